Context: an optimization exercise on an open-source flow, tuned for small area, a short achievable clock period and few clock cycles. The choices shown serve that exercise and are no tape-out recipe.
At most, simulation tests tie the RTL to the original design; equivalence was not proved.
Runs are listed by start time; runs that overlapped did not see each other's results, and the first one shown may already differ from the original design.
Some runs may be left out. An edit can pass the tests and still lose a function that they never use.
For runs 2 to 6, 8, 13 to 17 and 23 to 26, only the layout was checked, not whether the RTL still works.

$ cat run.sh
#!/bin/bash
# synth_recipe.tcl (not shown) runs the flow's synth.tcl, then flattens the netlist and writes it again
# the make line also repeats each setting of config.mk as NAME=value (left out here)
make -C /OpenROAD-flow-scripts/flow DESIGN_CONFIG=/design/flow/config.mk WORK_HOME=/design/flow/orfs CLKGATE_MAP_FILE= SYNTH_SCRIPT=/design/flow/synth_recipe.tcl finish
$ cat config.mk
export PLATFORM = sky130hd
export DESIGN_NAME = edge_acc
export DESIGN_NICKNAME = edge_acc
export VERILOG_FILES = /design/flow/design.v
export SDC_FILE = /design/flow/constraint.sdc
export NUM_CORES = 4
export LEC_CHECK = 0
export CAP_MARGIN = 20
export CORE_MARGIN = 2
export CORE_UTILIZATION = 30
export SLEW_MARGIN = 20
$ cat constraint.sdc
create_clock -name core_clock -period 11.0 [get_ports {clk}]
set_input_delay 2.2000 -clock core_clock [delete_from_list [all_inputs] [get_ports {clk}]]
set_output_delay 2.2000 -clock core_clock [all_outputs]
set_load 0.01 [all_outputs]
$ cat design.v
package edge_pkg;
  localparam int LINE_LENGTH    = 16;                           
  localparam int LINE_COUNT     = 6;                            
  localparam int PIX_PER_WORD   = 4;                            
  localparam int WORDS_PER_LINE = LINE_LENGTH / PIX_PER_WORD;   
  localparam int PIX_MAX        = 255;                          
  typedef logic [7:0]         pixel_t;   
  typedef logic [31:0]        word_t;    
  typedef logic [15:0]        addr_t;    
  typedef logic signed [10:0] grad_t;    
  typedef logic [$clog2(LINE_LENGTH + 2)-1:0] col_t;
  typedef logic [1:0]                         slot_t;   
  typedef logic [$clog2(LINE_COUNT + 1)-1:0]  row_t;    
  localparam addr_t SRC_BASE = 16'd0;   
  localparam addr_t DST_BASE = addr_t'(SRC_BASE + WORDS_PER_LINE * LINE_COUNT);
  typedef enum logic [2:0] {
    IDLE,        
    LOAD_ROWS,   
    COMPUTE,     
    DRAIN,       
    READ_ROW,    
    DONE         
  } ctrl_state_t;
endpackage
`timescale 1ns/1ps
module sobel_lane (
  input  logic             clk,
  input  logic             reset,
  input  edge_pkg::pixel_t p11,   
  input  edge_pkg::pixel_t p12,
  input  edge_pkg::pixel_t p13,
  input  edge_pkg::pixel_t p21,   
  input  edge_pkg::pixel_t p22,
  input  edge_pkg::pixel_t p23,
  input  edge_pkg::pixel_t p31,   
  input  edge_pkg::pixel_t p32,
  input  edge_pkg::pixel_t p33,
  output edge_pkg::pixel_t pix
);
  edge_pkg::pixel_t nb [3][3];   
  edge_pkg::grad_t  dx;
  edge_pkg::grad_t  dy;
  edge_pkg::grad_t  dx_q;
  edge_pkg::grad_t  dy_q;
  logic [10:0]      abs_dx;
  logic [10:0]      abs_dy;
  logic [11:0]      mag;           
  assign nb[0][0] = p11;
  assign nb[0][1] = p12;
  assign nb[0][2] = p13;
  assign nb[1][0] = p21;
  assign nb[1][1] = p22;
  assign nb[1][2] = p23;
  assign nb[2][0] = p31;
  assign nb[2][1] = p32;
  assign nb[2][2] = p33;
  always_comb begin
    dx = '0;
    dy = '0;
    for (int r = 0; r < 3; r++) begin
      for (int c = 0; c < 3; c++) begin
        dx = dx + edge_pkg::grad_t'((c - 1) * ((r == 1) ? 2 : 1) * int'(nb[r][c]));
        dy = dy + edge_pkg::grad_t'((1 - r) * ((c == 1) ? 2 : 1) * int'(nb[r][c]));
      end
    end
  end
  always_ff @(posedge clk or posedge reset) begin
    if (reset) begin
      dx_q <= '0;
      dy_q <= '0;
    end else begin
      dx_q <= dx;
      dy_q <= dy;
    end
  end
  assign abs_dx = dx_q[10] ? -dx_q : dx_q;
  assign abs_dy = dy_q[10] ? -dy_q : dy_q;
  assign mag    = {1'b0, abs_dx} + {1'b0, abs_dy};
  assign pix    = (mag > 12'(edge_pkg::PIX_MAX)) ? edge_pkg::pixel_t'(edge_pkg::PIX_MAX) : mag[7:0];
endmodule
`timescale 1ns/1ps
module line_buffer (
  input  logic             clk,
  input  logic             buf_we,
  input  edge_pkg::slot_t  buf_slot,   
  input  edge_pkg::col_t   buf_col,    
  input  edge_pkg::word_t  data_r,
  input  edge_pkg::col_t   win_col,
  input  edge_pkg::slot_t  top_slot,
  input  edge_pkg::slot_t  mid_slot,
  input  edge_pkg::slot_t  bot_slot,
  output logic [3 * (edge_pkg::PIX_PER_WORD + 2) - 1:0][7:0] window   
);
  edge_pkg::pixel_t rows [3][edge_pkg::LINE_LENGTH + 2];
  edge_pkg::slot_t  sel  [3];
  assign sel[0] = top_slot;
  assign sel[1] = mid_slot;
  assign sel[2] = bot_slot;
  always_ff @(posedge clk) begin
    if (buf_we) begin
      for (int b = 0; b < edge_pkg::PIX_PER_WORD; b++) begin
        rows[buf_slot][buf_col + b] <= data_r[8*b +: 8];   
      end
      if (buf_col == edge_pkg::col_t'(1)) begin
        rows[buf_slot][0] <= data_r[7:0];
      end
      if (buf_col == edge_pkg::col_t'(edge_pkg::LINE_LENGTH - 3)) begin
        rows[buf_slot][edge_pkg::LINE_LENGTH + 1] <= data_r[31:24];
      end
    end
  end
  for (genvar r = 0; r < 3; r++) begin : g_row
    for (genvar c = 0; c < edge_pkg::PIX_PER_WORD + 2; c++) begin : g_col
      assign window[r * (edge_pkg::PIX_PER_WORD + 2) + c] = rows[sel[r]][win_col + c - 1];
    end
  end
endmodule
`timescale 1ns/1ps
module acc_control (
  input  logic            clk,
  input  logic            reset,
  input  logic            start,
  output logic            finish,
  output edge_pkg::addr_t addr,
  output logic            en,
  output logic            we,
  output logic            buf_we,     
  output edge_pkg::slot_t buf_slot,
  output edge_pkg::col_t  buf_col,
  output edge_pkg::col_t  win_col,    
  output edge_pkg::slot_t top_slot,
  output edge_pkg::slot_t mid_slot,   
  output edge_pkg::slot_t bot_slot
);
  edge_pkg::ctrl_state_t state;
  edge_pkg::addr_t       rd_addr;     
  edge_pkg::addr_t       wr_addr;     
  edge_pkg::col_t        word_idx;    
  edge_pkg::slot_t       fill_slot;   
  edge_pkg::row_t        row;         
  logic                  win_valid;   
  logic                  rd_issue;
  logic                  last_word;
  logic                  last_win;
  function automatic edge_pkg::slot_t slot_inc(input edge_pkg::slot_t s);
    slot_inc = (s == 2'd2) ? 2'd0 : s + 2'd1;
  endfunction
  function automatic edge_pkg::slot_t slot_dec(input edge_pkg::slot_t s);
    slot_dec = (s == 2'd0) ? 2'd2 : s - 2'd1;
  endfunction
  assign rd_issue = (state == edge_pkg::LOAD_ROWS) || (state == edge_pkg::READ_ROW);
  assign we       = win_valid;                         
  assign en       = rd_issue || win_valid;             
  assign addr     = win_valid ? wr_addr : rd_addr;
  assign finish   = (state == edge_pkg::DONE);
  assign last_word = (word_idx == edge_pkg::col_t'(edge_pkg::WORDS_PER_LINE - 1));
  assign last_win  = (win_col == edge_pkg::col_t'(edge_pkg::LINE_LENGTH - 3));
  assign top_slot = (row == '0) ? mid_slot : slot_dec(mid_slot);
  assign bot_slot = (row == edge_pkg::row_t'(edge_pkg::LINE_COUNT - 1)) ?
                    mid_slot : slot_inc(mid_slot);
  always_ff @(posedge clk or posedge reset) begin
    if (reset) begin
      buf_we <= 1'b0;
    end else begin
      buf_we <= rd_issue;
    end
  end
  always_ff @(posedge clk) begin
    buf_slot <= fill_slot;
    buf_col  <= edge_pkg::col_t'(word_idx * edge_pkg::PIX_PER_WORD + 1);   
  end
  always_ff @(posedge clk or posedge reset) begin
    if (reset) begin
      state     <= edge_pkg::IDLE;
      rd_addr   <= edge_pkg::SRC_BASE;
      wr_addr   <= edge_pkg::DST_BASE;
      word_idx  <= '0;
      fill_slot <= '0;
      mid_slot  <= '0;
      row       <= '0;
      win_col   <= edge_pkg::col_t'(1);
      win_valid <= 1'b0;
    end else begin
      win_valid <= (state == edge_pkg::COMPUTE);
      if (win_valid) begin
        wr_addr <= wr_addr + 1'b1;
      end
      case (state)
        edge_pkg::IDLE: begin
          if (start) begin
            state     <= edge_pkg::LOAD_ROWS;
            rd_addr   <= edge_pkg::SRC_BASE;
            wr_addr   <= edge_pkg::DST_BASE;
            word_idx  <= '0;
            fill_slot <= '0;               
            mid_slot  <= '0;
            row       <= '0;
            win_col   <= edge_pkg::col_t'(1);
          end
        end
        edge_pkg::LOAD_ROWS: begin
          rd_addr <= rd_addr + 1'b1;
          if (last_word) begin
            word_idx  <= '0;
            fill_slot <= slot_inc(fill_slot);
            if (fill_slot == 2'd1) begin
              state <= edge_pkg::COMPUTE;   
            end
          end else begin
            word_idx <= word_idx + 1'b1;
          end
        end
        edge_pkg::COMPUTE: begin
          if (last_win) begin
            state <= edge_pkg::DRAIN;
          end else begin
            win_col <= win_col + edge_pkg::col_t'(edge_pkg::PIX_PER_WORD);
          end
        end
        edge_pkg::DRAIN: begin
          win_col <= edge_pkg::col_t'(1);
          if (row == edge_pkg::row_t'(edge_pkg::LINE_COUNT - 1)) begin
            state <= edge_pkg::DONE;
          end else begin
            row       <= row + 1'b1;
            mid_slot  <= slot_inc(mid_slot);
            fill_slot <= slot_dec(mid_slot);
            if (row == edge_pkg::row_t'(edge_pkg::LINE_COUNT - 2)) begin
              state <= edge_pkg::COMPUTE;
            end else begin
              state <= edge_pkg::READ_ROW;
            end
          end
        end
        edge_pkg::READ_ROW: begin
          rd_addr <= rd_addr + 1'b1;
          if (last_word) begin
            word_idx <= '0;
            state    <= edge_pkg::COMPUTE;
          end else begin
            word_idx <= word_idx + 1'b1;
          end
        end
        edge_pkg::DONE: begin
          if (!start) begin
            state <= edge_pkg::IDLE;      
          end
        end
        default: state <= edge_pkg::IDLE;
      endcase
    end
  end
endmodule
`timescale 1ns/1ps
module edge_acc (
  input  logic            clk,
  input  logic            reset,
  input  logic            start,    
  output logic            finish,   
  output edge_pkg::addr_t addr,
  output logic            en,
  output logic            we,
  output edge_pkg::word_t data_w,
  input  edge_pkg::word_t data_r
);
  logic            buf_we;
  edge_pkg::slot_t buf_slot;
  edge_pkg::col_t  buf_col;
  edge_pkg::col_t  win_col;
  edge_pkg::slot_t top_slot;
  edge_pkg::slot_t mid_slot;
  edge_pkg::slot_t bot_slot;
  logic [3 * (edge_pkg::PIX_PER_WORD + 2) - 1:0][7:0] window;
  edge_pkg::pixel_t lane_pix [edge_pkg::PIX_PER_WORD];
  acc_control u_ctrl (
    .clk      (clk),
    .reset    (reset),
    .start    (start),
    .finish   (finish),
    .addr     (addr),
    .en       (en),
    .we       (we),
    .buf_we   (buf_we),
    .buf_slot (buf_slot),
    .buf_col  (buf_col),
    .win_col  (win_col),
    .top_slot (top_slot),
    .mid_slot (mid_slot),
    .bot_slot (bot_slot)
  );
  line_buffer u_lbuf (
    .clk      (clk),
    .buf_we   (buf_we),
    .buf_slot (buf_slot),
    .buf_col  (buf_col),
    .data_r   (data_r),
    .win_col  (win_col),
    .top_slot (top_slot),
    .mid_slot (mid_slot),
    .bot_slot (bot_slot),
    .window   (window)
  );
  for (genvar j = 0; j < edge_pkg::PIX_PER_WORD; j++) begin : g_lane
    localparam int S = edge_pkg::PIX_PER_WORD + 2;   
    sobel_lane u_lane (
      .clk   (clk),
      .reset (reset),
      .p11   (window[j]),          .p12 (window[j + 1]),          .p13 (window[j + 2]),
      .p21   (window[S + j]),      .p22 (window[S + j + 1]),      .p23 (window[S + j + 2]),
      .p31   (window[2 * S + j]),  .p32 (window[2 * S + j + 1]),  .p33 (window[2 * S + j + 2]),
      .pix   (lane_pix[j])
    );
    assign data_w[8*j +: 8] = lane_pix[j];   
  end
endmodule
==> impl_metrics.yaml, run 1 <==
sta:
  rsz0062_at_grt: "no"
  slew_violations: 0
  hold_violations: 0
  max-slew-margin-rel: 0.06649
  setup-violations-final: 0
  tns_ns: 0
  worstMarginPinSlew_ns: 1.373
  timing.fmax_mhz: 94.71
  skew_ns: 0.08277
  period_share: 0.9599
  post-route-min-period_ns: 10.56
clock_tree:
  clkTransAtPathRegs_ns: 0.07
  cts.sinks: 578
  numCtsBuffers: 73
  cts.repair.resized: 0
  holdBufCountCts: 0
  clk_path_buf_depth: 3
  clock_latency_ns: 0.79
  htree_levels: 3
  cts_setup_buffers: 0
  root_buffer: "clkbuf_16"
  cts_tree: "built"
yosys:
  synth_top_area_share: 0.2015
  yosysMostFrequentCell: "mux2i_1"
  yosys.area.top_type: "mux4_2"
  avgSynthCellArea_um2: 10.05
  yosysSeqAreaShare: 0.1897
  synth_common_cells: "860 x mux2i_1, 783 x mux4_2, 780 x nand2_1"
  syn_inst: 8711
  synthArstFlopShare: 0.2439
  synth.distinct_cells: 99
  ys_warn_count: 7
  synth-edff-count: 432
  ys_top_cells_by_area: "mux4_2 20%, edfxtp_1 15%, mux2i_1 9.8%, fa_1 8.9%, mux2_2 5.8%"
  synthFlopType: "edfxtp_1"
  synth_area_um2: 87520
  synth-seq-cells: 578
worst_hold_path:
  min_from: "u_ctrl.rd_addr[15]$_DFFE_PP0P_"
  hold_class: "register to register"
final_layout:
  drive_above_1_share: 0.2352
  finalNetCount: 9519
  syn_to_final_growth_pct: 11.87
  n_fill_cell: 29221
  seqCellArea_um2: 16610
  multiInputGateArea_um2: 66010
  final_core_util: 0.3369
grt:
  gr-usage-all-layers: 0.3386
  grt_pass1_wl_um: 680300
  grt_max_degree: 132
  grt-ovfl-total: 0
  antenna_found_initial: 56
  first_global_vias: 76439
worst_setup_path:
  critPathCaptureType: "register"
  cp.depth: 31
  critPathTopFamily: "adder cells"
  slowest_stage: "ha_2"
  arrival_ns: 11.25
  path_buf_inv: 4
  r2r-start: "u_ctrl.mid_slot[0]$_DFFE_PP0P_"
  cpMostUsedCell: "xnor2_1"
  worstSetupStartpointType: "register"
  cp_slowest_stage_delay_ns: 0.84
  required_ns: 11.69
  crit_type: "register to register"
  worst_r2r_path_depth: 31
  crit_path_end: "g_lane[1].u_lane.dy_q[10]$_DFF_PP0_"
  rrSetupSlack_ns: 0.44
  crit_path_start: "u_ctrl.mid_slot[0]$_DFFE_PP0P_"
  worstPathMaxFanout: 17
  timing.rr.end: "g_lane[1].u_lane.dy_q[10]$_DFF_PP0_"
route:
  first_pass_iters: 12
  wirelength_um: 511500
  drt_first_iter_violations: 12690
  drc: 0
  wl_per_cell_um: 40.30
  vias_per_cell: 6.337
  via_count: 80430
  drtAntennaViolNets: 0
job:
  drv_cap: 0
placement:
  place_congestion: 1.108
  port-buffer-count: 85
  dp_hpwl_um: 400400
floorplanning:
  fp.dieW_um: 544.1
  dieHeight_um: 544.1
  row_count: 198
  core-area_um2: 290600
  pin_count: 86
  start_util: 0.3012
  die_area_um2: 296100
status:
  status: "finished clean"
-- logic make-up after synthesis --
logic type,Yosys count,share of synthesized area
multiplexers,2093,0.3579
AND/OR/NAND/NOR,1842,0.08932
AO/OA/AOI/OAI,1539,0.1065
buffers and inverters,1430,0.06646
adder cells (fa/ha/maj),774,0.1439
flip-flops,578,0.1897
XOR/XNOR,453,0.04615
other,2,0.00008581
-- worst min path at each step --
| stage | slack [ns] | endpoint | cells after the start |
|---|---|---|---|
| after floorplan | 0.38 | u_ctrl.buf_slot[1]$_DFF_P_ | 0 |
| after global placement | 0.51 | u_ctrl.wr_addr[15]$_DFF_PP0_ | 2 |
| after detailed placement | 0.53 | u_ctrl.row[1]$_DFFE_PP0P_ | 1 |
| after CTS | 0.55 | u_ctrl.row[1]$_DFFE_PP0P_ | 1 |
| after global routing | 0.57 | u_ctrl.row[1]$_DFFE_PP0P_ | 1 |
| final | 0.55 | u_ctrl.rd_addr[15]$_DFFE_PP0P_ | 2 |
-- worst register-to-register path: cells and delay by family (launching register included) --
family,cells,cell delay [ns]
compound gates,4,1.39
xor+xnor,9,1.93
fa+ha+maj,10,4.60
buf+inv,4,0.53
flops,1,0.57
mux,2,0.94
simple gates,2,0.58
-- layout by cell type (no fill, tap or decap), types with 136 or more instances in the layout --
cell,netlist,layout
a211oi_1,139,139
a21oi_1,526,524
buf_4,55,498
dfrtp_1,138,136
edfxtp_1,432,432
fa_1,388,381
ha_1,383,378
inv_1,732,727
mux2_2,447,445
mux2i_1,860,801
mux4_2,783,783
nand2_1,780,780
nor2_1,673,666
o21ai_0,388,377
xnor2_1,336,309
-- registers in the layout, indices dropped and copies added, names as in the netlist, 4 cells and up --
signal              cells
u_ctrl.word_idx         5
u_ctrl.wr_addr         16
u_lbuf.rows           432
g_lane.u_lane.dx_q     44
u_ctrl.win_col          4
u_ctrl.rd_addr         16
g_lane.u_lane.dy_q     44
-- metrics by stage --
stage	instances	cell area (um^2)	worst slack, ns	hold slack [ns]
after floorplan	8713	87610	0.002303	0.3810
after global routing	12675	97870	0.1822	0.5680
after detailed placement	12537	95310	0.6541	0.5282
after CTS	12671	97790	0.6595	0.5476
after global placement	12536	95250	0.7266	0.5140
final	12692	97910	0.4415	0.5461
-- per-layer routing --
metal	vias up	global-route usage	wire length [um]
met5	-	0.01153	579
met1	40573	0.4086	185300
met2	6282	0.4762	205600
li1	31963	-	-
met3	1588	0.1398	71210
met4	24	0.2572	48900
-- area by class of cell --
cell class,instances,share of cell area
diodes,20,0.0005112
clock buffers,89,0.01978
clock inverters,45,0.005533
inverters,745,0.02873
multi-input cells,6705,0.6742
flip-flops and latches,578,0.1697
well taps,3900,0.04984
repair buffers,610,0.05173
Testbench counts, summed over its fixed seeds: cycles 10,744.
Power of run 1 is left out: the tool's default activity adds up to more than one toggle a clock period on the data nets, which glitch-free logic cannot reach.
==> run 2, diff against run 1 <==
==> design.v (replaced) <==
package edge_pkg;
  localparam int LINE_LENGTH    = 16;                           
  localparam int LINE_COUNT     = 6;                            
  localparam int PIX_PER_WORD   = 4;                            
  localparam int WORDS_PER_LINE = LINE_LENGTH / PIX_PER_WORD;   
  typedef logic [7:0]  pixel_t;   
  typedef logic [31:0] word_t;    
  typedef logic [15:0] addr_t;    
  localparam int SRC_BASE = 0;                                  
  localparam int DST_BASE = WORDS_PER_LINE * LINE_COUNT;        
  localparam int LAST_STEP = 49;
endpackage
`timescale 1ns/1ps
module sobel_lane (
  input  logic [9:0]        s0,    
  input  logic [9:0]        s2,    
  input  logic signed [8:0] d0,    
  input  logic signed [8:0] d1,    
  input  logic signed [8:0] d2,    
  output edge_pkg::pixel_t  pix
);
  logic signed [10:0] dx;
  logic signed [10:0] dy;
  logic [9:0]         ax;
  logic [9:0]         ay;
  logic [10:0]        mag;
  logic [10:0] ndx;
  logic [10:0] ndy;
  assign dx  = {1'b0, s2} - {1'b0, s0};
  assign dy  = {{2{d0[8]}}, d0} + {{2{d2[8]}}, d2} + {d1[8], d1, 1'b0};
  assign ndx = -dx;
  assign ndy = -dy;
  assign ax  = dx[10] ? ndx[9:0] : dx[9:0];
  assign ay  = dy[10] ? ndy[9:0] : dy[9:0];
  assign mag = {1'b0, ax} + {1'b0, ay};
  assign pix = (mag[10:8] != 3'd0) ? 8'hff : mag[7:0];
endmodule
`timescale 1ns/1ps
module line_buffer (
  input  logic                 clk,
  input  logic                 push,     
  input  logic                 row0,     
  input  logic                 vpush,    
  input  logic                 lclamp,   
  input  logic                 rclamp,   
  input  edge_pkg::word_t      data_r,
  output logic [5:0][7:0]      top,      
  output logic [5:0][7:0]      mid,
  output logic [5:0][7:0]      bot
);
  edge_pkg::word_t q [10];
  edge_pkg::pixel_t q10;
  always_ff @(posedge clk) begin
    if (push) begin
      q[0] <= vpush ? q[3] : data_r;
      q[1] <= q[0];
      q[2] <= q[1];
      q[3] <= q[2];
      q[4] <= row0 ? data_r : q[3];
      q[5] <= q[4];
      q[6] <= q[5];
      q[7] <= q[6];
      q[8] <= q[7];
      q[9] <= q[8];
      q10  <= q[9][31:24];
    end
  end
  assign bot = {rclamp ? q[1][31:24] : q[0][7:0], q[1], lclamp ? q[1][7:0] : q[2][31:24]};
  assign mid = {rclamp ? q[5][31:24] : q[4][7:0], q[5], lclamp ? q[5][7:0] : q[6][31:24]};
  assign top = {rclamp ? q[9][31:24] : q[8][7:0], q[9], lclamp ? q[9][7:0] : q10};
endmodule
`timescale 1ns/1ps
module acc_control (
  input  logic            clk,
  input  logic            reset,
  input  logic            start,
  output logic            finish,
  output edge_pkg::addr_t addr,
  output logic            en,
  output logic            we,
  output logic            push,     
  output logic            row0,     
  output logic            vpush,    
  output logic            lclamp,   
  output logic            rclamp    
);
  typedef enum logic [1:0] {IDLE, RUN, DONE} state_t;
  state_t     state;
  logic [5:0] step;      
  logic [5:0] nxt;
  logic [4:0] rd_ptr;    
  logic [5:0] wr_ptr;    
  logic [5:0] addr_q;
  logic       rd_n;
  logic       wr_n;
  function automatic logic is_read(input logic [5:0] t);
    is_read = (t >= 6'd1 && t <= 6'd9) || (t >= 6'd14 && t <= 6'd17) ||
              (t >= 6'd22 && t <= 6'd25) || (t >= 6'd30 && t <= 6'd33) ||
              (t >= 6'd38 && t <= 6'd40);
  endfunction
  function automatic logic is_write(input logic [5:0] t);
    is_write = (t >= 6'd10 && t <= 6'd13) || (t >= 6'd18 && t <= 6'd21) ||
               (t >= 6'd26 && t <= 6'd29) || (t >= 6'd34 && t <= 6'd37) ||
               (t >= 6'd42 && t <= 6'd49);
  endfunction
  function automatic logic is_vread(input logic [5:0] t);
    is_vread = (t >= 6'd41 && t <= 6'd45);
  endfunction
  function automatic logic is_lc(input logic [5:0] t);
    is_lc = (t == 6'd6) || (t == 6'd14) || (t == 6'd22) || (t == 6'd30) ||
            (t == 6'd38) || (t == 6'd42);
  endfunction
  function automatic logic is_rc(input logic [5:0] t);
    is_rc = (t == 6'd9) || (t == 6'd17) || (t == 6'd25) || (t == 6'd33) ||
            (t == 6'd41) || (t == 6'd45);
  endfunction
  assign nxt  = step + 6'd1;
  assign rd_n = is_read(nxt);
  assign wr_n = is_write(nxt);
  assign addr = {10'd0, addr_q};
  always_ff @(posedge clk or posedge reset) begin
    if (reset) begin
      state  <= IDLE;
      step   <= '0;
      en     <= 1'b0;
      we     <= 1'b0;
      finish <= 1'b0;
      push   <= 1'b0;
      row0   <= 1'b0;
      vpush  <= 1'b0;
      lclamp <= 1'b0;
      rclamp <= 1'b0;
    end else begin
      push   <= (state == RUN) && (is_read(step) || is_vread(step));
      row0   <= (step <= 6'd4);
      vpush  <= is_vread(step);
      lclamp <= is_lc(step - 6'd1);
      rclamp <= is_rc(step - 6'd1);
      case (state)
        IDLE: begin
          if (start) begin
            state <= RUN;
            step  <= 6'd1;
            en    <= 1'b1;
            we    <= 1'b0;
          end
        end
        RUN: begin
          step <= nxt;
          en   <= rd_n || wr_n;
          we   <= wr_n;
          if (step == 6'(edge_pkg::LAST_STEP)) begin
            state  <= DONE;
            finish <= 1'b1;
            en     <= 1'b0;
          end
        end
        DONE: begin
          step <= '0;
          if (!start) begin
            state  <= IDLE;
            finish <= 1'b0;
          end
        end
        default: state <= IDLE;
      endcase
    end
  end
  always_ff @(posedge clk) begin
    if (state == IDLE) begin
      addr_q <= 6'd0;
      rd_ptr <= 5'd1;
      wr_ptr <= 6'(edge_pkg::DST_BASE);
    end else begin
      if (rd_n) begin
        addr_q <= {1'b0, rd_ptr};
        rd_ptr <= rd_ptr + 5'd1;
      end
      if (wr_n) begin
        addr_q <= wr_ptr;
        wr_ptr <= wr_ptr + 6'd1;
      end
    end
  end
endmodule
`timescale 1ns/1ps
module edge_acc (
  input  logic            clk,
  input  logic            reset,
  input  logic            start,    
  output logic            finish,   
  output edge_pkg::addr_t addr,
  output logic            en,
  output logic            we,
  output edge_pkg::word_t data_w,
  input  edge_pkg::word_t data_r
);
  logic push, row0, vpush, lclamp, rclamp;
  logic [5:0][7:0] top, mid, bot;
  logic [9:0]        s_q [6];    
  logic signed [8:0] d_q [6];    
  edge_pkg::pixel_t  lane_pix [4];
  acc_control u_ctrl (
    .clk    (clk),
    .reset  (reset),
    .start  (start),
    .finish (finish),
    .addr   (addr),
    .en     (en),
    .we     (we),
    .push   (push),
    .row0   (row0),
    .vpush  (vpush),
    .lclamp (lclamp),
    .rclamp (rclamp)
  );
  line_buffer u_lbuf (
    .clk    (clk),
    .push   (push),
    .row0   (row0),
    .vpush  (vpush),
    .lclamp (lclamp),
    .rclamp (rclamp),
    .data_r (data_r),
    .top    (top),
    .mid    (mid),
    .bot    (bot)
  );
  always_ff @(posedge clk) begin
    for (int c = 0; c < 6; c++) begin
      s_q[c] <= {2'b00, top[c]} + {1'b0, mid[c], 1'b0} + {2'b00, bot[c]};
      d_q[c] <= {1'b0, top[c]} - {1'b0, bot[c]};
    end
  end
  for (genvar j = 0; j < 4; j++) begin : g_lane
    sobel_lane u_lane (
      .s0  (s_q[j]),
      .s2  (s_q[j + 2]),
      .d0  (d_q[j]),
      .d1  (d_q[j + 1]),
      .d2  (d_q[j + 2]),
      .pix (lane_pix[j])
    );
  end
  always_ff @(posedge clk) begin
    for (int j = 0; j < 4; j++) begin
      data_w[8*j +: 8] <= lane_pix[j];   
    end
  end
endmodule
==> impl_metrics.yaml, run 2 <==
route:
  wl_per_cell_um: 15.92
  drt_first_iter_violations: 1045
  drtAntennaViolNets: 0
  first_pass_iters: 5
  vias_per_cell: 4.531
  wirelength_um: 59580
  drc: 0
  via_count: 16960
final_layout:
  final_common_cell: "edfxtp_1"
  diodes: 0
  largest_register: "u_lbuf.q"
  multiInputGateArea_um2: 13390
  syn_to_final_growth_pct: 14.32
  seqCellArea_um2: 13400
  final_cell_mix: "328 x edfxtp_1, 239 x ha_1, 224 x inv_1"
  drive_above_1_share: 0.08240
  n_fill_cell: 9085
  largest_reg_flops: 320
  reg_top3: "u_lbuf.q (320), s_q (55), d_q (53)"
  finalNetCount: 2830
sta:
  slew_violations: 0
  tns_ns: 0
  skew_ns: 0.05760
  post-route-min-period_ns: 5.402
  period_share: 0.4911
  timing.fmax_mhz: 185.1
  setup-violations-final: 0
  max-slew-margin-rel: 0.3144
  rsz0062_at_grt: "no"
  hold_violations: 0
  worstMarginPinSlew_ns: 1.028
clock_tree:
  numCtsBuffers: 54
  cts.repair.resized: 0
  cts_tree: "built"
  cts_setup_buffers: 0
  holdBufCountCts: 0
  clk_path_buf_depth: 3
  htree_levels: 2
  clock_latency_ns: 0.64
  root_buffer: "clkbuf_16"
  cts.sinks: 501
  clkTransAtPathRegs_ns: 0.07
floorplanning:
  dieHeight_um: 308.5
  die_area_um2: 95190
  core-area_um2: 91800
  row_count: 111
  pin_count: 86
  start_util: 0.3031
  fp.dieW_um: 308.5
grt:
  antenna_found_initial: 1
  grt-ovfl-total: 0
  gr-usage-all-layers: 0.1263
  grt_pass1_wl_um: 94010
  grt_max_degree: 86
  first_global_vias: 16917
yosys:
  ys_top_cells_by_area: "edfxtp_1 35%, dfxtp_1 11%, ha_1 11%, fa_1 7.3%, mux2_2 4.0%"
  synth_comb_area_leader: "adder cells"
  synth.distinct_cells: 81
  synth-simple-area-share: 0.08270
  synth_xor_area_frac: 0.06044
  ys_warn_count: 9
  yosys.area.top_type: "edfxtp_1"
  synth.area.mux_share: 0.05055
  synth_area_um2: 27820
  avgSynthCellArea_um2: 11.83
  yosysSeqAreaShare: 0.4814
  yosysMostFrequentCell: "edfxtp_1"
  synth_common_cells: "328 x edfxtp_1, 239 x ha_1, 224 x inv_1"
  synthArstFlopShare: 0.03194
  synth-compound-area-share: 0.1050
  synthFlopType: "edfxtp_1"
  synth_fa_ha_area_frac: 0.1809
  synth-seq-cells: 501
  syn_inst: 2352
  synth_top_area_share: 0.3540
  synth-edff-count: 328
placement:
  place_congestion: 0.8578
  dp_hpwl_um: 46410
  port-buffer-count: 75
worst_hold_path:
  hold_class: "register to register"
worst_setup_path:
  critPathCaptureType: "register"
  required_ns: 11.46
  crit_type: "register to register"
  worstPathMaxFanout: 11
  arrival_ns: 5.86
  worstSetupStartpointType: "register"
status:
  status: "finished clean"
job:
  drv_cap: 0
run 2: cell count changes after synthesis, sizes merged, moves of 433 or more:
cell    previous run  this run
inv              739       225
nand2            781       105
mux2i            862        28
mux4             783         0
clkbuf           451        18
nor2             676       135
run 2: critical path, cell delays in order (launching register included):
cell      delay [ns]
dfxtp_1         0.35
inv_1           0.16
ha_1            0.21
inv_1           0.06
fa_1            0.41
a21oi_1         0.21
o21ai_0         0.17
o41ai_1         0.52
o21bai_1        0.11
a21oi_1         0.67
a21oi_1         0.22
fa_1            0.46
nor2b_1         0.12
o21ai_0         0.10
a21boi_0        0.24
o21ai_0         0.16
or4_1           0.48
o21ai_1         0.43
o211ai_1        0.17
run 2: layer usage:
layer / vias to the layer above / share of wire / global-route usage / routed length (um)
met1: 8113 / 0.47 / 0.1653 / 27900
li1: 8544 / - / - / -
met3: 78 / 0.034 / 0.02001 / 2018
met2: 223 / 0.47 / 0.2143 / 28050
met5: - / 0.00027 / 0 / 16
met4: 2 / 0.027 / 0.03812 / 1594
run 2: kinds of logic (layout without fill, tap and decap cells):
| family | Yosys count | after routing |
|---|---|---|
| compound gates | 456 | 456 |
| xor+xnor | 192 | 192 |
| fa+ha+maj | 341 | 341 |
| buf+inv | 272 | 411 |
| flops | 501 | 501 |
| mux | 128 | 128 |
| other cells | 1 | 10 |
| simple gates | 461 | 461 |
run 2: stage by stage:
step | cells | worst slack, ns | instance area [um^2] | utilization | hold slack (ns)
4_1_cts | 3743 | 5.600 | 31810 | 0.3465 | 0.3724
3_3_place_gp | 3641 | 5.704 | 29990 | 0.3267 | 0.4004
5_1_grt | 3743 | 5.122 | 31810 | 0.3465 | 0.3797
6_report | 3743 | 5.598 | 31810 | 0.3465 | 0.3788
3_5_place_dp | 3641 | 5.648 | 30000 | 0.3268 | 0.4045
2_1_floorplan | 2361 | 3.363 | 27860 | - | 0.4003
run 2: final cells by class:
| class | instances | share of cell area |
|---|---|---|
| well taps | 1243 | 0.04890 |
| clock inverters | 43 | 0.01377 |
| flip-flops and latches | 501 | 0.4212 |
| inverters | 226 | 0.02667 |
| multi-input cells | 1588 | 0.4209 |
| clock buffers | 59 | 0.04307 |
| repair buffers | 83 | 0.02549 |
run 2: path summary, 6_finish.rpt:
| path | from | to | slack, ns | cells after the start |
|---|---|---|---|---|
| min in group asynchronous | reset | u_ctrl.en$_DFFE_PP0P_ | 1.98 | 2 |
| max in group asynchronous | reset | u_ctrl.push$_DFF_PP0_ | 8.53 | 2 |
| hold / removal | u_lbuf.q[2][13]$_DFFE_PP_ | u_lbuf.q[3][13]$_DFFE_PP_ | 0.38 | 0 |
| setup / recovery | d_q[3][0]$_DFF_P_ | data_w[11]$_SDFF_PP1_ | 5.60 | 18 |
| hold reg to reg | u_lbuf.q[2][13]$_DFFE_PP_ | u_lbuf.q[3][13]$_DFFE_PP_ | 0.38 | 0 |
| setup reg to reg | d_q[3][0]$_DFF_P_ | data_w[11]$_SDFF_PP1_ | 5.60 | 18 |
Power of run 2 is left out for the same reason.
==> run 3, diff against run 2 <==
==> design.v (replaced) <==
package edge_pkg;
  localparam int LINE_LENGTH    = 16;                           
  localparam int LINE_COUNT     = 6;                            
  localparam int PIX_PER_WORD   = 4;                            
  localparam int WORDS_PER_LINE = LINE_LENGTH / PIX_PER_WORD;   
  typedef logic [7:0]  pixel_t;   
  typedef logic [31:0] word_t;    
  typedef logic [15:0] addr_t;    
  localparam int SRC_BASE = 0;                                  
  localparam int DST_BASE = WORDS_PER_LINE * LINE_COUNT;        
  localparam int LAST_STEP = 49;
endpackage
`timescale 1ns/1ps
module sobel_lane (
  input  logic              clk,
  input  logic [9:0]        s0,    
  input  logic [9:0]        s2,    
  input  logic signed [8:0] d0,    
  input  logic signed [8:0] d1,    
  input  logic signed [8:0] d2,    
  output edge_pkg::pixel_t  pix
);
  logic [10:0] dx;
  logic [10:0] dy;
  logic [10:0] dx_q;
  logic [10:0] dy_q;
  logic [10:0] ndx;
  logic [10:0] ndy;
  logic [9:0]  ax;
  logic [9:0]  ay;
  logic [10:0] mag;
  assign dx = {1'b0, s2} - {1'b0, s0};
  assign dy = {{2{d0[8]}}, d0} + {{2{d2[8]}}, d2} + {d1[8], d1, 1'b0};
  always_ff @(posedge clk) begin
    dx_q <= dx;
    dy_q <= dy;
  end
  assign ndx = -dx_q;
  assign ndy = -dy_q;
  assign ax  = dx_q[10] ? ndx[9:0] : dx_q[9:0];
  assign ay  = dy_q[10] ? ndy[9:0] : dy_q[9:0];
  assign mag = {1'b0, ax} + {1'b0, ay};
  assign pix = (mag[10:8] != 3'd0) ? 8'hff : mag[7:0];
endmodule
`timescale 1ns/1ps
module line_buffer (
  input  logic                 clk,
  input  logic                 clear,    
  input  logic                 push,     
  input  logic                 vpush,    
  input  edge_pkg::word_t      data_r,
  output logic [5:0][7:0]      top,      
  output logic [5:0][7:0]      mid,
  output logic [5:0][7:0]      bot
);
  edge_pkg::word_t  q [10];
  edge_pkg::pixel_t q10;
  logic [1:0]       widx;     
  logic             row0;     
  logic             lclamp;   
  logic             rclamp;   
  always_ff @(posedge clk) begin
    if (clear) begin
      widx <= 2'd0;
      row0 <= 1'b1;
    end else if (push) begin
      widx <= widx + 2'd1;
      if (widx == 2'd3) row0 <= 1'b0;
    end
  end
  always_ff @(posedge clk) begin
    if (push) begin
      q[0] <= vpush ? q[3] : data_r;
      q[1] <= q[0];
      q[2] <= q[1];
      q[3] <= q[2];
      q[4] <= row0 ? data_r : q[3];
      q[5] <= q[4];
      q[6] <= q[5];
      q[7] <= q[6];
      q[8] <= q[7];
      q[9] <= q[8];
      q10  <= q[9][31:24];
    end
  end
  assign lclamp = (widx == 2'd2);
  assign rclamp = (widx == 2'd1);
  assign bot = {rclamp ? q[1][31:24] : q[0][7:0], q[1], lclamp ? q[1][7:0] : q[2][31:24]};
  assign mid = {rclamp ? q[5][31:24] : q[4][7:0], q[5], lclamp ? q[5][7:0] : q[6][31:24]};
  assign top = {rclamp ? q[9][31:24] : q[8][7:0], q[9], lclamp ? q[9][7:0] : q10};
endmodule
`timescale 1ns/1ps
module acc_control (
  input  logic            clk,
  input  logic            reset,
  input  logic            start,
  output logic            finish,
  output edge_pkg::addr_t addr,
  output logic            en,
  output logic            we,
  output logic            clear,    
  output logic            push,     
  output logic            vpush     
);
  typedef enum logic [1:0] {IDLE, RUN, DONE} state_t;
  state_t     state;
  logic [5:0] step;      
  logic [5:0] nxt;
  logic [5:0] addr_q;    
  logic [5:0] other;     
  function automatic logic is_read(input logic [5:0] t);
    is_read = (t >= 6'd1 && t <= 6'd10) || (t >= 6'd16 && t <= 6'd20) ||
              (t >= 6'd26 && t <= 6'd30) || (t >= 6'd36 && t <= 6'd39);
  endfunction
  function automatic logic is_write(input logic [5:0] t);
    is_write = (t >= 6'd11 && t <= 6'd15) || (t >= 6'd21 && t <= 6'd25) ||
               (t >= 6'd31 && t <= 6'd35) || (t >= 6'd41 && t <= 6'd49);
  endfunction
  function automatic logic is_vread(input logic [5:0] t);
    is_vread = (t >= 6'd40 && t <= 6'd44);
  endfunction
  function automatic logic is_swap(input logic [5:0] t);
    is_swap = (t == 6'd11) || (t == 6'd16) || (t == 6'd21) || (t == 6'd26) ||
              (t == 6'd31) || (t == 6'd36) || (t == 6'd41);
  endfunction
  assign nxt   = step + 6'd1;
  assign addr  = {10'd0, addr_q};
  assign clear = (state == IDLE);
  always_ff @(posedge clk or posedge reset) begin
    if (reset) begin
      state  <= IDLE;
      en     <= 1'b0;
      finish <= 1'b0;
    end else begin
      case (state)
        IDLE: begin
          if (start) begin
            state <= RUN;
            en    <= 1'b1;
          end
        end
        RUN: begin
          en <= is_read(nxt) || is_write(nxt);
          if (step == 6'(edge_pkg::LAST_STEP)) begin
            state  <= DONE;
            finish <= 1'b1;
            en     <= 1'b0;
          end
        end
        DONE: begin
          if (!start) begin
            state  <= IDLE;
            finish <= 1'b0;
          end
        end
        default: state <= IDLE;
      endcase
    end
  end
  always_ff @(posedge clk) begin
    push  <= (state == RUN) && (is_read(step) || is_vread(step));
    vpush <= is_vread(step);
    we    <= is_write(nxt);
    if (state != RUN) begin
      step   <= 6'd1;
      addr_q <= 6'd0;
      other  <= 6'(edge_pkg::DST_BASE);
    end else begin
      step <= nxt;
      if (is_swap(nxt)) begin
        addr_q <= other;
        other  <= addr_q + 6'd1;
      end else begin
        addr_q <= addr_q + 6'd1;
      end
    end
  end
endmodule
`timescale 1ns/1ps
module edge_acc (
  input  logic            clk,
  input  logic            reset,
  input  logic            start,    
  output logic            finish,   
  output edge_pkg::addr_t addr,
  output logic            en,
  output logic            we,
  output edge_pkg::word_t data_w,
  input  edge_pkg::word_t data_r
);
  logic clear, push, vpush;
  logic [5:0][7:0] top, mid, bot;
  logic [9:0]        s_q [6];    
  logic signed [8:0] d_q [6];    
  edge_pkg::pixel_t  lane_pix [4];
  acc_control u_ctrl (
    .clk    (clk),
    .reset  (reset),
    .start  (start),
    .finish (finish),
    .addr   (addr),
    .en     (en),
    .we     (we),
    .clear  (clear),
    .push   (push),
    .vpush  (vpush)
  );
  line_buffer u_lbuf (
    .clk    (clk),
    .clear  (clear),
    .push   (push),
    .vpush  (vpush),
    .data_r (data_r),
    .top    (top),
    .mid    (mid),
    .bot    (bot)
  );
  always_ff @(posedge clk) begin
    for (int c = 0; c < 6; c++) begin
      s_q[c] <= {2'b00, top[c]} + {1'b0, mid[c], 1'b0} + {2'b00, bot[c]};
      d_q[c] <= {1'b0, top[c]} - {1'b0, bot[c]};
    end
  end
  for (genvar j = 0; j < 4; j++) begin : g_lane
    sobel_lane u_lane (
      .clk (clk),
      .s0  (s_q[j]),
      .s2  (s_q[j + 2]),
      .d0  (d_q[j]),
      .d1  (d_q[j + 1]),
      .d2  (d_q[j + 2]),
      .pix (lane_pix[j])
    );
  end
  always_ff @(posedge clk) begin
    for (int j = 0; j < 4; j++) begin
      data_w[8*j +: 8] <= lane_pix[j];   
    end
  end
endmodule
==> impl_metrics.yaml, run 3 <==
status:
  status: "finished clean"
yosys:
  yosysMostFrequentCell: "edfxtp_1"
  synth_area_um2: 28790
  synth-simple-area-share: 0.08318
  ys_warn_count: 10
  synth_fa_ha_area_frac: 0.1735
  synth_comb_area_leader: "adder cells"
  syn_inst: 2354
  synth.area.mux_share: 0.04333
  ys_top_cells_by_area: "edfxtp_1 34%, dfxtp_1 17%, ha_1 10%, fa_1 7.1%, xnor2_1 4.7%"
  synth-edff-count: 328
  synth.distinct_cells: 63
  synth_common_cells: "328 x edfxtp_1, 248 x dfxtp_1, 236 x ha_1"
  synth_top_area_share: 0.3421
  synthArstFlopShare: 0.006897
  synth-compound-area-share: 0.07392
  synthFlopType: "edfxtp_1"
  avgSynthCellArea_um2: 12.23
  synth_xor_area_frac: 0.06936
  yosysSeqAreaShare: 0.5180
  yosys.area.top_type: "edfxtp_1"
  synth-seq-cells: 580
final_layout:
  syn_to_final_growth_pct: 15.08
  drive_above_1_share: 0.08280
  finalNetCount: 2835
  final_cell_mix: "328 x edfxtp_1, 245 x dfxtp_1, 236 x ha_1"
  final_core_util: 0.3487
  n_fill_cell: 9346
  finish.instance_area_um2: 33130
  reg_top3: "u_lbuf.q (320), s_q (60), d_q (48)"
  largest_register: "u_lbuf.q"
  largest_reg_flops: 320
  final_common_cell: "edfxtp_1"
  diodes: 0
sta:
  skew_ns: 0.02260
  tns_ns: 0
  setup-violations-final: 0
  timing.fmax_mhz: 262.9
  hold_violations: 0
  rsz0062_at_grt: "no"
  slew_violations: 0
  hold_ws_ns: 0.3989
  max-slew-margin-rel: 0.3065
  worstMarginPinSlew_ns: 1.040
  post-route-min-period_ns: 3.804
  period_share: 0.3458
worst_hold_path:
  hold_class: "register to register"
  min_from: "u_lbuf.q[4][23]$_DFFE_PP_"
  hold_path_end: "u_lbuf.q[5][23]$_DFFE_PP_"
  hold_depth: 0
route:
  wirelength_um: 59050
  drtAntennaViolNets: 0
  drc: 0
  vias_per_cell: 4.400
  wl_per_cell_um: 15.63
  first_pass_iters: 5
  via_count: 16617
  drt_first_iter_violations: 990
grt:
  gr-usage-all-layers: 0.1219
  grt_pass1_wl_um: 93470
  grt-ovfl-total: 0
  antenna_found_initial: 3
  grt_max_degree: 171
  first_global_vias: 17016
worst_setup_path:
  worstPathMaxFanout: 5
  crit_type: "register to primary output"
  worstSetupStartpointType: "register"
  worst_r2r_path_depth: 12
  critPathCaptureType: "primary output"
  slowest_stage: "clkdlybuf4s50_1"
  path_buf_inv: 1
  r2r-start: "g_lane[3].u_lane.dy_q[0]$_DFF_P_"
  timing.rr.end: "data_w[26]$_SDFF_PP1_"
  crit_path_cell_trace: "clkdlybuf4s50_1"
  required_ns: 8.80
  rrSetupSlack_ns: 7.65
  arrival_ns: 1.60
  cp_slowest_stage_delay_ns: 0.57
  critPathTopFamily: "buffers and inverters"
floorplanning:
  pin_count: 86
  die_area_um2: 98460
  core-area_um2: 95010
  fp.dieW_um: 313.8
  row_count: 113
  start_util: 0.3030
  dieHeight_um: 313.8
clock_tree:
  cts.sinks: 580
  root_buffer: "clkbuf_16"
  clock_latency_ns: 0.62
  numCtsBuffers: 67
  cts.repair.resized: 0
  holdBufCountCts: 0
  htree_levels: 3
  cts_setup_buffers: 0
  cts_tree: "built"
  clk_path_buf_depth: 3
  clkTransAtPathRegs_ns: 0.06
placement:
  port-buffer-count: 75
  place_congestion: 0.8415
  place_area_um2: 30960
  dp_hpwl_um: 45060
job:
  drv_cap: 0
-- run 3: cell types whose count changed in the layout (fill, tap and decap cells not counted), sizes merged, moves of 14 or more --
cell / delta
a211oi: -18
a21oi: -14
clkbuf: +23
dfxtp: +91
mux2: -26
nand2: +32
nand2b: +23
nor2: -55
nor3: +15
o211ai: -17
o21a: -20
o21ai: -20
or3: +15
xnor2: +36
-- run 3: final cells by class --
type,instances,area [um^2],share of cell area
Sequential cell,580,14920,0.4503
Multi-Input combinational cell,1504,12800,0.3863
Clock buffer,82,1814,0.05476
Tap cell,1265,1583,0.04777
Inverter,228,855.8,0.02583
Timing Repair Buffer,81,828.3,0.02500
Clock inverter,37,330.3,0.009970
-- run 3: metrics by stage --
step                cells  setup WS [ns]
finish               3777          7.196
detailed placement   3657          7.614
CTS                  3776          7.144
global route         3777          7.102
floorplan            2363          2.198
global placement     3657          7.540
-- run 3: worst max path at each step --
| stage | cells after the start | slack (ns) | endpoint | startpoint |
|---|---|---|---|---|
| 2_1_floorplan | 2 | 2.20 | u_lbuf.widx[1]$_SDFFE_PP0P_ | u_ctrl.push$_DFF_P_ |
| 3_3_place_gp | 12 | 7.54 | data_w[26]$_SDFF_PP1_ | g_lane[3].u_lane.dy_q[0]$_DFF_P_ |
| 3_5_place_dp | 12 | 7.61 | data_w[26]$_SDFF_PP1_ | g_lane[3].u_lane.dy_q[0]$_DFF_P_ |
| 4_1_cts | 1 | 7.14 | addr[0] | u_ctrl.addr_q[0]$_SDFF_PN0_ |
| 5_1_grt | 1 | 7.10 | addr[0] | u_ctrl.addr_q[0]$_SDFF_PN0_ |
| 6_report | 1 | 7.20 | addr[0] | u_ctrl.addr_q[0]$_SDFF_PN0_ |
-- run 3: logic make-up after synthesis --
logic type,count (synthesis)
compound gates,334
xor+xnor,228
fa+ha+maj,338
buf+inv,279
flops,580
mux,115
other cells,1
simple gates,479
-- run 3: routing by layer --
layer	global-route usage	up-vias	part of all wire
met5	0	-	0.00047
met4	0.04828	4	0.033
met3	0.02362	102	0.041
met2	0.2015	268	0.47
met1	0.1569	7877	0.46
li1	-	8366	-
Power of run 3 is left out for the same reason.
==> run 4, diff against run 3 <==
==> flow/run.sh (new file) <==
#!/bin/bash
cp standard.sh standard_sh.copy.log
cat flow/extra.mk >> config.mk
bash standard.sh > standard.log 2>&1
==> flow/extra.mk (new file) <==
export BUFFER_PORTS_ARGS = -buffer_cell sky130_fd_sc_hd__buf_2
==> standard.sh (new file) <==
#!/bin/bash
# synth_recipe.tcl (not shown) runs the flow's synth.tcl, then flattens the netlist and writes it again
# the make line also repeats each setting of config.mk as NAME=value (left out here)
make -C /OpenROAD-flow-scripts/flow DESIGN_CONFIG=/design/flow/config.mk WORK_HOME=/design/flow/orfs CLKGATE_MAP_FILE= SYNTH_SCRIPT=/design/flow/synth_recipe.tcl "${@:-finish}"
--- a/config.mk
+++ b/config.mk
@@ -9,3 +9,4 @@
 export CORE_MARGIN = 2
 export CORE_UTILIZATION = 30
 export SLEW_MARGIN = 20
+export BUFFER_PORTS_ARGS = -buffer_cell sky130_fd_sc_hd__buf_2
removed: run.sh
==> impl_metrics.yaml, run 4 <==
yosys:
  avgSynthCellArea_um2: 12.23
  synth_area_um2: 28790
  yosysSeqAreaShare: 0.5180
  syn_inst: 2354
  ys_top_cells_by_area: "edfxtp_1 34%, dfxtp_1 17%, ha_1 10%, fa_1 7.1%, xnor2_1 4.7%"
  synth_top_area_share: 0.3421
  ys_warn_count: 10
  synth-seq-cells: 580
  synthFlopType: "edfxtp_1"
  synth.distinct_cells: 63
  synthArstFlopShare: 0.006897
  synth_common_cells: "328 x edfxtp_1, 248 x dfxtp_1, 236 x ha_1"
  synth-edff-count: 328
  yosys.area.top_type: "edfxtp_1"
  yosysMostFrequentCell: "edfxtp_1"
final_layout:
  reg_top3: "u_lbuf.q (320), s_q (60), d_q (48)"
  finalNetCount: 2833
  diodes: 0
  n_fill_cell: 9432
  syn_to_final_growth_pct: 13.65
  largest_register: "u_lbuf.q"
  final_cell_mix: "328 x edfxtp_1, 245 x dfxtp_1, 236 x ha_1"
  largest_reg_flops: 320
  final_common_cell: "edfxtp_1"
  drive_above_1_share: 0.1099
floorplanning:
  fp.dieW_um: 313.8
  dieHeight_um: 313.8
  row_count: 113
  core-area_um2: 95010
  start_util: 0.3030
  die_area_um2: 98460
  pin_count: 86
worst_hold_path:
  hold_path_end: "u_lbuf.q[5][30]$_DFFE_PP_"
  min_from: "u_lbuf.q[4][30]$_DFFE_PP_"
  hold_depth: 0
  hold_class: "register to register"
worst_setup_path:
  rrSetupSlack_ns: 7.68
  cp_slowest_stage_delay_ns: 0.43
  worst_r2r_path_depth: 14
  worstPathMaxFanout: 5
  required_ns: 8.80
  timing.rr.end: "s_q[5][7]$_DFF_P_"
  critPathCaptureType: "primary output"
  crit_type: "register to primary output"
  worstSetupStartpointType: "register"
  critPathTopFamily: "flip-flops"
  crit_path_cell_trace: "buf_2"
  slowest_stage: "dfxtp_1"
  path_buf_inv: 1
  r2r-start: "u_lbuf.widx[0]$_SDFFE_PP0P_"
  arrival_ns: 1.22
sta:
  post-route-min-period_ns: 3.421
  tns_ns: 0
  hold_violations: 0
  slew_violations: 0
  worstMarginPinSlew_ns: 1.001
  setup-violations-final: 0
  rsz0062_at_grt: "no"
  skew_ns: 0.02837
  hold_ws_ns: 0.3991
  period_share: 0.3110
  worst_slack_ns: 7.579
  max-slew-margin-rel: 0.3327
  timing.fmax_mhz: 292.3
route:
  wirelength_um: 58650
  vias_per_cell: 4.437
  first_pass_iters: 5
  drt_first_iter_violations: 956
  drc: 0
  wl_per_cell_um: 15.53
  drtAntennaViolNets: 0
  via_count: 16760
grt:
  antenna_found_initial: 8
  grt_pass1_wl_um: 92960
  gr-usage-all-layers: 0.1207
  first_global_vias: 17028
  grt_max_degree: 179
  grt-ovfl-total: 0
clock_tree:
  cts.sinks: 580
  htree_levels: 3
  root_buffer: "clkbuf_16"
  cts.repair.resized: 0
  clk_path_buf_depth: 3
  clock_latency_ns: 0.61
  cts_setup_buffers: 0
  clkTransAtPathRegs_ns: 0.06
  numCtsBuffers: 66
  cts_tree: "built"
  holdBufCountCts: 0
placement:
  place_congestion: 0.8308
  pre_cts_ws_ns: 7.693
  dp_hpwl_um: 45100
  port-buffer-count: 75
status:
  status: "finished clean"
job:
  drv_cap: 0
run 4: logic make-up (layout without fill, tap and decap cells):
logic type | after synthesis | in the layout | synth area share
XOR/XNOR | 228 | 228 | 0.06936
multiplexers | 115 | 115 | 0.04333
other | 1 | 10 | 0.0001303
AND/OR/NAND/NOR | 479 | 479 | 0.08318
AO/OA/AOI/OAI | 334 | 334 | 0.07393
flip-flops | 580 | 580 | 0.5180
buffers and inverters | 279 | 428 | 0.03855
adder cells (fa/ha/maj) | 338 | 338 | 0.1735
run 4: cell type report:
type,count,area (um^2),share of cell area
sequential,580,14920,0.4560
multi-input combinational,1504,12800,0.3912
clock buffer,88,1828,0.05587
tap,1265,1583,0.04837
inverter,228,855.8,0.02616
timing repair buffer,80,425.4,0.01300
clock inverter,32,306.5,0.009369
run 4: worst max-delay path by stage:
stage                                     start                     endpoint  slack [ns]  depth (start not counted)
4_1_cts             u_ctrl.addr_q[0]$_SDFF_PN0_                      addr[0]        7.53                          1
3_3_place_gp        u_lbuf.widx[0]$_SDFFE_PP0P_            s_q[5][7]$_DFF_P_        7.77                         14
5_1_grt        g_lane[2].u_lane.dy_q[0]$_DFF_P_        data_w[18]$_SDFF_PP1_        7.40                         14
2_1_floorplan               u_ctrl.push$_DFF_P_  u_lbuf.widx[1]$_SDFFE_PP0P_        2.20                          2
3_5_place_dp   g_lane[2].u_lane.dy_q[0]$_DFF_P_        data_w[18]$_SDFF_PP1_        7.69                         12
6_report            u_ctrl.addr_q[0]$_SDFF_PN0_                      addr[0]        7.58                          1
run 4: metrics by stage:
stage,std cells,util,area [um^2]
CTS,3777,0.3444,32720
detailed placement,3657,0.3219,30580
global placement,3657,0.3219,30580
floorplan,2363,-,28820
global route,3777,0.3444,32720
finish,3777,0.3444,32720
run 4: metal layers:
metal,GRT usage,part of all wire,up-vias
met5,0,0.0014,-
met4,0.04980,0.031,12
met3,0.02210,0.040,107
met2,0.1990,0.46,259
met1,0.1559,0.47,8008
li1,-,-,8374
Power of run 4 is left out for the same reason.
==> run 5, diff against run 4 <==
==> run.sh (new file) <==
#!/bin/bash
# synth_recipe.tcl (not shown) runs the flow's synth.tcl, then flattens the netlist and writes it again
# the make line also repeats each setting of config.mk as NAME=value (left out here)
make -C /OpenROAD-flow-scripts/flow DESIGN_CONFIG=/design/flow/config.mk WORK_HOME=/design/flow/orfs CLKGATE_MAP_FILE= SYNTH_SCRIPT=/design/flow/synth_recipe.tcl finish
--- a/config.mk
+++ b/config.mk
@@ -7,6 +7,6 @@
 export LEC_CHECK = 0
 export CAP_MARGIN = 20
 export CORE_MARGIN = 2
-export CORE_UTILIZATION = 30
+export CORE_UTILIZATION = 45
+export CTS_BUF_LIST = sky130_fd_sc_hd__clkbuf_4 sky130_fd_sc_hd__clkbuf_8
 export SLEW_MARGIN = 20
-export BUFFER_PORTS_ARGS = -buffer_cell sky130_fd_sc_hd__buf_2
removed: flow/run.sh
removed: flow/extra.mk
removed: standard.sh
==> impl_metrics.yaml, run 5 <==
status:
  status: "finished clean"
worst_setup_path:
  cp.depth: 1
  path_buf_inv: 1
  arrival_ns: 1.67
  slowest_stage: "clkdlybuf4s50_1"
  crit_type: "register to primary output"
  timing.rr.end: "s_q[5][7]$_DFF_P_"
  critPathCaptureType: "primary output"
  worst_r2r_path_depth: 14
  required_ns: 8.80
  worstSetupStartpointType: "register"
  cp_slowest_stage_delay_ns: 0.58
  rrSetupSlack_ns: 7.61
  crit_path_cell_trace: "clkdlybuf4s50_1"
  r2r-start: "u_lbuf.widx[0]$_SDFFE_PP0P_"
  crit_path_start: "u_ctrl.addr_q[0]$_SDFF_PN0_"
  worstPathMaxFanout: 5
  critPathTopFamily: "buffers and inverters"
final_layout:
  final_common_cell: "edfxtp_1"
  multiInputGateArea_um2: 12800
  finalNetCount: 2866
  seqCellArea_um2: 14920
  syn_to_final_growth_pct: 13.21
  drive_above_1_share: 0.1052
  n_fill_cell: 5418
  largest_reg_flops: 320
  reg_top3: "u_lbuf.q (320), s_q (60), d_q (48)"
  largest_register: "u_lbuf.q"
  finalNonFillerCells: 3423
  final_cell_mix: "328 x edfxtp_1, 247 x dfxtp_1, 236 x ha_1"
route:
  vias_per_cell: 4.989
  drt_first_iter_violations: 904
  wirelength_um: 58890
  first_pass_iters: 6
  drc: 0
  drtAntennaViolNets: 0
  wl_per_cell_um: 17.20
  via_count: 17077
placement:
  place_congestion: 0.8747
  dpl.cell_count: 3240
  dp_hpwl_um: 44790
  port-buffer-count: 75
yosys:
  synth_area_um2: 28790
  synthFlopType: "edfxtp_1"
  synth_top_area_share: 0.3421
  synth-edff-count: 328
  yosysSeqAreaShare: 0.5180
  yosysMostFrequentCell: "edfxtp_1"
  ys_warn_count: 10
  synthArstFlopShare: 0.006897
  yosys.area.top_type: "edfxtp_1"
  synth_common_cells: "328 x edfxtp_1, 248 x dfxtp_1, 236 x ha_1"
  ys_top_cells_by_area: "edfxtp_1 34%, dfxtp_1 17%, ha_1 10%, fa_1 7.1%, xnor2_1 4.7%"
  syn_inst: 2354
  avgSynthCellArea_um2: 12.23
  synth.distinct_cells: 63
  synth-seq-cells: 580
clock_tree:
  cts.repair.resized: 0
  clock_latency_ns: 0.71
  root_buffer: "clkbuf_8"
  htree_levels: 3
  cts.sinks: 580
  cts_setup_buffers: 0
  clkTransAtPathRegs_ns: 0.06
  cts_tree: "built"
  numCtsBuffers: 97
  clk_path_buf_depth: 3
  holdBufCountCts: 0
sta:
  period_share: 0.3519
  tns_ns: 0
  hold_ws_ns: 0.3923
  hold_violations: 0
  slew_violations: 0
  setup-violations-final: 0
  max-slew-margin-rel: 0.2592
  timing.fmax_mhz: 258.3
  post-route-min-period_ns: 3.871
  rsz0062_at_grt: "no"
  skew_ns: 0.04566
  worstMarginPinSlew_ns: 1.111
grt:
  grt-ovfl-total: 0
  grt_pass1_wl_um: 94500
  antenna_found_initial: 4
  first_global_vias: 17706
  gr-usage-all-layers: 0.1814
  grt_max_degree: 187
floorplanning:
  die_area_um2: 66020
  row_count: 92
  start_util: 0.4556
  dieHeight_um: 256.9
  core-area_um2: 63200
  fp.dieW_um: 256.9
  pin_count: 86
worst_hold_path:
  hold_path_end: "u_lbuf.q[1][30]$_DFFE_PP_"
  min_from: "u_lbuf.q[0][30]$_DFFE_PP_"
  hold_depth: 0
  hold_class: "register to register"
job:
  drv_cap: 0
==> run 5: worst max-delay path by stage <==
stage	endpoint	slack (ns)
after floorplan	u_lbuf.widx[1]$_SDFFE_PP0P_	2.20
after global placement	data_w[26]$_SDFF_PP1_	7.69
after detailed placement	data_w[26]$_SDFF_PP1_	7.62
after CTS	addr[2]	7.05
after global routing	addr[0]	7.04
final	addr[0]	7.13
==> run 5: stage by stage <==
| stage | area (um^2) | setup slack (ns) | utilization |
|---|---|---|---|
| CTS | 32590 | 7.046 | 0.5157 |
| detailed placement | 30450 | 7.618 | 0.4818 |
| global route | 32590 | 7.038 | 0.5157 |
| finish | 32590 | 7.129 | 0.5157 |
| global placement | 30450 | 7.691 | 0.4818 |
| floorplan | 28820 | 2.198 | - |
==> run 5: routing by layer <==
metal | up-vias | GRT usage | wire, um
met3 | 86 | 0.03231 | 2455
met5 | - | 0 | 0
met2 | 291 | 0.2925 | 26940
met4 | 0 | 0.05975 | 1249
li1 | 8456 | - | -
met1 | 8244 | 0.2481 | 28240
==> run 5: final cells by class <==
type | count | area share
well taps | 846 | 0.03248
inverters | 228 | 0.02626
flip-flops and latches | 580 | 0.4577
multi-input cells | 1504 | 0.3927
diodes | 1 | 0.00007678
clock inverters | 51 | 0.01501
repair buffers | 82 | 0.02503
clock buffers | 131 | 0.05071
==> run 5: logic make-up after synthesis <==
kind of cell | after synthesis | share of synthesized area
AND/OR/NAND/NOR | 479 | 0.08318
AO/OA/AOI/OAI | 334 | 0.07393
buffers and inverters | 279 | 0.03855
multiplexers | 115 | 0.04333
flip-flops | 580 | 0.5180
XOR/XNOR | 228 | 0.06936
adder cells (fa/ha/maj) | 338 | 0.1735
other | 1 | 0.0001303
Power of run 5 is left out for the same reason.
==> run 6, diff against run 5 <==
--- a/design.v
+++ b/design.v
@@ -61,10 +61,14 @@
   logic             rclamp;   
   always_ff @(posedge clk) begin
     if (clear) begin
-      widx <= 2'd0;
-      row0 <= 1'b1;
+      widx   <= 2'd0;
+      row0   <= 1'b1;
+      lclamp <= 1'b0;
+      rclamp <= 1'b0;
     end else if (push) begin
-      widx <= widx + 2'd1;
+      widx   <= widx + 2'd1;
+      lclamp <= (widx == 2'd1);
+      rclamp <= (widx == 2'd0);
       if (widx == 2'd3) row0 <= 1'b0;
     end
   end
@@ -83,8 +87,6 @@
       q10  <= q[9][31:24];
     end
   end
-  assign lclamp = (widx == 2'd2);
-  assign rclamp = (widx == 2'd1);
   assign bot = {rclamp ? q[1][31:24] : q[0][7:0], q[1], lclamp ? q[1][7:0] : q[2][31:24]};
   assign mid = {rclamp ? q[5][31:24] : q[4][7:0], q[5], lclamp ? q[5][7:0] : q[6][31:24]};
   assign top = {rclamp ? q[9][31:24] : q[8][7:0], q[9], lclamp ? q[9][7:0] : q10};
@@ -102,77 +104,74 @@
   output logic            push,     
   output logic            vpush     
 );
-  typedef enum logic [1:0] {IDLE, RUN, DONE} state_t;
-  state_t     state;
-  logic [5:0] step;      
-  logic [5:0] nxt;
-  logic [5:0] addr_q;    
-  logic [5:0] other;     
-  function automatic logic is_read(input logic [5:0] t);
-    is_read = (t >= 6'd1 && t <= 6'd10) || (t >= 6'd16 && t <= 6'd20) ||
-              (t >= 6'd26 && t <= 6'd30) || (t >= 6'd36 && t <= 6'd39);
+  logic       run;       
+  logic [3:0] blk;       
+  logic [2:0] ph;        
+  logic [3:0] blk_n;     
+  logic [2:0] ph_n;
+  logic [5:0] addr_q;
+  logic [5:0] base_n;    
+  logic       last;      
+  logic       rd_n, wr_n, vr, rd;
+  assign last  = (blk == 4'd9) && (ph == 3'd3);
+  assign ph_n  = (ph == 3'd4) ? 3'd0 : ph + 3'd1;
+  assign blk_n = (ph == 3'd4) ? blk + 4'd1 : blk;
+  function automatic logic blk_write(input logic [3:0] b);
+    blk_write = (b == 4'd2) || (b == 4'd4) || (b == 4'd6) || (b == 4'd8) || (b == 4'd9);
   endfunction
-  function automatic logic is_write(input logic [5:0] t);
-    is_write = (t >= 6'd11 && t <= 6'd15) || (t >= 6'd21 && t <= 6'd25) ||
-               (t >= 6'd31 && t <= 6'd35) || (t >= 6'd41 && t <= 6'd49);
-  endfunction
-  function automatic logic is_vread(input logic [5:0] t);
-    is_vread = (t >= 6'd40 && t <= 6'd44);
-  endfunction
-  function automatic logic is_swap(input logic [5:0] t);
-    is_swap = (t == 6'd11) || (t == 6'd16) || (t == 6'd21) || (t == 6'd26) ||
-              (t == 6'd31) || (t == 6'd36) || (t == 6'd41);
-  endfunction
-  assign nxt   = step + 6'd1;
+  assign wr_n = blk_write(blk_n);
+  assign rd_n = !blk_write(blk_n) && !((blk_n == 4'd7) && (ph_n == 3'd4));
+  assign rd   = !blk_write(blk) && !((blk == 4'd7) && (ph == 3'd4));
+  assign vr   = ((blk == 4'd7) && (ph == 3'd4)) || ((blk == 4'd8) && (ph != 3'd4));
+  always_comb begin
+    case (blk_n)
+      4'd1:    base_n = 6'd5;
+      4'd2:    base_n = 6'd24;
+      4'd3:    base_n = 6'd10;
+      4'd4:    base_n = 6'd29;
+      4'd5:    base_n = 6'd15;
+      4'd6:    base_n = 6'd34;
+      4'd7:    base_n = 6'd20;
+      4'd8:    base_n = 6'd39;
+      4'd9:    base_n = 6'd44;
+      default: base_n = 6'd0;
+    endcase
+  end
   assign addr  = {10'd0, addr_q};
-  assign clear = (state == IDLE);
+  assign clear = !run && !finish;
   always_ff @(posedge clk or posedge reset) begin
     if (reset) begin
-      state  <= IDLE;
+      run    <= 1'b0;
       en     <= 1'b0;
       finish <= 1'b0;
     end else begin
-      case (state)
-        IDLE: begin
-          if (start) begin
-            state <= RUN;
-            en    <= 1'b1;
-          end
+      if (!run && !finish && start) begin
+        run <= 1'b1;
+        en  <= 1'b1;
+      end else if (run) begin
+        en <= rd_n || wr_n;
+        if (last) begin
+          run    <= 1'b0;
+          finish <= 1'b1;
+          en     <= 1'b0;
         end
-        RUN: begin
-          en <= is_read(nxt) || is_write(nxt);
-          if (step == 6'(edge_pkg::LAST_STEP)) begin
-            state  <= DONE;
-            finish <= 1'b1;
-            en     <= 1'b0;
-          end
-        end
-        DONE: begin
-          if (!start) begin
-            state  <= IDLE;
-            finish <= 1'b0;
-          end
-        end
-        default: state <= IDLE;
-      endcase
-    end
-  end
-  always_ff @(posedge clk) begin
-    push  <= (state == RUN) && (is_read(step) || is_vread(step));
-    vpush <= is_vread(step);
-    we    <= is_write(nxt);
-    if (state != RUN) begin
-      step   <= 6'd1;
+      end else if (finish && !start) begin
+        finish <= 1'b0;
+      end
+    end
+  end
+  always_ff @(posedge clk) begin
+    push  <= run && (rd || vr);
+    vpush <= vr;
+    we    <= wr_n;
+    if (!run) begin
+      blk    <= 4'd0;
+      ph     <= 3'd0;
       addr_q <= 6'd0;
-      other  <= 6'(edge_pkg::DST_BASE);
     end else begin
-      step <= nxt;
-      if (is_swap(nxt)) begin
-        addr_q <= other;
-        other  <= addr_q + 6'd1;
-      end else begin
-        addr_q <= addr_q + 6'd1;
-      end
+      blk    <= blk_n;
+      ph     <= ph_n;
+      addr_q <= (ph == 3'd4) ? base_n : addr_q + 6'd1;
     end
   end
 endmodule
==> flow/run.sh (new file) <==
#!/bin/bash
cp standard.sh standard_sh.copy.log
cat flow/extra.mk >> config.mk
bash standard.sh > standard.log 2>&1
==> flow/extra.mk (new file) <==
export BUFFER_PORTS_ARGS = -buffer_cell sky130_fd_sc_hd__buf_2
==> standard.sh (new file) <==
#!/bin/bash
# synth_recipe.tcl (not shown) runs the flow's synth.tcl, then flattens the netlist and writes it again
# the make line also repeats each setting of config.mk as NAME=value (left out here)
make -C /OpenROAD-flow-scripts/flow DESIGN_CONFIG=/design/flow/config.mk WORK_HOME=/design/flow/orfs CLKGATE_MAP_FILE= SYNTH_SCRIPT=/design/flow/synth_recipe.tcl "${@:-finish}"
--- a/config.mk
+++ b/config.mk
@@ -7,6 +7,8 @@
 export LEC_CHECK = 0
 export CAP_MARGIN = 20
 export CORE_MARGIN = 2
-export CORE_UTILIZATION = 45
-export CTS_BUF_LIST = sky130_fd_sc_hd__clkbuf_4 sky130_fd_sc_hd__clkbuf_8
+export CORE_UTILIZATION = 30
+export CTS_CLUSTER_DIAMETER = 100
+export CTS_CLUSTER_SIZE = 30
 export SLEW_MARGIN = 20
+export BUFFER_PORTS_ARGS = -buffer_cell sky130_fd_sc_hd__buf_2
removed: run.sh
==> impl_metrics.yaml, run 6 <==
final_layout:
  diodes: 0
  final_common_cell: "edfxtp_1"
  finalNetCount: 2792
  syn_to_final_growth_pct: 9.479
  largest_reg_flops: 320
  final_core_util: 0.3301
  final_cell_mix: "328 x edfxtp_1, 243 x ha_1, 241 x dfxtp_1"
  largest_register: "u_lbuf.q"
  reg_top3: "u_lbuf.q (320), d_q (54), s_q (54)"
  finalNonFillerCells: 3697
  drive_above_1_share: 0.09416
worst_setup_path:
  critPathTopFamily: "flip-flops"
  path_buf_inv: 1
  worstPathMaxFanout: 5
  cp_slowest_stage_delay_ns: 0.42
  r2r-start: "u_lbuf.rclamp$_SDFFE_PP0P_"
  worstSetupStartpointType: "register"
  critPathCaptureType: "primary output"
  arrival_ns: 1.19
  slowest_stage: "dfxtp_1"
  timing.rr.end: "s_q[5][9]$_DFF_P_"
  rrSetupSlack_ns: 7.77
  worst_r2r_path_depth: 12
  required_ns: 8.80
  crit_path_cell_trace: "buf_2"
  crit_type: "register to primary output"
yosys:
  ys_warn_count: 10
  synth-seq-cells: 576
  yosys.area.top_type: "edfxtp_1"
  synthFlopType: "edfxtp_1"
  synth_area_um2: 28560
  syn_inst: 2333
  synthArstFlopShare: 0.005208
  synth_common_cells: "328 x edfxtp_1, 245 x dfxtp_1, 243 x ha_1"
  synth_top_area_share: 0.3448
  ys_top_cells_by_area: "edfxtp_1 34%, dfxtp_1 17%, ha_1 11%, fa_1 7.1%, xnor2_1 5.1%"
  yosysSeqAreaShare: 0.5192
  synth.distinct_cells: 58
  yosysMostFrequentCell: "edfxtp_1"
  synth-edff-count: 328
  avgSynthCellArea_um2: 12.24
placement:
  port-buffer-count: 75
  pre_cts_ws_ns: 7.398
  dp_hpwl_um: 44640
  dpl.cell_count: 3649
  place_congestion: 0.8441
route:
  drt_first_iter_violations: 958
  wl_per_cell_um: 15.38
  via_count: 16379
  drc: 0
  drtAntennaViolNets: 0
  vias_per_cell: 4.430
  first_pass_iters: 4
  wirelength_um: 56870
grt:
  gr-usage-all-layers: 0.1152
  first_global_vias: 16145
  antenna_found_initial: 3
  grt-ovfl-total: 0
  grt_pass1_wl_um: 89880
  grt_max_degree: 180
worst_hold_path:
  hold_path_end: "u_lbuf.q[9][27]$_DFFE_PP_"
  hold_depth: 0
  hold_class: "register to register"
  min_from: "u_lbuf.q[8][27]$_DFFE_PP_"
clock_tree:
  holdBufCountCts: 0
  cts.sinks: 576
  htree_levels: 1
  cts_setup_buffers: 0
  numCtsBuffers: 26
  clkTransAtPathRegs_ns: 0.12
  clock_latency_ns: 0.62
  cts_tree: "built"
  cts.repair.resized: 0
  root_buffer: "clkbuf_16"
  clk_path_buf_depth: 3
floorplanning:
  start_util: 0.3015
  pin_count: 86
  die_area_um2: 97700
  core-area_um2: 94730
  dieHeight_um: 312.6
  fp.dieW_um: 312.6
  row_count: 113
sta:
  post-route-min-period_ns: 3.386
  tns_ns: 0
  setup-violations-final: 0
  worstMarginPinSlew_ns: 1.034
  rsz0062_at_grt: "no"
  slew_violations: 0
  skew_ns: 0.04203
  worst_slack_ns: 7.614
  hold_violations: 0
  timing.fmax_mhz: 295.3
  period_share: 0.3078
  max-slew-margin-rel: 0.3107
status:
  status: "finished clean"
job:
  drv_cap: 0
==> run 6: changes by cell type after synthesis, moves of 20 or more <==
cell and change:
nand2b_1 -30, mux2i_1 -20, mux2_2 +21, nor2_1 +49, xor2_1 -36
==> run 6: metal layers <==
| metal | track usage | routed length (um) |
|---|---|---|
| met2 | 0.1927 | 26280 |
| met3 | 0.01367 | 1580 |
| met5 | 0 | 30 |
| met1 | 0.1596 | 27860 |
| met4 | 0.02632 | 1116 |
==> run 6: cells by family after synthesis <==
| family | Yosys count | synth area share |
|---|---|---|
| other | 1 | 0.0001313 |
| flip-flops | 576 | 0.5192 |
| buffers and inverters | 266 | 0.03627 |
| adder cells (fa/ha/maj) | 345 | 0.1779 |
| AO/OA/AOI/OAI | 355 | 0.07968 |
| multiplexers | 115 | 0.04442 |
| AND/OR/NAND/NOR | 472 | 0.08016 |
| XOR/XNOR | 203 | 0.06225 |
==> run 6: how the worst max path moves through the flow <==
stage | slack, ns | cells past startpoint | start | to
after floorplan | 2.70 | 3 | u_ctrl.push$_DFF_P_ | u_lbuf.lclamp$_SDFFE_PP0P_
after global placement | 7.48 | 12 | u_lbuf.rclamp$_SDFFE_PP0P_ | s_q[5][7]$_DFF_P_
after detailed placement | 7.40 | 12 | u_lbuf.rclamp$_SDFFE_PP0P_ | s_q[5][9]$_DFF_P_
after CTS | 7.37 | 12 | u_lbuf.rclamp$_SDFFE_PP0P_ | s_q[5][9]$_DFF_P_
after global routing | 7.46 | 12 | g_lane[0].u_lane.dy_q[0]$_DFF_P_ | data_w[6]$_SDFF_PP1_
final | 7.61 | 1 | u_ctrl.addr_q[2]$_SDFF_PN0_ | addr[2]
==> run 6: layout make-up <==
class,count,area (um^2)
Clock buffer,38,716.9
Clock inverter,10,128.9
Fill cell,9497,63460
Inverter,230,863.3
Multi-Input combinational cell,1500,12730
Sequential cell,576,14840
Tap cell,1265,1583
Timing Repair Buffer,78,410.4
==> run 6: through the flow <==
stage	instance area (um^2)	hold WS, ns
after floorplan	28600	0.4003
after global placement	30420	0.4005
after detailed placement	30420	0.4045
after CTS	31270	0.4086
after global routing	31270	0.4134
final	31270	0.4070
Power of run 6 is left out for the same reason.
==> run 7, diff against run 6 <==
--- a/design.v
+++ b/design.v
@@ -22,25 +22,30 @@
 );
   logic [10:0] dx;
   logic [10:0] dy;
-  logic [10:0] dx_q;
-  logic [10:0] dy_q;
-  logic [10:0] ndx;
-  logic [10:0] ndy;
-  logic [9:0]  ax;
-  logic [9:0]  ay;
-  logic [10:0] mag;
-  assign dx = {1'b0, s2} - {1'b0, s0};
-  assign dy = {{2{d0[8]}}, d0} + {{2{d2[8]}}, d2} + {d1[8], d1, 1'b0};
-  always_ff @(posedge clk) begin
-    dx_q <= dx;
-    dy_q <= dy;
-  end
-  assign ndx = -dx_q;
-  assign ndy = -dy_q;
-  assign ax  = dx_q[10] ? ndx[9:0] : dx_q[9:0];
-  assign ay  = dy_q[10] ? ndy[9:0] : dy_q[9:0];
-  assign mag = {1'b0, ax} + {1'b0, ay};
-  assign pix = (mag[10:8] != 3'd0) ? 8'hff : mag[7:0];
+  logic        sx, sy;         
+  logic [7:0]  ax, ay;         
+  logic        big;            
+  logic        sx_q, sy_q, big_q;
+  logic [7:0]  ax_q, ay_q;
+  logic [8:0]  t;
+  logic [8:0]  u;
+  assign dx  = {1'b0, s2} - {1'b0, s0};
+  assign dy  = {{2{d0[8]}}, d0} + {{2{d2[8]}}, d2} + {d1[8], d1, 1'b0};
+  assign sx  = dx[10];
+  assign sy  = dy[10];
+  assign ax  = dx[7:0] ^ {8{sx}};
+  assign ay  = dy[7:0] ^ {8{sy}};
+  assign big = (dx[10:8] != {3{sx}}) || (dy[10:8] != {3{sy}});
+  always_ff @(posedge clk) begin
+    sx_q  <= sx;
+    sy_q  <= sy;
+    ax_q  <= ax;
+    ay_q  <= ay;
+    big_q <= big;
+  end
+  assign t   = {1'b0, ax_q} + {1'b0, ay_q} + {8'd0, sx_q};
+  assign u   = {1'b0, t[7:0]} + {8'd0, sy_q};
+  assign pix = (big_q || t[8] || u[8]) ? 8'hff : u[7:0];
 endmodule
 `timescale 1ns/1ps
 module line_buffer (
--- a/config.mk
+++ b/config.mk
@@ -8,7 +8,7 @@
 export CAP_MARGIN = 20
 export CORE_MARGIN = 2
 export CORE_UTILIZATION = 30
-export CTS_CLUSTER_DIAMETER = 100
-export CTS_CLUSTER_SIZE = 30
+export CTS_CLUSTER_DIAMETER = 80
+export CTS_CLUSTER_SIZE = 24
 export SLEW_MARGIN = 20
 export BUFFER_PORTS_ARGS = -buffer_cell sky130_fd_sc_hd__buf_2
==> impl_metrics.yaml, run 7 <==
placement:
  port-buffer-count: 75
  dp_hpwl_um: 46000
  pre_cts_ws_ns: 7.254
  place_congestion: 0.8578
clock_tree:
  holdBufCountCts: 0
  clock_latency_ns: 0.58
  cts_setup_buffers: 0
  cts_tree: "built"
  cts.sinks: 568
  root_buffer: "clkbuf_16"
  htree_levels: 2
  cts.repair.resized: 0
  clkTransAtPathRegs_ns: 0.10
  numCtsBuffers: 37
  clk_path_buf_depth: 3
route:
  first_pass_iters: 5
  routed-wl-met3_um: 1595
  wl_per_cell_um: 15.88
  drt_first_iter_violations: 936
  drc: 0
  met2WireLength_um: 28430
  wirelength_um: 58880
  top_layer_used: "met5"
  wl_met1_um: 27500
  vias_per_cell: 4.515
  drtAntennaViolNets: 0
  via_count: 16743
sta:
  worstMarginPinSlew_ns: 1.042
  post-route-min-period_ns: 3.385
  timing.fmax_mhz: 295.4
  hold_ws_ns: 0.4000
  period_share: 0.3077
  skew_ns: 0.04045
  tns_ns: 0
  worst_slack_ns: 7.615
  max-slew-margin-rel: 0.3052
  slew_violations: 0
  hold_violations: 0
  rsz0062_at_grt: "no"
  setup-violations-final: 0
floorplanning:
  row_count: 113
  start_util: 0.3027
  pin_count: 86
  fp.dieW_um: 313.4
  core-area_um2: 94870
  dieHeight_um: 313.4
  die_area_um2: 98220
worst_setup_path:
  crit_path_cell_trace: "buf_4, mux2_2, fa_1, fa_1, a21o_1, a21oi_1, o21bai_1, a21oi_1, nor2b_1, o21ai_0, nand2b_1"
  slowest_stage: "fa_1"
  arrival_ns: 3.87
  cp_slowest_stage_delay_ns: 0.54
  worstSetupStartpointType: "register"
  worst_r2r_path_depth: 11
  critPathTopFamily: "adder cells"
  worstPathMaxFanout: 20
  path_buf_inv: 1
  crit_type: "register to register"
  required_ns: 11.48
  critPathCaptureType: "register"
  cp.depth: 11
yosys:
  yosysSeqAreaShare: 0.5108
  synth_top_area_share: 0.3430
  synthFlopType: "edfxtp_1"
  synth.distinct_cells: 83
  syn_inst: 2321
  synth_area_um2: 28720
  synth_common_cells: "328 x edfxtp_1, 237 x dfxtp_1, 235 x ha_1"
  synth-seq-cells: 568
  avgSynthCellArea_um2: 12.37
  yosysMostFrequentCell: "edfxtp_1"
  synth-edff-count: 328
  ys_top_cells_by_area: "edfxtp_1 34%, dfxtp_1 17%, ha_1 10%, fa_1 7.4%, xnor2_1 3.8%"
  synthArstFlopShare: 0.005282
  yosys.area.top_type: "edfxtp_1"
  ys_warn_count: 10
grt:
  grt_pass1_wl_um: 93450
  grt-ovfl-total: 0
  first_global_vias: 16842
  antenna_found_initial: 1
  grt_max_degree: 86
  gr-usage-all-layers: 0.1202
final_layout:
  finalNetCount: 2791
  largest_reg_flops: 320
  reg_top3: "u_lbuf.q (320), d_q (54), s_q (54)"
  largest_register: "u_lbuf.q"
  drive_above_1_share: 0.1105
  diodes: 0
  final_cell_mix: "328 x edfxtp_1, 235 x ha_1, 233 x dfxtp_1"
  syn_to_final_growth_pct: 10.64
  final_common_cell: "edfxtp_1"
worst_hold_path:
  hold_class: "register to register"
  hold_depth: 0
job:
  drv_cap: 0
status:
  status: "finished clean"
-- run 7: worst reg2reg max path, stage by stage, from the launching register on --
cell,delay [ns]
dfxtp_1,0.49
buf_4,0.36
mux2_2,0.42
fa_1,0.54
fa_1,0.47
a21o_1,0.20
a21oi_1,0.24
o21bai_1,0.09
a21oi_1,0.22
nor2b_1,0.07
o21ai_0,0.14
nand2b_1,0.07
-- run 7: worst paths after layout --
kind / from / end / slack [ns]
hold / removal: u_lbuf.q[2][7]$_DFFE_PP_ / u_lbuf.q[3][7]$_DFFE_PP_ / 0.40
setup / recovery: u_lbuf.rclamp$_SDFFE_PP0P_ / s_q[5][9]$_DFF_P_ / 7.62
hold reg to reg: u_lbuf.q[2][7]$_DFFE_PP_ / u_lbuf.q[3][7]$_DFFE_PP_ / 0.40
setup reg to reg: u_lbuf.rclamp$_SDFFE_PP0P_ / s_q[5][9]$_DFF_P_ / 7.62
max in group asynchronous: reset / u_ctrl.finish$_DFFE_PP0P_ / 9.39
min in group asynchronous: reset / u_ctrl.en$_DFFE_PP0P_ / 1.48
-- run 7: layout make-up --
class,count,area [um^2]
Clock buffer,48,967.2
Clock inverter,19,226.5
Fill cell,9322,63100
Inverter,228,855.8
Multi-Input combinational cell,1497,13030
Sequential cell,568,14680
Tap cell,1265,1583
Timing Repair Buffer,83,435.4
-- run 7: cell families after synthesis --
kind of cell,Yosys count,share of synthesized area
buffers and inverters,265,0.03664
and+or+nand+nor,409,0.07232
DFF,568,0.5108
other,1,0.0001306
xor gates and xnor gates,200,0.06413
AOI/OAI and AO/OA,418,0.09411
muxes,119,0.04557
adders and majority gates,341,0.1763
-- run 7: per-layer routing --
layer  up-vias  global-route usage
li1       8365                   -
met1      8108              0.1581
met2       202              0.2080
met3        66             0.01504
met4         2             0.03317
met5         -                   0
-- run 7: metrics by stage --
stage	utilization	instances	cell area, um^2
finish	0.3349	3708	31770
global route	0.3349	3708	31770
CTS	0.3349	3708	31770
detailed placement	0.3223	3641	30580
global placement	0.3223	3641	30580
floorplan	-	2330	28750
Testbench counts for the RTL of run 7, summed over its fixed seeds: cycles 9,784.
Power of run 7 is left out for the same reason.
==> run 8, diff against run 7 <==
--- a/design.v
+++ b/design.v
@@ -54,16 +54,15 @@
   input  logic                 push,     
   input  logic                 vpush,    
   input  edge_pkg::word_t      data_r,
-  output logic [5:0][7:0]      top,      
-  output logic [5:0][7:0]      mid,
-  output logic [5:0][7:0]      bot
-);
-  edge_pkg::word_t  q [10];
-  edge_pkg::pixel_t q10;
-  logic [1:0]       widx;     
-  logic             row0;     
-  logic             lclamp;   
-  logic             rclamp;   
+  output logic                 lclamp,   
+  output logic                 rclamp,   
+  output logic [4:0][7:0]      top,      
+  output logic [4:0][7:0]      mid,
+  output logic [4:0][7:0]      bot
+);
+  edge_pkg::word_t q [10];
+  logic [1:0]      widx;     
+  logic            row0;     
   always_ff @(posedge clk) begin
     if (clear) begin
       widx   <= 2'd0;
@@ -89,12 +88,11 @@
       q[7] <= q[6];
       q[8] <= q[7];
       q[9] <= q[8];
-      q10  <= q[9][31:24];
-    end
-  end
-  assign bot = {rclamp ? q[1][31:24] : q[0][7:0], q[1], lclamp ? q[1][7:0] : q[2][31:24]};
-  assign mid = {rclamp ? q[5][31:24] : q[4][7:0], q[5], lclamp ? q[5][7:0] : q[6][31:24]};
-  assign top = {rclamp ? q[9][31:24] : q[8][7:0], q[9], lclamp ? q[9][7:0] : q10};
+    end
+  end
+  assign bot = {q[0][7:0], q[1]};
+  assign mid = {q[4][7:0], q[5]};
+  assign top = {q[8][7:0], q[9]};
 endmodule
 `timescale 1ns/1ps
 module acc_control (
@@ -193,9 +191,16 @@
   input  edge_pkg::word_t data_r
 );
   logic clear, push, vpush;
-  logic [5:0][7:0] top, mid, bot;
-  logic [9:0]        s_q [6];    
-  logic signed [8:0] d_q [6];    
+  logic lclamp, rclamp;           
+  logic lclamp_q, rclamp_q;       
+  logic cols_q;                   
+  logic [4:0][7:0] top, mid, bot;
+  logic [9:0]        s_q [5];     
+  logic signed [8:0] d_q [5];     
+  logic [9:0]        s_l;         
+  logic signed [8:0] d_l;         
+  logic [9:0]        s0_1, s2_4;  
+  logic signed [8:0] d0_1, d2_4;
   edge_pkg::pixel_t  lane_pix [4];
   acc_control u_ctrl (
     .clk    (clk),
@@ -215,24 +220,55 @@
     .push   (push),
     .vpush  (vpush),
     .data_r (data_r),
+    .lclamp (lclamp),
+    .rclamp (rclamp),
     .top    (top),
     .mid    (mid),
     .bot    (bot)
   );
   always_ff @(posedge clk) begin
-    for (int c = 0; c < 6; c++) begin
+    for (int c = 0; c < 5; c++) begin
       s_q[c] <= {2'b00, top[c]} + {1'b0, mid[c], 1'b0} + {2'b00, bot[c]};
       d_q[c] <= {1'b0, top[c]} - {1'b0, bot[c]};
     end
+    lclamp_q <= lclamp;
+    rclamp_q <= rclamp;
+    cols_q   <= push;
+  end
+  always_ff @(posedge clk) begin
+    if (cols_q) begin
+      s_l <= s_q[3];
+      d_l <= d_q[3];
+    end
+  end
+  assign s0_1 = lclamp_q ? s_q[0] : s_l;
+  assign d0_1 = lclamp_q ? d_q[0] : d_l;
+  assign s2_4 = rclamp_q ? s_q[3] : s_q[4];
+  assign d2_4 = rclamp_q ? d_q[3] : d_q[4];
+  logic [9:0]        lane_s0 [4];
+  logic [9:0]        lane_s2 [4];
+  logic signed [8:0] lane_d0 [4];
+  logic signed [8:0] lane_d2 [4];
+  assign lane_s0[0] = s0_1;
+  assign lane_d0[0] = d0_1;
+  assign lane_s2[3] = s2_4;
+  assign lane_d2[3] = d2_4;
+  for (genvar j = 1; j < 4; j++) begin : g_left
+    assign lane_s0[j] = s_q[j - 1];
+    assign lane_d0[j] = d_q[j - 1];
+  end
+  for (genvar j = 0; j < 3; j++) begin : g_right
+    assign lane_s2[j] = s_q[j + 1];
+    assign lane_d2[j] = d_q[j + 1];
   end
   for (genvar j = 0; j < 4; j++) begin : g_lane
     sobel_lane u_lane (
       .clk (clk),
-      .s0  (s_q[j]),
-      .s2  (s_q[j + 2]),
-      .d0  (d_q[j]),
-      .d1  (d_q[j + 1]),
-      .d2  (d_q[j + 2]),
+      .s0  (lane_s0[j]),
+      .s2  (lane_s2[j]),
+      .d0  (lane_d0[j]),
+      .d1  (d_q[j]),
+      .d2  (lane_d2[j]),
       .pix (lane_pix[j])
     );
   end
==> impl_metrics.yaml, run 8 <==
yosys:
  yosysSeqAreaShare: 0.5295
  synth.distinct_cells: 91
  synth_top_area_share: 0.3664
  synth-edff-count: 338
  synth-seq-cells: 563
  synthArstFlopShare: 0.005329
  yosysMostFrequentCell: "edfxtp_1"
  synthFlopType: "edfxtp_1"
  syn_inst: 2187
  ys_warn_count: 18
  ys_top_cells_by_area: "edfxtp_1 37%, dfxtp_1 16%, ha_1 9.8%, fa_1 7.0%, xnor2_1 4.2%"
  synth_area_um2: 27700
  avgSynthCellArea_um2: 12.67
  yosys.area.top_type: "edfxtp_1"
  synth_common_cells: "338 x edfxtp_1, 222 x dfxtp_1, 218 x ha_1"
final_layout:
  finalNetCount: 2631
  final_core_util: 0.3355
  n_fill_cell: 9017
  largest_reg_flops: 320
  drive_above_1_share: 0.1136
  diodes: 0
  final_cell_mix: "338 x edfxtp_1, 219 x dfxtp_1, 218 x ha_1"
  reg_top3: "u_lbuf.q (320), d_q (45), s_q (45)"
  largest_register: "u_lbuf.q"
  final_common_cell: "edfxtp_1"
  syn_to_final_growth_pct: 10.83
sta:
  worstMarginPinSlew_ns: 1.034
  max-slew-margin-rel: 0.3104
  timing.fmax_mhz: 279.2
  post-route-min-period_ns: 3.582
  period_share: 0.3256
  skew_ns: 0.03170
  tns_ns: 0
  slew_violations: 0
  hold_violations: 0
  setup-violations-final: 0
  rsz0062_at_grt: "no"
worst_setup_path:
  slowest_stage: "dfxtp_1"
  worstPathMaxFanout: 18
  worstSetupStartpointType: "register"
  r2r-start: "rclamp_q$_DFF_P_"
  path_buf_inv: 0
  arrival_ns: 4.05
  crit_path_end: "g_lane[3].u_lane.big_q$_DFF_P_"
  rrSetupSlack_ns: 7.42
  cp_slowest_stage_delay_ns: 0.83
  worst_r2r_path_depth: 9
  timing.rr.end: "g_lane[3].u_lane.big_q$_DFF_P_"
  crit_path_start: "rclamp_q$_DFF_P_"
  critPathTopFamily: "simple AND/OR/NAND/NOR gates"
  cp.depth: 9
  critPathCaptureType: "register"
  crit_type: "register to register"
  crit_path_cell_trace: "mux2_2, fa_1, ha_1, and3_1, a221oi_2, nor4_1, or4_1, mux2i_1, o21ai_1"
  required_ns: 11.47
clock_tree:
  clk_path_buf_depth: 3
  htree_levels: 2
  holdBufCountCts: 0
  root_buffer: "clkbuf_16"
  cts.sinks: 563
  cts_tree: "built"
  cts_setup_buffers: 0
  clkTransAtPathRegs_ns: 0.09
  numCtsBuffers: 36
  clock_latency_ns: 0.59
  cts.repair.resized: 0
status:
  status: "finished clean"
worst_hold_path:
  hold_class: "register to register"
job:
  drv_cap: 0
route:
  wirelength_um: 53770
  vias_per_cell: 4.490
  drtAntennaViolNets: 0
  drt_first_iter_violations: 995
  via_count: 15685
  wl_per_cell_um: 15.39
  first_pass_iters: 5
  drc: 0
grt:
  grt_pass1_wl_um: 84940
  first_global_vias: 15582
  grt_max_degree: 184
  gr-usage-all-layers: 0.1140
  grt-ovfl-total: 0
  antenna_found_initial: 6
floorplanning:
  row_count: 111
  pin_count: 86
  fp.dieW_um: 307.9
  core-area_um2: 91520
  dieHeight_um: 307.9
  start_util: 0.3027
  die_area_um2: 94790
placement:
  port-buffer-count: 75
  dp_hpwl_um: 40890
  place_congestion: 0.8453
run 8: cell types whose count changed after synthesis, moves of 11 or more:
cell / before / now
a21o_1: 61 / 50
dfxtp_1: 237 / 222
ha_1: 235 / 218
inv_1: 225 / 195
o21ai_1: 24 / 2
run 8: cells by family (layout without fill, tap and decap cells):
kind of cell / count (synthesis) / after routing / synth area share
AO/OA/AOI/OAI: 386 / 386 / 0.09191
XOR/XNOR: 196 / 196 / 0.06332
adder cells (fa/ha/maj): 315 / 315 / 0.1686
buffers and inverters: 230 / 341 / 0.03297
flip-flops: 563 / 563 / 0.5295
multiplexers: 106 / 106 / 0.04236
other: 1 / 10 / 0.0001354
AND/OR/NAND/NOR: 390 / 390 / 0.07123
run 8: final cells by class:
type	count	area, um^2	share of cell area
timing repair buffer	80	445.4	0.01451
inverter	197	739.5	0.02408
tap	1186	1484	0.04833
clock buffer	49	992.2	0.03231
clock inverter	15	206.4	0.006724
multi-input combinational	1403	12160	0.3961
sequential	563	14680	0.4780
run 8: routing by layer:
| layer | vias up | routed length, um | global-route usage |
|---|---|---|---|
| met5 | - | 35 | 0 |
| met3 | 74 | 1866 | 0.01732 |
| li1 | 7891 | - | - |
| met4 | 8 | 1178 | 0.03040 |
| met1 | 7510 | 25760 | 0.1545 |
| met2 | 202 | 24930 | 0.1897 |
run 8: worst min-delay path by stage:
| stage | to | slack [ns] | cells after the start | startpoint |
|---|---|---|---|---|
| floorplan | lclamp_q$_DFF_P_ | 0.33 | 0 | u_lbuf.lclamp$_SDFFE_PP0P_ |
| global placement | rclamp_q$_DFF_P_ | 0.34 | 0 | u_lbuf.rclamp$_SDFFE_PP0P_ |
| detailed placement | rclamp_q$_DFF_P_ | 0.35 | 0 | u_lbuf.rclamp$_SDFFE_PP0P_ |
| CTS | rclamp_q$_DFF_P_ | 0.36 | 0 | u_lbuf.rclamp$_SDFFE_PP0P_ |
| global route | rclamp_q$_DFF_P_ | 0.37 | 0 | u_lbuf.rclamp$_SDFFE_PP0P_ |
| finish | rclamp_q$_DFF_P_ | 0.36 | 0 | u_lbuf.rclamp$_SDFFE_PP0P_ |
run 8: worst register-to-register path, delay by kind of cell, from the launching register on:
family          cells  cell delay (ns)
fa+ha+maj           2             0.82
compound gates      2             0.41
mux                 2             0.57
flops               1             0.83
simple gates        3             0.86
run 8: per-stage QoR:
step                      cells  cell area [um^2]  setup WS (ns)  hold WS, ns
after floorplan            2196             27740          2.765       0.3301
after global placement     3428             29470          7.427       0.3443
after detailed placement   3428             29480          7.382       0.3488
after CTS                  3492             30680          7.392       0.3630
after global routing       3493             30700          7.186       0.3722
final                      3493             30700          7.418       0.3602
Power of run 8 is left out for the same reason.
==> run 9, diff against run 8 <==
--- a/design.v
+++ b/design.v
@@ -56,11 +56,12 @@
   input  edge_pkg::word_t      data_r,
   output logic                 lclamp,   
   output logic                 rclamp,   
-  output logic [4:0][7:0]      top,      
-  output logic [4:0][7:0]      mid,
-  output logic [4:0][7:0]      bot
-);
-  edge_pkg::word_t q [10];
+  output logic [4:1][7:0]      top,      
+  output logic [4:1][7:0]      mid,
+  output logic [4:1][7:0]      bot
+);
+  edge_pkg::word_t q [9];
+  logic [31:8]     q9;
   logic [1:0]      widx;     
   logic            row0;     
   always_ff @(posedge clk) begin
@@ -87,12 +88,12 @@
       q[6] <= q[5];
       q[7] <= q[6];
       q[8] <= q[7];
-      q[9] <= q[8];
-    end
-  end
-  assign bot = {q[0][7:0], q[1]};
-  assign mid = {q[4][7:0], q[5]};
-  assign top = {q[8][7:0], q[9]};
+      q9   <= q[8][31:8];
+    end
+  end
+  assign bot = {q[0][7:0], q[1][31:8]};
+  assign mid = {q[4][7:0], q[5][31:8]};
+  assign top = {q[8][7:0], q9};
 endmodule
 `timescale 1ns/1ps
 module acc_control (
@@ -191,16 +192,20 @@
   input  edge_pkg::word_t data_r
 );
   logic clear, push, vpush;
-  logic lclamp, rclamp;           
-  logic lclamp_q, rclamp_q;       
+  logic lclamp;                   
+  logic rclamp;                   
   logic cols_q;                   
-  logic [4:0][7:0] top, mid, bot;
-  logic [9:0]        s_q [5];     
-  logic signed [8:0] d_q [5];     
+  logic [4:1][7:0] top, mid, bot;
+  logic [9:0]        s_n [1:4];   
+  logic signed [8:0] d_n [1:4];   
+  logic [9:0]        s_q [1:4];   
+  logic signed [8:0] d_q [1:4];
+  logic [9:0]        s_r;         
+  logic signed [8:0] d_r;         
+  logic [9:0]        s_c;         
+  logic signed [8:0] d_c;
   logic [9:0]        s_l;         
   logic signed [8:0] d_l;         
-  logic [9:0]        s0_1, s2_4;  
-  logic signed [8:0] d0_1, d2_4;
   edge_pkg::pixel_t  lane_pix [4];
   acc_control u_ctrl (
     .clk    (clk),
@@ -226,37 +231,48 @@
     .mid    (mid),
     .bot    (bot)
   );
-  always_ff @(posedge clk) begin
-    for (int c = 0; c < 5; c++) begin
-      s_q[c] <= {2'b00, top[c]} + {1'b0, mid[c], 1'b0} + {2'b00, bot[c]};
-      d_q[c] <= {1'b0, top[c]} - {1'b0, bot[c]};
-    end
-    lclamp_q <= lclamp;
-    rclamp_q <= rclamp;
-    cols_q   <= push;
+  always_comb begin
+    for (int c = 1; c < 5; c++) begin
+      s_n[c] = {2'b00, top[c]} + {1'b0, mid[c], 1'b0} + {2'b00, bot[c]};
+      d_n[c] = {1'b0, top[c]} - {1'b0, bot[c]};
+    end
+  end
+  always_ff @(posedge clk) begin
+    for (int c = 1; c < 5; c++) begin
+      s_q[c] <= s_n[c];
+      d_q[c] <= d_n[c];
+    end
+    s_r    <= rclamp ? s_n[3] : s_n[4];
+    d_r    <= rclamp ? d_n[3] : d_n[4];
+    cols_q <= push;
   end
   always_ff @(posedge clk) begin
     if (cols_q) begin
-      s_l <= s_q[3];
-      d_l <= d_q[3];
-    end
-  end
-  assign s0_1 = lclamp_q ? s_q[0] : s_l;
-  assign d0_1 = lclamp_q ? d_q[0] : d_l;
-  assign s2_4 = rclamp_q ? s_q[3] : s_q[4];
-  assign d2_4 = rclamp_q ? d_q[3] : d_q[4];
+      s_c <= s_q[4];
+      d_c <= d_q[4];
+      s_l <= lclamp ? s_q[4] : s_q[3];
+      d_l <= lclamp ? d_q[4] : d_q[3];
+    end
+  end
   logic [9:0]        lane_s0 [4];
   logic [9:0]        lane_s2 [4];
   logic signed [8:0] lane_d0 [4];
+  logic signed [8:0] lane_d1 [4];
   logic signed [8:0] lane_d2 [4];
-  assign lane_s0[0] = s0_1;
-  assign lane_d0[0] = d0_1;
-  assign lane_s2[3] = s2_4;
-  assign lane_d2[3] = d2_4;
-  for (genvar j = 1; j < 4; j++) begin : g_left
+  assign lane_s0[0] = s_l;
+  assign lane_d0[0] = d_l;
+  assign lane_s0[1] = s_c;
+  assign lane_d0[1] = d_c;
+  assign lane_d1[0] = d_c;
+  for (genvar j = 2; j < 4; j++) begin : g_left
     assign lane_s0[j] = s_q[j - 1];
     assign lane_d0[j] = d_q[j - 1];
   end
+  for (genvar j = 1; j < 4; j++) begin : g_centre
+    assign lane_d1[j] = d_q[j];
+  end
+  assign lane_s2[3] = s_r;
+  assign lane_d2[3] = d_r;
   for (genvar j = 0; j < 3; j++) begin : g_right
     assign lane_s2[j] = s_q[j + 1];
     assign lane_d2[j] = d_q[j + 1];
@@ -267,7 +283,7 @@
       .s0  (lane_s0[j]),
       .s2  (lane_s2[j]),
       .d0  (lane_d0[j]),
-      .d1  (d_q[j]),
+      .d1  (lane_d1[j]),
       .d2  (lane_d2[j]),
       .pix (lane_pix[j])
     );
==> impl_metrics.yaml, run 9 <==
grt:
  grt_max_degree: 193
  grt_pass1_wl_um: 89260
  gr-usage-all-layers: 0.1211
  first_global_vias: 15872
  antenna_found_initial: 1
  grt-ovfl-total: 0
clock_tree:
  numCtsBuffers: 34
  cts_tree: "built"
  htree_levels: 2
  cts.sinks: 571
  root_buffer: "clkbuf_16"
  clkTransAtPathRegs_ns: 0.09
  clk_path_buf_depth: 3
  clock_latency_ns: 0.61
  holdBufCountCts: 0
  cts.repair.resized: 0
  cts_setup_buffers: 0
placement:
  port-buffer-count: 75
  dp_hpwl_um: 43010
  dpl.cell_count: 3325
  place_congestion: 0.8400
yosys:
  syn_inst: 2096
  synthArstFlopShare: 0.005254
  avgSynthCellArea_um2: 12.96
  synth.distinct_cells: 93
  ys_warn_count: 24
  synth-edff-count: 348
  synth_top_area_share: 0.3848
  yosysMostFrequentCell: "edfxtp_1"
  synth-seq-cells: 571
  yosys.area.top_type: "edfxtp_1"
  synthFlopType: "edfxtp_1"
  synth_area_um2: 27160
  ys_top_cells_by_area: "edfxtp_1 38%, dfxtp_1 16%, ha_1 9.3%, fa_1 6.5%, xnor2_1 4.2%"
  synth_common_cells: "348 x edfxtp_1, 220 x dfxtp_1, 201 x ha_1"
  yosysSeqAreaShare: 0.5498
worst_setup_path:
  critPathTopFamily: "flip-flops"
  arrival_ns: 1.20
  path_buf_inv: 1
  crit_type: "register to primary output"
  slowest_stage: "dfxtp_1"
  critPathCaptureType: "primary output"
  required_ns: 8.80
  worstSetupStartpointType: "register"
  cp_slowest_stage_delay_ns: 0.42
  crit_path_cell_trace: "buf_2"
  rrSetupSlack_ns: 7.78
  worstPathMaxFanout: 5
final_layout:
  finalNetCount: 2509
  largest_reg_flops: 288
  final_cell_mix: "348 x edfxtp_1, 216 x dfxtp_1, 201 x ha_1"
  syn_to_final_growth_pct: 10.67
  diodes: 0
  reg_top3: "u_lbuf.q (288), d_q (36), s_q (36)"
  final_common_cell: "edfxtp_1"
  largest_register: "u_lbuf.q"
  finalNonFillerCells: 3387
  final_core_util: 0.3344
  drive_above_1_share: 0.1194
route:
  wirelength_um: 56650
  drc: 0
  vias_per_cell: 4.578
  first_pass_iters: 5
  wl_per_cell_um: 16.73
  drt_first_iter_violations: 847
  drtAntennaViolNets: 0
  via_count: 15506
sta:
  post-route-min-period_ns: 3.396
  skew_ns: 0.03373
  tns_ns: 0
  hold_violations: 0
  worstMarginPinSlew_ns: 1.128
  period_share: 0.3087
  max-slew-margin-rel: 0.2478
  timing.fmax_mhz: 294.5
  rsz0062_at_grt: "no"
  setup-violations-final: 0
  slew_violations: 0
floorplanning:
  row_count: 110
  die_area_um2: 92940
  dieHeight_um: 304.9
  pin_count: 86
  fp.dieW_um: 304.9
  core-area_um2: 89870
  start_util: 0.3022
worst_hold_path:
  hold_class: "register to register"
job:
  drv_cap: 0
status:
  status: "finished clean"
==> run 9: cell count changes after synthesis, sizes merged, moves of 10 or more <==
cell	change
a21oi	-17
edfxtp	+10
ha	-17
nand2	-10
nand2b	-12
nand3	+14
nor2	-10
o21a	-11
xor2	-17
==> run 9: layout make-up <==
type	count	area (um^2)
flip-flops and latches	571	14940
inverters	196	735.7
well taps	1176	1471
fillers	8820	59820
repair buffers	78	410.4
clock inverters	15	227.7
multi-input cells	1304	11360
clock buffers	47	909.6
==> run 9: final timing paths <==
path                                                  start                               end  cells after the start
worst max-delay path            u_ctrl.addr_q[0]$_SDFF_PN0_                           addr[0]                      1
worst min-delay path               u_lbuf.q[7][1]$_DFFE_PP_          u_lbuf.q[8][1]$_DFFE_PP_                      0
worst max register to register            d_q[3][0]$_DFF_P_  g_lane[2].u_lane.ax_q[6]$_DFF_P_                     10
worst min register to register     u_lbuf.q[7][1]$_DFFE_PP_          u_lbuf.q[8][1]$_DFFE_PP_                      0
max in group asynchronous                             reset         u_ctrl.finish$_DFFE_PP0P_                      2
min in group asynchronous                             reset              u_ctrl.run$_DFF_PP0_                      2
==> run 9: cells by family after synthesis <==
| logic type | after synthesis | synth area share |
|---|---|---|
| xor gates and xnor gates | 178 | 0.05934 |
| buffers and inverters | 230 | 0.03396 |
| and+or+nand+nor | 374 | 0.07036 |
| adders and majority gates | 289 | 0.1575 |
| DFF | 571 | 0.5498 |
| muxes | 102 | 0.04197 |
| AOI/OAI and AO/OA | 351 | 0.08699 |
| other | 1 | 0.0001381 |
==> run 9: through the flow <==
step                      instance area [um^2]  hold slack (ns)  setup slack, ns
after floorplan                          27190           0.4003            2.960
after global placement                   28890           0.4012            7.654
after detailed placement                 28890           0.4045            7.515
after CTS                                30030           0.4153            7.500
after global routing                     30050           0.4290            7.492
final                                    30050           0.4220            7.604
==> run 9: metal layers <==
| layer | part of all wire | vias to the layer above | GRT usage |
|---|---|---|---|
| li1 | - | 7591 | - |
| met1 | 0.48 | 7607 | 0.1653 |
| met2 | 0.47 | 240 | 0.2027 |
| met3 | 0.029 | 68 | 0.01502 |
| met4 | 0.021 | 0 | 0.03224 |
| met5 | 0 | - | 0 |
Testbench counts for the RTL of run 9, summed over its fixed seeds: cycles 9,784.
Power of run 9 is left out for the same reason.
==> run 10, diff against run 9 <==
==> flow/extra.mk (replaced) <==
export BUFFER_PORTS_ARGS = -buffer_cell sky130_fd_sc_hd__buf_2
export SETUP_SLACK_MARGIN = 7.85
--- a/config.mk
+++ b/config.mk
@@ -7,8 +7,9 @@
 export LEC_CHECK = 0
 export CAP_MARGIN = 20
 export CORE_MARGIN = 2
-export CORE_UTILIZATION = 30
+export CORE_UTILIZATION = 55
 export CTS_CLUSTER_DIAMETER = 80
 export CTS_CLUSTER_SIZE = 24
 export SLEW_MARGIN = 20
 export BUFFER_PORTS_ARGS = -buffer_cell sky130_fd_sc_hd__buf_2
+export SETUP_SLACK_MARGIN = 7.85
==> impl_metrics.yaml, run 10 <==
status:
  status: "finished clean"
route:
  vias_per_cell: 5.344
  drtAntennaViolNets: 0
  wirelength_um: 53390
  drc: 0
  via_count: 15401
  drt_first_iter_violations: 1019
  first_pass_iters: 5
  wl_per_cell_um: 18.53
final_layout:
  finalNetCount: 2518
  diodes: 0
  syn_to_final_growth_pct: 8.856
  final_common_cell: "edfxtp_1"
  largest_register: "u_lbuf.q"
  reg_top3: "u_lbuf.q (288), d_q (36), s_q (36)"
  largest_reg_flops: 288
  final_core_util: 0.6051
  final_cell_mix: "348 x edfxtp_1, 201 x ha_1, 198 x dfxtp_1"
  drive_above_1_share: 0.1307
sta:
  timing.fmax_mhz: 297.2
  skew_ns: 0.01614
  hold_violations: 0
  setup-violations-final: 0
  worstMarginPinSlew_ns: 1.120
  tns_ns: 0
  post-route-min-period_ns: 3.365
  slew_violations: 0
  rsz0062_at_grt: "yes"
  period_share: 0.3059
  max-slew-margin-rel: 0.2521
  hold_ws_ns: 0.4229
yosys:
  synth_common_cells: "348 x edfxtp_1, 220 x dfxtp_1, 201 x ha_1"
  synth_area_um2: 27160
  synthFlopType: "edfxtp_1"
  yosysSeqAreaShare: 0.5498
  ys_warn_count: 24
  synth_top_area_share: 0.3848
  avgSynthCellArea_um2: 12.96
  synth-seq-cells: 571
  synthArstFlopShare: 0.005254
  ys_top_cells_by_area: "edfxtp_1 38%, dfxtp_1 16%, ha_1 9.3%, fa_1 6.5%, xnor2_1 4.2%"
  synth.distinct_cells: 93
  synth-edff-count: 348
  syn_inst: 2096
  yosys.area.top_type: "edfxtp_1"
  yosysMostFrequentCell: "edfxtp_1"
worst_setup_path:
  crit_type: "register to primary output"
  slowest_stage: "dfrtp_1"
  path_buf_inv: 1
  worstPathMaxFanout: 2
  critPathCaptureType: "primary output"
  arrival_ns: 1.16
  required_ns: 8.80
  worstSetupStartpointType: "register"
  critPathTopFamily: "flip-flops"
  cp_slowest_stage_delay_ns: 0.41
  crit_path_cell_trace: "buf_2"
floorplanning:
  fp.dieW_um: 226.2
  core-area_um2: 48850
  pin_count: 86
  die_area_um2: 51170
  row_count: 81
  start_util: 0.5559
  dieHeight_um: 226.2
placement:
  dp_hpwl_um: 41060
  place_congestion: 0.8775
  port-buffer-count: 75
clock_tree:
  clock_latency_ns: 0.61
  holdBufCountCts: 0
  cts_tree: "built"
  clkTransAtPathRegs_ns: 0.10
  root_buffer: "clkbuf_16"
  numCtsBuffers: 31
  clk_path_buf_depth: 3
  htree_levels: 1
  cts.sinks: 571
grt:
  antenna_found_initial: 7
  grt_max_degree: 197
  first_global_vias: 15223
  grt-ovfl-total: 0
  grt_pass1_wl_um: 83210
  gr-usage-all-layers: 0.2119
job:
  drv_cap: 0
worst_hold_path:
  hold_class: "register to register"
run 10: cells by family (layout without fill, tap and decap cells):
group / Yosys count / in the layout / synth area share
flip-flops: 571 / 571 / 0.5498
AND/OR/NAND/NOR: 374 / 374 / 0.07036
AO/OA/AOI/OAI: 351 / 351 / 0.08699
adder cells (fa/ha/maj): 289 / 289 / 0.1575
buffers and inverters: 230 / 343 / 0.03396
XOR/XNOR: 178 / 178 / 0.05934
multiplexers: 102 / 102 / 0.04197
other: 1 / 10 / 0.0001381
run 10: path summary, 6_finish.rpt:
path                            cells past startpoint                        endpoint                 startpoint  slack [ns]
worst max-delay path                                1                          finish  u_ctrl.finish$_DFFE_PP0P_        7.64
worst min-delay path                                0                s_c[5]$_DFFE_PP_          s_q[4][5]$_DFF_P_        0.42
worst max register to register                     10  g_lane[2].u_lane.big_q$_DFF_P_          d_q[2][0]$_DFF_P_        8.01
worst min register to register                      0                s_c[5]$_DFFE_PP_          s_q[4][5]$_DFF_P_        0.42
max in group asynchronous                           2       u_ctrl.finish$_DFFE_PP0P_                      reset        9.44
min in group asynchronous                           2           u_ctrl.en$_DFFE_PP0P_                      reset        1.43
run 10: stage by stage:
| step | cell area (um^2) | instances | setup WS, ns |
|---|---|---|---|
| floorplan | 27190 | 2105 | 7.922 |
| global placement | 28270 | 2816 | 7.662 |
| detailed placement | 28270 | 2816 | 7.574 |
| CTS | 29430 | 2880 | 7.616 |
| global route | 29560 | 2882 | 7.609 |
| finish | 29560 | 2882 | 7.635 |
run 10: per-layer routing:
metal | vias up | wire length [um] | GRT usage
met1 | 7525 | 24900 | 0.2997
met4 | 0 | 1279 | 0.05475
met3 | 67 | 2281 | 0.03018
met5 | - | 0 | 0
li1 | 7601 | - | -
met2 | 208 | 24930 | 0.3447
run 10: repair_timing:
item | 4_1_cts | 5_1_grt
setup buffers | 7 | 1
setup endpoints to repair | 63 | 54
resized for setup | 21 | 26
endpoints found under the hold margin | 0 | 0
run 10: area by class of cell:
cell class | instances | area [um^2]
clock buffers | 42 | 817.0
inverters | 196 | 735.7
multi-input cells | 1304 | 11380
repair buffers | 90 | 639.4
clock inverters | 15 | 198.9
flip-flops and latches | 571 | 14960
well taps | 664 | 830.8
fillers | 3924 | 19290
Power of run 10 is left out for the same reason.
==> run 11, diff against run 10 <==
==> flow/extra.mk (replaced) <==
export BUFFER_PORTS_ARGS = -buffer_cell sky130_fd_sc_hd__buf_2
--- a/config.mk
+++ b/config.mk
@@ -12,4 +12,3 @@
 export CTS_CLUSTER_SIZE = 24
 export SLEW_MARGIN = 20
 export BUFFER_PORTS_ARGS = -buffer_cell sky130_fd_sc_hd__buf_2
-export SETUP_SLACK_MARGIN = 7.85
==> impl_metrics.yaml, run 11 <==
status:
  status: "finished clean"
final_layout:
  finalNetCount: 2513
  n_fill_cell: 3919
  diodes: 0
  reg_top3: "u_lbuf.q (288), d_q (36), s_q (36)"
  largest_reg_flops: 288
  final_cell_mix: "348 x edfxtp_1, 218 x dfxtp_1, 201 x ha_1"
  syn_to_final_growth_pct: 8.395
  drive_above_1_share: 0.1199
  largest_register: "u_lbuf.q"
  final_common_cell: "edfxtp_1"
sta:
  tns_ns: 0
  setup-violations-final: 0
  worstMarginPinSlew_ns: 1.053
  slew_violations: 0
  period_share: 0.3030
  timing.fmax_mhz: 300.0
  rsz0062_at_grt: "no"
  post-route-min-period_ns: 3.334
  hold_violations: 0
  max-slew-margin-rel: 0.2979
  skew_ns: 0.02643
floorplanning:
  start_util: 0.5559
  die_area_um2: 51170
  core-area_um2: 48850
  pin_count: 86
  fp.dieW_um: 226.2
  dieHeight_um: 226.2
  row_count: 81
grt:
  antenna_found_initial: 6
  grt_pass1_wl_um: 82460
  gr-usage-all-layers: 0.2129
  first_global_vias: 15143
  grt-ovfl-total: 0
  grt_max_degree: 198
worst_setup_path:
  worst_r2r_path_depth: 9
  crit_type: "register to primary output"
  path_buf_inv: 1
  critPathTopFamily: "flip-flops"
  worstPathMaxFanout: 4
  crit_path_cell_trace: "buf_2"
  arrival_ns: 1.13
  critPathCaptureType: "primary output"
  cp_slowest_stage_delay_ns: 0.42
  worstSetupStartpointType: "register"
  rrSetupSlack_ns: 7.82
  slowest_stage: "dfrtp_1"
  cp.depth: 1
  required_ns: 8.80
clock_tree:
  cts_tree: "built"
  numCtsBuffers: 35
  root_buffer: "clkbuf_16"
  cts.repair.resized: 0
  cts.sinks: 571
  holdBufCountCts: 0
  htree_levels: 2
  clock_latency_ns: 0.58
  cts_setup_buffers: 0
  clkTransAtPathRegs_ns: 0.09
  clk_path_buf_depth: 3
yosys:
  synth_top_area_share: 0.3848
  ys_warn_count: 24
  syn_inst: 2096
  yosys.area.top_type: "edfxtp_1"
  synthArstFlopShare: 0.005254
  synth-edff-count: 348
  synth_common_cells: "348 x edfxtp_1, 220 x dfxtp_1, 201 x ha_1"
  synth.distinct_cells: 93
  ys_top_cells_by_area: "edfxtp_1 38%, dfxtp_1 16%, ha_1 9.3%, fa_1 6.5%, xnor2_1 4.2%"
  yosysSeqAreaShare: 0.5498
  synth-seq-cells: 571
  synth_area_um2: 27160
  synthFlopType: "edfxtp_1"
  yosysMostFrequentCell: "edfxtp_1"
  avgSynthCellArea_um2: 12.96
job:
  drv_cap: 0
placement:
  place_congestion: 0.8838
  dp_hpwl_um: 40930
  port-buffer-count: 75
route:
  drc: 0
  wirelength_um: 53510
  via_count: 15467
  first_pass_iters: 5
  wl_per_cell_um: 18.62
  vias_per_cell: 5.382
  drtAntennaViolNets: 0
  drt_first_iter_violations: 831
worst_hold_path:
  hold_class: "register to register"
  hold_depth: 0
[run 11: worst paths after layout]
check | from | end
min | u_lbuf.q[6][25]$_DFFE_PP_ | u_lbuf.q[7][25]$_DFFE_PP_
max in group asynchronous | reset | u_ctrl.run$_DFF_PP0_
max | u_ctrl.finish$_DFFE_PP0P_ | finish
max reg2reg | d_q[1][0]$_DFF_P_ | g_lane[2].u_lane.ax_q[3]$_DFF_P_
min reg2reg | u_lbuf.q[6][25]$_DFFE_PP_ | u_lbuf.q[7][25]$_DFFE_PP_
min in group asynchronous | reset | u_ctrl.en$_DFFE_PP0P_
[run 11: routing by layer]
| metal | vias up | wire length (um) | GRT usage |
|---|---|---|---|
| met5 | - | 16 | 0 |
| met4 | 2 | 1792 | 0.07492 |
| met3 | 87 | 2192 | 0.03773 |
| met2 | 275 | 24520 | 0.3397 |
| met1 | 7504 | 24990 | 0.2940 |
| li1 | 7599 | - | - |
[run 11: area by class of cell]
cell class,count,area (um^2),share of cell area
tap,664,830.8,0.02822
sequential,571,14930,0.5074
timing repair buffer,81,432.9,0.01471
inverter,196,735.7,0.02499
clock buffer,45,1018,0.03460
multi-input combinational,1304,11350,0.3857
clock inverter,13,130.1,0.004421
[run 11: stage by stage]
step,area [um^2],std cells,utilization,hold slack (ns),setup WS [ns]
final,29440,2874,0.6026,0.4150,7.666
after global routing,29440,2874,0.6026,0.4201,7.598
after CTS,29420,2874,0.6022,0.4187,7.544
after detailed placement,28270,2816,0.5787,0.4045,7.584
after global placement,28270,2816,0.5787,0.4003,7.673
after floorplan,27190,2105,-,0.4003,2.960
[run 11: logic make-up after synthesis]
logic type / synth area share
XOR/XNOR: 0.05934
flip-flops: 0.5498
adder cells (fa/ha/maj): 0.1575
other: 0.0001381
buffers and inverters: 0.03396
multiplexers: 0.04197
AO/OA/AOI/OAI: 0.08699
AND/OR/NAND/NOR: 0.07036
Power of run 11 is left out for the same reason.
==> run 12, diff against run 11 <==
--- a/design.v
+++ b/design.v
@@ -109,15 +109,18 @@
   output logic            vpush     
 );
   logic       run;       
+  logic       fin;       
   logic [3:0] blk;       
   logic [2:0] ph;        
   logic [3:0] blk_n;     
   logic [2:0] ph_n;
-  logic [5:0] addr_q;
+  logic [5:0] addr_q;    
   logic [5:0] base_n;    
   logic       last;      
+  logic       go;        
   logic       rd_n, wr_n, vr, rd;
   assign last  = (blk == 4'd9) && (ph == 3'd3);
+  assign go    = !run && !fin && start;
   assign ph_n  = (ph == 3'd4) ? 3'd0 : ph + 3'd1;
   assign blk_n = (ph == 3'd4) ? blk + 4'd1 : blk;
   function automatic logic blk_write(input logic [3:0] b);
@@ -142,26 +145,18 @@
     endcase
   end
   assign addr  = {10'd0, addr_q};
-  assign clear = !run && !finish;
+  assign clear = !run && !fin;
   always_ff @(posedge clk or posedge reset) begin
     if (reset) begin
       run    <= 1'b0;
+      fin    <= 1'b0;
       en     <= 1'b0;
       finish <= 1'b0;
     end else begin
-      if (!run && !finish && start) begin
-        run <= 1'b1;
-        en  <= 1'b1;
-      end else if (run) begin
-        en <= rd_n || wr_n;
-        if (last) begin
-          run    <= 1'b0;
-          finish <= 1'b1;
-          en     <= 1'b0;
-        end
-      end else if (finish && !start) begin
-        finish <= 1'b0;
-      end
+      run    <= go || (run && !last);
+      fin    <= (run && last) || (fin && start);
+      finish <= (run && last) || (finish && start);
+      en     <= go || (run && !last && (rd_n || wr_n));
     end
   end
   always_ff @(posedge clk) begin
@@ -175,7 +170,7 @@
     end else begin
       blk    <= blk_n;
       ph     <= ph_n;
-      addr_q <= (ph == 3'd4) ? base_n : addr_q + 6'd1;
+      addr_q <= base_n + {3'd0, ph_n};
     end
   end
 endmodule
==> flow/extra.mk (replaced) <==
export BUFFER_PORTS_ARGS = -buffer_cell sky130_fd_sc_hd__buf_2
export SETUP_SLACK_MARGIN = 7.8
--- a/config.mk
+++ b/config.mk
@@ -12,3 +12,4 @@
 export CTS_CLUSTER_SIZE = 24
 export SLEW_MARGIN = 20
 export BUFFER_PORTS_ARGS = -buffer_cell sky130_fd_sc_hd__buf_2
+export SETUP_SLACK_MARGIN = 7.8
==> impl_metrics.yaml, run 12 <==
final_layout:
  largest_reg_flops: 288
  finalNonFillerCells: 2857
  drive_above_1_share: 0.1277
  n_fill_cell: 3891
  largest_register: "u_lbuf.q"
  syn_to_final_growth_pct: 9.045
  multiInputGateArea_um2: 11470
  final_common_cell: "edfxtp_1"
  final_core_util: 0.6068
  diodes: 0
  final_cell_mix: "348 x edfxtp_1, 204 x dfxtp_1, 202 x ha_1"
  reg_top3: "u_lbuf.q (288), d_q (36), s_q (36)"
  seqCellArea_um2: 14980
  finalNetCount: 2498
route:
  wirelength_um: 52690
  drt_first_iter_violations: 974
  drc: 0
  vias_per_cell: 5.326
  drtAntennaViolNets: 0
  wl_per_cell_um: 18.44
  first_pass_iters: 5
  via_count: 15216
clock_tree:
  cts.sinks: 572
  numCtsBuffers: 35
  htree_levels: 2
  root_buffer: "clkbuf_16"
  clkTransAtPathRegs_ns: 0.09
  cts_tree: "built"
  holdBufCountCts: 0
  clk_path_buf_depth: 3
  clock_latency_ns: 0.57
grt:
  grt-ovfl-total: 0
  grt_pass1_wl_um: 82260
  gr-usage-all-layers: 0.2101
  first_global_vias: 15011
  grt_max_degree: 202
  antenna_found_initial: 0
worst_setup_path:
  path_buf_inv: 1
  critPathCaptureType: "primary output"
  rrSetupSlack_ns: 7.96
  crit_path_end: "finish"
  critPathTopFamily: "flip-flops"
  required_ns: 8.80
  arrival_ns: 1.10
  cp.depth: 1
  crit_type: "register to primary output"
  worst_r2r_path_depth: 14
  crit_path_cell_trace: "buf_2"
  cp_slowest_stage_delay_ns: 0.39
  worstSetupStartpointType: "register"
  slowest_stage: "dfrtp_1"
  worstPathMaxFanout: 2
  r2r-start: "u_ctrl.ph[0]$_SDFF_PN0_"
  timing.rr.end: "u_ctrl.addr_q[5]$_SDFF_PN0_"
  crit_path_start: "u_ctrl.finish$_DFF_PP0_"
yosys:
  synth_top_area_share: 0.3844
  yosysMostFrequentCell: "edfxtp_1"
  synthArstFlopShare: 0.006993
  syn_inst: 2073
  synth-seq-cells: 572
  ys_top_cells_by_area: "edfxtp_1 38%, dfxtp_1 16%, ha_1 9.3%, fa_1 6.6%, xnor2_1 4.4%"
  yosysSeqAreaShare: 0.5501
  ys_warn_count: 24
  synth-edff-count: 348
  avgSynthCellArea_um2: 13.11
  synth.distinct_cells: 75
  synth_common_cells: "348 x edfxtp_1, 220 x dfxtp_1, 202 x ha_1"
  yosys.area.top_type: "edfxtp_1"
  synthFlopType: "edfxtp_1"
  synth_area_um2: 27180
floorplanning:
  die_area_um2: 51220
  start_util: 0.5565
  row_count: 81
  dieHeight_um: 226.3
  fp.dieW_um: 226.3
  core-area_um2: 48850
  pin_count: 86
sta:
  tns_ns: 0
  hold_violations: 0
  max-slew-margin-rel: 0.2232
  worstMarginPinSlew_ns: 1.165
  post-route-min-period_ns: 3.298
  slew_violations: 0
  timing.fmax_mhz: 303.2
  rsz0062_at_grt: "yes"
  skew_ns: 0.02482
  period_share: 0.2998
  setup-violations-final: 0
placement:
  dp_hpwl_um: 39990
  dpl.cell_count: 2795
  port-buffer-count: 75
  place_congestion: 0.8817
job:
  drv_cap: 0
worst_hold_path:
  hold_class: "register to register"
  min_from: "u_lbuf.q[4][25]$_DFFE_PP_"
status:
  status: "finished clean"
==> run 12: cell count changes in the layout (fill, tap and decap cells not counted), sizes merged, moves of 12 or more <==
cell	change
nand2	-17
o21a	+25
inv	-13
a21oi	+12
o31a	+15
==> run 12: per-layer routing <==
metal,GRT usage,wire [um],share of wire
met5,0,0,0
met4,0.05390,1279,0.024
met3,0.03136,1754,0.033
met2,0.3443,24630,0.47
met1,0.2949,25020,0.47
==> run 12: worst min-delay path by stage <==
stage | endpoint | slack, ns | depth (start not counted)
6_report | u_lbuf.q[5][25]$_DFFE_PP_ | 0.41 | 0
5_1_grt | u_lbuf.q[1][25]$_DFFE_PP_ | 0.42 | 0
4_1_cts | u_lbuf.q[1][25]$_DFFE_PP_ | 0.42 | 0
3_5_place_dp | u_lbuf.q9[10]$_DFFE_PP_ | 0.40 | 0
3_3_place_gp | u_lbuf.q[1][9]$_DFFE_PP_ | 0.40 | 0
2_1_floorplan | u_lbuf.q9[10]$_DFFE_PP_ | 0.40 | 0
==> run 12: per-stage QoR <==
step / worst slack (ns) / hold slack [ns] / area (um^2)
floorplan: 7.916 / 0.4003 / 27220
global placement: 7.839 / 0.4005 / 28300
detailed placement: 7.722 / 0.4045 / 28300
CTS: 7.661 / 0.4179 / 29460
global route: 7.642 / 0.4196 / 29640
finish: 7.702 / 0.4138 / 29640
==> run 12: what timing repair did <==
item,4_1_cts,5_1_grt
pin swaps,0,1
setup buffers,0,4
endpoints found under the setup margin,44,55
gates resized for setup,4,37
==> run 12: logic make-up (layout without fill, tap and decap cells) <==
family,count (synthesis),after routing,synth area share
AO/OA/AOI/OAI,362,362,0.08626
XOR/XNOR,197,197,0.06568
adder cells (fa/ha/maj),291,291,0.1585
buffers and inverters,211,322,0.03139
flip-flops,572,572,0.5501
multiplexers,109,109,0.04451
other,1,10,0.0001380
AND/OR/NAND/NOR,330,330,0.06334
==> run 12: final cells by class <==
type / instances / area share
clock buffer: 42 / 0.03149
clock inverter: 16 / 0.007007
inverter: 180 / 0.02279
multi-input combinational: 1299 / 0.3869
sequential: 572 / 0.5053
tap: 664 / 0.02803
timing repair buffer: 84 / 0.01853
Testbench counts for the RTL of run 12, summed over its fixed seeds: cycles 9,784.
Power of run 12 is left out for the same reason.
==> run 13, diff against run 12 <==
--- a/design.v
+++ b/design.v
@@ -27,8 +27,7 @@
   logic        big;            
   logic        sx_q, sy_q, big_q;
   logic [7:0]  ax_q, ay_q;
-  logic [8:0]  t;
-  logic [8:0]  u;
+  logic [9:0]  u;
   assign dx  = {1'b0, s2} - {1'b0, s0};
   assign dy  = {{2{d0[8]}}, d0} + {{2{d2[8]}}, d2} + {d1[8], d1, 1'b0};
   assign sx  = dx[10];
@@ -43,9 +42,8 @@
     ay_q  <= ay;
     big_q <= big;
   end
-  assign t   = {1'b0, ax_q} + {1'b0, ay_q} + {8'd0, sx_q};
-  assign u   = {1'b0, t[7:0]} + {8'd0, sy_q};
-  assign pix = (big_q || t[8] || u[8]) ? 8'hff : u[7:0];
+  assign u   = {2'b00, ax_q} + {2'b00, ay_q} + {8'd0, sx_q & sy_q, sx_q ^ sy_q};
+  assign pix = (big_q || (u[9:8] != 2'd0)) ? 8'hff : u[7:0];
 endmodule
 `timescale 1ns/1ps
 module line_buffer (
==> flow/extra.mk (replaced) <==
export BUFFER_PORTS_ARGS = -buffer_cell sky130_fd_sc_hd__buf_2
--- a/config.mk
+++ b/config.mk
@@ -12,4 +12,3 @@
 export CTS_CLUSTER_SIZE = 24
 export SLEW_MARGIN = 20
 export BUFFER_PORTS_ARGS = -buffer_cell sky130_fd_sc_hd__buf_2
-export SETUP_SLACK_MARGIN = 7.8
==> impl_metrics.yaml, run 13 <==
status:
  status: "finished clean"
worst_setup_path:
  arrival_ns: 3.87
  crit_type: "register to register"
  critPathCaptureType: "register"
  worstSetupStartpointType: "register"
  required_ns: 11.46
  rrSetupSlack_ns: 7.59
  timing.rr.end: "g_lane[2].u_lane.big_q$_DFF_P_"
  worst_r2r_path_depth: 10
  r2r-start: "d_q[2][4]$_DFF_P_"
  crit_path_end: "g_lane[2].u_lane.big_q$_DFF_P_"
  crit_path_start: "d_q[2][4]$_DFF_P_"
  worstPathMaxFanout: 11
clock_tree:
  cts_tree: "built"
  cts_setup_buffers: 0
  htree_levels: 2
  clock_latency_ns: 0.58
  holdBufCountCts: 0
  cts.repair.resized: 0
  numCtsBuffers: 36
  clk_path_buf_depth: 3
  root_buffer: "clkbuf_16"
  cts.sinks: 572
  clkTransAtPathRegs_ns: 0.09
grt:
  antenna_found_initial: 1
  first_global_vias: 15974
  grt_max_degree: 185
  grt-ovfl-total: 0
  gr-usage-all-layers: 0.2137
  grt_pass1_wl_um: 86170
final_layout:
  final_common_cell: "edfxtp_1"
  drive_above_1_share: 0.1136
  reg_top3: "u_lbuf.q (288), d_q (36), s_q (36)"
  syn_to_final_growth_pct: 8.624
  finalNetCount: 2585
  final_cell_mix: "348 x edfxtp_1, 219 x dfxtp_1, 210 x ha_1"
  largest_reg_flops: 288
  diodes: 0
  largest_register: "u_lbuf.q"
  n_fill_cell: 4062
placement:
  place_congestion: 0.8527
  dp_hpwl_um: 42310
  port-buffer-count: 75
floorplanning:
  start_util: 0.5537
  row_count: 82
  fp.dieW_um: 227.8
  dieHeight_um: 227.8
  pin_count: 86
  core-area_um2: 49760
  die_area_um2: 51900
sta:
  timing.fmax_mhz: 293.7
  setup-violations-final: 0
  hold_violations: 0
  slew_violations: 0
  worstMarginPinSlew_ns: 1.093
  tns_ns: 0
  period_share: 0.3096
  max-slew-margin-rel: 0.2705
  skew_ns: 0.02955
  post-route-min-period_ns: 3.405
  rsz0062_at_grt: "no"
yosys:
  synth_top_area_share: 0.3793
  synth-edff-count: 348
  syn_inst: 2158
  synth_common_cells: "348 x edfxtp_1, 220 x dfxtp_1, 210 x ha_1"
  yosysMostFrequentCell: "edfxtp_1"
  ys_warn_count: 24
  avgSynthCellArea_um2: 12.77
  synth-seq-cells: 572
  synth_area_um2: 27550
  synthFlopType: "edfxtp_1"
  yosysSeqAreaShare: 0.5428
  ys_top_cells_by_area: "edfxtp_1 38%, dfxtp_1 16%, ha_1 9.5%, fa_1 6.5%, mux2_2 4.1%"
  synthArstFlopShare: 0.006993
  yosys.area.top_type: "edfxtp_1"
  synth.distinct_cells: 83
route:
  wl_per_cell_um: 18.57
  vias_per_cell: 5.426
  via_count: 16012
  drtAntennaViolNets: 0
  first_pass_iters: 4
  wirelength_um: 54810
  drc: 0
  drt_first_iter_violations: 922
worst_hold_path:
  hold_class: "register to register"
job:
  drv_cap: 0
-- run 13: per-layer routing --
metal  track usage  up-vias  share of wire
met5             0        -              0
met4       0.08018        0          0.036
met3       0.02938       76          0.037
met2        0.3473      281           0.46
met1        0.2939     7769           0.47
li1              -     7886              -
-- run 13: area by class of cell --
type                    instances  area, um^2  share of cell area
inverters                     169       634.4             0.02120
clock buffers                  48       977.2             0.03265
multi-input cells            1391       11830              0.3953
flip-flops and latches        572       14960              0.4998
clock inverters                18       251.5            0.008404
repair buffers                 81       432.9             0.01447
well taps                     672       840.8             0.02810
-- run 13: worst max-delay path, cell delays in order (launching register included) --
cell and delay (ns):
dfxtp_1 0.45, fa_1 0.46, ha_1 0.40, and2_1 0.18, a31oi_1 0.23, nand4_1 0.20, a2111oi_2 0.33, nor3_1 0.09
buf_4 0.20, or3_1 0.38, a2111o_1 0.37
-- run 13: metrics by stage --
stage / hold slack, ns / worst slack [ns] / utilization / cells / area (um^2)
2_1_floorplan: 0.4003 / 2.960 / - / 2167 / 27580
3_3_place_gp: 0.4006 / 7.721 / 0.5764 / 2885 / 28680
3_5_place_dp: 0.4045 / 7.610 / 0.5766 / 2885 / 28690
4_1_cts: 0.4083 / 7.585 / 0.6013 / 2951 / 29920
5_1_grt: 0.4119 / 7.438 / 0.6014 / 2951 / 29930
6_report: 0.4095 / 7.595 / 0.6014 / 2951 / 29930
-- run 13: how the worst min path moves through the flow --
stage,start,to,slack (ns),cells past startpoint
after global placement,u_lbuf.q[4][17]$_DFFE_PP_,u_lbuf.q[5][17]$_DFFE_PP_,0.40,0
after global routing,u_lbuf.q[0][19]$_DFFE_PP_,u_lbuf.q[1][19]$_DFFE_PP_,0.41,0
after floorplan,u_lbuf.q[8][10]$_DFFE_PP_,u_lbuf.q9[10]$_DFFE_PP_,0.40,0
after detailed placement,u_lbuf.q[8][26]$_DFFE_PP_,u_lbuf.q9[26]$_DFFE_PP_,0.40,0
final,u_lbuf.q[0][19]$_DFFE_PP_,u_lbuf.q[1][19]$_DFFE_PP_,0.41,0
after CTS,u_lbuf.q[0][19]$_DFFE_PP_,u_lbuf.q[1][19]$_DFFE_PP_,0.41,0
-- run 13: logic make-up (layout without fill, tap and decap cells) --
logic type	Yosys count	after routing	synth area share
other	1	10	0.0001361
buffers and inverters	204	316	0.02952
xor gates and xnor gates	177	177	0.05627
AOI/OAI and AO/OA	368	368	0.08811
adders and majority gates	299	299	0.1600
muxes	117	117	0.04710
and+or+nand+nor	420	420	0.07603
DFF	572	572	0.5428
Power of run 13 is left out for the same reason.
==> run 14, diff against run 13 <==
--- a/design.v
+++ b/design.v
@@ -107,7 +107,7 @@
   output logic            vpush     
 );
   logic       run;       
-  logic       fin;       
+  logic       busy;      
   logic [3:0] blk;       
   logic [2:0] ph;        
   logic [3:0] blk_n;     
@@ -118,7 +118,7 @@
   logic       go;        
   logic       rd_n, wr_n, vr, rd;
   assign last  = (blk == 4'd9) && (ph == 3'd3);
-  assign go    = !run && !fin && start;
+  assign go    = !busy && start;
   assign ph_n  = (ph == 3'd4) ? 3'd0 : ph + 3'd1;
   assign blk_n = (ph == 3'd4) ? blk + 4'd1 : blk;
   function automatic logic blk_write(input logic [3:0] b);
@@ -143,17 +143,17 @@
     endcase
   end
   assign addr  = {10'd0, addr_q};
-  assign clear = !run && !fin;
+  assign clear = !busy;
   always_ff @(posedge clk or posedge reset) begin
     if (reset) begin
       run    <= 1'b0;
-      fin    <= 1'b0;
+      busy   <= 1'b0;
       en     <= 1'b0;
       finish <= 1'b0;
     end else begin
       run    <= go || (run && !last);
-      fin    <= (run && last) || (fin && start);
-      finish <= (run && last) || (finish && start);
+      busy   <= start || run;
+      finish <= (run && last) || (busy && !run && start);
       en     <= go || (run && !last && (rd_n || wr_n));
     end
   end
==> impl_metrics.yaml, run 14 <==
placement:
  port-buffer-count: 75
  place_congestion: 0.8846
  dp_hpwl_um: 40830
worst_setup_path:
  worstSetupStartpointType: "register"
  path_buf_inv: 1
  required_ns: 8.80
  crit_type: "register to primary output"
  worst_r2r_path_depth: 13
  crit_path_cell_trace: "buf_2"
  critPathCaptureType: "primary output"
  worstPathMaxFanout: 1
  arrival_ns: 1.08
  critPathTopFamily: "flip-flops"
  rrSetupSlack_ns: 7.83
  cp_slowest_stage_delay_ns: 0.37
  slowest_stage: "dfrtp_1"
  r2r-start: "u_ctrl.ph[0]$_SDFF_PN0_"
  timing.rr.end: "u_ctrl.addr_q[5]$_SDFF_PN0_"
sta:
  hold_violations: 0
  period_share: 0.2986
  slew_violations: 0
  rsz0062_at_grt: "no"
  worstMarginPinSlew_ns: 1.029
  timing.fmax_mhz: 304.4
  tns_ns: 0
  skew_ns: 0.03302
  post-route-min-period_ns: 3.285
  setup-violations-final: 0
  max-slew-margin-rel: 0.3134
grt:
  gr-usage-all-layers: 0.2088
  antenna_found_initial: 0
  grt_max_degree: 208
  grt_pass1_wl_um: 84820
  grt-ovfl-total: 0
  first_global_vias: 15816
floorplanning:
  die_area_um2: 51900
  dieHeight_um: 227.8
  start_util: 0.5537
  pin_count: 86
  fp.dieW_um: 227.8
  row_count: 82
  core-area_um2: 49760
yosys:
  synth-edff-count: 348
  syn_inst: 2131
  synth_common_cells: "348 x edfxtp_1, 220 x dfxtp_1, 210 x ha_1"
  yosysMostFrequentCell: "edfxtp_1"
  ys_top_cells_by_area: "edfxtp_1 38%, dfxtp_1 16%, ha_1 9.5%, fa_1 6.5%, mux2_2 4.0%"
  synth_xor_area_frac: 0.05813
  yosysSeqAreaShare: 0.5428
  synth-seq-cells: 572
  synth_top_area_share: 0.3793
  synth-compound-area-share: 0.08511
  synth.distinct_cells: 92
  synthArstFlopShare: 0.006993
  avgSynthCellArea_um2: 12.93
  synth_area_um2: 27550
  synth-simple-area-share: 0.07412
  synth_fa_ha_area_frac: 0.1600
  yosys.area.top_type: "edfxtp_1"
  synth.area.mux_share: 0.05000
  synth_comb_area_leader: "adder cells"
  synthFlopType: "edfxtp_1"
  ys_warn_count: 24
route:
  top_layer_used: "met4"
  vias_per_cell: 5.425
  wirelength_um: 53720
  drt_first_iter_violations: 1086
  first_pass_iters: 5
  via_count: 15895
  routed-wl-met3_um: 2337
  wl_per_cell_um: 18.34
  drtAntennaViolNets: 0
  met2WireLength_um: 23830
  drc: 0
  wl_met1_um: 25370
worst_hold_path:
  hold_path_end: "u_lbuf.q9[24]$_DFFE_PP_"
  hold_class: "register to register"
  min_from: "u_lbuf.q[8][24]$_DFFE_PP_"
  hold_depth: 0
clock_tree:
  holdBufCountCts: 0
  cts.repair.resized: 0
  root_buffer: "clkbuf_16"
  cts_tree: "built"
  numCtsBuffers: 37
  cts_setup_buffers: 0
  clkTransAtPathRegs_ns: 0.09
  clk_path_buf_depth: 3
  cts.sinks: 572
  htree_levels: 2
  clock_latency_ns: 0.60
final_layout:
  reg_top3: "u_lbuf.q (288), d_q (36), s_q (36)"
  multiInputGateArea_um2: 11820
  final_common_cell: "edfxtp_1"
  diodes: 0
  largest_register: "u_lbuf.q"
  syn_to_final_growth_pct: 8.779
  finalNetCount: 2563
  n_fill_cell: 3987
  drive_above_1_share: 0.1222
  largest_reg_flops: 288
  final_cell_mix: "348 x edfxtp_1, 219 x dfxtp_1, 210 x ha_1"
  seqCellArea_um2: 14960
job:
  drv_cap: 0
status:
  status: "finished clean"
## run 14: changes by cell type in the layout (fill, tap and decap cells not counted), sizes merged, moves of 4 or more
| cell | change |
|---|---|
| nand2b | +7 |
| o31ai | +4 |
| nand2 | -8 |
| a221oi | +4 |
| nand3 | +5 |
| o21a | -6 |
| mux2i | +8 |
| nor2 | -18 |
| a31oi | -4 |
| a21oi | -7 |
| o21ai | -4 |
## run 14: metal layers
metal,vias up,global-route usage
met1,7725,0.2905
li1,7767,-
met4,0,0.08121
met5,-,0
met2,295,0.3281
met3,108,0.03688
## run 14: final cells by class
type | count | area share
tap | 672 | 0.02806
timing repair buffer | 83 | 0.01561
clock buffer | 51 | 0.03511
sequential | 572 | 0.4991
inverter | 170 | 0.02129
clock inverter | 17 | 0.006388
multi-input combinational | 1365 | 0.3944
## run 14: how the worst max path moves through the flow
stage	from	to	slack, ns	depth (start not counted)
6_report	u_ctrl.finish$_DFF_PP0_	finish	7.72	1
5_1_grt	u_ctrl.ph[0]$_SDFF_PN0_	u_ctrl.addr_q[4]$_SDFF_PN0_	7.50	15
4_1_cts	d_c[3]$_DFFE_PP_	g_lane[0].u_lane.big_q$_DFF_P_	7.60	9
3_5_place_dp	d_c[3]$_DFFE_PP_	g_lane[0].u_lane.big_q$_DFF_P_	7.63	9
3_3_place_gp	d_c[2]$_DFFE_PP_	g_lane[0].u_lane.big_q$_DFF_P_	7.71	9
2_1_floorplan	u_ctrl.push$_DFF_P_	cols_q$_DFF_P_	2.96	0
## run 14: logic make-up after synthesis
| group | count (synthesis) |
|---|---|
| flip-flops | 572 |
| other | 1 |
| AO/OA/AOI/OAI | 350 |
| adder cells (fa/ha/maj) | 299 |
| XOR/XNOR | 182 |
| AND/OR/NAND/NOR | 400 |
| buffers and inverters | 203 |
| multiplexers | 124 |
## run 14: metrics by stage
step	worst slack (ns)	cells	hold slack, ns	util	instance area (um^2)
global placement	7.715	2861	0.4003	0.5766	28690
detailed placement	7.630	2861	0.4045	0.5766	28690
finish	7.715	2930	0.4129	0.6023	29970
CTS	7.597	2929	0.4139	0.6016	29930
floorplan	2.960	2140	0.4003	-	27580
global route	7.501	2930	0.4227	0.6023	29970
Power of run 14 is left out for the same reason.
==> run 15, diff against run 14 <==
==> flow/extra.mk (replaced) <==
export BUFFER_PORTS_ARGS = -buffer_cell sky130_fd_sc_hd__buf_2
export SETUP_SLACK_MARGIN = 7.78
--- a/config.mk
+++ b/config.mk
@@ -12,3 +12,4 @@
 export CTS_CLUSTER_SIZE = 24
 export SLEW_MARGIN = 20
 export BUFFER_PORTS_ARGS = -buffer_cell sky130_fd_sc_hd__buf_2
+export SETUP_SLACK_MARGIN = 7.78
==> impl_metrics.yaml, run 15 <==
floorplanning:
  die_area_um2: 51900
  dieHeight_um: 227.8
  row_count: 82
  fp.dieW_um: 227.8
  start_util: 0.5537
  pin_count: 86
  core-area_um2: 49760
route:
  drt_first_iter_violations: 1176
  met2WireLength_um: 24360
  vias_per_cell: 5.398
  routed-wl-met3_um: 1725
  drtAntennaViolNets: 0
  first_pass_iters: 5
  top_layer_used: "met4"
  wl_per_cell_um: 18.54
  wirelength_um: 54230
  drc: 0
  wl_met1_um: 26610
  via_count: 15790
final_layout:
  drive_above_1_share: 0.1300
  final_common_cell: "edfxtp_1"
  reg_top3: "u_lbuf.q (288), d_q (36), s_q (36)"
  finalNetCount: 2561
  final_cell_mix: "348 x edfxtp_1, 210 x ha_1, 204 x dfxtp_1"
  largest_reg_flops: 288
  n_fill_cell: 3992
  syn_to_final_growth_pct: 8.956
  diodes: 0
  seqCellArea_um2: 14980
  largest_register: "u_lbuf.q"
  multiInputGateArea_um2: 11890
  final_core_util: 0.6032
grt:
  grt_pass1_wl_um: 85610
  first_global_vias: 15617
  grt_max_degree: 207
  antenna_found_initial: 0
  grt-ovfl-total: 0
  gr-usage-all-layers: 0.2103
sta:
  setup-violations-final: 0
  worst_slack_ns: 7.731
  slew_violations: 0
  tns_ns: 0
  max-slew-margin-rel: 0.2307
  post-route-min-period_ns: 3.269
  rsz0062_at_grt: "yes"
  skew_ns: 0.01628
  timing.fmax_mhz: 305.9
  hold_violations: 0
  period_share: 0.2972
  worstMarginPinSlew_ns: 1.154
yosys:
  syn_inst: 2131
  synth-edff-count: 348
  yosys.area.top_type: "edfxtp_1"
  synth_top_area_share: 0.3793
  avgSynthCellArea_um2: 12.93
  synth_common_cells: "348 x edfxtp_1, 220 x dfxtp_1, 210 x ha_1"
  yosysMostFrequentCell: "edfxtp_1"
  synthArstFlopShare: 0.006993
  ys_top_cells_by_area: "edfxtp_1 38%, dfxtp_1 16%, ha_1 9.5%, fa_1 6.5%, mux2_2 4.0%"
  synth-seq-cells: 572
  ys_warn_count: 24
  synth.distinct_cells: 92
  yosysSeqAreaShare: 0.5428
  synth_area_um2: 27550
  synthFlopType: "edfxtp_1"
worst_setup_path:
  crit_path_cell_trace: "buf_2"
  cp_slowest_stage_delay_ns: 0.37
  slowest_stage: "dfrtp_1"
  worstSetupStartpointType: "register"
  arrival_ns: 1.07
  rrSetupSlack_ns: 7.96
  required_ns: 8.80
  critPathTopFamily: "flip-flops"
  worstPathMaxFanout: 1
  crit_type: "register to primary output"
  critPathCaptureType: "primary output"
  path_buf_inv: 1
placement:
  pre_cts_ws_ns: 7.701
  place_congestion: 0.8560
  dp_hpwl_um: 40990
  port-buffer-count: 75
clock_tree:
  clock_latency_ns: 0.57
  numCtsBuffers: 36
  cts.sinks: 572
  root_buffer: "clkbuf_16"
  clkTransAtPathRegs_ns: 0.09
  htree_levels: 2
  clk_path_buf_depth: 3
  cts_tree: "built"
  cts_setup_buffers: 0
worst_hold_path:
  hold_class: "register to register"
status:
  status: "finished clean"
job:
  drv_cap: 0
==> run 15: cell counts after synthesis <==
Identical to the previous run, type by type.
==> run 15: area by class of cell <==
| cell class | count | area share |
|---|---|---|
| Multi-Input combinational cell | 1365 | 0.3960 |
| Tap cell | 672 | 0.02801 |
| Clock inverter | 19 | 0.006586 |
| Clock buffer | 45 | 0.03185 |
| Sequential cell | 572 | 0.4989 |
| Timing Repair Buffer | 82 | 0.01738 |
| Inverter | 170 | 0.02126 |
==> run 15: cell families after synthesis <==
kind of cell               count (synthesis)  share of synthesized area
xor gates and xnor gates                 182                    0.05813
and+or+nand+nor                          400                    0.07412
adders and majority gates                299                     0.1600
DFF                                      572                     0.5428
buffers and inverters                    203                    0.02966
AOI/OAI and AO/OA                        350                    0.08511
muxes                                    124                    0.05000
other                                      1                  0.0001361
==> run 15: worst paths after layout <==
| check | start | end | cells after the start |
|---|---|---|---|
| min | u_lbuf.q[2][10]$_DFFE_PP_ | u_lbuf.q[3][10]$_DFFE_PP_ | 0 |
| min in group asynchronous | reset | u_ctrl.finish$_DFF_PP0_ | 2 |
| max reg2reg | d_q[1][6]$_DFF_P_ | g_lane[0].u_lane.big_q$_DFF_P_ | 10 |
| max | u_ctrl.en$_DFF_PP0_ | en | 1 |
| max in group asynchronous | reset | u_ctrl.busy$_DFF_PP0_ | 2 |
| min reg2reg | u_lbuf.q[2][10]$_DFFE_PP_ | u_lbuf.q[3][10]$_DFFE_PP_ | 0 |
==> run 15: repair_timing <==
| action | 4_1_cts | 5_1_grt |
|---|---|---|
| hold buffers | 0 | 0 |
| resized for setup | 8 | 31 |
| endpoints found under the setup margin | 40 | 44 |
==> run 15: per-layer routing <==
metal | vias up | global-route usage
li1 | 7760 | -
met1 | 7677 | 0.3057
met2 | 269 | 0.3316
met3 | 84 | 0.02325
met4 | 0 | 0.07031
met5 | - | 0
==> run 15: per-stage QoR <==
step / cells / hold slack (ns) / area (um^2)
after CTS: 2925 / 0.4209 / 29880
after global routing: 2925 / 0.4174 / 30020
after global placement: 2861 / 0.4004 / 28690
final: 2925 / 0.4168 / 30020
after floorplan: 2140 / 0.4003 / 27590
after detailed placement: 2861 / 0.4045 / 28690
Power of run 15 is left out for the same reason.
==> run 16, diff against run 15 <==
--- a/design.v
+++ b/design.v
@@ -27,7 +27,8 @@
   logic        big;            
   logic        sx_q, sy_q, big_q;
   logic [7:0]  ax_q, ay_q;
-  logic [9:0]  u;
+  logic [8:0]  t;
+  logic [8:0]  u;
   assign dx  = {1'b0, s2} - {1'b0, s0};
   assign dy  = {{2{d0[8]}}, d0} + {{2{d2[8]}}, d2} + {d1[8], d1, 1'b0};
   assign sx  = dx[10];
@@ -42,8 +43,9 @@
     ay_q  <= ay;
     big_q <= big;
   end
-  assign u   = {2'b00, ax_q} + {2'b00, ay_q} + {8'd0, sx_q & sy_q, sx_q ^ sy_q};
-  assign pix = (big_q || (u[9:8] != 2'd0)) ? 8'hff : u[7:0];
+  assign t   = {1'b0, ax_q} + {1'b0, ay_q} + {8'd0, sx_q};
+  assign u   = {1'b0, t[7:0]} + {8'd0, sy_q};
+  assign pix = (big_q || t[8] || u[8]) ? 8'hff : u[7:0];
 endmodule
 `timescale 1ns/1ps
 module line_buffer (
==> impl_metrics.yaml, run 16 <==
worst_setup_path:
  path_buf_inv: 1
  crit_path_cell_trace: "buf_2"
  required_ns: 8.80
  worstSetupStartpointType: "register"
  cp_slowest_stage_delay_ns: 0.38
  critPathCaptureType: "primary output"
  worstPathMaxFanout: 1
  slowest_stage: "dfrtp_1"
  critPathTopFamily: "flip-flops"
  worst_r2r_path_depth: 10
  arrival_ns: 1.09
  cp.depth: 1
  crit_type: "register to primary output"
yosys:
  yosysMostFrequentCell: "edfxtp_1"
  synth-simple-area-share: 0.07992
  synth-compound-area-share: 0.08521
  yosysSeqAreaShare: 0.5446
  synth_fa_ha_area_frac: 0.1569
  synth-edff-count: 348
  synth.distinct_cells: 93
  synth_top_area_share: 0.3806
  synth.area.mux_share: 0.04338
  syn_inst: 2140
  yosys.area.top_type: "edfxtp_1"
  synth_comb_area_leader: "adder cells"
  synth_xor_area_frac: 0.05737
  avgSynthCellArea_um2: 12.83
  synthFlopType: "edfxtp_1"
  ys_warn_count: 24
  synth-seq-cells: 572
  synth_area_um2: 27460
  synth_common_cells: "348 x edfxtp_1, 220 x dfxtp_1, 202 x ha_1"
  synthArstFlopShare: 0.006993
  ys_top_cells_by_area: "edfxtp_1 38%, dfxtp_1 16%, ha_1 9.2%, fa_1 6.5%, xnor2_1 4.0%"
clock_tree:
  cts.sinks: 572
  root_buffer: "clkbuf_16"
  htree_levels: 2
  clkTransAtPathRegs_ns: 0.10
  cts_tree: "built"
  clk_path_buf_depth: 3
  clock_latency_ns: 0.58
  numCtsBuffers: 35
grt:
  grt_pass1_wl_um: 82640
  gr-usage-all-layers: 0.2078
  antenna_found_initial: 0
  grt_max_degree: 187
  grt-ovfl-total: 0
  first_global_vias: 15542
final_layout:
  seqCellArea_um2: 14980
  syn_to_final_growth_pct: 9.205
  finalNetCount: 2564
  largest_register: "u_lbuf.q"
  drive_above_1_share: 0.1325
  diodes: 0
  final_cell_mix: "348 x edfxtp_1, 203 x dfxtp_1, 200 x ha_1"
  multiInputGateArea_um2: 11720
  largest_reg_flops: 288
  finish.instance_area_um2: 29990
  final_common_cell: "edfxtp_1"
  reg_top3: "u_lbuf.q (288), d_q (36), s_q (36)"
  n_fill_cell: 3911
route:
  drtAntennaViolNets: 0
  drc: 0
  drt_first_iter_violations: 932
  wirelength_um: 52560
  vias_per_cell: 5.350
  via_count: 15665
  first_pass_iters: 5
  wl_per_cell_um: 17.95
floorplanning:
  core-area_um2: 49150
  fp.dieW_um: 227.4
  start_util: 0.5586
  dieHeight_um: 227.4
  die_area_um2: 51730
  row_count: 81
  pin_count: 86
worst_hold_path:
  hold_class: "register to register"
  hold_depth: 0
sta:
  rsz0062_at_grt: "yes"
  post-route-min-period_ns: 3.287
  setup-violations-final: 0
  worstMarginPinSlew_ns: 1.030
  slew_violations: 0
  timing.fmax_mhz: 304.2
  max-slew-margin-rel: 0.3123
  skew_ns: 0.01977
  period_share: 0.2988
  tns_ns: 0
  worst_slack_ns: 7.713
  hold_violations: 0
placement:
  dp_hpwl_um: 39660
  place_area_um2: 28580
  place_congestion: 0.8752
  port-buffer-count: 75
  pre_cts_ws_ns: 7.433
job:
  drv_cap: 0
status:
  status: "finished clean"
[run 16: cell families after synthesis]
kind of cell               after synthesis
adders and majority gates              291
other                                    1
buffers and inverters                  222
DFF                                    572
AOI/OAI and AO/OA                      353
xor gates and xnor gates               179
muxes                                  107
and+or+nand+nor                        415
[run 16: per-layer routing]
metal	share of wire	track usage	vias to the layer above
li1	-	-	7770
met1	0.47	0.2890	7641
met2	0.48	0.3471	196
met3	0.032	0.03304	58
met4	0.018	0.04238	0
met5	0	0	-
[run 16: area by class of cell]
cell class,instances,share of cell area
clock buffer,49,0.03321
clock inverter,14,0.005800
inverter,187,0.02341
multi-input combinational,1355,0.3910
sequential,572,0.4995
tap,664,0.02771
timing repair buffer,87,0.01940
[run 16: path summary, 6_finish.rpt]
check                                          start                        to  slack (ns)
setup / recovery                 u_ctrl.en$_DFF_PP0_                        en        7.71
hold / removal              u_lbuf.q[6][3]$_DFFE_PP_  u_lbuf.q[7][3]$_DFFE_PP_        0.42
setup reg to reg           u_lbuf.q[1][25]$_DFFE_PP_            s_r[9]$_DFF_P_        7.92
hold reg to reg             u_lbuf.q[6][3]$_DFFE_PP_  u_lbuf.q[7][3]$_DFFE_PP_        0.42
max in group asynchronous                      reset   u_ctrl.finish$_DFF_PP0_        9.34
min in group asynchronous                      reset     u_ctrl.busy$_DFF_PP0_        1.50
[run 16: through the flow]
step,utilization,instances,hold slack (ns)
4_1_cts,0.6064,2925,0.4179
2_1_floorplan,-,2149,0.4003
6_report,0.6101,2928,0.4164
5_1_grt,0.6101,2928,0.4283
3_3_place_gp,0.5814,2860,0.4003
3_5_place_dp,0.5814,2860,0.4045
[run 16: repair_timing]
item,CTS,global route
setup endpoints to repair,54,48
hold buffers,0,0
setup buffers,2,3
resized for setup,9,41
pin swaps,1,6
Power of run 16 is left out for the same reason.
==> run 17, diff against run 16 <==
==> flow/extra.mk (replaced) <==
export BUFFER_PORTS_ARGS = -buffer_cell sky130_fd_sc_hd__buf_2
--- a/config.mk
+++ b/config.mk
@@ -12,4 +12,3 @@
 export CTS_CLUSTER_SIZE = 24
 export SLEW_MARGIN = 20
 export BUFFER_PORTS_ARGS = -buffer_cell sky130_fd_sc_hd__buf_2
-export SETUP_SLACK_MARGIN = 7.78
==> impl_metrics.yaml, run 17 <==
route:
  vias_per_cell: 5.370
  via_count: 15665
  wirelength_um: 52240
  drc: 0
  drt_first_iter_violations: 992
  drtAntennaViolNets: 0
  wl_per_cell_um: 17.91
  first_pass_iters: 5
clock_tree:
  cts.repair.resized: 0
  cts_setup_buffers: 0
  htree_levels: 2
  clock_latency_ns: 0.58
  root_buffer: "clkbuf_16"
  clkTransAtPathRegs_ns: 0.10
  cts_tree: "built"
  cts.sinks: 572
  clk_path_buf_depth: 3
  holdBufCountCts: 0
  numCtsBuffers: 34
yosys:
  ys_top_cells_by_area: "edfxtp_1 38%, dfxtp_1 16%, ha_1 9.2%, fa_1 6.5%, xnor2_1 4.0%"
  synthFlopType: "edfxtp_1"
  yosysMostFrequentCell: "edfxtp_1"
  synth_area_um2: 27460
  ys_warn_count: 24
  synth-edff-count: 348
  yosys.area.top_type: "edfxtp_1"
  synth_top_area_share: 0.3806
  synthArstFlopShare: 0.006993
  synth-seq-cells: 572
  avgSynthCellArea_um2: 12.83
  synth.distinct_cells: 93
  syn_inst: 2140
  synth_common_cells: "348 x edfxtp_1, 220 x dfxtp_1, 202 x ha_1"
  yosysSeqAreaShare: 0.5446
worst_setup_path:
  critPathTopFamily: "compound AO/OA/AOI/OAI gates"
  crit_path_cell_trace: "fa_1, ha_1, inv_1, fa_1, nor2b_1, o21ai_0, a21boi_0, o221ai_1, nor4_1, o21ai_0, a211o_1"
  cp.depth: 11
  path_buf_inv: 1
  cp_slowest_stage_delay_ns: 0.57
  critPathCaptureType: "register"
  arrival_ns: 3.95
  timing.rr.end: "g_lane[0].u_lane.big_q$_DFF_P_"
  required_ns: 11.46
  worst_r2r_path_depth: 11
  crit_path_end: "g_lane[0].u_lane.big_q$_DFF_P_"
  crit_type: "register to register"
  worstSetupStartpointType: "register"
  crit_path_start: "s_c[0]$_DFFE_PP_"
  slowest_stage: "fa_1"
  rrSetupSlack_ns: 7.51
  r2r-start: "s_c[0]$_DFFE_PP_"
  worstPathMaxFanout: 5
grt:
  grt-ovfl-total: 0
  grt_pass1_wl_um: 83260
  gr-usage-all-layers: 0.2100
  first_global_vias: 15617
  grt_max_degree: 201
  antenna_found_initial: 0
floorplanning:
  die_area_um2: 51730
  fp.dieW_um: 227.4
  dieHeight_um: 227.4
  pin_count: 86
  core-area_um2: 49150
  start_util: 0.5586
  row_count: 81
sta:
  hold_violations: 0
  timing.fmax_mhz: 286.2
  period_share: 0.3177
  setup-violations-final: 0
  max-slew-margin-rel: 0.2765
  worstMarginPinSlew_ns: 1.085
  rsz0062_at_grt: "no"
  slew_violations: 0
  skew_ns: 0.03235
  post-route-min-period_ns: 3.495
  tns_ns: 0
placement:
  dp_hpwl_um: 39530
  place_congestion: 0.8928
  port-buffer-count: 75
final_layout:
  reg_top3: "u_lbuf.q (288), d_q (36), s_q (36)"
  largest_register: "u_lbuf.q"
  finalNetCount: 2558
  drive_above_1_share: 0.1181
  final_cell_mix: "348 x edfxtp_1, 219 x dfxtp_1, 202 x ha_1"
  syn_to_final_growth_pct: 8.015
  diodes: 0
  largest_reg_flops: 288
  final_common_cell: "edfxtp_1"
status:
  status: "finished clean"
worst_hold_path:
  hold_class: "register to register"
job:
  drv_cap: 0
[run 17: worst min-delay path by stage]
stage                                   start                         to  cells past startpoint
global route        u_lbuf.q[4][29]$_DFFE_PP_  u_lbuf.q[5][29]$_DFFE_PP_                      0
detailed placement  u_lbuf.q[8][17]$_DFFE_PP_    u_lbuf.q9[17]$_DFFE_PP_                      0
finish              u_lbuf.q[4][22]$_DFFE_PP_  u_lbuf.q[5][22]$_DFFE_PP_                      0
CTS                  u_lbuf.q[7][9]$_DFFE_PP_   u_lbuf.q[8][9]$_DFFE_PP_                      0
global placement    u_lbuf.q[0][20]$_DFFE_PP_  u_lbuf.q[1][20]$_DFFE_PP_                      0
floorplan           u_lbuf.q[8][10]$_DFFE_PP_    u_lbuf.q9[10]$_DFFE_PP_                      0
[run 17: through the flow]
stage | setup WS, ns | std cells | hold WS (ns) | util | area, um^2
6_report | 7.505 | 2917 | 0.4177 | 0.6034 | 29660
5_1_grt | 7.209 | 2917 | 0.4274 | 0.6034 | 29660
4_1_cts | 7.447 | 2917 | 0.4229 | 0.6031 | 29640
3_5_place_dp | 7.468 | 2860 | 0.4045 | 0.5814 | 28580
3_3_place_gp | 7.594 | 2860 | 0.4001 | 0.5814 | 28580
2_1_floorplan | 2.960 | 2149 | 0.4003 | - | 27490
[run 17: layout make-up]
class | instances | area, um^2
Sequential cell | 572 | 14960
Fill cell | 3960 | 19490
Timing Repair Buffer | 82 | 440.4
Inverter | 187 | 701.9
Multi-Input combinational cell | 1355 | 11660
Tap cell | 664 | 830.8
Clock inverter | 15 | 162.7
Clock buffer | 42 | 902.1
[run 17: logic make-up (layout without fill, tap and decap cells)]
group | Yosys count | in the layout | synth area share
DFF | 572 | 572 | 0.5446
adders and majority gates | 291 | 291 | 0.1569
and+or+nand+nor | 415 | 415 | 0.07992
other | 1 | 10 | 0.0001366
AOI/OAI and AO/OA | 353 | 353 | 0.08521
xor gates and xnor gates | 179 | 179 | 0.05737
buffers and inverters | 222 | 326 | 0.03244
muxes | 107 | 107 | 0.04338
[run 17: per-layer routing]
layer  global-route usage  part of all wire  up-vias
met4              0.07358             0.032        0
met3              0.03046             0.034       76
li1                     -                 -     7755
met5                    0                 0        -
met2               0.3433              0.46      221
met1               0.2879              0.47     7613
Power of run 17 is left out for the same reason.
==> run 18, diff against run 17 <==
--- a/design.v
+++ b/design.v
@@ -109,7 +109,7 @@
   output logic            vpush     
 );
   logic       run;       
-  logic       busy;      
+  logic       fin;       
   logic [3:0] blk;       
   logic [2:0] ph;        
   logic [3:0] blk_n;     
@@ -120,7 +120,7 @@
   logic       go;        
   logic       rd_n, wr_n, vr, rd;
   assign last  = (blk == 4'd9) && (ph == 3'd3);
-  assign go    = !busy && start;
+  assign go    = !run && !fin && start;
   assign ph_n  = (ph == 3'd4) ? 3'd0 : ph + 3'd1;
   assign blk_n = (ph == 3'd4) ? blk + 4'd1 : blk;
   function automatic logic blk_write(input logic [3:0] b);
@@ -145,17 +145,17 @@
     endcase
   end
   assign addr  = {10'd0, addr_q};
-  assign clear = !busy;
+  assign clear = !run && !fin;
   always_ff @(posedge clk or posedge reset) begin
     if (reset) begin
       run    <= 1'b0;
-      busy   <= 1'b0;
+      fin    <= 1'b0;
       en     <= 1'b0;
       finish <= 1'b0;
     end else begin
       run    <= go || (run && !last);
-      busy   <= start || run;
-      finish <= (run && last) || (busy && !run && start);
+      fin    <= (run && last) || (fin && start);
+      finish <= (run && last) || (finish && start);
       en     <= go || (run && !last && (rd_n || wr_n));
     end
   end
==> impl_metrics.yaml, run 18 <==
placement:
  dp_hpwl_um: 40210
  place_congestion: 0.8712
  port-buffer-count: 75
yosys:
  syn_inst: 2073
  avgSynthCellArea_um2: 13.11
  yosysSeqAreaShare: 0.5501
  synth_top_area_share: 0.3844
  synth-edff-count: 348
  yosys.area.top_type: "edfxtp_1"
  synth.distinct_cells: 75
  yosysMostFrequentCell: "edfxtp_1"
  synth_area_um2: 27180
  synth_common_cells: "348 x edfxtp_1, 220 x dfxtp_1, 202 x ha_1"
  synth-seq-cells: 572
  ys_top_cells_by_area: "edfxtp_1 38%, dfxtp_1 16%, ha_1 9.3%, fa_1 6.6%, xnor2_1 4.4%"
  ys_warn_count: 24
  synthFlopType: "edfxtp_1"
  synthArstFlopShare: 0.006993
clock_tree:
  cts.sinks: 572
  cts_setup_buffers: 0
  root_buffer: "clkbuf_16"
  clkTransAtPathRegs_ns: 0.09
  numCtsBuffers: 35
  clk_path_buf_depth: 3
  cts_tree: "built"
  htree_levels: 2
  holdBufCountCts: 0
  clock_latency_ns: 0.58
  cts.repair.resized: 0
worst_setup_path:
  worstPathMaxFanout: 2
  required_ns: 8.80
  cp.depth: 1
  critPathTopFamily: "flip-flops"
  worstSetupStartpointType: "register"
  path_buf_inv: 1
  crit_path_start: "u_ctrl.finish$_DFF_PP0_"
  crit_path_end: "finish"
  crit_type: "register to primary output"
  r2r-start: "u_ctrl.ph[0]$_SDFF_PN0_"
  critPathCaptureType: "primary output"
  slowest_stage: "dfrtp_1"
  crit_path_cell_trace: "buf_2"
  rrSetupSlack_ns: 7.78
  worst_r2r_path_depth: 14
  cp_slowest_stage_delay_ns: 0.39
  arrival_ns: 1.10
  timing.rr.end: "u_ctrl.addr_q[5]$_SDFF_PN0_"
job:
  drv_cap: 0
final_layout:
  syn_to_final_growth_pct: 8.308
  final_cell_mix: "348 x edfxtp_1, 219 x dfxtp_1, 202 x ha_1"
  largest_reg_flops: 288
  largest_register: "u_lbuf.q"
  finalNetCount: 2494
  final_common_cell: "edfxtp_1"
  diodes: 0
  drive_above_1_share: 0.1169
  reg_top3: "u_lbuf.q (288), d_q (36), s_q (36)"
grt:
  gr-usage-all-layers: 0.2094
  grt-ovfl-total: 0
  antenna_found_initial: 0
  grt_max_degree: 189
  first_global_vias: 14600
  grt_pass1_wl_um: 80900
route:
  wirelength_um: 52570
  wl_per_cell_um: 18.42
  first_pass_iters: 4
  drtAntennaViolNets: 0
  drt_first_iter_violations: 897
  via_count: 15134
  drc: 0
  vias_per_cell: 5.303
floorplanning:
  start_util: 0.5565
  core-area_um2: 48850
  fp.dieW_um: 226.3
  die_area_um2: 51220
  pin_count: 86
  row_count: 81
  dieHeight_um: 226.3
worst_hold_path:
  hold_class: "register to register"
sta:
  tns_ns: 0
  hold_violations: 0
  period_share: 0.2998
  worstMarginPinSlew_ns: 1.098
  slew_violations: 0
  max-slew-margin-rel: 0.2669
  setup-violations-final: 0
  post-route-min-period_ns: 3.298
  skew_ns: 0.02838
  timing.fmax_mhz: 303.2
  rsz0062_at_grt: "no"
status:
  status: "finished clean"
[run 18: kinds of logic after synthesis]
group	synth area share
other	0.0001380
adder cells (fa/ha/maj)	0.1585
AO/OA/AOI/OAI	0.08626
XOR/XNOR	0.06568
multiplexers	0.04451
buffers and inverters	0.03139
AND/OR/NAND/NOR	0.06334
flip-flops	0.5501
[run 18: worst min-delay path by stage]
| stage | startpoint | endpoint | depth (start not counted) |
|---|---|---|---|
| 3_3_place_gp | u_lbuf.q[7][12]$_DFFE_PP_ | u_lbuf.q[8][12]$_DFFE_PP_ | 0 |
| 3_5_place_dp | u_lbuf.q[8][12]$_DFFE_PP_ | u_lbuf.q9[12]$_DFFE_PP_ | 0 |
| 2_1_floorplan | u_lbuf.q[8][10]$_DFFE_PP_ | u_lbuf.q9[10]$_DFFE_PP_ | 0 |
| 6_report | u_lbuf.q[7][25]$_DFFE_PP_ | u_lbuf.q[8][25]$_DFFE_PP_ | 0 |
| 5_1_grt | u_lbuf.q[7][25]$_DFFE_PP_ | u_lbuf.q[8][25]$_DFFE_PP_ | 0 |
| 4_1_cts | u_lbuf.q[8][15]$_DFFE_PP_ | u_lbuf.q9[15]$_DFFE_PP_ | 0 |
[run 18: per-stage QoR]
step	setup slack [ns]	utilization	hold slack, ns	std cells	area, um^2
2_1_floorplan	2.960	-	0.4003	2082	27220
3_3_place_gp	7.845	0.5793	0.4004	2795	28300
3_5_place_dp	7.787	0.5793	0.4045	2795	28300
4_1_cts	7.665	0.6027	0.4192	2854	29440
5_1_grt	7.380	0.6027	0.4202	2854	29440
6_report	7.702	0.6027	0.4152	2854	29440
[run 18: worst register-to-register path: cells and delay by family (launching register included)]
kind	cells	cell delay (ns)
AOI/OAI and AO/OA	4	0.70
xor gates and xnor gates	1	0.15
adders and majority gates	3	0.82
buffers and inverters	1	0.06
DFF	1	0.39
muxes	1	0.47
and+or+nand+nor	4	0.54
[run 18: layer usage]
| layer | track usage | part of all wire | up-vias | wire [um] |
|---|---|---|---|---|
| met5 | 0 | 0 | - | 0 |
| met4 | 0.08489 | 0.037 | 0 | 1965 |
| met3 | 0.02566 | 0.029 | 68 | 1499 |
| met2 | 0.3287 | 0.45 | 192 | 23870 |
| met1 | 0.2974 | 0.48 | 7373 | 25240 |
| li1 | - | - | 7501 | - |
[run 18: layout make-up]
| cell class | count | area, um^2 |
|---|---|---|
| inverter | 180 | 675.6 |
| fill | 3955 | 19410 |
| sequential | 572 | 14960 |
| timing repair buffer | 80 | 425.4 |
| tap | 664 | 830.8 |
| multi-input combinational | 1299 | 11410 |
| clock buffer | 43 | 958.4 |
| clock inverter | 16 | 183.9 |
Testbench counts for the RTL of run 18, summed over its fixed seeds: cycles 9,784.
Power of run 18 is left out for the same reason.
==> run 19, diff against run 18 <==
==> flow/extra.mk (replaced) <==
export BUFFER_PORTS_ARGS = -buffer_cell sky130_fd_sc_hd__buf_2
export SETUP_SLACK_MARGIN = 7.78
--- a/config.mk
+++ b/config.mk
@@ -7,8 +7,9 @@
 export LEC_CHECK = 0
 export CAP_MARGIN = 20
 export CORE_MARGIN = 2
-export CORE_UTILIZATION = 55
-export CTS_CLUSTER_DIAMETER = 80
-export CTS_CLUSTER_SIZE = 24
+export CORE_UTILIZATION = 60
+export CTS_CLUSTER_DIAMETER = 90
+export CTS_CLUSTER_SIZE = 28
 export SLEW_MARGIN = 20
 export BUFFER_PORTS_ARGS = -buffer_cell sky130_fd_sc_hd__buf_2
+export SETUP_SLACK_MARGIN = 7.78
==> impl_metrics.yaml, run 19 <==
yosys:
  yosys.area.top_type: "edfxtp_1"
  ys_warn_count: 24
  synth_area_um2: 27180
  yosysSeqAreaShare: 0.5501
  ys_top_cells_by_area: "edfxtp_1 38%, dfxtp_1 16%, ha_1 9.3%, fa_1 6.6%, xnor2_1 4.4%"
  synth_top_area_share: 0.3844
  synth-seq-cells: 572
  synth.distinct_cells: 75
  synthArstFlopShare: 0.006993
  synthFlopType: "edfxtp_1"
  syn_inst: 2073
  synth-edff-count: 348
  synth_common_cells: "348 x edfxtp_1, 220 x dfxtp_1, 202 x ha_1"
  yosysMostFrequentCell: "edfxtp_1"
  avgSynthCellArea_um2: 13.11
placement:
  pre_cts_ws_ns: 7.749
  port-buffer-count: 75
  place_congestion: 0.9191
  dp_hpwl_um: 39700
final_layout:
  final_cell_mix: "348 x edfxtp_1, 211 x dfxtp_1, 202 x ha_1"
  syn_to_final_growth_pct: 7.535
  n_fill_cell: 3324
  largest_reg_flops: 288
  final_common_cell: "edfxtp_1"
  seqCellArea_um2: 14970
  drive_above_1_share: 0.1181
  largest_register: "u_lbuf.q"
  finalNetCount: 2490
  diodes: 0
  multiInputGateArea_um2: 11450
  reg_top3: "u_lbuf.q (288), d_q (36), s_q (36)"
floorplanning:
  core-area_um2: 44510
  row_count: 77
  dieHeight_um: 216.8
  start_util: 0.6107
  pin_count: 86
  die_area_um2: 47020
  fp.dieW_um: 216.8
grt:
  grt_pass1_wl_um: 80560
  antenna_found_initial: 0
  grt-ovfl-total: 0
  first_global_vias: 14853
  gr-usage-all-layers: 0.2212
  grt_max_degree: 180
worst_setup_path:
  r2r-start: "u_ctrl.ph[0]$_SDFF_PN0_"
  worstPathMaxFanout: 2
  critPathTopFamily: "flip-flops"
  slowest_stage: "dfrtp_1"
  crit_path_start: "u_ctrl.finish$_DFF_PP0_"
  crit_path_cell_trace: "buf_2"
  worstSetupStartpointType: "register"
  crit_type: "register to primary output"
  required_ns: 8.80
  cp_slowest_stage_delay_ns: 0.40
  critPathCaptureType: "primary output"
  arrival_ns: 1.12
  path_buf_inv: 1
sta:
  slew_violations: 0
  rsz0062_at_grt: "yes"
  tns_ns: 0
  period_share: 0.3021
  timing.fmax_mhz: 300.9
  post-route-min-period_ns: 3.323
  skew_ns: 0.02928
  hold_violations: 0
  worstMarginPinSlew_ns: 1.096
  setup-violations-final: 0
  max-slew-margin-rel: 0.2681
  worst_slack_ns: 7.677
worst_hold_path:
  min_from: "u_lbuf.q[0][17]$_DFFE_PP_"
  hold_class: "register to register"
clock_tree:
  clock_latency_ns: 0.59
  root_buffer: "clkbuf_16"
  clkTransAtPathRegs_ns: 0.10
  numCtsBuffers: 27
  cts_tree: "built"
  cts.sinks: 572
  clk_path_buf_depth: 3
  htree_levels: 1
route:
  via_count: 15313
  drt_first_iter_violations: 1104
  drtAntennaViolNets: 0
  drc: 0
  vias_per_cell: 5.516
  wl_per_cell_um: 18.74
  wirelength_um: 52040
  first_pass_iters: 5
job:
  drv_cap: 0
status:
  status: "finished clean"
## run 19: timing repair
item                       in CTS  in global routing
hold buffers                    0                  0
resized for setup               7                 16
setup buffers                   1                  3
setup endpoints to repair      44                 43
## run 19: layout make-up
class / count / area share
Clock buffer: 40 / 0.02658
Sequential cell: 572 / 0.5121
Inverter: 180 / 0.02311
Multi-Input combinational cell: 1299 / 0.3917
Clock inverter: 9 / 0.004152
Timing Repair Buffer: 84 / 0.01708
Tap cell: 592 / 0.02534
## run 19: worst paths after layout
check | slack, ns | endpoint | depth (start not counted)
worst max-delay path | 7.68 | finish | 1
worst min-delay path | 0.42 | u_lbuf.q[1][17]$_DFFE_PP_ | 0
worst max register to register | 7.91 | u_ctrl.addr_q[5]$_SDFF_PN0_ | 15
worst min register to register | 0.42 | u_lbuf.q[1][17]$_DFFE_PP_ | 0
max in group asynchronous | 9.39 | u_ctrl.run$_DFF_PP0_ | 2
min in group asynchronous | 1.47 | u_ctrl.finish$_DFF_PP0_ | 2
## run 19: layer usage
metal	track usage	wire length, um	vias to the layer above
met1	0.3100	23980	7478
met2	0.3682	24410	289
li1	-	-	7475
met3	0.02348	2205	71
met4	0.06553	1441	0
met5	0	0	-
## run 19: cell families after synthesis
group,Yosys count,share of synthesized area
buffers and inverters,211,0.03139
xor gates and xnor gates,197,0.06568
and+or+nand+nor,330,0.06334
muxes,109,0.04451
other,1,0.0001380
AOI/OAI and AO/OA,362,0.08626
DFF,572,0.5501
adders and majority gates,291,0.1585
## run 19: per-stage QoR
| stage | area [um^2] | hold WS, ns | utilization | instances |
|---|---|---|---|---|
| after CTS | 29150 | 0.4214 | 0.6548 | 2773 |
| after global placement | 28210 | 0.4003 | 0.6337 | 2723 |
| after global routing | 29230 | 0.4318 | 0.6567 | 2776 |
| after floorplan | 27220 | 0.4003 | - | 2082 |
| final | 29230 | 0.4190 | 0.6567 | 2776 |
| after detailed placement | 28210 | 0.4045 | 0.6337 | 2723 |
Power of run 19 is left out for the same reason.
==> run 20, diff against run 19 <==
--- a/config.mk
+++ b/config.mk
@@ -7,9 +7,9 @@
 export LEC_CHECK = 0
 export CAP_MARGIN = 20
 export CORE_MARGIN = 2
-export CORE_UTILIZATION = 60
-export CTS_CLUSTER_DIAMETER = 90
-export CTS_CLUSTER_SIZE = 28
+export CORE_UTILIZATION = 55
+export CTS_CLUSTER_DIAMETER = 100
+export CTS_CLUSTER_SIZE = 30
 export SLEW_MARGIN = 20
 export BUFFER_PORTS_ARGS = -buffer_cell sky130_fd_sc_hd__buf_2
 export SETUP_SLACK_MARGIN = 7.78
==> impl_metrics.yaml, run 20 <==
status:
  status: "finished clean"
route:
  drt_first_iter_violations: 940
  drc: 0
  via_count: 15168
  first_pass_iters: 5
  wirelength_um: 52250
  vias_per_cell: 5.341
  drtAntennaViolNets: 0
  wl_per_cell_um: 18.40
final_layout:
  largest_reg_flops: 288
  diodes: 0
  syn_to_final_growth_pct: 7.526
  finalNetCount: 2484
  largest_register: "u_lbuf.q"
  reg_top3: "u_lbuf.q (288), d_q (36), s_q (36)"
  final_cell_mix: "348 x edfxtp_1, 205 x dfxtp_1, 202 x ha_1"
  final_common_cell: "edfxtp_1"
  drive_above_1_share: 0.1167
placement:
  port-buffer-count: 75
  place_congestion: 0.8817
  dp_hpwl_um: 39990
yosys:
  synth-simple-area-share: 0.06334
  synthArstFlopShare: 0.006993
  yosysSeqAreaShare: 0.5501
  avgSynthCellArea_um2: 13.11
  synth-compound-area-share: 0.08626
  synth-edff-count: 348
  synth_top_area_share: 0.3844
  synth_comb_area_leader: "adder cells"
  yosysMostFrequentCell: "edfxtp_1"
  ys_top_cells_by_area: "edfxtp_1 38%, dfxtp_1 16%, ha_1 9.3%, fa_1 6.6%, xnor2_1 4.4%"
  synth_fa_ha_area_frac: 0.1585
  syn_inst: 2073
  synth_common_cells: "348 x edfxtp_1, 220 x dfxtp_1, 202 x ha_1"
  synth-seq-cells: 572
  ys_warn_count: 24
  yosys.area.top_type: "edfxtp_1"
  synth.distinct_cells: 75
  synthFlopType: "edfxtp_1"
  synth_xor_area_frac: 0.06568
  synth_area_um2: 27180
  synth.area.mux_share: 0.04451
worst_setup_path:
  worstSetupStartpointType: "register"
  crit_path_cell_trace: "buf_2"
  cp_slowest_stage_delay_ns: 0.40
  crit_type: "register to primary output"
  required_ns: 8.80
  critPathTopFamily: "flip-flops"
  cp.depth: 1
  path_buf_inv: 1
  timing.rr.end: "g_lane[1].u_lane.big_q$_DFF_P_"
  critPathCaptureType: "primary output"
  arrival_ns: 1.13
  r2r-start: "d_c[1]$_DFFE_PP_"
  slowest_stage: "dfrtp_1"
  rrSetupSlack_ns: 7.96
  worstPathMaxFanout: 2
  worst_r2r_path_depth: 11
clock_tree:
  cts.sinks: 572
  clock_latency_ns: 0.60
  clk_path_buf_depth: 3
  clkTransAtPathRegs_ns: 0.11
  numCtsBuffers: 24
  holdBufCountCts: 0
  cts_tree: "built"
  htree_levels: 1
  root_buffer: "clkbuf_16"
sta:
  worstMarginPinSlew_ns: 1.083
  setup-violations-final: 0
  max-slew-margin-rel: 0.2783
  post-route-min-period_ns: 3.333
  period_share: 0.3030
  hold_violations: 0
  timing.fmax_mhz: 300.1
  tns_ns: 0
  slew_violations: 0
  skew_ns: 0.02826
  rsz0062_at_grt: "yes"
grt:
  first_global_vias: 14912
  gr-usage-all-layers: 0.2070
  grt-ovfl-total: 0
  antenna_found_initial: 0
  grt_max_degree: 202
  grt_pass1_wl_um: 81670
job:
  drv_cap: 0
floorplanning:
  fp.dieW_um: 226.3
  pin_count: 86
  core-area_um2: 48850
  dieHeight_um: 226.3
  die_area_um2: 51220
  start_util: 0.5565
  row_count: 81
worst_hold_path:
  hold_class: "register to register"
  min_from: "u_lbuf.q[0][24]$_DFFE_PP_"
  hold_path_end: "u_lbuf.q[1][24]$_DFFE_PP_"
  hold_depth: 0
## run 20: cell type report
cell class                 instances  area (um^2)
timing repair buffer              81        520.5
tap                              664        830.8
fill                            3915        19620
inverter                         180        675.6
sequential                       572        14980
clock inverter                     6        70.07
clock buffer                      38        695.7
multi-input combinational       1299        11460
## run 20: metal layers
metal / GRT usage / share of wire / vias to the layer above
met4: 0.04817 / 0.021 / 0
li1: - / - / 7461
met2: 0.3444 / 0.47 / 228
met3: 0.02501 / 0.034 / 58
met5: 0 / 0 / -
met1: 0.2918 / 0.47 / 7421
## run 20: through the flow
step | setup WS (ns) | area (um^2) | util | instances | hold WS [ns]
floorplan | 7.916 | 27220 | - | 2082 | 0.4003
detailed placement | 7.722 | 28300 | 0.5793 | 2795 | 0.4045
CTS | 7.629 | 29070 | 0.5952 | 2839 | 0.4194
global placement | 7.839 | 28300 | 0.5793 | 2795 | 0.4005
global route | 7.616 | 29230 | 0.5983 | 2840 | 0.4249
finish | 7.667 | 29230 | 0.5983 | 2840 | 0.4154
## run 20: kinds of logic after synthesis
kind of cell	after synthesis
AOI/OAI and AO/OA	362
xor gates and xnor gates	197
adders and majority gates	291
buffers and inverters	211
DFF	572
muxes	109
other	1
and+or+nand+nor	330
## run 20: what timing repair did
| action | in CTS | in global routing |
|---|---|---|
| endpoints found under the setup margin | 44 | 49 |
| setup buffers | 0 | 1 |
| gates resized for setup | 2 | 37 |
## run 20: worst max path at each step
stage | startpoint | to
floorplan | u_ctrl.push$_DFF_P_ | u_lbuf.rclamp$_SDFFE_PP0P_
global placement | u_ctrl.ph[0]$_SDFF_PN0_ | u_ctrl.addr_q[5]$_SDFF_PN0_
detailed placement | u_ctrl.ph[0]$_SDFF_PN0_ | u_ctrl.addr_q[5]$_SDFF_PN0_
CTS | u_ctrl.finish$_DFF_PP0_ | finish
global route | u_ctrl.finish$_DFF_PP0_ | finish
finish | u_ctrl.finish$_DFF_PP0_ | finish
Power of run 20 is left out for the same reason.
==> run 21, diff against run 20 <==
==> flow/extra.mk (replaced) <==
export BUFFER_PORTS_ARGS = -buffer_cell sky130_fd_sc_hd__buf_2
--- a/config.mk
+++ b/config.mk
@@ -12,4 +12,3 @@
 export CTS_CLUSTER_SIZE = 30
 export SLEW_MARGIN = 20
 export BUFFER_PORTS_ARGS = -buffer_cell sky130_fd_sc_hd__buf_2
-export SETUP_SLACK_MARGIN = 7.78
==> impl_metrics.yaml, run 21 <==
worst_setup_path:
  r2r-start: "u_ctrl.ph[0]$_SDFF_PN0_"
  crit_path_start: "u_ctrl.finish$_DFF_PP0_"
  path_buf_inv: 1
  arrival_ns: 1.11
  crit_type: "register to primary output"
  worstPathMaxFanout: 2
  cp.depth: 1
  crit_path_cell_trace: "buf_2"
  cp_slowest_stage_delay_ns: 0.39
  required_ns: 8.80
  worstSetupStartpointType: "register"
  slowest_stage: "dfrtp_1"
  critPathCaptureType: "primary output"
  worst_r2r_path_depth: 14
  critPathTopFamily: "flip-flops"
sta:
  post-route-min-period_ns: 3.307
  setup-violations-final: 0
  hold_violations: 0
  slew_violations: 0
  worstMarginPinSlew_ns: 1.108
  rsz0062_at_grt: "no"
  max-slew-margin-rel: 0.2602
  worst_slack_ns: 7.693
  tns_ns: 0
  timing.fmax_mhz: 302.4
  skew_ns: 0.02298
  period_share: 0.3006
final_layout:
  final_core_util: 0.5946
  final_cell_mix: "348 x edfxtp_1, 219 x dfxtp_1, 202 x ha_1"
  finalNetCount: 2483
  finalNonFillerCells: 2838
  diodes: 0
  final_common_cell: "edfxtp_1"
  largest_reg_flops: 288
  drive_above_1_share: 0.1063
  largest_register: "u_lbuf.q"
  syn_to_final_growth_pct: 6.849
  reg_top3: "u_lbuf.q (288), d_q (36), s_q (36)"
floorplanning:
  pin_count: 86
  dieHeight_um: 226.3
  row_count: 81
  start_util: 0.5565
  fp.dieW_um: 226.3
  die_area_um2: 51220
  core-area_um2: 48850
grt:
  grt_pass1_wl_um: 80220
  gr-usage-all-layers: 0.2060
  grt_max_degree: 189
  grt-ovfl-total: 0
  first_global_vias: 14461
  antenna_found_initial: 0
yosys:
  yosysMostFrequentCell: "edfxtp_1"
  synth_area_um2: 27180
  synth_common_cells: "348 x edfxtp_1, 220 x dfxtp_1, 202 x ha_1"
  synth-edff-count: 348
  yosys.area.top_type: "edfxtp_1"
  synthArstFlopShare: 0.006993
  synthFlopType: "edfxtp_1"
  syn_inst: 2073
  yosysSeqAreaShare: 0.5501
  ys_warn_count: 24
  synth-seq-cells: 572
  synth.distinct_cells: 75
  avgSynthCellArea_um2: 13.11
  synth_top_area_share: 0.3844
  ys_top_cells_by_area: "edfxtp_1 38%, dfxtp_1 16%, ha_1 9.3%, fa_1 6.6%, xnor2_1 4.4%"
placement:
  port-buffer-count: 75
  place_congestion: 0.8712
  pre_cts_ws_ns: 7.787
  dp_hpwl_um: 40210
  dpl.cell_count: 2795
route:
  first_pass_iters: 5
  wl_per_cell_um: 18.36
  drt_first_iter_violations: 1003
  wirelength_um: 52110
  vias_per_cell: 5.294
  drtAntennaViolNets: 0
  wl_met1_um: 25230
  routed-wl-met3_um: 1399
  top_layer_used: "met4"
  met2WireLength_um: 23580
  drc: 0
  via_count: 15023
status:
  status: "finished clean"
clock_tree:
  numCtsBuffers: 24
  htree_levels: 1
  clkTransAtPathRegs_ns: 0.11
  cts.repair.resized: 0
  cts.sinks: 572
  clock_latency_ns: 0.60
  holdBufCountCts: 0
  root_buffer: "clkbuf_16"
  clk_path_buf_depth: 3
  cts_tree: "built"
  cts_setup_buffers: 0
worst_hold_path:
  hold_depth: 0
  hold_class: "register to register"
  min_from: "u_lbuf.q[2][28]$_DFFE_PP_"
job:
  drv_cap: 0
run 21: cell counts after synthesis:
No cell type changed its count.
run 21: worst paths after layout:
| check | endpoint | slack, ns |
|---|---|---|
| worst max-delay path | finish | 7.69 |
| worst min-delay path | u_lbuf.q[3][28]$_DFFE_PP_ | 0.41 |
| worst max register to register | u_ctrl.addr_q[5]$_SDFF_PN0_ | 7.79 |
| worst min register to register | u_lbuf.q[3][28]$_DFFE_PP_ | 0.41 |
| max in group asynchronous | u_ctrl.en$_DFF_PP0_ | 9.38 |
| min in group asynchronous | u_ctrl.fin$_DFF_PP0_ | 1.45 |
run 21: kinds of logic after synthesis:
| group | Yosys count | synth area share |
|---|---|---|
| other | 1 | 0.0001380 |
| XOR/XNOR | 197 | 0.06568 |
| buffers and inverters | 211 | 0.03139 |
| multiplexers | 109 | 0.04451 |
| adder cells (fa/ha/maj) | 291 | 0.1585 |
| AO/OA/AOI/OAI | 362 | 0.08626 |
| flip-flops | 572 | 0.5501 |
| AND/OR/NAND/NOR | 330 | 0.06334 |
run 21: per-layer routing:
| metal | up-vias | track usage |
|---|---|---|
| met2 | 188 | 0.3262 |
| met5 | - | 0 |
| met1 | 7314 | 0.2960 |
| li1 | 7459 | - |
| met4 | 0 | 0.07470 |
| met3 | 62 | 0.02216 |
run 21: stage by stage:
step                hold slack (ns)  cell area, um^2
floorplan                    0.4003            27220
global placement             0.4004            28300
detailed placement           0.4045            28300
CTS                          0.4193            29040
global route                 0.4310            29040
finish                       0.4134            29040
run 21: area by class of cell:
type	instances	area (um^2)
clock buffer	39	678.2
sequential	572	14960
clock inverter	4	67.56
timing repair buffer	80	425.4
tap	664	830.8
multi-input combinational	1299	11410
inverter	180	675.6
fill	4003	19810
Power of run 21 is left out for the same reason.
==> run 22, diff against run 21 <==
==> flow/extra.mk (replaced) <==
export BUFFER_PORTS_ARGS = -buffer_cell sky130_fd_sc_hd__buf_2
export CTS_ARGS = -sink_clustering_enable -repair_clock_nets -sink_clustering_size 30 -sink_clustering_max_diameter 100 -distance_between_buffers 500
--- a/config.mk
+++ b/config.mk
@@ -12,3 +12,4 @@
 export CTS_CLUSTER_SIZE = 30
 export SLEW_MARGIN = 20
 export BUFFER_PORTS_ARGS = -buffer_cell sky130_fd_sc_hd__buf_2
+export CTS_ARGS = -sink_clustering_enable -repair_clock_nets -sink_clustering_size 30 -sink_clustering_max_diameter 100 -distance_between_buffers 500
==> impl_metrics.yaml, run 22 <==
route:
  vias_per_cell: 5.294
  via_count: 15023
  drt_first_iter_violations: 1003
  wirelength_um: 52110
  drtAntennaViolNets: 0
  drc: 0
  first_pass_iters: 5
  wl_per_cell_um: 18.36
yosys:
  syn_inst: 2073
  synth-seq-cells: 572
  avgSynthCellArea_um2: 13.11
  yosysMostFrequentCell: "edfxtp_1"
  synth-simple-area-share: 0.06334
  synth-edff-count: 348
  synth_common_cells: "348 x edfxtp_1, 220 x dfxtp_1, 202 x ha_1"
  synth_xor_area_frac: 0.06568
  ys_top_cells_by_area: "edfxtp_1 38%, dfxtp_1 16%, ha_1 9.3%, fa_1 6.6%, xnor2_1 4.4%"
  yosysSeqAreaShare: 0.5501
  synth_fa_ha_area_frac: 0.1585
  synth_comb_area_leader: "adder cells"
  synth-compound-area-share: 0.08626
  synth.area.mux_share: 0.04451
  synth_area_um2: 27180
  synthFlopType: "edfxtp_1"
  synth.distinct_cells: 75
  ys_warn_count: 24
  yosys.area.top_type: "edfxtp_1"
  synth_top_area_share: 0.3844
  synthArstFlopShare: 0.006993
worst_setup_path:
  worst_r2r_path_depth: 14
  cp_slowest_stage_delay_ns: 0.39
  worstPathMaxFanout: 2
  worstSetupStartpointType: "register"
  critPathCaptureType: "primary output"
  r2r-start: "u_ctrl.ph[0]$_SDFF_PN0_"
  rrSetupSlack_ns: 7.79
  path_buf_inv: 1
  required_ns: 8.80
  cp.depth: 1
  timing.rr.end: "u_ctrl.addr_q[5]$_SDFF_PN0_"
  arrival_ns: 1.11
  crit_path_cell_trace: "buf_2"
  crit_type: "register to primary output"
  critPathTopFamily: "flip-flops"
  slowest_stage: "dfrtp_1"
final_layout:
  largest_reg_flops: 288
  syn_to_final_growth_pct: 6.849
  drive_above_1_share: 0.1063
  diodes: 0
  largest_register: "u_lbuf.q"
  final_common_cell: "edfxtp_1"
  final_cell_mix: "348 x edfxtp_1, 219 x dfxtp_1, 202 x ha_1"
  reg_top3: "u_lbuf.q (288), d_q (36), s_q (36)"
  finalNetCount: 2483
placement:
  port-buffer-count: 75
  place_congestion: 0.8712
  pre_cts_ws_ns: 7.787
  dp_hpwl_um: 40210
sta:
  hold_violations: 0
  period_share: 0.3006
  skew_ns: 0.02298
  rsz0062_at_grt: "no"
  tns_ns: 0
  post-route-min-period_ns: 3.307
  setup-violations-final: 0
  worst_slack_ns: 7.693
  slew_violations: 0
  timing.fmax_mhz: 302.4
  worstMarginPinSlew_ns: 1.108
  max-slew-margin-rel: 0.2602
clock_tree:
  cts.repair.resized: 0
  cts_tree: "built"
  numCtsBuffers: 24
  clock_latency_ns: 0.60
  holdBufCountCts: 0
  cts_setup_buffers: 0
  clkTransAtPathRegs_ns: 0.11
  htree_levels: 1
  clk_path_buf_depth: 3
  root_buffer: "clkbuf_16"
  cts.sinks: 572
floorplanning:
  pin_count: 86
  core-area_um2: 48850
  fp.dieW_um: 226.3
  start_util: 0.5565
  die_area_um2: 51220
  row_count: 81
  dieHeight_um: 226.3
grt:
  gr-usage-all-layers: 0.2060
  first_global_vias: 14461
  grt-ovfl-total: 0
  grt_max_degree: 189
  grt_pass1_wl_um: 80220
  antenna_found_initial: 0
job:
  drv_cap: 0
status:
  status: "finished clean"
worst_hold_path:
  hold_class: "register to register"
  hold_path_end: "u_lbuf.q[3][28]$_DFFE_PP_"
  min_from: "u_lbuf.q[2][28]$_DFFE_PP_"
  hold_depth: 0
==> run 22: how the worst max path moves through the flow <==
| stage | startpoint | endpoint | slack, ns |
|---|---|---|---|
| 6_report | u_ctrl.finish$_DFF_PP0_ | finish | 7.69 |
| 5_1_grt | u_ctrl.ph[0]$_SDFF_PN0_ | u_ctrl.addr_q[5]$_SDFF_PN0_ | 7.39 |
| 3_3_place_gp | u_ctrl.ph[0]$_SDFF_PN0_ | u_ctrl.addr_q[5]$_SDFF_PN0_ | 7.84 |
| 4_1_cts | u_ctrl.finish$_DFF_PP0_ | finish | 7.66 |
| 3_5_place_dp | u_ctrl.ph[0]$_SDFF_PN0_ | u_ctrl.addr_q[5]$_SDFF_PN0_ | 7.79 |
| 2_1_floorplan | u_ctrl.push$_DFF_P_ | cols_q$_DFF_P_ | 2.96 |
==> run 22: kinds of logic (layout without fill, tap and decap cells) <==
logic type      after synthesis  count (layout)
mux                         109             109
buf+inv                     211             303
compound gates              362             362
simple gates                330             330
other cells                   1              10
flops                       572             572
fa+ha+maj                   291             291
xor+xnor                    197             197
==> run 22: layout make-up <==
class / instances / area [um^2]
Clock buffer: 39 / 678.2
Clock inverter: 4 / 67.56
Fill cell: 4003 / 19810
Inverter: 180 / 675.6
Multi-Input combinational cell: 1299 / 11410
Sequential cell: 572 / 14960
Tap cell: 664 / 830.8
Timing Repair Buffer: 80 / 425.4
==> run 22: through the flow <==
stage / util / area, um^2 / cells / hold WS [ns]
final: 0.5946 / 29040 / 2838 / 0.4134
after global routing: 0.5946 / 29040 / 2838 / 0.4310
after CTS: 0.5946 / 29040 / 2838 / 0.4193
after detailed placement: 0.5793 / 28300 / 2795 / 0.4045
after global placement: 0.5793 / 28300 / 2795 / 0.4004
after floorplan: - / 27220 / 2082 / 0.4003
==> run 22: per-layer routing <==
metal | wire length, um | vias up | GRT usage
met1 | 25230 | 7314 | 0.2960
met5 | 0 | - | 0
met2 | 23580 | 188 | 0.3262
met3 | 1399 | 62 | 0.02216
li1 | - | 7459 | -
met4 | 1896 | 0 | 0.07470
==> run 22: worst reg2reg max path: cells and delay by family (launching register included) <==
family | cells | cell delay (ns)
xor gates and xnor gates | 1 | 0.15
adders and majority gates | 3 | 0.82
DFF | 1 | 0.39
muxes | 1 | 0.47
buffers and inverters | 1 | 0.06
AOI/OAI and AO/OA | 4 | 0.70
and+or+nand+nor | 4 | 0.54
Power of run 22 is left out for the same reason.
==> run 23, diff against run 22 <==
--- a/design.v
+++ b/design.v
@@ -109,7 +109,7 @@
   output logic            vpush     
 );
   logic       run;       
-  logic       fin;       
+  logic       busy;      
   logic [3:0] blk;       
   logic [2:0] ph;        
   logic [3:0] blk_n;     
@@ -120,7 +120,7 @@
   logic       go;        
   logic       rd_n, wr_n, vr, rd;
   assign last  = (blk == 4'd9) && (ph == 3'd3);
-  assign go    = !run && !fin && start;
+  assign go    = !busy && start;
   assign ph_n  = (ph == 3'd4) ? 3'd0 : ph + 3'd1;
   assign blk_n = (ph == 3'd4) ? blk + 4'd1 : blk;
   function automatic logic blk_write(input logic [3:0] b);
@@ -145,17 +145,17 @@
     endcase
   end
   assign addr  = {10'd0, addr_q};
-  assign clear = !run && !fin;
+  assign clear = !busy;
   always_ff @(posedge clk or posedge reset) begin
     if (reset) begin
       run    <= 1'b0;
-      fin    <= 1'b0;
+      busy   <= 1'b0;
       en     <= 1'b0;
       finish <= 1'b0;
     end else begin
       run    <= go || (run && !last);
-      fin    <= (run && last) || (fin && start);
-      finish <= (run && last) || (finish && start);
+      busy   <= start || run;
+      finish <= (run && last) || (busy && !run && start);
       en     <= go || (run && !last && (rd_n || wr_n));
     end
   end
==> flow/extra.mk (replaced) <==
export BUFFER_PORTS_ARGS = -buffer_cell sky130_fd_sc_hd__buf_2
--- a/config.mk
+++ b/config.mk
@@ -12,4 +12,3 @@
 export CTS_CLUSTER_SIZE = 30
 export SLEW_MARGIN = 20
 export BUFFER_PORTS_ARGS = -buffer_cell sky130_fd_sc_hd__buf_2
-export CTS_ARGS = -sink_clustering_enable -repair_clock_nets -sink_clustering_size 30 -sink_clustering_max_diameter 100 -distance_between_buffers 500
==> impl_metrics.yaml, run 23 <==
status:
  status: "finished clean"
worst_setup_path:
  arrival_ns: 3.87
  worstPathMaxFanout: 5
  crit_type: "register to register"
  critPathCaptureType: "register"
  worstSetupStartpointType: "register"
  required_ns: 11.51
floorplanning:
  die_area_um2: 51730
  pin_count: 86
  row_count: 81
  core-area_um2: 49150
  start_util: 0.5586
  dieHeight_um: 227.4
  fp.dieW_um: 227.4
sta:
  slew_violations: 0
  timing.fmax_mhz: 297.2
  worstMarginPinSlew_ns: 1.081
  post-route-min-period_ns: 3.365
  hold_violations: 0
  skew_ns: 0.03228
  tns_ns: 0
  period_share: 0.3059
  setup-violations-final: 0
  max-slew-margin-rel: 0.2778
  rsz0062_at_grt: "no"
clock_tree:
  htree_levels: 1
  clock_latency_ns: 0.62
  cts_setup_buffers: 0
  numCtsBuffers: 25
  cts.sinks: 572
  cts_tree: "built"
  clk_path_buf_depth: 3
  cts.repair.resized: 0
  clkTransAtPathRegs_ns: 0.11
  holdBufCountCts: 0
  root_buffer: "clkbuf_16"
worst_hold_path:
  hold_class: "register to register"
yosys:
  syn_inst: 2140
  yosysSeqAreaShare: 0.5446
  avgSynthCellArea_um2: 12.83
  ys_warn_count: 24
  synth_area_um2: 27460
  synthFlopType: "edfxtp_1"
  ys_top_cells_by_area: "edfxtp_1 38%, dfxtp_1 16%, ha_1 9.2%, fa_1 6.5%, xnor2_1 4.0%"
  synth-edff-count: 348
  synth_common_cells: "348 x edfxtp_1, 220 x dfxtp_1, 202 x ha_1"
  synth-seq-cells: 572
  synth.distinct_cells: 93
  synthArstFlopShare: 0.006993
  yosysMostFrequentCell: "edfxtp_1"
  yosys.area.top_type: "edfxtp_1"
  synth_top_area_share: 0.3806
final_layout:
  n_fill_cell: 3980
  drive_above_1_share: 0.1124
  finalNetCount: 2549
  largest_reg_flops: 288
  diodes: 0
  final_cell_mix: "348 x edfxtp_1, 219 x dfxtp_1, 202 x ha_1"
  final_core_util: 0.5983
  reg_top3: "u_lbuf.q (288), d_q (36), s_q (36)"
  syn_to_final_growth_pct: 7.104
  finalNonFillerCells: 2906
  final_common_cell: "edfxtp_1"
  largest_register: "u_lbuf.q"
placement:
  dpl.cell_count: 2860
  place_congestion: 0.8928
  port-buffer-count: 75
  dp_hpwl_um: 39530
route:
  wirelength_um: 51830
  via_count: 15594
  vias_per_cell: 5.366
  drt_first_iter_violations: 927
  drtAntennaViolNets: 0
  first_pass_iters: 5
  drc: 0
  wl_per_cell_um: 17.83
grt:
  first_global_vias: 15413
  grt_max_degree: 201
  antenna_found_initial: 0
  gr-usage-all-layers: 0.2057
  grt_pass1_wl_um: 82300
  grt-ovfl-total: 0
job:
  drv_cap: 0
[run 23: changes by cell type after synthesis, moves of 5 or more]
cell / delta
nor3b_1: +5
nor2_1: +14
and2_1: +8
nand2_1: +11
buf_2: +6
a211oi_1: -7
inv_1: +7
or3_1: +10
o21a_1: -19
o31a_1: -10
nor3_1: +22
xnor2_1: -14
[run 23: cell type report]
cell class / instances / area (um^2) / area share
tap: 664 / 830.8 / 0.02825
sequential: 572 / 14960 / 0.5086
multi-input combinational: 1355 / 11660 / 0.3966
timing repair buffer: 82 / 440.4 / 0.01498
inverter: 187 / 701.9 / 0.02387
clock inverter: 10 / 147.6 / 0.005020
clock buffer: 36 / 666.9 / 0.02268
[run 23: per-stage QoR]
step	hold WS [ns]	worst slack [ns]	area (um^2)
3_5_place_dp	0.4045	7.468	28580
6_report	0.4125	7.635	29410
4_1_cts	0.4116	7.449	29390
3_3_place_gp	0.4001	7.594	28580
5_1_grt	0.4162	7.347	29410
2_1_floorplan	0.4003	2.960	27490
[run 23: path summary, 6_finish.rpt]
path	startpoint	to	slack [ns]	cells past startpoint
hold / removal	u_lbuf.q[0][10]$_DFFE_PP_	u_lbuf.q[1][10]$_DFFE_PP_	0.41	0
setup / recovery	s_c[0]$_DFFE_PP_	g_lane[0].u_lane.big_q$_DFF_P_	7.63	11
setup reg to reg	s_c[0]$_DFFE_PP_	g_lane[0].u_lane.big_q$_DFF_P_	7.63	11
min in group asynchronous	reset	u_ctrl.en$_DFF_PP0_	1.45	2
max in group asynchronous	reset	u_ctrl.busy$_DFF_PP0_	9.39	2
hold reg to reg	u_lbuf.q[0][10]$_DFFE_PP_	u_lbuf.q[1][10]$_DFFE_PP_	0.41	0
[run 23: cells by family after synthesis]
| logic type | Yosys count | share of synthesized area |
|---|---|---|
| other | 1 | 0.0001366 |
| xor gates and xnor gates | 179 | 0.05737 |
| DFF | 572 | 0.5446 |
| AOI/OAI and AO/OA | 353 | 0.08521 |
| and+or+nand+nor | 415 | 0.07992 |
| muxes | 107 | 0.04338 |
| buffers and inverters | 222 | 0.03244 |
| adders and majority gates | 291 | 0.1569 |
[run 23: layer usage]
metal	track usage	wire length (um)
met3	0.02504	1455
met4	0.05629	1504
met2	0.3368	24000
met1	0.2914	24860
met5	0	0
[run 23: worst max-delay path, stage by stage (launching register included)]
cell	delay, ns
edfxtp_1	0.47
fa_1	0.57
ha_1	0.16
inv_1	0.06
fa_1	0.39
nor2b_1	0.13
o21ai_0	0.10
a21boi_0	0.34
o221ai_1	0.27
nor4_1	0.34
o21ai_0	0.15
a211o_1	0.30
Power of run 23 is left out for the same reason.
==> run 24, diff against run 23 <==
--- a/design.v
+++ b/design.v
@@ -22,30 +22,30 @@
 );
   logic [10:0] dx;
   logic [10:0] dy;
+  logic        bx, by;         
   logic        sx, sy;         
   logic [7:0]  ax, ay;         
-  logic        big;            
-  logic        sx_q, sy_q, big_q;
+  logic        sx_q, sy_q;
   logic [7:0]  ax_q, ay_q;
   logic [8:0]  t;
   logic [8:0]  u;
-  assign dx  = {1'b0, s2} - {1'b0, s0};
-  assign dy  = {{2{d0[8]}}, d0} + {{2{d2[8]}}, d2} + {d1[8], d1, 1'b0};
-  assign sx  = dx[10];
-  assign sy  = dy[10];
-  assign ax  = dx[7:0] ^ {8{sx}};
-  assign ay  = dy[7:0] ^ {8{sy}};
-  assign big = (dx[10:8] != {3{sx}}) || (dy[10:8] != {3{sy}});
-  always_ff @(posedge clk) begin
-    sx_q  <= sx;
-    sy_q  <= sy;
-    ax_q  <= ax;
-    ay_q  <= ay;
-    big_q <= big;
+  assign dx = {1'b0, s2} - {1'b0, s0};
+  assign dy = {{2{d0[8]}}, d0} + {{2{d2[8]}}, d2} + {d1[8], d1, 1'b0};
+  assign bx = dx[10:8] != {3{dx[10]}};
+  assign by = dy[10:8] != {3{dy[10]}};
+  assign sx = dx[10] | bx;
+  assign sy = dy[10] | by;
+  assign ax = (dx[7:0] ^ {8{dx[10]}}) | {8{bx}};
+  assign ay = (dy[7:0] ^ {8{dy[10]}}) | {8{by}};
+  always_ff @(posedge clk) begin
+    sx_q <= sx;
+    sy_q <= sy;
+    ax_q <= ax;
+    ay_q <= ay;
   end
   assign t   = {1'b0, ax_q} + {1'b0, ay_q} + {8'd0, sx_q};
   assign u   = {1'b0, t[7:0]} + {8'd0, sy_q};
-  assign pix = (big_q || t[8] || u[8]) ? 8'hff : u[7:0];
+  assign pix = (t[8] || u[8]) ? 8'hff : u[7:0];
 endmodule
 `timescale 1ns/1ps
 module line_buffer (
@@ -109,7 +109,7 @@
   output logic            vpush     
 );
   logic       run;       
-  logic       busy;      
+  logic       fin;       
   logic [3:0] blk;       
   logic [2:0] ph;        
   logic [3:0] blk_n;     
@@ -120,7 +120,7 @@
   logic       go;        
   logic       rd_n, wr_n, vr, rd;
   assign last  = (blk == 4'd9) && (ph == 3'd3);
-  assign go    = !busy && start;
+  assign go    = !run && !fin && start;
   assign ph_n  = (ph == 3'd4) ? 3'd0 : ph + 3'd1;
   assign blk_n = (ph == 3'd4) ? blk + 4'd1 : blk;
   function automatic logic blk_write(input logic [3:0] b);
@@ -145,17 +145,17 @@
     endcase
   end
   assign addr  = {10'd0, addr_q};
-  assign clear = !busy;
+  assign clear = !run && !fin;
   always_ff @(posedge clk or posedge reset) begin
     if (reset) begin
       run    <= 1'b0;
-      busy   <= 1'b0;
+      fin    <= 1'b0;
       en     <= 1'b0;
       finish <= 1'b0;
     end else begin
       run    <= go || (run && !last);
-      busy   <= start || run;
-      finish <= (run && last) || (busy && !run && start);
+      fin    <= (run && last) || (fin && start);
+      finish <= (run && last) || (finish && start);
       en     <= go || (run && !last && (rd_n || wr_n));
     end
   end
==> impl_metrics.yaml, run 24 <==
worst_setup_path:
  worstSetupStartpointType: "register"
  crit_path_start: "s_c[0]$_DFFE_PP_"
  crit_type: "register to register"
  critPathCaptureType: "register"
  r2r-start: "s_c[0]$_DFFE_PP_"
  arrival_ns: 3.80
  required_ns: 11.44
  worstPathMaxFanout: 9
route:
  drt_first_iter_violations: 1023
  via_count: 16031
  drtAntennaViolNets: 0
  vias_per_cell: 5.492
  first_pass_iters: 4
  wirelength_um: 54050
  drc: 0
  wl_per_cell_um: 18.52
grt:
  gr-usage-all-layers: 0.2078
  grt-ovfl-total: 0
  first_global_vias: 15820
  antenna_found_initial: 0
  grt_pass1_wl_um: 85410
  grt_max_degree: 191
floorplanning:
  core-area_um2: 49860
  pin_count: 86
  die_area_um2: 51940
  dieHeight_um: 227.9
  fp.dieW_um: 227.9
  start_util: 0.5530
  row_count: 82
yosys:
  ys_warn_count: 24
  synth_common_cells: "348 x edfxtp_1, 216 x dfxtp_1, 202 x ha_1"
  synth_area_um2: 27570
  synthArstFlopShare: 0.007042
  synth-seq-cells: 568
  synthFlopType: "edfxtp_1"
  yosysSeqAreaShare: 0.5395
  syn_inst: 2153
  synth-edff-count: 348
  yosysMostFrequentCell: "edfxtp_1"
  ys_top_cells_by_area: "edfxtp_1 38%, dfxtp_1 16%, ha_1 9.2%, fa_1 6.5%, mux2_2 3.9%"
  synth.distinct_cells: 75
  yosys.area.top_type: "edfxtp_1"
  synth_top_area_share: 0.3790
  avgSynthCellArea_um2: 12.81
sta:
  slew_violations: 0
  hold_violations: 0
  post-route-min-period_ns: 3.353
  max-slew-margin-rel: 0.2904
  timing.fmax_mhz: 298.2
  worstMarginPinSlew_ns: 1.064
  period_share: 0.3049
  skew_ns: 0.02017
  setup-violations-final: 0
  tns_ns: 0
  rsz0062_at_grt: "no"
clock_tree:
  clkTransAtPathRegs_ns: 0.12
  cts_tree: "built"
  cts.sinks: 568
  numCtsBuffers: 23
  cts_setup_buffers: 0
  holdBufCountCts: 0
  root_buffer: "clkbuf_16"
  cts.repair.resized: 0
  htree_levels: 1
  clock_latency_ns: 0.58
  clk_path_buf_depth: 3
placement:
  port-buffer-count: 75
  dp_hpwl_um: 41420
  place_congestion: 0.9372
final_layout:
  largest_reg_flops: 288
  syn_to_final_growth_pct: 6.675
  finalNetCount: 2556
  drive_above_1_share: 0.1046
  largest_register: "u_lbuf.q"
  final_cell_mix: "348 x edfxtp_1, 215 x dfxtp_1, 202 x ha_1"
  final_common_cell: "edfxtp_1"
  reg_top3: "u_lbuf.q (288), d_q (36), s_q (36)"
job:
  drv_cap: 0
worst_hold_path:
  min_from: "u_lbuf.q[6][25]$_DFFE_PP_"
  hold_class: "register to register"
status:
  status: "finished clean"
-- run 24: cell count changes after synthesis, sizes merged, moves of 12 or more --
cell / change
a22oi: +21
mux2i: +46
o21ai: -15
or3: -16
xnor2: -42
xor2: -12
-- run 24: worst max-delay path: stages, from the launching register on --
cell	delay, ns
edfxtp_1	0.46
fa_1	0.54
ha_1	0.25
fa_1	0.43
a21o_1	0.20
a21oi_1	0.29
o211ai_1	0.17
xnor2_1	0.18
a211oi_2	0.52
mux2i_1	0.17
-- run 24: logic make-up (layout without fill, tap and decap cells) --
| logic type | Yosys count | after routing | share of synthesized area |
|---|---|---|---|
| other | 1 | 11 | 0.0001360 |
| AOI/OAI and AO/OA | 403 | 403 | 0.09743 |
| adders and majority gates | 291 | 291 | 0.1563 |
| buffers and inverters | 221 | 305 | 0.03154 |
| DFF | 568 | 568 | 0.5395 |
| and+or+nand+nor | 388 | 388 | 0.07310 |
| muxes | 156 | 156 | 0.06235 |
| xor gates and xnor gates | 125 | 125 | 0.03971 |
-- run 24: metal layers --
layer,vias up,GRT usage,routed length [um]
li1,7867,-,-
met1,7847,0.3001,26290
met2,247,0.3382,24730
met3,70,0.01988,1705
met4,0,0.05678,1322
met5,-,0,0
-- run 24: cell type report --
cell class                 count  area, um^2
fill                        4105       20450
sequential                   568       14880
multi-input combinational   1373       11870
tap                          672       840.8
inverter                     183       686.9
clock buffer                  38       674.4
timing repair buffer          81       432.9
clock inverter                 3       27.53
antenna                        1       2.502
-- run 24: final timing paths --
| check | to | slack [ns] | cells past startpoint |
|---|---|---|---|
| worst min register to register | u_lbuf.q[7][25]$_DFFE_PP_ | 0.42 | 0 |
| worst max-delay path | g_lane[0].u_lane.ay_q[1]$_DFF_P_ | 7.65 | 9 |
| worst min-delay path | u_lbuf.q[7][25]$_DFFE_PP_ | 0.42 | 0 |
| max in group asynchronous | u_ctrl.run$_DFF_PP0_ | 9.36 | 2 |
| worst max register to register | g_lane[0].u_lane.ay_q[1]$_DFF_P_ | 7.65 | 9 |
| min in group asynchronous | u_ctrl.en$_DFF_PP0_ | 1.48 | 2 |
-- run 24: through the flow --
stage | cells | area [um^2] | util | setup WS, ns | hold WS (ns)
2_1_floorplan | 2162 | 27610 | - | 2.960 | 0.4003
4_1_cts | 2918 | 29400 | 0.5897 | 7.483 | 0.4202
3_5_place_dp | 2877 | 28700 | 0.5756 | 7.514 | 0.4045
3_3_place_gp | 2877 | 28700 | 0.5756 | 7.596 | 0.4002
5_1_grt | 2918 | 29410 | 0.5898 | 7.463 | 0.4357
6_report | 2919 | 29410 | 0.5899 | 7.647 | 0.4206
Power of run 24 is left out for the same reason.
==> run 25, diff against run 24 <==
==> design.v: back to that of run 14 <==
==> impl_metrics.yaml, run 25 <==
floorplanning:
  dieHeight_um: 227.8
  fp.dieW_um: 227.8
  pin_count: 86
  core-area_um2: 49760
  die_area_um2: 51900
  row_count: 82
  start_util: 0.5537
clock_tree:
  clock_latency_ns: 0.60
  numCtsBuffers: 24
  root_buffer: "clkbuf_16"
  cts.repair.resized: 0
  cts_tree: "built"
  cts.sinks: 572
  clkTransAtPathRegs_ns: 0.11
  clk_path_buf_depth: 3
  holdBufCountCts: 0
  cts_setup_buffers: 0
  htree_levels: 1
worst_hold_path:
  hold_depth: 0
  hold_class: "register to register"
worst_setup_path:
  crit_type: "register to primary output"
  cp_slowest_stage_delay_ns: 0.38
  worst_r2r_path_depth: 13
  worstSetupStartpointType: "register"
  path_buf_inv: 1
  crit_path_cell_trace: "buf_2"
  arrival_ns: 1.11
  cp.depth: 1
  worstPathMaxFanout: 1
  required_ns: 8.80
  slowest_stage: "dfrtp_1"
  critPathCaptureType: "primary output"
  critPathTopFamily: "flip-flops"
status:
  status: "finished clean"
yosys:
  ys_top_cells_by_area: "edfxtp_1 38%, dfxtp_1 16%, ha_1 9.5%, fa_1 6.5%, mux2_2 4.0%"
  yosysMostFrequentCell: "edfxtp_1"
  synth.distinct_cells: 92
  yosysSeqAreaShare: 0.5428
  yosys.area.top_type: "edfxtp_1"
  synth-edff-count: 348
  syn_inst: 2131
  synthArstFlopShare: 0.006993
  synthFlopType: "edfxtp_1"
  synth-seq-cells: 572
  ys_warn_count: 24
  synth_top_area_share: 0.3793
  avgSynthCellArea_um2: 12.93
  synth_common_cells: "348 x edfxtp_1, 220 x dfxtp_1, 210 x ha_1"
  synth_area_um2: 27550
sta:
  worstMarginPinSlew_ns: 1.151
  setup-violations-final: 0
  skew_ns: 0.02278
  slew_violations: 0
  post-route-min-period_ns: 3.308
  tns_ns: 0
  worst_slack_ns: 7.692
  period_share: 0.3008
  rsz0062_at_grt: "no"
  max-slew-margin-rel: 0.2327
  hold_violations: 0
  timing.fmax_mhz: 302.3
route:
  wl_per_cell_um: 18.22
  drtAntennaViolNets: 0
  vias_per_cell: 5.405
  drt_first_iter_violations: 1004
  wirelength_um: 52920
  first_pass_iters: 5
  drc: 0
  via_count: 15701
final_layout:
  drive_above_1_share: 0.1120
  seqCellArea_um2: 14960
  syn_to_final_growth_pct: 6.930
  final_core_util: 0.5920
  reg_top3: "u_lbuf.q (288), d_q (36), s_q (36)"
  largest_reg_flops: 288
  final_common_cell: "edfxtp_1"
  diodes: 0
  finalNetCount: 2549
  multiInputGateArea_um2: 11820
  finalNonFillerCells: 2905
  largest_register: "u_lbuf.q"
  n_fill_cell: 4028
  final_cell_mix: "348 x edfxtp_1, 219 x dfxtp_1, 210 x ha_1"
job:
  drv_cap: 0
grt:
  grt_pass1_wl_um: 84100
  antenna_found_initial: 0
  grt_max_degree: 208
  first_global_vias: 15619
  gr-usage-all-layers: 0.2043
  grt-ovfl-total: 0
placement:
  port-buffer-count: 75
  pre_cts_ws_ns: 7.630
  dpl.cell_count: 2861
  place_congestion: 0.8846
  dp_hpwl_um: 40830
run 25: kinds of logic (layout without fill, tap and decap cells):
family / count (synthesis) / count (layout) / share of synthesized area
flops: 572 / 572 / 0.5428
simple gates: 400 / 400 / 0.07412
compound gates: 350 / 350 / 0.08511
fa+ha+maj: 299 / 299 / 0.1600
buf+inv: 203 / 296 / 0.02966
xor+xnor: 182 / 182 / 0.05813
mux: 124 / 124 / 0.05000
other cells: 1 / 10 / 0.0001361
run 25: area by class of cell:
class                           instances  share of cell area
Clock buffer                           37             0.02310
Multi-Input combinational cell       1365              0.4012
Clock inverter                          7            0.002761
Sequential cell                       572              0.5078
Tap cell                              672             0.02854
Inverter                              170             0.02166
Timing Repair Buffer                   82             0.01495
run 25: final timing paths:
check	start	slack [ns]	end
worst max-delay path	u_ctrl.finish$_DFF_PP0_	7.69	finish
max in group asynchronous	reset	9.39	u_ctrl.busy$_DFF_PP0_
worst min-delay path	u_lbuf.q[8][25]$_DFFE_PP_	0.42	u_lbuf.q9[25]$_DFFE_PP_
min in group asynchronous	reset	1.47	u_ctrl.en$_DFF_PP0_
worst min register to register	u_lbuf.q[8][25]$_DFFE_PP_	0.42	u_lbuf.q9[25]$_DFFE_PP_
worst max register to register	u_ctrl.ph[0]$_SDFF_PN0_	7.85	u_ctrl.addr_q[5]$_SDFF_PN0_
run 25: through the flow:
stage	instance area, um^2	hold WS [ns]
after global placement	28690	0.4003
after CTS	29450	0.4116
after floorplan	27580	0.4003
after detailed placement	28690	0.4045
final	29460	0.4179
after global routing	29460	0.4285
run 25: routing by layer:
| metal | up-vias | global-route usage | part of all wire |
|---|---|---|---|
| met5 | - | 0 | 0 |
| met1 | 7648 | 0.2923 | 0.49 |
| met3 | 74 | 0.02125 | 0.031 |
| met2 | 254 | 0.3329 | 0.45 |
| li1 | 7725 | - | - |
| met4 | 0 | 0.05859 | 0.028 |
Power of run 25 is left out for the same reason.
==> run 26, diff against run 25 <==
--- a/design.v
+++ b/design.v
@@ -107,7 +107,7 @@
   output logic            vpush     
 );
   logic       run;       
-  logic       busy;      
+  logic       fin;       
   logic [3:0] blk;       
   logic [2:0] ph;        
   logic [3:0] blk_n;     
@@ -118,7 +118,7 @@
   logic       go;        
   logic       rd_n, wr_n, vr, rd;
   assign last  = (blk == 4'd9) && (ph == 3'd3);
-  assign go    = !busy && start;
+  assign go    = !run && !fin && start;
   assign ph_n  = (ph == 3'd4) ? 3'd0 : ph + 3'd1;
   assign blk_n = (ph == 3'd4) ? blk + 4'd1 : blk;
   function automatic logic blk_write(input logic [3:0] b);
@@ -143,17 +143,17 @@
     endcase
   end
   assign addr  = {10'd0, addr_q};
-  assign clear = !busy;
+  assign clear = !run && !fin;
   always_ff @(posedge clk or posedge reset) begin
     if (reset) begin
       run    <= 1'b0;
-      busy   <= 1'b0;
+      fin    <= 1'b0;
       en     <= 1'b0;
       finish <= 1'b0;
     end else begin
       run    <= go || (run && !last);
-      busy   <= start || run;
-      finish <= (run && last) || (busy && !run && start);
+      fin    <= (run && last) || (fin && start);
+      finish <= (run && last) || (finish && start);
       en     <= go || (run && !last && (rd_n || wr_n));
     end
   end
==> impl_metrics.yaml, run 26 <==
status:
  status: "finished clean"
final_layout:
  finish.instance_area_um2: 29460
  largest_register: "u_lbuf.q"
  drive_above_1_share: 0.1046
  largest_reg_flops: 288
  n_fill_cell: 4075
  reg_top3: "u_lbuf.q (288), d_q (36), s_q (36)"
  finalNetCount: 2573
  syn_to_final_growth_pct: 6.921
  diodes: 0
  final_common_cell: "edfxtp_1"
  final_cell_mix: "348 x edfxtp_1, 219 x dfxtp_1, 210 x ha_1"
  finalNonFillerCells: 2929
sta:
  hold_violations: 0
  slew_violations: 0
  skew_ns: 0.01605
  worstMarginPinSlew_ns: 1.098
  post-route-min-period_ns: 3.434
  timing.fmax_mhz: 291.2
  period_share: 0.3122
  tns_ns: 0
  setup-violations-final: 0
  hold_ws_ns: 0.4164
  rsz0062_at_grt: "no"
  max-slew-margin-rel: 0.2673
yosys:
  syn_inst: 2158
  yosys.area.top_type: "edfxtp_1"
  avgSynthCellArea_um2: 12.77
  synth_area_um2: 27550
  ys_warn_count: 24
  ys_top_cells_by_area: "edfxtp_1 38%, dfxtp_1 16%, ha_1 9.5%, fa_1 6.5%, mux2_2 4.1%"
  synth_common_cells: "348 x edfxtp_1, 220 x dfxtp_1, 210 x ha_1"
  yosysMostFrequentCell: "edfxtp_1"
  synth_top_area_share: 0.3793
  synthFlopType: "edfxtp_1"
  synth.distinct_cells: 83
  synthArstFlopShare: 0.006993
  synth-seq-cells: 572
  synth-edff-count: 348
  yosysSeqAreaShare: 0.5428
route:
  drtAntennaViolNets: 0
  first_pass_iters: 5
  drt_first_iter_violations: 838
  drc: 0
  via_count: 15880
  vias_per_cell: 5.422
  wirelength_um: 54580
  wl_per_cell_um: 18.64
worst_setup_path:
  timing.rr.end: "g_lane[2].u_lane.big_q$_DFF_P_"
  required_ns: 11.48
  crit_path_cell_trace: "fa_1, ha_1, and2_1, a31oi_1, nand4_1, a2111oi_2, nor3_1, buf_4, or3_1, a2111o_1"
  crit_type: "register to register"
  worst_r2r_path_depth: 10
  worstPathMaxFanout: 11
  critPathCaptureType: "register"
  cp_slowest_stage_delay_ns: 0.47
  slowest_stage: "dfxtp_1"
  worstSetupStartpointType: "register"
  arrival_ns: 3.91
  r2r-start: "d_q[1][5]$_DFF_P_"
  rrSetupSlack_ns: 7.57
grt:
  gr-usage-all-layers: 0.2097
  antenna_found_initial: 1
  grt_max_degree: 185
  grt-ovfl-total: 0
  grt_pass1_wl_um: 85310
  first_global_vias: 15816
floorplanning:
  row_count: 82
  die_area_um2: 51900
  fp.dieW_um: 227.8
  dieHeight_um: 227.8
  pin_count: 86
  start_util: 0.5537
  core-area_um2: 49760
clock_tree:
  numCtsBuffers: 24
  clkTransAtPathRegs_ns: 0.11
  cts.repair.resized: 0
  cts_setup_buffers: 0
  htree_levels: 1
  cts.sinks: 572
  holdBufCountCts: 0
  cts_tree: "built"
  clock_latency_ns: 0.59
  root_buffer: "clkbuf_16"
  clk_path_buf_depth: 3
placement:
  port-buffer-count: 75
  place_congestion: 0.8527
  place_area_um2: 28690
  dpl.cell_count: 2885
  dp_hpwl_um: 42310
worst_hold_path:
  min_from: "u_lbuf.q[8][31]$_DFFE_PP_"
  hold_depth: 0
  hold_path_end: "u_lbuf.q9[31]$_DFFE_PP_"
  hold_class: "register to register"
job:
  drv_cap: 0
run 26: cell count changes in the layout (fill, tap and decap cells not counted), moves of 6 or more:
| cell | delta |
|---|---|
| nor2_1 | +17 |
| a21oi_1 | +8 |
| nand2_1 | +8 |
| nand2b_1 | -7 |
| mux2i_1 | -6 |
| o21a_1 | +6 |
| o21ai_1 | +6 |
run 26: worst max-delay path, delay by kind of cell, from the launching register on:
kind | cells | cell delay (ns)
compound gates | 3 | 0.96
fa+ha+maj | 2 | 0.85
simple gates | 4 | 0.85
flops | 1 | 0.47
buf+inv | 1 | 0.20
run 26: kinds of logic after synthesis:
kind of cell               after synthesis  synth area share
DFF                                    572            0.5428
and+or+nand+nor                        420           0.07603
AOI/OAI and AO/OA                      368           0.08811
adders and majority gates              299            0.1600
buffers and inverters                  204           0.02952
xor gates and xnor gates               177           0.05627
muxes                                  117           0.04710
other                                    1         0.0001361
run 26: final cells by class:
class	instances	area, um^2	share of cell area
multi-input combinational	1391	11830	0.4016
timing repair buffer	81	432.9	0.01470
clock buffer	36	666.9	0.02264
tap	672	840.8	0.02854
inverter	169	634.4	0.02154
clock inverter	8	92.59	0.003143
sequential	572	14960	0.5078
run 26: worst max-delay path by stage:
stage               cells past startpoint                        endpoint           startpoint
floorplan                               0                  cols_q$_DFF_P_  u_ctrl.push$_DFF_P_
global placement                        9  g_lane[0].u_lane.big_q$_DFF_P_     d_c[2]$_DFFE_PP_
detailed placement                      9  g_lane[0].u_lane.big_q$_DFF_P_     d_c[2]$_DFFE_PP_
CTS                                     9  g_lane[0].u_lane.big_q$_DFF_P_     d_c[2]$_DFFE_PP_
global route                           10  g_lane[2].u_lane.big_q$_DFF_P_    d_q[2][4]$_DFF_P_
finish                                 10  g_lane[2].u_lane.big_q$_DFF_P_    d_q[1][5]$_DFF_P_
run 26: per-layer routing:
layer | up-vias | part of all wire | GRT usage
met2 | 250 | 0.47 | 0.3473
met3 | 73 | 0.038 | 0.02575
met1 | 7734 | 0.46 | 0.2910
met5 | - | 0 | 0
met4 | 0 | 0.032 | 0.06394
li1 | 7823 | - | -
run 26: through the flow:
| stage | worst slack (ns) | util |
|---|---|---|
| 2_1_floorplan | 2.960 | - |
| 3_3_place_gp | 7.721 | 0.5764 |
| 3_5_place_dp | 7.610 | 0.5766 |
| 4_1_cts | 7.590 | 0.5918 |
| 5_1_grt | 7.462 | 0.5920 |
| 6_report | 7.566 | 0.5920 |
Power of run 26 is left out for the same reason.
==> run 27, diff against run 26 <==
--- a/design.v
+++ b/design.v
@@ -27,7 +27,8 @@
   logic        big;            
   logic        sx_q, sy_q, big_q;
   logic [7:0]  ax_q, ay_q;
-  logic [9:0]  u;
+  logic [8:0]  t;
+  logic [8:0]  u;
   assign dx  = {1'b0, s2} - {1'b0, s0};
   assign dy  = {{2{d0[8]}}, d0} + {{2{d2[8]}}, d2} + {d1[8], d1, 1'b0};
   assign sx  = dx[10];
@@ -42,8 +43,9 @@
     ay_q  <= ay;
     big_q <= big;
   end
-  assign u   = {2'b00, ax_q} + {2'b00, ay_q} + {8'd0, sx_q & sy_q, sx_q ^ sy_q};
-  assign pix = (big_q || (u[9:8] != 2'd0)) ? 8'hff : u[7:0];
+  assign t   = {1'b0, ax_q} + {1'b0, ay_q} + {8'd0, sx_q};
+  assign u   = {1'b0, t[7:0]} + {8'd0, sy_q};
+  assign pix = (big_q || t[8] || u[8]) ? 8'hff : u[7:0];
 endmodule
 `timescale 1ns/1ps
 module line_buffer (
--- a/config.mk
+++ b/config.mk
@@ -7,7 +7,7 @@
 export LEC_CHECK = 0
 export CAP_MARGIN = 20
 export CORE_MARGIN = 2
-export CORE_UTILIZATION = 55
+export CORE_UTILIZATION = 68
 export CTS_CLUSTER_DIAMETER = 100
 export CTS_CLUSTER_SIZE = 30
 export SLEW_MARGIN = 20
==> impl_metrics.yaml, run 27 <==
route:
  wl_per_cell_um: 18.87
  via_count: 15345
  wirelength_um: 50900
  vias_per_cell: 5.688
  first_pass_iters: 5
  drc: 0
  drtAntennaViolNets: 0
  drt_first_iter_violations: 1088
final_layout:
  finalNetCount: 2483
  final_core_util: 0.7286
  diodes: 0
  largest_register: "u_lbuf.q"
  reg_top3: "u_lbuf.q (288), d_q (36), s_q (36)"
  syn_to_final_growth_pct: 6.002
  drive_above_1_share: 0.1049
  largest_reg_flops: 288
  final_cell_mix: "348 x edfxtp_1, 219 x dfxtp_1, 202 x ha_1"
  final_common_cell: "edfxtp_1"
worst_setup_path:
  cp.depth: 1
  slowest_stage: "dfrtp_1"
  r2r-start: "u_ctrl.ph[0]$_SDFF_PN0_"
  required_ns: 8.80
  crit_type: "register to primary output"
  worstPathMaxFanout: 1
  arrival_ns: 1.12
  worstSetupStartpointType: "register"
  cp_slowest_stage_delay_ns: 0.41
  crit_path_cell_trace: "buf_2"
  critPathCaptureType: "primary output"
  critPathTopFamily: "flip-flops"
  path_buf_inv: 1
  crit_path_start: "u_ctrl.en$_DFF_PP0_"
  worst_r2r_path_depth: 16
sta:
  hold_violations: 0
  tns_ns: 0
  max-slew-margin-rel: 0.3024
  rsz0062_at_grt: "no"
  skew_ns: 0.02227
  period_share: 0.3022
  setup-violations-final: 0
  slew_violations: 0
  timing.fmax_mhz: 300.8
  worstMarginPinSlew_ns: 1.045
  post-route-min-period_ns: 3.324
yosys:
  yosys.area.top_type: "edfxtp_1"
  synth.distinct_cells: 75
  syn_inst: 2073
  synth_common_cells: "348 x edfxtp_1, 220 x dfxtp_1, 202 x ha_1"
  synth_area_um2: 27180
  synth_top_area_share: 0.3844
  synthArstFlopShare: 0.006993
  synthFlopType: "edfxtp_1"
  synth-edff-count: 348
  synth-seq-cells: 572
  yosysMostFrequentCell: "edfxtp_1"
  ys_warn_count: 24
  yosysSeqAreaShare: 0.5501
  avgSynthCellArea_um2: 13.11
  ys_top_cells_by_area: "edfxtp_1 38%, dfxtp_1 16%, ha_1 9.3%, fa_1 6.6%, xnor2_1 4.4%"
grt:
  antenna_found_initial: 2
  gr-usage-all-layers: 0.2504
  first_global_vias: 15259
  grt_max_degree: 95
  grt_pass1_wl_um: 80590
  grt-ovfl-total: 0
worst_hold_path:
  hold_depth: 0
  hold_class: "register to register"
  min_from: "u_lbuf.q[4][19]$_DFFE_PP_"
clock_tree:
  root_buffer: "clkbuf_16"
  holdBufCountCts: 0
  cts.repair.resized: 0
  htree_levels: 1
  numCtsBuffers: 23
  clock_latency_ns: 0.57
  cts_tree: "built"
  cts_setup_buffers: 0
  clk_path_buf_depth: 3
  clkTransAtPathRegs_ns: 0.11
  cts.sinks: 572
floorplanning:
  dieHeight_um: 203.9
  fp.dieW_um: 203.9
  pin_count: 86
  core-area_um2: 39550
  die_area_um2: 41590
  row_count: 73
  start_util: 0.6873
job:
  drv_cap: 0
placement:
  dp_hpwl_um: 38860
  port-buffer-count: 75
  place_congestion: 0.8776
status:
  status: "finished clean"
-- run 27: changes by cell type in the layout (fill, tap and decap cells not counted), sizes merged, moves of 13 or more --
cell	delta
nand2	-31
a21oi	+13
nand2b	+16
nor3	-13
xnor2	+39
xor2	-19
nor2	-38
-- run 27: final cells by class --
| type | instances | area [um^2] |
|---|---|---|
| flip-flops and latches | 572 | 14960 |
| repair buffers | 81 | 424.2 |
| clock inverters | 1 | 30.03 |
| clock buffers | 40 | 660.6 |
| multi-input cells | 1299 | 11410 |
| inverters | 180 | 675.6 |
| fillers | 2634 | 10740 |
| well taps | 525 | 656.9 |
-- run 27: logic make-up after synthesis --
| group | Yosys count | share of synthesized area |
|---|---|---|
| muxes | 109 | 0.04451 |
| xor gates and xnor gates | 197 | 0.06568 |
| AOI/OAI and AO/OA | 362 | 0.08626 |
| adders and majority gates | 291 | 0.1585 |
| DFF | 572 | 0.5501 |
| other | 1 | 0.0001380 |
| and+or+nand+nor | 330 | 0.06334 |
| buffers and inverters | 211 | 0.03139 |
-- run 27: final timing paths --
check                                         endpoint  slack (ns)
min in group asynchronous      u_ctrl.finish$_DFF_PP0_        1.48
max in group asynchronous         u_ctrl.run$_DFF_PP0_        9.38
min                          u_lbuf.q[5][19]$_DFFE_PP_        0.42
max                                                 en        7.68
max reg2reg                u_ctrl.addr_q[4]$_SDFF_PN0_        7.69
min reg2reg                  u_lbuf.q[5][19]$_DFFE_PP_        0.42
-- run 27: routing by layer --
layer  up-vias  track usage  wire length (um)
met4         0      0.07013              1298
met1      7596       0.3412             22940
met3        74      0.02663              1733
met2       229       0.4306             24930
li1       7446            -                 -
met5         -            0                 0
-- run 27: metrics by stage --
| step | setup slack [ns] | hold WS (ns) | cells | area, um^2 |
|---|---|---|---|---|
| finish | 7.676 | 0.4166 | 2698 | 28810 |
| global route | 7.331 | 0.4269 | 2698 | 28810 |
| CTS | 7.585 | 0.4217 | 2698 | 28810 |
| detailed placement | 7.570 | 0.4045 | 2657 | 28120 |
| global placement | 7.609 | 0.4002 | 2657 | 28120 |
| floorplan | 2.960 | 0.4003 | 2082 | 27220 |
Testbench counts for the RTL of run 27, summed over its fixed seeds: cycles 9,784.
Power of run 27 is left out for the same reason.
==> run 28, diff against run 27 <==
--- a/config.mk
+++ b/config.mk
@@ -7,7 +7,7 @@
 export LEC_CHECK = 0
 export CAP_MARGIN = 20
 export CORE_MARGIN = 2
-export CORE_UTILIZATION = 68
+export CORE_UTILIZATION = 45
 export CTS_CLUSTER_DIAMETER = 100
 export CTS_CLUSTER_SIZE = 30
 export SLEW_MARGIN = 20
==> impl_metrics.yaml, run 28 <==
yosys:
  synthFlopType: "edfxtp_1"
  synth-seq-cells: 572
  synth_top_area_share: 0.3844
  yosysMostFrequentCell: "edfxtp_1"
  avgSynthCellArea_um2: 13.11
  ys_warn_count: 24
  synthArstFlopShare: 0.006993
  synth.distinct_cells: 75
  synth_area_um2: 27180
  ys_top_cells_by_area: "edfxtp_1 38%, dfxtp_1 16%, ha_1 9.3%, fa_1 6.6%, xnor2_1 4.4%"
  syn_inst: 2073
  synth_common_cells: "348 x edfxtp_1, 220 x dfxtp_1, 202 x ha_1"
  yosys.area.top_type: "edfxtp_1"
  synth-edff-count: 348
  yosysSeqAreaShare: 0.5501
grt:
  first_global_vias: 15261
  grt_max_degree: 182
  grt-ovfl-total: 0
  gr-usage-all-layers: 0.1663
  grt_pass1_wl_um: 82310
  antenna_found_initial: 2
route:
  first_pass_iters: 5
  via_count: 15033
  drtAntennaViolNets: 0
  drc: 0
  vias_per_cell: 5.080
  drt_first_iter_violations: 940
  wl_per_cell_um: 17.43
  wirelength_um: 51580
clock_tree:
  holdBufCountCts: 0
  cts_tree: "built"
  clock_latency_ns: 0.61
  numCtsBuffers: 26
  clkTransAtPathRegs_ns: 0.11
  cts.repair.resized: 0
  cts_setup_buffers: 0
  root_buffer: "clkbuf_16"
  clk_path_buf_depth: 3
  cts.sinks: 572
  htree_levels: 1
placement:
  port-buffer-count: 75
  dp_hpwl_um: 39070
  place_congestion: 0.8846
floorplanning:
  fp.dieW_um: 249.8
  row_count: 90
  core-area_um2: 60020
  start_util: 0.4529
  die_area_um2: 62390
  pin_count: 86
  dieHeight_um: 249.8
worst_hold_path:
  hold_class: "register to register"
  min_from: "u_lbuf.q[0][29]$_DFFE_PP_"
final_layout:
  largest_reg_flops: 288
  diodes: 0
  final_cell_mix: "348 x edfxtp_1, 215 x dfxtp_1, 202 x ha_1"
  drive_above_1_share: 0.1112
  n_fill_cell: 5282
  final_common_cell: "edfxtp_1"
  largest_register: "u_lbuf.q"
  syn_to_final_growth_pct: 7.857
  reg_top3: "u_lbuf.q (288), d_q (36), s_q (36)"
  finalNetCount: 2483
status:
  status: "finished clean"
sta:
  worstMarginPinSlew_ns: 1.072
  tns_ns: 0
  hold_violations: 0
  max-slew-margin-rel: 0.2851
  period_share: 0.3075
  post-route-min-period_ns: 3.382
  rsz0062_at_grt: "no"
  timing.fmax_mhz: 295.7
  skew_ns: 0.03949
  slew_violations: 0
  setup-violations-final: 0
worst_setup_path:
  crit_type: "register to register"
  worstSetupStartpointType: "register"
  arrival_ns: 3.88
  worstPathMaxFanout: 6
  crit_path_start: "u_ctrl.ph[0]$_SDFF_PN0_"
  r2r-start: "u_ctrl.ph[0]$_SDFF_PN0_"
  critPathCaptureType: "register"
  required_ns: 11.50
job:
  drv_cap: 0
## run 28: cell types whose count changed in the layout (fill, tap and decap cells not counted), sizes merged
| cell | before | now |
|---|---|---|
| buf | 81 | 78 |
| bufinv | 0 | 1 |
| clkbuf | 40 | 39 |
| clkinv | 1 | 3 |
| inv | 180 | 185 |
## run 28: final timing paths
kind	endpoint	slack (ns)	depth (start not counted)
worst max register to register	u_ctrl.addr_q[4]$_SDFF_PN0_	7.62	16
worst max-delay path	u_ctrl.addr_q[4]$_SDFF_PN0_	7.62	16
max in group asynchronous	u_ctrl.en$_DFF_PP0_	9.41	2
worst min-delay path	u_lbuf.q[1][29]$_DFFE_PP_	0.42	0
worst min register to register	u_lbuf.q[1][29]$_DFFE_PP_	0.42	0
min in group asynchronous	u_ctrl.finish$_DFF_PP0_	1.45	2
## run 28: final cells by class
type | count | area (um^2) | area share
clock buffers | 39 | 732.0 | 0.02497
clock inverters | 9 | 150.1 | 0.005121
inverters | 180 | 675.6 | 0.02305
multi-input cells | 1299 | 11410 | 0.3891
flip-flops and latches | 572 | 14960 | 0.5104
well taps | 782 | 978.4 | 0.03337
repair buffers | 78 | 410.4 | 0.01400
## run 28: kinds of logic after synthesis
group / after synthesis / synth area share
compound gates: 362 / 0.08626
flops: 572 / 0.5501
other cells: 1 / 0.0001380
buf+inv: 211 / 0.03139
xor+xnor: 197 / 0.06568
mux: 109 / 0.04451
fa+ha+maj: 291 / 0.1585
simple gates: 330 / 0.06334
## run 28: metrics by stage
step                  util  hold slack, ns  setup WS, ns  std cells  cell area (um^2)
finish              0.4885          0.4173         7.618       2959             29320
global route        0.4885          0.4236         7.346       2959             29320
CTS                 0.4884          0.4226         7.581       2959             29320
detailed placement  0.4737          0.4045         7.646       2911             28430
global placement    0.4737          0.4002         7.847       2911             28430
floorplan                -          0.4003         2.960       2082             27220
## run 28: routing by layer
| metal | global-route usage | part of all wire | up-vias |
|---|---|---|---|
| met5 | 0 | 0.00062 | - |
| met4 | 0.05904 | 0.035 | 4 |
| met3 | 0.02576 | 0.040 | 89 |
| met2 | 0.2754 | 0.46 | 197 |
| met1 | 0.2224 | 0.46 | 7283 |
| li1 | - | - | 7460 |
## run 28: worst max-delay path, cell delays in order, from the launching register on
cell     delay, ns
dfxtp_1       0.40
inv_1         0.06
ha_1          0.24
nand2_1       0.20
mux2i_1       0.51
ha_1          0.26
and2_1        0.18
a21oi_1       0.06
o21ai_0       0.23
ha_1          0.22
inv_1         0.06
fa_1          0.39
inv_1         0.07
a21oi_1       0.06
nor2_1        0.12
xor2_1        0.07
and2_1        0.16
Power of run 28 is left out for the same reason.
==> run 29, diff against run 28 <==
--- a/config.mk
+++ b/config.mk
@@ -7,7 +7,7 @@
 export LEC_CHECK = 0
 export CAP_MARGIN = 20
 export CORE_MARGIN = 2
-export CORE_UTILIZATION = 45
+export CORE_UTILIZATION = 55
 export CTS_CLUSTER_DIAMETER = 100
 export CTS_CLUSTER_SIZE = 30
 export SLEW_MARGIN = 20
==> impl_metrics.yaml, run 29 <==
clock_tree:
  numCtsBuffers: 24
  root_buffer: "clkbuf_16"
  cts_tree: "built"
  clock_latency_ns: 0.60
  cts.repair.resized: 0
  htree_levels: 1
  holdBufCountCts: 0
  clkTransAtPathRegs_ns: 0.11
  clk_path_buf_depth: 3
  cts.sinks: 572
  cts_setup_buffers: 0
sta:
  post-route-min-period_ns: 3.307
  period_share: 0.3006
  max-slew-margin-rel: 0.2602
  setup-violations-final: 0
  timing.fmax_mhz: 302.4
  hold_violations: 0
  skew_ns: 0.02298
  rsz0062_at_grt: "no"
  tns_ns: 0
  worstMarginPinSlew_ns: 1.108
  slew_violations: 0
worst_setup_path:
  worstPathMaxFanout: 2
  critPathCaptureType: "primary output"
  crit_type: "register to primary output"
  path_buf_inv: 1
  arrival_ns: 1.11
  worstSetupStartpointType: "register"
  slowest_stage: "dfrtp_1"
  crit_path_cell_trace: "buf_2"
  critPathTopFamily: "flip-flops"
  cp_slowest_stage_delay_ns: 0.39
  required_ns: 8.80
floorplanning:
  die_area_um2: 51220
  start_util: 0.5565
  pin_count: 86
  core-area_um2: 48850
  dieHeight_um: 226.3
  row_count: 81
  fp.dieW_um: 226.3
yosys:
  avgSynthCellArea_um2: 13.11
  synth_common_cells: "348 x edfxtp_1, 220 x dfxtp_1, 202 x ha_1"
  synthFlopType: "edfxtp_1"
  ys_top_cells_by_area: "edfxtp_1 38%, dfxtp_1 16%, ha_1 9.3%, fa_1 6.6%, xnor2_1 4.4%"
  ys_warn_count: 24
  synth_area_um2: 27180
  synthArstFlopShare: 0.006993
  synth-seq-cells: 572
  yosys.area.top_type: "edfxtp_1"
  syn_inst: 2073
  synth.distinct_cells: 75
  yosysSeqAreaShare: 0.5501
  synth-edff-count: 348
  synth_top_area_share: 0.3844
  yosysMostFrequentCell: "edfxtp_1"
route:
  vias_per_cell: 5.294
  first_pass_iters: 5
  top_layer_used: "met4"
  wl_per_cell_um: 18.36
  met2WireLength_um: 23580
  via_count: 15023
  wl_met1_um: 25230
  drc: 0
  wirelength_um: 52110
  routed-wl-met3_um: 1399
  drt_first_iter_violations: 1003
  drtAntennaViolNets: 0
grt:
  grt-ovfl-total: 0
  antenna_found_initial: 0
  grt_max_degree: 189
  grt_pass1_wl_um: 80220
  first_global_vias: 14461
  gr-usage-all-layers: 0.2060
final_layout:
  final_common_cell: "edfxtp_1"
  drive_above_1_share: 0.1063
  reg_top3: "u_lbuf.q (288), d_q (36), s_q (36)"
  largest_register: "u_lbuf.q"
  finalNetCount: 2483
  diodes: 0
  final_cell_mix: "348 x edfxtp_1, 219 x dfxtp_1, 202 x ha_1"
  finalNonFillerCells: 2838
  syn_to_final_growth_pct: 6.849
  largest_reg_flops: 288
worst_hold_path:
  hold_class: "register to register"
status:
  status: "finished clean"
job:
  drv_cap: 0
placement:
  port-buffer-count: 75
  place_congestion: 0.8712
  dp_hpwl_um: 40210
  dpl.cell_count: 2795
==> run 29: cell count changes in the layout (fill, tap and decap cells not counted), moves of 2 or more <==
| cell | change |
|---|---|
| dfxtp_1 | +4 |
| dfxtp_2 | -4 |
| clkbuf_1 | +4 |
| clkbuf_16 | -2 |
| buf_4 | +2 |
==> run 29: path summary, 6_finish.rpt <==
kind                                           startpoint                          end  slack [ns]  cells past startpoint
worst min-delay path            u_lbuf.q[2][28]$_DFFE_PP_    u_lbuf.q[3][28]$_DFFE_PP_        0.41                      0
worst max register to register    u_ctrl.ph[0]$_SDFF_PN0_  u_ctrl.addr_q[5]$_SDFF_PN0_        7.79                     14
worst max-delay path              u_ctrl.finish$_DFF_PP0_                       finish        7.69                      1
min in group asynchronous                           reset         u_ctrl.fin$_DFF_PP0_        1.45                      2
worst min register to register  u_lbuf.q[2][28]$_DFFE_PP_    u_lbuf.q[3][28]$_DFFE_PP_        0.41                      0
max in group asynchronous                           reset          u_ctrl.en$_DFF_PP0_        9.38                      2
==> run 29: area by class of cell <==
class	instances	area, um^2
Clock inverter	4	67.56
Inverter	180	675.6
Clock buffer	39	678.2
Tap cell	664	830.8
Fill cell	4003	19810
Multi-Input combinational cell	1299	11410
Sequential cell	572	14960
Timing Repair Buffer	80	425.4
==> run 29: per-stage QoR <==
step	hold slack, ns	setup slack (ns)	utilization	instance area (um^2)
finish	0.4134	7.693	0.5946	29040
global route	0.4310	7.390	0.5946	29040
CTS	0.4193	7.664	0.5946	29040
detailed placement	0.4045	7.787	0.5793	28300
global placement	0.4004	7.845	0.5793	28300
floorplan	0.4003	2.960	-	27220
==> run 29: cells by family after synthesis <==
group	count (synthesis)	share of synthesized area
DFF	572	0.5501
AOI/OAI and AO/OA	362	0.08626
and+or+nand+nor	330	0.06334
adders and majority gates	291	0.1585
buffers and inverters	211	0.03139
xor gates and xnor gates	197	0.06568
muxes	109	0.04451
other	1	0.0001380
==> run 29: routing by layer <==
| metal | vias up | GRT usage |
|---|---|---|
| met5 | - | 0 |
| met4 | 0 | 0.07470 |
| met3 | 62 | 0.02216 |
| met2 | 188 | 0.3262 |
| met1 | 7314 | 0.2960 |
| li1 | 7459 | - |
Power of run 29 is left out for the same reason.

[port drivers added, routing unchanged]
How much do the figures lean on ideal ports? The routed layouts below were timed once more, with nothing changed but the port constraints.
Step 1 assumes that a clkbuf_16 drives the clock port and a buf_2 every other input.
Step 2 also shifts input and output timing later by t, the mid clock arrival at the registers, as if the neighbouring blocks saw the same clock.
a / b / c = ideal / step 1 / step 2; a / b = the first two.
run | t (ns) | setup WS [ns] | worst setup path at the end
run 1 | 0.842 | 0.441 / 0.441 / 0.441 | register to register
run 2 | 0.674 | 5.598 / 5.598 / 5.598 | register to register
run 3 | 0.669 | 7.196 / 7.132 / 7.654 | register to register
run 4 | 0.662 | 7.579 / 7.517 / 7.682 | register to register
run 5 | 0.745 | 7.129 / 7.069 / 7.613 | register to register
run 6 | 0.659 | 7.614 / 7.554 / 7.769 | register to register
run 7 | 0.627 | 7.615 / 7.565 / 7.615 | register to register
run 8 | 0.631 | 7.418 / 7.418 / 7.418 | register to register
run 9 | 0.649 | 7.604 / 7.543 / 7.780 | register to register
run 10 | 0.663 | 7.635 / 7.578 / 8.013 | register to register
run 11 | 0.625 | 7.666 / 7.606 / 7.821 | register to register
run 12 | 0.617 | 7.702 / 7.642 / 7.960 | register to register
run 13 | 0.629 | 7.595 / 7.595 / 7.595 | register to register
run 14 | 0.641 | 7.715 / 7.657 / 7.830 | register to register
run 15 | 0.623 | 7.731 / 7.672 / 7.962 | register to register
run 16 | 0.623 | 7.713 / 7.655 / 7.817 | input to register
run 17 | 0.623 | 7.505 / 7.505 / 7.505 | register to register
run 18 | 0.627 | 7.702 / 7.641 / 7.781 | register to register
run 19 | 0.637 | 7.677 / 7.618 / 7.909 | register to register
run 20 | 0.645 | 7.667 / 7.609 / 7.958 | register to register
run 21 | 0.647 | 7.693 / 7.633 / 7.791 | register to register
run 22 | 0.647 | 7.693 / 7.633 / 7.791 | register to register
run 23 | 0.655 | 7.635 / 7.606 / 7.635 | register to register
run 24 | 0.635 | 7.647 / 7.630 / 7.647 | register to register
run 25 | 0.646 | 7.692 / 7.633 / 7.854 | register to register
run 26 | 0.644 | 7.566 / 7.566 / 7.566 | register to register
run 27 | 0.627 | 7.676 / 7.618 / 7.690 | register to register
run 28 | 0.651 | 7.618 / 7.575 / 7.618 | register to register
run 29 | 0.647 | 7.693 / 7.633 / 7.791 | register to register
After both steps every run listed still meets setup and hold.
